What follows belongs to an exercise in optimizing a design on an open flow for small area and few clock cycles per item; a production flow would make more cautious choices. The RTL was checked by simulation tests, not by an equivalence proof against the original design. Runs are listed by start time; runs that overlapped did not see each other's results, and the first one shown may already differ from the original design. The series may have gaps, and a smaller design here may also do less where the tests do not look.

### flow/constraint.sdc
create_clock -name core_clock -period 8.0 [get_ports {clk}]
set_input_delay 1.6000 -clock core_clock [delete_from_list [all_inputs] [get_ports {clk}]]
set_output_delay 1.6000 -clock core_clock [all_outputs]
set_load 0.01 [all_outputs]
### flow/run.sh
#!/bin/bash
# synth_recipe.tcl (not shown) runs the flow's synth.tcl, then flattens the netlist and writes it again
# the make line also repeats each setting of config.mk as NAME=value (left out here)
make -C /OpenROAD-flow-scripts/flow DESIGN_CONFIG=/design/flow/config.mk WORK_HOME=/design/flow/orfs CLKGATE_MAP_FILE= SYNTH_SCRIPT=/design/flow/synth_recipe.tcl finish
### flow/design.v
`default_nettype none
package mexp_pkg;
  localparam int FIELD_BITS = 64;
  localparam int CFG_INDEX_BITS = 8;
  localparam int ACC_BITS = 67;
  localparam int OP_BITS = 66;
  localparam int STEPS = 2;
  localparam int PASS_CYCLES = OP_BITS / STEPS;
  localparam int CYC_BITS = $clog2(PASS_CYCLES);
  typedef logic [FIELD_BITS-1:0] field_t;
  typedef logic [CFG_INDEX_BITS-1:0] cfg_index_t;
  typedef logic [ACC_BITS-1:0] acc_t;
  typedef logic [OP_BITS-1:0] op_t;
  localparam cfg_index_t REG_MODULUS = cfg_index_t'(0);
  localparam cfg_index_t REG_POWER = cfg_index_t'(1);
  typedef enum logic [2:0] {
    ST_IDLE,
    ST_PREP,
    ST_MUL,
    ST_CPA,
    ST_FIX,
    ST_ADJ,
    ST_ACPA,
    ST_DONE
  } state_t;
endpackage
`default_nettype wire
`default_nettype none
module mexp_step (
  input  mexp_pkg::acc_t  s_in,
  input  mexp_pkg::acc_t  c_in,
  input  logic            x,
  input  logic            neg,
  input  mexp_pkg::acc_t  y,
  input  logic [63:0]     n,
  input  logic [3:0]      t1,
  input  logic [5:0]      t3,
  input  logic            frc,     
  input  logic            fsub,    
  output mexp_pkg::acc_t  s_out,
  output mexp_pkg::acc_t  c_out
);
  localparam int AW = mexp_pkg::ACC_BITS;
  mexp_pkg::acc_t a, b, c, s1, c1, d, c1i, m1, m2;
  logic [7:0] th;
  logic ge3, ge1, gem1, gem3;
  logic qp1, qp2, qn1, qn2, qpos;
  always_comb begin
    a = {s_in[AW-2:0], x & neg};
    b = {c_in[AW-2:0], 1'b0};
    c = x ? (neg ? ~y : y) : '0;
    s1 = a ^ b ^ c;
    m1 = (a & b) | (a & c) | (b & c);
    c1 = {m1[AW-2:0], 1'b0};
  end
  assign th = s1[AW-1:AW-8] + c1[AW-1:AW-8];
  logic [7:0] thu;
  assign thu = th ^ 8'h80;
  assign ge3 = thu >= (8'd128 + {2'b00, t3});
  assign ge1 = thu >= (8'd128 + {4'b0000, t1});
  assign gem1 = thu >= (8'd128 - {4'b0000, t1});
  assign gem3 = thu >= (8'd128 - {2'b00, t3});
  always_comb begin
    if (frc) begin
      qp1 = fsub;
      qn1 = !fsub;
      qp2 = 1'b0;
      qn2 = 1'b0;
    end else begin
      qp2 = ge3;
      qp1 = ge1 & !ge3;
      qn1 = !gem1 & gem3;
      qn2 = !gem3;
    end
    qpos = qp1 | qp2;
    d = ({AW{qp1 | qn1}} & {3'b000, n}) | ({AW{qp2 | qn2}} & {2'b00, n, 1'b0});
    d = d ^ {AW{qpos}};
    c1i = {c1[AW-1:1], qpos};
    s_out = s1 ^ c1i ^ d;
    m2 = (s1 & c1i) | (s1 & d) | (c1i & d);
    c_out = {m2[AW-2:0], 1'b0};
  end
endmodule
`default_nettype wire
`default_nettype none
module modular_exponentiation (
  input  logic                  clk,
  input  logic                  rst,
  input  logic                  cfg_valid,
  output logic                  cfg_ready,
  input  mexp_pkg::cfg_index_t  cfg_index,
  input  mexp_pkg::field_t      cfg_data,
  input  logic                  operand_valid,
  output logic                  operand_ready,
  input  mexp_pkg::field_t      operand_base_value,
  output logic                  result_valid,
  input  logic                  result_ready,
  output mexp_pkg::field_t      result_residue
);
  localparam int K = mexp_pkg::STEPS;
  localparam int AW = mexp_pkg::ACC_BITS;
  localparam int PW = mexp_pkg::OP_BITS;
  localparam int D = mexp_pkg::PASS_CYCLES;
  localparam int CB = mexp_pkg::CYC_BITS;
  mexp_pkg::state_t state;
  logic [63:0]     modulus;
  logic [63:0]     power;
  mexp_pkg::op_t   p_reg;
  mexp_pkg::op_t   b_reg;
  mexp_pkg::acc_t  s_reg;
  mexp_pkg::acc_t  c_reg;
  logic [K-1:0]    xd;
  logic [CB-1:0]   cyc;
  logic [5:0]      idx;
  logic [5:0]      sh;
  logic            first;
  logic            ysel_b;      
  logic            base_pass;
  logic            fsub;
  logic            in_accept;
  logic            mod_small;
  logic            ebit;
  mexp_pkg::acc_t  sum;
  mexp_pkg::acc_t  y_ext;
  logic [3:0]      t1;
  logic [5:0]      t3;
  logic [4:0]      ntop;
  logic [CB-1:0]   cyc_nxt;
  mexp_pkg::acc_t  s_ch [K+1];
  mexp_pkg::acc_t  c_ch [K+1];
  assign cfg_ready = 1'b1;
  assign operand_ready = (state == mexp_pkg::ST_IDLE) ||
                         ((state == mexp_pkg::ST_DONE) && result_ready);
  assign in_accept = operand_valid && operand_ready;
  assign mod_small = (modulus[63:1] == '0);
  assign ebit = power[idx];
  assign sum = s_reg + c_reg;
  assign y_ext = ysel_b ? {b_reg[PW-1], b_reg} : {p_reg[PW-1], p_reg};
  assign ntop = {1'b1, modulus[62:59]};
  assign t1 = ntop[4:1];
  assign t3 = {1'b0, ntop} + {2'b00, ntop[4:1]};
  assign cyc_nxt = cyc + CB'(1);
  assign s_ch[0] = s_reg;
  assign c_ch[0] = c_reg;
  for (genvar g = 0; g < K; g++) begin : g_step
    mexp_step u_step (
      .s_in  (s_ch[g]),
      .c_in  (c_ch[g]),
      .x     (xd[K-1-g]),
      .neg   ((g == 0) ? first : 1'b0),
      .y     (y_ext),
      .n     (modulus),
      .t1    (t1),
      .t3    (t3),
      .frc   ((g == K-1) ? (state == mexp_pkg::ST_ADJ) : 1'b0),
      .fsub  (fsub),
      .s_out (s_ch[g+1]),
      .c_out (c_ch[g+1])
    );
  end
  always_ff @(posedge clk) begin
    if (rst) begin
      modulus <= 64'd1;
      power <= '0;
    end else if (cfg_valid && cfg_ready) begin
      if (cfg_index == mexp_pkg::REG_MODULUS) begin
        modulus <= cfg_data;
      end else if (cfg_index == mexp_pkg::REG_POWER) begin
        power <= cfg_data;
      end
    end else if (state == mexp_pkg::ST_PREP && !modulus[63]) begin
      modulus <= modulus << 1;
    end else if (state == mexp_pkg::ST_FIX && !p_reg[PW-1] && sh != '0) begin
      modulus <= modulus >> 1;
    end
  end
  always_ff @(posedge clk) begin
    if (state == mexp_pkg::ST_MUL || state == mexp_pkg::ST_ADJ) begin
      s_reg <= s_ch[K];
      c_reg <= c_ch[K];
    end else begin
      s_reg <= '0;
      c_reg <= '0;
    end
  end
  always_ff @(posedge clk) begin
    if (rst) begin
      state <= mexp_pkg::ST_IDLE;
    end else begin
      unique case (state)
        mexp_pkg::ST_IDLE, mexp_pkg::ST_DONE: begin
          if (in_accept) begin
            state <= (mod_small || power == '0) ? mexp_pkg::ST_DONE : mexp_pkg::ST_PREP;
          end else if (state == mexp_pkg::ST_DONE && result_ready) begin
            state <= mexp_pkg::ST_IDLE;
          end
        end
        mexp_pkg::ST_PREP: begin
          if (modulus[63] && ebit) begin
            state <= mexp_pkg::ST_MUL;
          end
        end
        mexp_pkg::ST_MUL: begin
          if (cyc == CB'(D - 1)) begin
            state <= mexp_pkg::ST_CPA;
          end
        end
        mexp_pkg::ST_CPA: begin
          if (!base_pass && !ysel_b && ebit) begin
            state <= mexp_pkg::ST_MUL;      
          end else if (idx == '0) begin
            state <= mexp_pkg::ST_FIX;
          end else begin
            state <= mexp_pkg::ST_MUL;
          end
        end
        mexp_pkg::ST_FIX: begin
          if (p_reg[PW-1] || sh != '0) begin
            state <= mexp_pkg::ST_ADJ;
          end else begin
            state <= mexp_pkg::ST_DONE;
          end
        end
        mexp_pkg::ST_ADJ: state <= mexp_pkg::ST_ACPA;
        mexp_pkg::ST_ACPA: state <= mexp_pkg::ST_FIX;
        default: state <= mexp_pkg::ST_IDLE;
      endcase
    end
  end
  always_ff @(posedge clk) begin
    unique case (state)
      mexp_pkg::ST_IDLE, mexp_pkg::ST_DONE: begin
        if (in_accept) begin
          idx <= 6'd63;
          sh <= '0;
          b_reg <= mexp_pkg::op_t'(1);
          if (mod_small) begin
            p_reg <= '0;
          end else if (power == '0) begin
            p_reg <= mexp_pkg::op_t'(1);
          end else begin
            p_reg <= {2'b00, operand_base_value};
          end
        end
      end
      mexp_pkg::ST_PREP: begin
        if (!modulus[63]) begin
          sh <= sh + 6'd1;
        end
        if (!ebit) begin
          idx <= idx - 6'd1;
        end
        first <= 1'b1;
        ysel_b <= 1'b1;
        base_pass <= 1'b1;
        cyc <= '0;
        xd <= p_reg[PW-1 -: K];
      end
      mexp_pkg::ST_MUL: begin
        first <= 1'b0;
        cyc <= cyc + CB'(1);
        if (cyc != CB'(D - 1)) begin
          xd <= p_reg[PW - 1 - K * cyc_nxt -: K];
        end
      end
      mexp_pkg::ST_CPA: begin
        p_reg <= sum[PW-1:0];
        if (base_pass) begin
          b_reg <= sum[PW-1:0];
        end
        base_pass <= 1'b0;
        first <= 1'b1;
        cyc <= '0;
        xd <= sum[PW-1 -: K];
        if (!base_pass && !ysel_b && ebit) begin
          ysel_b <= 1'b1;             
        end else begin
          ysel_b <= 1'b0;             
          if (idx != '0) begin
            idx <= idx - 6'd1;
          end
        end
      end
      mexp_pkg::ST_FIX: begin
        first <= 1'b0;
        ysel_b <= 1'b0;
        xd <= K'(1);
        if (p_reg[PW-1]) begin
          fsub <= 1'b0;               
        end else begin
          fsub <= 1'b1;               
          if (sh != '0) begin
            sh <= sh - 6'd1;
          end
        end
      end
      mexp_pkg::ST_ACPA: begin
        if (!fsub || !sum[AW-1]) begin
          p_reg <= sum[PW-1:0];
        end
      end
      default: begin
      end
    endcase
  end
  assign result_valid = (state == mexp_pkg::ST_DONE);
  assign result_residue = p_reg[63:0];
endmodule
`default_nettype wire
### flow/config.mk
export PLATFORM = sky130hd
export DESIGN_NAME = modular_exponentiation
export DESIGN_NICKNAME = modular_exponentiation
export VERILOG_FILES = /design/flow/design.v
export SDC_FILE = /design/flow/constraint.sdc
export NUM_CORES = 4
export LEC_CHECK = 0
export CAP_MARGIN = 20
export CORE_MARGIN = 2
export CORE_UTILIZATION = 40
export SLEW_MARGIN = 20
==> results.tsv, run 1 <==
metric	value	unit
vias in the first global route	27570	
Main synth FF type	dfxtp_1	
Hold Crit Depth	2	
worst reg2reg startpoint	ysel_b$_DFFE_PP_	
clock root buffer	clkbuf_16	
Max H-tree Level	2	
row cnt	107	
Hold Path Class	flop to flop	
Worst Tran Pin Value	1.144	ns
Largest register FFs	67	
residual DRC count	0	
die area	87680	sq um
Initial Util	40.21	%
Syn Area/Cell	8.925	sq um
CTS tree	built	
global-route wire length before repair	169.8	mm
die width	296.1	um
Clock Latency Late Sink	0.65	ns
final number of setup-violating endpoints	133	
Pins Over Slew Limit	0	
post-synthesis sequential area ratio	29.21	%
Post-Route WL	113.5	mm
Post-Place Cell Area	37770	sq um
share of cells above drive strength 1	17.04	%
CTS Buf Count	51	
RSZ-0062 raised after global routing	yes	
NumNets Final	4491	
HPWL after DPL	82.35	mm
DR WL/cell	22.08	um
gr usage total	25.35	%
Post-synth EDFFs	156	
Worst path depth	42	
die span in y	296.1	um
Req. time, crit path	8.50	ns
final hold viol count	0	
asr flop ratio synth	0	%
slowest library cell on the worst path	or4_4	
top-area cell type share of the netlist area	15.49	%
worst setup path startpoint	ysel_b$_DFFE_PP_	
cell area after layout	41560	sq um
Setup TNS	-100.99	ns
critical path capture point type	flop	
commonest non-fill, non-tap cell in the layout	nand2_1	
r2r setup slk	-0.96	ns
grt total ovfl	0	
clock skew	0.04750	ns
first-pass iteration count of the detailed router	6	
most frequent cells in the layout	nand2_1, inv_1, dfxtp_1, a21oi_1, nor2_1	
Data arrival, critical path	9.46	ns
Yosys cell types	76	
max-slew headroom at the worst pin	23.43	%
Hold WS	0.4709	ns
worst-path maximum fanout	6	
Syn. warnings	6	
critical path capture point	s_reg[31]$_SDFF_PN0_	
Critical Path Source Type	flop	
Buffers on Ports	206	
worst setup margin	-0.9574	ns
cell family with most CP delay	adder cells	
clk buf depth	3	
remaining antenna violation count	0	
# Max-Cap Violations	0	
final worst path period share	112.0	%
synthesized area	34130	sq um
Fmax	0.1116	GHz
status	finished with violations	
largest net degree at the start of global routing	107	
min Tclk post-route	8.957	ns
flops & latches, synth	420	
top post-synthesis cells by area	dfxtp_1, fa_1, edfxtp_1	
SO Viols	setup timing	
Via density	5.459	
slowest stage delay, CP	0.58	ns
area growth from synthesis to layout	21.77	%
I/O pins	208	
core box area	84880	sq um
TritonCTS Sinks	420	
Final Wtd Congestion	0.9142	
Crit Path Category	flop to flop	
CP bufs+invs	7	
number of diodes	0	
crit-path most repeated cell	fa_2	
total number of vias	28060	
Mapped Cells	3824	
area leader, netlist	dfxtp_1	
Initial DRC Count	2167	
initial antenna violation count	1	
R2R depth	42	
clock slew at reported path FFs	0.06	ns
worst reg2reg endpoint	s_reg[31]$_SDFF_PN0_	
-- Yosys cell counts (all sizes together), types with 47 or more instances --
cell    number
nor2b      155
edfxtp     156
mux2        61
ha         134
buf        114
inv        309
xor2        47
fa         261
nand2      591
xnor2      192
nand3b      55
a21o        56
a21oi      245
nor2       219
a22oi      128
o21ai      194
mux2i       86
clkbuf     219
dfxtp      264
-- layout make-up --
| class | instances | area [sq um] |
|---|---|---|
| sequential | 420 | 9970 |
| clock buffer | 65 | 1359 |
| fill | 7926 | 43320 |
| multi-input combinational | 2766 | 23040 |
| clock inverter | 30 | 404.1 |
| timing repair buffer | 407 | 4189 |
| tap | 1144 | 1431 |
| inverter | 309 | 1160 |
-- kinds of logic (layout without fill, tap and decap cells) --
family | count (synthesis) | in the layout | synth area share, %
multiplexers | 182 | 182 | 6.845
AND/OR/NAND/NOR | 1198 | 1198 | 16.16
flip-flops | 420 | 420 | 29.21
XOR/XNOR | 239 | 239 | 6.155
buffers and inverters | 642 | 811 | 8.040
adder cells (fa/ha/maj) | 395 | 395 | 20.22
other | 2 | 5 | 0.02200
AO/OA/AOI/OAI | 746 | 747 | 13.35
-- per-layer routing --
metal	part of all wire, %	track usage [%]	vias to the layer above	routed length (um)
li1	-	-	13030	-
met1	45	36.17	13920	51500
met2	45	39.24	954	50710
met3	6.8	4.152	157	7665
met4	3.2	7.859	0	3626
met5	0	0	-	0
-- stage by stage --
stage,cells,worst slack (ns),utilization (%)
after floorplan,3827,-0.6715,-
after global placement,4992,-0.7705,44.47
after detailed placement,4993,-0.8518,44.50
after CTS,5122,-0.7398,47.94
after global routing,5141,-1.277,48.96
final,5141,-0.9574,48.96
-- tightest hold or removal path, delay by kind of cell (launching register included) --
family	cells	cell delay (ns)
DFF	1	0.31
and+or+nand+nor	1	0.05
AOI/OAI and AO/OA	1	0.05
-- worst min-delay path by stage --
stage | slack (ns) | from | to
finish | 0.47 | power[35]$_SDFFE_PP0P_ | power[35]$_SDFFE_PP0P_
global route | 0.50 | power[43]$_SDFFE_PP0P_ | power[43]$_SDFFE_PP0P_
floorplan | 0.45 | power[22]$_SDFFE_PP0P_ | power[22]$_SDFFE_PP0P_
CTS | 0.47 | power[43]$_SDFFE_PP0P_ | power[43]$_SDFFE_PP0P_
global placement | 0.46 | power[13]$_SDFFE_PP0P_ | power[13]$_SDFFE_PP0P_
detailed placement | 0.46 | power[43]$_SDFFE_PP0P_ | power[43]$_SDFFE_PP0P_
-- repair_timing --
| action | CTS | global route |
|---|---|---|
| hold buffers | 0 | 0 |
| pin swaps | 68 | 41 |
| cloned | 11 | 8 |
| resized for setup | 146 | 116 |
| setup endpoints to repair | 133 | 133 |
| setup buffers | 24 | 13 |
Testbench counts, summed over its fixed seeds: cycles 415,614, items 128.
Power of run 1 is not shown: default switching activity piles up to over one toggle a cycle in this logic, so the estimate is an artifact.
==> run 2: changes to the inputs <==
--- a/flow/design.v
+++ b/flow/design.v
@@ -21,3 +21,3 @@
     ST_FIX,
-    ST_ADJ,
+    ST_SPARE,
     ST_ACPA,
@@ -32,9 +32,8 @@
   input  logic            x,
-  input  logic            neg,
+  input  logic            neg,     
   input  mexp_pkg::acc_t  y,
   input  logic [63:0]     n,
-  input  logic [3:0]      t1,
-  input  logic [5:0]      t3,
-  input  logic            frc,     
-  input  logic            fsub,    
+  input  logic            usey,    
+  input  logic [31:0]     kz,      
+  input  logic [31:0]     ky,      
   output mexp_pkg::acc_t  s_out,
@@ -43,6 +42,49 @@
   localparam int AW = mexp_pkg::ACC_BITS;
-  mexp_pkg::acc_t a, b, c, s1, c1, d, c1i, m1, m2;
-  logic [7:0] th;
-  logic ge3, ge1, gem1, gem3;
-  logic qp1, qp2, qn1, qn2, qpos;
+  mexp_pkg::acc_t a, b, c, s1, c1, m1, m2, d, c1i, nn, n2;
+  logic [31:0] kk;
+  logic [3:0]  ge;
+  logic qp1, qp2, qn1, qn2;
+  function automatic logic est_ge(input logic [7:0] sh, input logic [7:0] ch,
+                                  input logic [7:0] kt);
+    logic [7:0] u;
+    logic [7:0] v;
+    logic [6:0] g;
+    logic [6:0] p;
+    logic [6:0] g1;
+    logic [6:0] p1;
+    logic [6:0] g2;
+    logic [6:0] p2;
+    logic [6:0] g3;
+    u = sh ^ ch ^ kt;
+    v = {((sh[6:0] & ch[6:0]) | (sh[6:0] & kt[6:0]) | (ch[6:0] & kt[6:0])), 1'b0};
+    g = u[6:0] & v[6:0];
+    p = u[6:0] ^ v[6:0];
+    g1 = g;
+    p1 = p;
+    for (int i = 1; i < 7; i++) begin
+      g1[i] = g[i] | (p[i] & g[i-1]);
+      p1[i] = p[i] & p[i-1];
+    end
+    g2 = g1;
+    p2 = p1;
+    for (int i = 2; i < 7; i++) begin
+      g2[i] = g1[i] | (p1[i] & g1[i-2]);
+      p2[i] = p1[i] & p1[i-2];
+    end
+    g3 = g2;
+    for (int i = 4; i < 7; i++) begin
+      g3[i] = g2[i] | (p2[i] & g2[i-4]);
+    end
+    est_ge = !(u[7] ^ v[7] ^ g3[6]);
+  endfunction
+  assign kk = usey ? ky : kz;
+  always_comb begin
+    for (int i = 0; i < 4; i++) begin
+      ge[i] = est_ge(s_in[AW-2:AW-9], c_in[AW-2:AW-9], kk[8*i +: 8]);
+    end
+  end
+  assign qp2 = ge[0];
+  assign qp1 = ge[1] & !ge[0];
+  assign qn1 = !ge[2] & ge[3];
+  assign qn2 = !ge[3];
   always_comb begin
@@ -54,26 +96,6 @@
     c1 = {m1[AW-2:0], 1'b0};
-  end
-  assign th = s1[AW-1:AW-8] + c1[AW-1:AW-8];
-  logic [7:0] thu;
-  assign thu = th ^ 8'h80;
-  assign ge3 = thu >= (8'd128 + {2'b00, t3});
-  assign ge1 = thu >= (8'd128 + {4'b0000, t1});
-  assign gem1 = thu >= (8'd128 - {4'b0000, t1});
-  assign gem3 = thu >= (8'd128 - {2'b00, t3});
-  always_comb begin
-    if (frc) begin
-      qp1 = fsub;
-      qn1 = !fsub;
-      qp2 = 1'b0;
-      qn2 = 1'b0;
-    end else begin
-      qp2 = ge3;
-      qp1 = ge1 & !ge3;
-      qn1 = !gem1 & gem3;
-      qn2 = !gem3;
-    end
-    qpos = qp1 | qp2;
-    d = ({AW{qp1 | qn1}} & {3'b000, n}) | ({AW{qp2 | qn2}} & {2'b00, n, 1'b0});
-    d = d ^ {AW{qpos}};
-    c1i = {c1[AW-1:1], qpos};
+    nn = {3'b000, n};
+    n2 = {2'b00, n, 1'b0};
+    d = ({AW{qp1}} & ~nn) | ({AW{qp2}} & ~n2) | ({AW{qn1}} & nn) | ({AW{qn2}} & n2);
+    c1i = {c1[AW-1:1], qp1 | qp2};
     s_out = s1 ^ c1i ^ d;
@@ -83,2 +105,30 @@
 endmodule
+module mexp_add (
+  input  mexp_pkg::acc_t  a,
+  input  mexp_pkg::acc_t  b,
+  input  logic            cin,
+  output mexp_pkg::acc_t  sum
+);
+  localparam int AW = mexp_pkg::ACC_BITS;
+  mexp_pkg::acc_t p, g, gg, pp;
+  always_comb begin
+    p = a ^ b;
+    g = a & b;
+    g[0] = g[0] | (p[0] & cin);
+    gg = g;
+    pp = p;
+    for (int d = 1; d < AW; d = d * 2) begin
+      for (int i = 2 * d - 1; i < AW; i = i + 2 * d) begin
+        gg[i] = gg[i] | (pp[i] & gg[i-d]);
+        pp[i] = pp[i] & pp[i-d];
+      end
+    end
+    for (int d = 32; d >= 1; d = d / 2) begin
+      for (int i = 3 * d - 1; i < AW; i = i + 2 * d) begin
+        gg[i] = gg[i] | (pp[i] & gg[i-d]);
+      end
+    end
+    sum = p ^ {gg[AW-2:0], cin};
+  end
+endmodule
 `default_nettype wire
@@ -119,2 +169,4 @@
   logic            fsub;
+  logic [31:0]     kz;          
+  logic [31:0]     ky;          
   logic            in_accept;
@@ -122,2 +174,3 @@
   logic            ebit;
+  logic            cin;
   mexp_pkg::acc_t  sum;
@@ -128,2 +181,6 @@
   logic [CB-1:0]   cyc_nxt;
+  logic [63:0]     mod_half;
+  logic            go_mul;      
+  logic [7:0]      yh_next;
+  mexp_pkg::op_t   y_next;
   mexp_pkg::acc_t  s_ch [K+1];
@@ -136,4 +193,6 @@
   assign ebit = power[idx];
-  assign sum = s_reg + c_reg;
   assign y_ext = ysel_b ? {b_reg[PW-1], b_reg} : {p_reg[PW-1], p_reg};
+  assign cyc_nxt = cyc + CB'(1);
+  assign mod_half = {1'b0, modulus[63:1]};
+  assign go_mul = !base_pass && !ysel_b && ebit;
   assign ntop = {1'b1, modulus[62:59]};
@@ -141,3 +200,11 @@
   assign t3 = {1'b0, ntop} + {2'b00, ntop[4:1]};
-  assign cyc_nxt = cyc + CB'(1);
+  assign cin = (state == mexp_pkg::ST_ACPA) && fsub;
+  mexp_add u_add (
+    .a   (s_reg),
+    .b   (c_reg),
+    .cin (cin),
+    .sum (sum)
+  );
+  assign y_next = (go_mul || base_pass) ? b_reg : sum[PW-1:0];
+  assign yh_next = go_mul ? {b_reg[PW-1], b_reg[PW-1:PW-7]} : {sum[PW-1], sum[PW-1:PW-7]};
   assign s_ch[0] = s_reg;
@@ -152,6 +219,5 @@
       .n     (modulus),
-      .t1    (t1),
-      .t3    (t3),
-      .frc   ((g == K-1) ? (state == mexp_pkg::ST_ADJ) : 1'b0),
-      .fsub  (fsub),
+      .usey  ((g == 0) ? (xd[K-1-g] && !first) : xd[K-1-g]),
+      .kz    (kz),
+      .ky    (ky),
       .s_out (s_ch[g+1]),
@@ -173,3 +239,3 @@
     end else if (state == mexp_pkg::ST_FIX && !p_reg[PW-1] && sh != '0) begin
-      modulus <= modulus >> 1;
+      modulus <= mod_half;
     end
@@ -177,5 +243,12 @@
   always_ff @(posedge clk) begin
-    if (state == mexp_pkg::ST_MUL || state == mexp_pkg::ST_ADJ) begin
+    if (state == mexp_pkg::ST_MUL) begin
       s_reg <= s_ch[K];
       c_reg <= c_ch[K];
+    end else if (state == mexp_pkg::ST_FIX) begin
+      s_reg <= {p_reg[PW-1], p_reg};
+      if (p_reg[PW-1]) begin
+        c_reg <= {3'b000, modulus};           
+      end else begin
+        c_reg <= ~{3'b000, mod_half};         
+      end
     end else begin
@@ -208,5 +281,3 @@
         mexp_pkg::ST_CPA: begin
-          if (!base_pass && !ysel_b && ebit) begin
-            state <= mexp_pkg::ST_MUL;      
-          end else if (idx == '0) begin
+          if (!go_mul && idx == '0) begin
             state <= mexp_pkg::ST_FIX;
@@ -218,3 +289,3 @@
           if (p_reg[PW-1] || sh != '0) begin
-            state <= mexp_pkg::ST_ADJ;
+            state <= mexp_pkg::ST_ACPA;
           end else begin
@@ -223,3 +294,2 @@
         end
-        mexp_pkg::ST_ADJ: state <= mexp_pkg::ST_ACPA;
         mexp_pkg::ST_ACPA: state <= mexp_pkg::ST_FIX;
@@ -252,2 +322,4 @@
         end
+        kz <= {{2'b00, t3}, {4'b0000, t1}, 8'd0 - {4'b0000, t1}, 8'd0 - {2'b00, t3}};
+        ky <= {{2'b00, t3}, {4'b0000, t1}, 8'd0 - {4'b0000, t1}, 8'd0 - {2'b00, t3}};
         first <= 1'b1;
@@ -260,3 +332,3 @@
         first <= 1'b0;
-        cyc <= cyc + CB'(1);
+        cyc <= cyc_nxt;
         if (cyc != CB'(D - 1)) begin
@@ -274,3 +346,6 @@
         xd <= sum[PW-1 -: K];
-        if (!base_pass && !ysel_b && ebit) begin
+        for (int i = 0; i < 4; i++) begin
+          ky[8*i +: 8] <= kz[8*i +: 8] + yh_next;
+        end
+        if (go_mul) begin
           ysel_b <= 1'b1;             
@@ -284,5 +359,2 @@
       mexp_pkg::ST_FIX: begin
-        first <= 1'b0;
-        ysel_b <= 1'b0;
-        xd <= K'(1);
         if (p_reg[PW-1]) begin
==> results.tsv, run 2 <==
metric	value	unit	change
multiplexer area fraction after synthesis	7.076	%	+0.23 points
Final Wtd Congestion	0.9355		+2.3%
Initial Util	40.31	%	+0.097 points
worst-path maximum fanout	16		+10
clock skew	0.02965	ns	-0.01785 ns
most frequent cell after synthesis	nand2_1		
die width	318.5	um	+7.5%
Initial DRC Count	2975		+37%
# Max-Cap Violations	0		unchanged
Synth top cells by count	nand2_1, nor2_1, inv_1		
post-synthesis adder-cell area fraction	21.97	%	+1.8 points
Data arrival, critical path	8.35	ns	-1.11 ns
DR WL/cell	23.71	um	+7.4%
CTS tree	built		
flops & latches, synth	469		+12%
Setup TNS	0	ns	+100.99 ns
final worst path period share	97.72	%	-14 points
Syn Area/Cell	8.856	sq um	-0.77%
max layer used	met5		
RSZ-0062 raised after global routing	yes		
Clock Latency Late Sink	0.66	ns	about the same
Main synth FF type	dfxtp_1		
Post-Route WL	136.9	mm	+21%
crit-path most repeated cell	fa_1		
Mapped Cells	4466		+17%
Yosys cell types	72		-5.3%
Max H-tree Level	2		unchanged
I/O pins	208		unchanged
detailed route wirelength on metal3	9.217	mm	+20%
xor and xnor area share after synthesis	2.325	%	-3.8 points
Req. time, crit path	8.53	ns	+0.03 ns
Placed Cells	5659		+13%
slowest stage delay, CP	0.56	ns	-0.02 ns
area growth from synthesis to layout	14.26	%	
Buffers on Ports	206		unchanged
Via density	5.777		+5.8%
clock root buffer	clkbuf_16		
remaining antenna violation count	0		unchanged
top-area cell type share of the netlist area	17.51	%	+2.0 points
gr usage total	26.36	%	+1.0 points
CTS Buf Count	57		+12%
fin util	46.05	%	-2.9 points
status	complete, no violations		
Hold Path Class	flop to flop		
Syn. warnings	7		+1
slowest library cell on the worst path	fa_1		
Met1 Routed Length	56.32	mm	+9.4%
grt total ovfl	0		unchanged
worst setup margin	0.1825	ns	+1.140 ns
clock slew at reported path FFs	0.06	ns	about the same
min Tclk post-route	7.818	ns	-1.140 ns
residual DRC count	0		unchanged
synthesized area	39550	sq um	+16%
top post-synthesis cells by area	fa_1, edfxtp_1, dfxtp_1		
post-synthesis compound-gate area fraction	15.53	%	+2.2 points
met2 WL	63.94	mm	+26%
Fmax	0.1279	GHz	+15%
Finished Layout Cells	5774		+12%
hold_buf cts	0		unchanged
Worst Tran Pin Value	1.143	ns	-0.001769 ns
critical path capture point type	flop		
vias in the first global route	32870		+19%
asr flop ratio synth	0	%	unchanged
Post-synth EDFFs	204		+31%
share of cells above drive strength 1	10.05	%	-7.0 points
HPWL after DPL	98.13	mm	+19%
final number of setup-violating endpoints	0		-100%
Critical Path Source Type	flop		
clk buf depth	3		unchanged
pre-CTS WS	-0.08727	ns	+0.7645 ns
FF+latch area	11430	sq um	+15%
first-pass iteration count of the detailed router	5		-1
most frequent cells in the layout	nand2_1, nor2_1, inv_1, fa_1, a21oi_1		
final hold viol count	0		unchanged
multi-input logic area	25270	sq um	+9.7%
Pins Over Slew Limit	0		unchanged
TritonCTS Sinks	469		+12%
total number of vias	33360		+19%
global-route wire length before repair	205.6	mm	+21%
synthesized-area fraction occupied by and/or/nand/nor cells	15.43	%	-0.73 points
core box area	98130	sq um	+16%
die area	101400	sq um	+16%
FILL cells	9458		+19%
die span in y	318.5	um	+7.5%
largest net degree at the start of global routing	102		-4.7%
largest family of logic cells by synthesized area	adder cells		
post-synthesis sequential area ratio	28.90	%	-0.31 points
Crit Path Category	flop to flop		
number of diodes	0		unchanged
max-slew headroom at the worst pin	23.37	%	-0.058 points
NumNets Final	5067		+13%
row cnt	115		+7.5%
commonest non-fill, non-tap cell in the layout	nand2_1		
initial antenna violation count	5		+4
area leader, netlist	fa_1		
==> run 2: cell count changes after synthesis, sizes merged, moves of 48 or more <==
| cell | before | now |
|---|---|---|
| nor3 | 24 | 151 |
| fa | 261 | 346 |
| xnor2 | 192 | 84 |
| nor2b | 155 | 21 |
| nor2 | 219 | 468 |
| inv | 309 | 425 |
| a22o | 1 | 67 |
| edfxtp | 156 | 204 |
| nand2 | 591 | 488 |
| a221oi | 4 | 119 |
| o22ai | 4 | 160 |
| clkbuf | 219 | 300 |
| a21oi | 245 | 326 |
| a22oi | 128 | 1 |
==> run 2: layout make-up <==
type | count | area share (%)
clock inverter | 22 | 0.3129
timing repair buffer | 332 | 7.434
clock buffer | 85 | 3.920
sequential | 469 | 25.30
multi-input combinational | 3152 | 55.92
inverter | 427 | 3.549
tap | 1287 | 3.563
==> run 2: what timing repair did <==
item / in CTS / in global routing
cloned: 0 / 4
endpoints found under the setup margin: 69 / 132
pin swaps: 1 / 10
gates resized for setup: 6 / 87
setup buffers: 0 / 4
==> run 2: cell families (layout without fill, tap and decap cells) <==
| logic type | after synthesis | count (layout) |
|---|---|---|
| simple gates | 1371 | 1371 |
| compound gates | 963 | 963 |
| buf+inv | 846 | 866 |
| fa+ha+maj | 487 | 487 |
| flops | 469 | 469 |
| mux | 224 | 224 |
| xor+xnor | 105 | 105 |
| other cells | 1 | 2 |
==> run 2: path summary, 6_finish.rpt <==
check / from / to / slack [ns] / cells after the start
worst max-delay path: first$_DFFE_PP_ / s_reg[10]$_DFF_P_ / 0.18 / 29
worst min-delay path: power[43]$_SDFFE_PP0P_ / power[43]$_SDFFE_PP0P_ / 0.47 / 2
worst max register to register: first$_DFFE_PP_ / s_reg[10]$_DFF_P_ / 0.18 / 29
worst min register to register: power[43]$_SDFFE_PP0P_ / power[43]$_SDFFE_PP0P_ / 0.47 / 2
==> run 2: metal layers <==
metal  global-route usage (%)  vias up
met5                        0        -
met3                    3.536      273
met2                    43.50     1366
met4                    12.41        2
met1                    34.27    16490
li1                         -    15230
==> run 2: stage by stage <==
stage	hold slack [ns]	cell area [sq um]
after floorplan	0.4323	39580
after global placement	0.4528	42630
after detailed placement	0.4615	42660
after CTS	0.4694	44600
after global routing	0.4879	45190
final	0.4724	45190
==> run 2: worst max-delay path: cells and delay by family, from the launching register on <==
family                     cells  cell delay [ns]
and+or+nand+nor                8             1.47
DFF                            1             0.39
AOI/OAI and AO/OA              8             1.88
muxes                          2             0.66
buffers and inverters          5             0.75
adders and majority gates      6             2.53
Testbench counts for the RTL of run 2, summed over its fixed seeds: cycles 415,544, items 128.
Power of run 2 is left out for the same reason.
==> run 3: changes to the inputs <==
--- a/flow/design.v
+++ b/flow/design.v
@@ -6,3 +6,3 @@
   localparam int OP_BITS = 66;
-  localparam int STEPS = 2;
+  localparam int STEPS = 3;
   localparam int PASS_CYCLES = OP_BITS / STEPS;
@@ -32,10 +32,10 @@
   input  logic            x,
-  input  logic            neg,     
+  input  logic            neg,      
   input  mexp_pkg::acc_t  y,
   input  logic [63:0]     n,
-  input  logic            usey,    
-  input  logic [31:0]     kz,      
-  input  logic [31:0]     ky,      
+  input  logic [3:0]      ge_in,    
+  input  logic [35:0]     kn,       
   output mexp_pkg::acc_t  s_out,
-  output mexp_pkg::acc_t  c_out
+  output mexp_pkg::acc_t  c_out,
+  output logic [3:0]      ge_out    
 );
@@ -43,23 +43,25 @@
   mexp_pkg::acc_t a, b, c, s1, c1, m1, m2, d, c1i, nn, n2;
-  logic [31:0] kk;
-  logic [3:0]  ge;
   logic qp1, qp2, qn1, qn2;
-  function automatic logic est_ge(input logic [7:0] sh, input logic [7:0] ch,
-                                  input logic [7:0] kt);
-    logic [7:0] u;
-    logic [7:0] v;
-    logic [6:0] g;
-    logic [6:0] p;
-    logic [6:0] g1;
-    logic [6:0] p1;
-    logic [6:0] g2;
-    logic [6:0] p2;
-    logic [6:0] g3;
-    u = sh ^ ch ^ kt;
-    v = {((sh[6:0] & ch[6:0]) | (sh[6:0] & kt[6:0]) | (ch[6:0] & kt[6:0])), 1'b0};
-    g = u[6:0] & v[6:0];
-    p = u[6:0] ^ v[6:0];
+  function automatic logic est_ge(input logic [8:0] sh, input logic [8:0] ch,
+                                  input logic [8:0] kt, input logic [8:0] dh);
+    logic [8:0] u1;
+    logic [8:0] v1;
+    logic [8:0] u;
+    logic [8:0] v;
+    logic [7:0] g;
+    logic [7:0] p;
+    logic [7:0] g1;
+    logic [7:0] p1;
+    logic [7:0] g2;
+    logic [7:0] p2;
+    logic [7:0] g3;
+    u1 = sh ^ ch ^ kt;
+    v1 = {((sh[7:0] & ch[7:0]) | (sh[7:0] & kt[7:0]) | (ch[7:0] & kt[7:0])), 1'b0};
+    u = u1 ^ v1 ^ dh;
+    v = {((u1[7:0] & v1[7:0]) | (u1[7:0] & dh[7:0]) | (v1[7:0] & dh[7:0])), 1'b0};
+    g = u[7:0] & v[7:0];
+    p = u[7:0] ^ v[7:0];
     g1 = g;
     p1 = p;
-    for (int i = 1; i < 7; i++) begin
+    for (int i = 1; i < 8; i++) begin
       g1[i] = g[i] | (p[i] & g[i-1]);
@@ -69,3 +71,3 @@
     p2 = p1;
-    for (int i = 2; i < 7; i++) begin
+    for (int i = 2; i < 8; i++) begin
       g2[i] = g1[i] | (p1[i] & g1[i-2]);
@@ -74,17 +76,11 @@
     g3 = g2;
-    for (int i = 4; i < 7; i++) begin
+    for (int i = 4; i < 8; i++) begin
       g3[i] = g2[i] | (p2[i] & g2[i-4]);
     end
-    est_ge = !(u[7] ^ v[7] ^ g3[6]);
+    est_ge = !(u[8] ^ v[8] ^ g3[7]);
   endfunction
-  assign kk = usey ? ky : kz;
-  always_comb begin
-    for (int i = 0; i < 4; i++) begin
-      ge[i] = est_ge(s_in[AW-2:AW-9], c_in[AW-2:AW-9], kk[8*i +: 8]);
-    end
-  end
-  assign qp2 = ge[0];
-  assign qp1 = ge[1] & !ge[0];
-  assign qn1 = !ge[2] & ge[3];
-  assign qn2 = !ge[3];
+  assign qp2 = ge_in[0];
+  assign qp1 = ge_in[1] & !ge_in[0];
+  assign qn1 = !ge_in[2] & ge_in[3];
+  assign qn2 = !ge_in[3];
   always_comb begin
@@ -104,2 +100,7 @@
   end
+  always_comb begin
+    for (int i = 0; i < 4; i++) begin
+      ge_out[i] = est_ge(s1[AW-1:AW-9], c1i[AW-1:AW-9], kn[9*i +: 9], d[AW-1:AW-9]);
+    end
+  end
 endmodule
@@ -169,4 +170,5 @@
   logic            fsub;
-  logic [31:0]     kz;          
-  logic [31:0]     ky;          
+  logic [35:0]     kz;          
+  logic [35:0]     ky;          
+  logic [3:0]      ge_reg;      
   logic            in_accept;
@@ -183,6 +185,8 @@
   logic            go_mul;      
-  logic [7:0]      yh_next;
-  mexp_pkg::op_t   y_next;
+  logic [8:0]      yh_next;
+  logic            x_nxt;       
+  mexp_pkg::op_t   x_src;
   mexp_pkg::acc_t  s_ch [K+1];
   mexp_pkg::acc_t  c_ch [K+1];
+  logic [3:0]      ge_ch [K+1];
   assign cfg_ready = 1'b1;
@@ -193,3 +197,4 @@
   assign ebit = power[idx];
-  assign y_ext = ysel_b ? {b_reg[PW-1], b_reg} : {p_reg[PW-1], p_reg};
+  assign y_ext = {p_reg[PW-1], p_reg};
+  assign x_src = ysel_b ? b_reg : p_reg;
   assign cyc_nxt = cyc + CB'(1);
@@ -207,19 +212,26 @@
   );
-  assign y_next = (go_mul || base_pass) ? b_reg : sum[PW-1:0];
-  assign yh_next = go_mul ? {b_reg[PW-1], b_reg[PW-1:PW-7]} : {sum[PW-1], sum[PW-1:PW-7]};
+  assign yh_next = {sum[PW-1], sum[PW-1], sum[PW-1:PW-7]};
+  assign x_nxt = x_src[PW - 1 - K * cyc_nxt];
   assign s_ch[0] = s_reg;
   assign c_ch[0] = c_reg;
+  assign ge_ch[0] = ge_reg;
   for (genvar g = 0; g < K; g++) begin : g_step
+    logic xn;
+    if (g < K - 1) begin : g_xn
+      assign xn = xd[K-2-g];
+    end else begin : g_xl
+      assign xn = x_nxt;
+    end
     mexp_step u_step (
-      .s_in  (s_ch[g]),
-      .c_in  (c_ch[g]),
-      .x     (xd[K-1-g]),
-      .neg   ((g == 0) ? first : 1'b0),
-      .y     (y_ext),
-      .n     (modulus),
-      .usey  ((g == 0) ? (xd[K-1-g] && !first) : xd[K-1-g]),
-      .kz    (kz),
-      .ky    (ky),
-      .s_out (s_ch[g+1]),
-      .c_out (c_ch[g+1])
+      .s_in   (s_ch[g]),
+      .c_in   (c_ch[g]),
+      .x      (xd[K-1-g]),
+      .neg    ((g == 0) ? first : 1'b0),
+      .y      (y_ext),
+      .n      (modulus),
+      .ge_in  (ge_ch[g]),
+      .kn     (xn ? ky : kz),
+      .s_out  (s_ch[g+1]),
+      .c_out  (c_ch[g+1]),
+      .ge_out (ge_ch[g+1])
     );
@@ -305,10 +317,4 @@
           sh <= '0;
-          b_reg <= mexp_pkg::op_t'(1);
-          if (mod_small) begin
-            p_reg <= '0;
-          end else if (power == '0) begin
-            p_reg <= mexp_pkg::op_t'(1);
-          end else begin
-            p_reg <= {2'b00, operand_base_value};
-          end
+          b_reg <= {2'b00, operand_base_value};
+          p_reg <= mod_small ? '0 : mexp_pkg::op_t'(1);
         end
@@ -322,4 +328,5 @@
         end
-        kz <= {{2'b00, t3}, {4'b0000, t1}, 8'd0 - {4'b0000, t1}, 8'd0 - {2'b00, t3}};
-        ky <= {{2'b00, t3}, {4'b0000, t1}, 8'd0 - {4'b0000, t1}, 8'd0 - {2'b00, t3}};
+        kz <= {{3'b000, t3}, {5'b00000, t1}, 9'd0 - {5'b00000, t1}, 9'd0 - {3'b000, t3}};
+        ky <= {{3'b000, t3}, {5'b00000, t1}, 9'd0 - {5'b00000, t1}, 9'd0 - {3'b000, t3}};
+        ge_reg <= 4'b1100;            
         first <= 1'b1;
@@ -328,3 +335,3 @@
         cyc <= '0;
-        xd <= p_reg[PW-1 -: K];
+        xd <= b_reg[PW-1 -: K];
       end
@@ -333,4 +340,5 @@
         cyc <= cyc_nxt;
+        ge_reg <= ge_ch[K];
         if (cyc != CB'(D - 1)) begin
-          xd <= p_reg[PW - 1 - K * cyc_nxt -: K];
+          xd <= x_src[PW - 1 - K * cyc_nxt -: K];
         end
@@ -345,6 +353,7 @@
         cyc <= '0;
-        xd <= sum[PW-1 -: K];
+        xd <= go_mul ? b_reg[PW-1 -: K] : sum[PW-1 -: K];
         for (int i = 0; i < 4; i++) begin
-          ky[8*i +: 8] <= kz[8*i +: 8] + yh_next;
+          ky[9*i +: 9] <= kz[9*i +: 9] + yh_next;
         end
+        ge_reg <= 4'b1100;            
         if (go_mul) begin
--- a/flow/config.mk
+++ b/flow/config.mk
@@ -7,2 +7,3 @@
 export LEC_CHECK = 0
+export ABC_AREA = 1
 export CAP_MARGIN = 20
==> results.tsv, run 3 <==
metric	value	unit	change
status	complete, no violations		
Via density	5.651		-2.2%
Initial DRC Count	4554		+53%
final number of setup-violating endpoints	0		unchanged
Mapped Cells	5936		+33%
gr usage total	29.10	%	+2.7 points
multi-input logic area	31810	sq um	+26%
die span in y	351.6	um	+10%
post-synthesis sequential area ratio	24.02	%	-4.9 points
die area	123600	sq um	+22%
top post-synthesis cells by area	fa_1, edfxtp_1, dfxtp_1		
Buffers on Ports	206		unchanged
CP bufs+invs	11		+6
slowest stage delay, CP	0.53	ns	-0.03 ns
first-pass iteration count of the detailed router	6		+1
clock root buffer	clkbuf_16		
row cnt	127		+10%
Syn. warnings	9		+2
Main synth FF type	dfxtp_1		
min Tclk post-route	7.841	ns	+0.02389 ns
post-synthesis adder-cell area fraction	29.48	%	+7.5 points
RSZ-0062 raised after global routing	yes		
Hold Path Class	flop to flop		
Post-synth EDFFs	210		+2.9%
top-area cell type share of the netlist area	24.35	%	+6.8 points
grt total ovfl	0		unchanged
worst setup path startpoint	first$_DFFE_PP_		
largest family of logic cells by synthesized area	adder cells		
initial antenna violation count	5		unchanged
multiplexer area fraction after synthesis	0	%	-7.1 points
Initial Util	40.29	%	about the same
slowest library cell on the worst path	edfxtp_1		
final hold viol count	0		unchanged
Hold EP	power[12]$_SDFFE_PP0P_		
cell area after layout	54800	sq um	+21%
Clock Latency Late Sink	0.69	ns	+0.03 ns
I/O pins	208		unchanged
TritonCTS Sinks	475		+1.3%
Post-Place Cell Area	52250	sq um	+22%
most frequent cells in the layout	nand2_1, inv_1, o21ai_0, fa_1, nor2_1		
Yosys cell types	64		-11%
Fmax	0.1275	GHz	-0.30%
DR WL/cell	23.69	um	about the same
Req. time, crit path	8.41	ns	-0.12 ns
r2r setup slk	0.16	ns	-0.02 ns
hold_sp	power[12]$_SDFFE_PP0P_		
Worst path depth	44		+52%
HPWL after DPL	141.0	mm	+44%
Worst Tran Pin Value	1.057	ns	-0.08594 ns
worst-path maximum fanout	7		-9
Pins Over Slew Limit	0		unchanged
critical path capture point type	flop		
global-route wire length before repair	270.0	mm	+31%
remaining antenna violation count	0		unchanged
area leader, netlist	fa_1		
R2R depth	44		+52%
final worst path period share	98.02	%	+0.30 points
synthesized area	48340	sq um	+22%
die width	351.6	um	+10%
commonest non-fill, non-tap cell in the layout	nand2_1		
max-slew headroom at the worst pin	29.56	%	+6.2 points
Hold Crit Depth	2		unchanged
most frequent cell after synthesis	nand2_1		
clock slew at reported path FFs	0.07	ns	about the same
clock skew	0.03280	ns	+0.003154 ns
synthesized-area fraction occupied by and/or/nand/nor cells	13.87	%	-1.6 points
vias in the first global route	41870		+27%
Data arrival, critical path	8.26	ns	-0.09 ns
area growth from synthesis to layout	13.37	%	
Syn Area/Cell	8.143	sq um	-8.1%
Post-Route WL	181.2	mm	+32%
total number of vias	43220		+30%
residual DRC count	0		unchanged
FF+latch area	11610	sq um	+1.6%
asr flop ratio synth	0	%	unchanged
Synth top cells by count	nand2_1, inv_1, o21ai_0		
Final Wtd Congestion	1.019		+8.9%
Max H-tree Level	2		unchanged
CTS tree	built		
# Max-Cap Violations	0		unchanged
Placed Cells	7516		+33%
FILL cells	11850		+25%
Finished Layout Cells	7648		+32%
cell family with most CP delay	adder cells		
xor and xnor area share after synthesis	1.952	%	-0.37 points
flops & latches, synth	475		+1.3%
Crit Path Category	flop to flop		
largest net degree at the start of global routing	132		+29%
Critical Path Source Type	flop		
post-synthesis compound-gate area fraction	19.60	%	+4.1 points
worst reg2reg startpoint	first$_DFFE_PP_		
share of cells above drive strength 1	8.205	%	-1.8 points
clk buf depth	3		unchanged
CTS Buf Count	58		+1.8%
worst reg2reg endpoint	ge_reg[2]$_SDFFCE_PP1P_		
NumNets Final	6911		+36%
core box area	120000	sq um	+22%
-- run 3: cell types whose count changed in the layout (fill, tap and decap cells not counted), sizes merged, moves of 116 or more --
| cell | delta |
|---|---|
| o21ai | +569 |
| nand2 | +484 |
| fa | +242 |
| nand3 | +118 |
| buf | +116 |
| nor3 | -130 |
| inv | +439 |
-- run 3: worst max-delay path by stage --
stage	to
after floorplan	ge_reg[0]$_SDFFCE_PP0P_
after global placement	ge_reg[2]$_SDFFCE_PP1P_
after detailed placement	ge_reg[2]$_SDFFCE_PP1P_
after CTS	ge_reg[2]$_SDFFCE_PP1P_
after global routing	ge_reg[1]$_SDFFCE_PP0P_
final	ge_reg[2]$_SDFFCE_PP1P_
-- run 3: through the flow --
step	TNS [ns]	hold WS [ns]	setup slack [ns]	utilization (%)
3_5_place_dp	-0.3817	0.4628	-0.1370	43.55
5_1_grt	-0.9728	0.5060	-0.2574	45.67
6_report	0	0.4712	0.1586	45.68
3_3_place_gp	-0.002256	0.4533	-0.002256	43.55
4_1_cts	0	0.4727	0.001137	45.22
2_1_floorplan	-0.1338	0.4338	-0.03675	-
-- run 3: cells by family (layout without fill, tap and decap cells) --
| group | after synthesis | count (layout) |
|---|---|---|
| AND/OR/NAND/NOR | 1620 | 1620 |
| AO/OA/AOI/OAI | 1609 | 1609 |
| buffers and inverters | 1342 | 1438 |
| XOR/XNOR | 103 | 103 |
| flip-flops | 475 | 475 |
| adder cells (fa/ha/maj) | 786 | 786 |
| other | 1 | 5 |
-- run 3: metal layers --
metal	wire length, um	vias up	GRT usage [%]	share of wire [%]
met3	12080	396	3.813	6.7
li1	-	19820	-	-
met1	72890	21160	37.38	40
met5	43	-	0	0.024
met4	12120	6	16.97	6.7
met2	84070	1832	47.12	46
-- run 3: cell type report --
type | instances | share of cell area (%)
multi-input combinational | 4120 | 58.04
sequential | 475 | 21.19
timing repair buffer | 449 | 7.425
inverter | 880 | 6.057
tap | 1612 | 3.680
clock buffer | 78 | 2.989
clock inverter | 31 | 0.6050
antenna | 3 | 0.01370
-- run 3: what timing repair did --
item / in CTS / in global routing
hold endpoints to repair: 0 / 0
resized for setup: 5 / 95
setup buffers: 3 / 14
cloned: 0 / 2
setup endpoints to repair: 4 / 122
pin swaps: 1 / 30
hold buffers: 0 / 0
-- run 3: worst reg2reg max path, delay by kind of cell (launching register included) --
family | cells | cell delay (ns)
adder cells (fa/ha/maj) | 8 | 3.03
buffers and inverters | 11 | 1.34
AND/OR/NAND/NOR | 18 | 1.49
flip-flops | 1 | 0.53
AO/OA/AOI/OAI | 7 | 1.22
Testbench counts for the RTL of run 3, summed over its fixed seeds: cycles 281,298, items 128.
Power of run 3 is left out for the same reason.
==> run 4: changes to the inputs <==
--- a/flow/design.v
+++ b/flow/design.v
@@ -31,4 +31,5 @@
   input  mexp_pkg::acc_t  c_in,
-  input  logic            x,
-  input  logic            neg,      
+  input  logic            xpos,     
+  input  logic            xneg,     
+  input  logic            qz,       
   input  mexp_pkg::acc_t  y,
@@ -81,10 +82,10 @@
   endfunction
-  assign qp2 = ge_in[0];
-  assign qp1 = ge_in[1] & !ge_in[0];
-  assign qn1 = !ge_in[2] & ge_in[3];
-  assign qn2 = !ge_in[3];
+  assign qp2 = ge_in[0] & !qz;
+  assign qp1 = ge_in[1] & !ge_in[0] & !qz;
+  assign qn1 = !ge_in[2] & ge_in[3] & !qz;
+  assign qn2 = !ge_in[3] & !qz;
   always_comb begin
-    a = {s_in[AW-2:0], x & neg};
+    a = {s_in[AW-2:0], xneg};
     b = {c_in[AW-2:0], 1'b0};
-    c = x ? (neg ? ~y : y) : '0;
+    c = ({AW{xpos}} & y) | ({AW{xneg}} & ~y);
     s1 = a ^ b ^ c;
@@ -173,2 +174,4 @@
   logic [3:0]      ge_reg;      
+  logic            x0p;         
+  logic            x0n;         
   logic            in_accept;
@@ -227,4 +230,5 @@
       .c_in   (c_ch[g]),
-      .x      (xd[K-1-g]),
-      .neg    ((g == 0) ? first : 1'b0),
+      .xpos   ((g == 0) ? x0p : xd[K-1-g]),
+      .xneg   ((g == 0) ? x0n : 1'b0),
+      .qz     ((g == 0) ? first : 1'b0),
       .y      (y_ext),
@@ -271,2 +275,5 @@
   always_ff @(posedge clk) begin
+    ge_reg <= ge_ch[K];
+  end
+  always_ff @(posedge clk) begin
     if (rst) begin
@@ -330,3 +337,2 @@
         ky <= {{3'b000, t3}, {5'b00000, t1}, 9'd0 - {5'b00000, t1}, 9'd0 - {3'b000, t3}};
-        ge_reg <= 4'b1100;            
         first <= 1'b1;
@@ -336,2 +342,4 @@
         xd <= b_reg[PW-1 -: K];
+        x0p <= 1'b0;
+        x0n <= b_reg[PW-1];
       end
@@ -340,3 +348,2 @@
         cyc <= cyc_nxt;
-        ge_reg <= ge_ch[K];
         if (cyc != CB'(D - 1)) begin
@@ -344,2 +351,4 @@
         end
+        x0p <= x_nxt;
+        x0n <= 1'b0;
       end
@@ -354,2 +363,4 @@
         xd <= go_mul ? b_reg[PW-1 -: K] : sum[PW-1 -: K];
+        x0p <= 1'b0;
+        x0n <= go_mul ? b_reg[PW-1] : sum[PW-1];
         for (int i = 0; i < 4; i++) begin
@@ -357,3 +368,2 @@
         end
-        ge_reg <= 4'b1100;            
         if (go_mul) begin
==> results.tsv, run 4 <==
metric	value	unit	change
status	complete, no violations		
Via density	5.538		-2.0%
Mapped Cells	5856		-1.3%
clock root buffer	clkbuf_16		
FF+latch area	11600	sq um	about the same
initial antenna violation count	5		unchanged
synthesized-area fraction occupied by and/or/nand/nor cells	14.29	%	+0.42 points
RSZ-0062 raised after global routing	yes		
largest net degree at the start of global routing	102		-23%
worst reg2reg startpoint	x0p$_SDFFCE_PP0P_		
CTS tree	built		
Fmax	0.1286	GHz	+0.85%
critical path capture point type	flop		
first-pass iteration count of the detailed router	5		-1
asr flop ratio synth	0	%	unchanged
Hold Path Class	flop to flop		
remaining antenna violation count	0		unchanged
hold_sp	power[61]$_SDFFE_PP0P_		
min Tclk post-route	7.775	ns	-0.06639 ns
Yosys cell types	68		+6.3%
final number of setup-violating endpoints	0		unchanged
hold_buf cts	0		unchanged
Critical Path Source Type	flop		
HPWL after DPL	133.3	mm	-5.5%
met2 WL	79.28	mm	-5.7%
Post-Route WL	169.6	mm	-6.4%
synthesized area	48170	sq um	-0.34%
NumNets Final	6810		-1.5%
commonest non-fill, non-tap cell in the layout	nand2_1		
area growth from synthesis to layout	12.54	%	
area leader, netlist	fa_1		
final worst path period share	97.19	%	-0.83 points
CP bufs+invs	7		-4
Post-synth EDFFs	207		-1.4%
worst-path maximum fanout	7		unchanged
max layer used	met4		
detailed route wirelength on metal3	11.87	mm	-1.8%
multiplexer area fraction after synthesis	0	%	unchanged
die area	123200	sq um	-0.34%
die width	351.0	um	-0.17%
I/O pins	208		unchanged
Data arrival, critical path	8.32	ns	+0.06 ns
residual DRC count	0		unchanged
Placed Cells	7438		-1.0%
vias in the first global route	40990		-2.1%
Initial Util	40.26	%	about the same
CTS Buf Count	55		-5.2%
Final Wtd Congestion	0.9671		-5.1%
flops & latches, synth	476		+0.21%
DR WL/cell	22.46	um	-5.2%
core box area	119700	sq um	-0.26%
crit-path most repeated cell	nand2_1		
xor and xnor area share after synthesis	2.434	%	+0.48 points
Synth top cells by count	nand2_1, inv_1, o21ai_0		
Crit Path Category	flop to flop		
Main synth FF type	dfxtp_1		
Met1 Routed Length	72.36	mm	-0.73%
max-slew headroom at the worst pin	24.91	%	-4.6 points
# Max-Cap Violations	0		unchanged
Syn. warnings	9		unchanged
gr usage total	27.43	%	-1.7 points
post-synthesis compound-gate area fraction	19.24	%	-0.36 points
clock slew at reported path FFs	0.06	ns	about the same
Worst Tran Pin Value	1.125	ns	+0.06842 ns
most frequent cells in the layout	nand2_1, inv_1, o21ai_0, fa_1, nor2_1		
post-synthesis adder-cell area fraction	28.95	%	-0.53 points
multi-input logic area	31650	sq um	-0.51%
number of diodes	0		-3
cell family with most CP delay	adder cells		
Clock Latency Late Sink	0.65	ns	-0.04 ns
Syn Area/Cell	8.226	sq um	+1.0%
Initial DRC Count	3618		-21%
share of cells above drive strength 1	8.805	%	+0.60 points
FILL cells	11780		-0.62%
slowest library cell on the worst path	fa_1		
Finished Layout Cells	7552		-1.3%
clock skew	0.02265	ns	-0.01016 ns
top-area cell type share of the netlist area	23.65	%	-0.71 points
grt total ovfl	0		unchanged
total number of vias	41830		-3.2%
Buffers on Ports	206		unchanged
final hold viol count	0		unchanged
post-synthesis sequential area ratio	24.08	%	+0.062 points
Max H-tree Level	2		unchanged
worst setup path startpoint	x0p$_SDFFCE_PP0P_		
row cnt	127		unchanged
TritonCTS Sinks	476		+0.21%
slowest stage delay, CP	0.58	ns	+0.05 ns
Pins Over Slew Limit	0		unchanged
Setup TNS	0	ns	unchanged
clk buf depth	3		unchanged
global-route wire length before repair	256.3	mm	-5.0%
largest family of logic cells by synthesized area	adder cells		
Req. time, crit path	8.55	ns	+0.14 ns
most frequent cell after synthesis	nand2_1		
die span in y	351.0	um	-0.17%
top post-synthesis cells by area	fa_1, edfxtp_1, dfxtp_1		
run 4: path summary, 6_finish.rpt:
check / endpoint / slack, ns / depth (start not counted)
worst max-delay path: ge_reg[0]$_DFF_P_ / 0.22 / 41
worst min-delay path: power[61]$_SDFFE_PP0P_ / 0.47 / 2
worst max register to register: ge_reg[0]$_DFF_P_ / 0.22 / 41
worst min register to register: power[61]$_SDFFE_PP0P_ / 0.47 / 2
run 4: cell type report:
| class | count | share of cell area (%) |
|---|---|---|
| clock inverter | 19 | 0.3831 |
| sequential | 476 | 21.40 |
| multi-input combinational | 4081 | 58.37 |
| inverter | 851 | 5.959 |
| clock buffer | 82 | 3.090 |
| tap | 1612 | 3.720 |
| timing repair buffer | 431 | 7.074 |
run 4: cells by family (layout without fill, tap and decap cells):
| logic type | after synthesis | in the layout |
|---|---|---|
| xor+xnor | 130 | 130 |
| compound gates | 1512 | 1512 |
| simple gates | 1664 | 1664 |
| buf+inv | 1300 | 1383 |
| other cells | 1 | 2 |
| fa+ha+maj | 773 | 773 |
| flops | 476 | 476 |
run 4: timing repair:
action	4_1_cts	5_1_grt
hold endpoints to repair	0	0
setup buffers	0	14
endpoints found under the setup margin	22	117
pin swaps	0	43
resized for setup	4	84
run 4: worst min-delay path, cell delays in order (launching register included):
cell and delay, ns:
dfxtp_1 0.31, inv_1 0.06, a21oi_1 0.05
run 4: routing by layer:
metal  GRT usage (%)  up-vias
met5               0        -
met4           8.776        0
met3           3.606      270
met2           45.30     1569
met1           37.25    20520
li1                -    19460
run 4: metrics by stage:
stage | hold WS (ns) | utilization (%) | instance area [sq um] | setup WS, ns
floorplan | 0.4323 | - | 48190 | 0.05055
global placement | 0.4566 | 43.35 | 51870 | -0.1715
detailed placement | 0.4610 | 43.38 | 51900 | -0.2138
CTS | 0.4770 | 44.97 | 53810 | 0.05537
global route | 0.5005 | 45.31 | 54210 | -0.1548
finish | 0.4740 | 45.31 | 54210 | 0.2250
Testbench counts for the RTL of run 4, summed over its fixed seeds: cycles 281,298, items 128.
Power of run 4 is left out for the same reason.
==> run 5: changes to the inputs <==
--- a/flow/design.v
+++ b/flow/design.v
@@ -356,5 +356,2 @@
         p_reg <= sum[PW-1:0];
-        if (base_pass) begin
-          b_reg <= sum[PW-1:0];
-        end
         base_pass <= 1'b0;
==> results.tsv, run 5 <==
metric	value	unit	change
hold_buf cts	0		unchanged
clock skew	0.03881	ns	+0.01616 ns
Mapped Cells	5730		-2.2%
gr usage total	28.43	%	+1.0 points
clock slew at reported path FFs	0.06	ns	about the same
Placed Cells	7195		-3.3%
vias in the first global route	40270		-1.8%
global-route wire length before repair	259.1	mm	+1.1%
clock root buffer	clkbuf_16		
share of cells above drive strength 1	7.679	%	-1.1 points
min Tclk post-route	7.744	ns	-0.03100 ns
cell area after layout	52970	sq um	-2.3%
grt total ovfl	0		unchanged
Fmax	0.1291	GHz	+0.40%
Syn Area/Cell	8.213	sq um	-0.16%
largest net degree at the start of global routing	94		-7.8%
crit-path most repeated cell	fa_1		
Syn. warnings	9		unchanged
final hold viol count	0		unchanged
I/O pins	208		unchanged
Crit Path Category	flop to flop		
asr flop ratio synth	0	%	unchanged
most frequent cell after synthesis	nand2_1		
Req. time, crit path	8.49	ns	-0.06 ns
worst setup margin	0.2560	ns	+0.03100 ns
Initial DRC Count	4044		+12%
worst-path maximum fanout	29		+22
Initial Util	40.44	%	+0.18 points
final number of setup-violating endpoints	0		unchanged
Final Wtd Congestion	0.9834		+1.7%
most frequent cells in the layout	nand2_1, inv_1, o21ai_0, fa_1, nor2_1		
Hold Path Class	flop to flop		
Finished Layout Cells	7321		-3.1%
initial antenna violation count	4		-1
max-slew headroom at the worst pin	24.53	%	-0.38 points
Post-synth EDFFs	205		-0.97%
# Max-Cap Violations	0		unchanged
Post-Place Cell Area	50570	sq um	-2.6%
core box area	116400	sq um	-2.8%
synthesized area	47060	sq um	-2.3%
die span in y	347.0	um	-1.1%
Critical Path Source Type	flop		
Setup TNS	0	ns	unchanged
RSZ-0062 raised after global routing	yes		
Post-Route WL	174.1	mm	+2.6%
critical path capture point type	flop		
HPWL after DPL	135.5	mm	+1.6%
clk buf depth	3		unchanged
Max H-tree Level	2		unchanged
CP bufs+invs	8		+1
Yosys cell types	63		-7.4%
residual DRC count	0		unchanged
Main synth FF type	dfxtp_1		
DR WL/cell	23.78	um	+5.9%
NumNets Final	6660		-2.2%
flops & latches, synth	474		-0.42%
die width	347.0	um	-1.1%
remaining antenna violation count	0		unchanged
Synth top cells by count	nand2_1, inv_1, o21ai_0		
Via density	5.686		+2.7%
Worst Tran Pin Value	1.132	ns	+0.006942 ns
slowest library cell on the worst path	fa_1		
post-synthesis sequential area ratio	24.52	%	+0.44 points
area leader, netlist	fa_1		
TritonCTS Sinks	474		-0.42%
commonest non-fill, non-tap cell in the layout	nand2_1		
Data arrival, critical path	8.23	ns	-0.09 ns
first-pass iteration count of the detailed router	6		+1
final worst path period share	96.80	%	-0.39 points
CTS tree	built		
Pins Over Slew Limit	0		unchanged
die area	120400	sq um	-2.3%
area growth from synthesis to layout	12.56	%	about the same
top post-synthesis cells by area	fa_1, edfxtp_1, dfxtp_1		
row cnt	125		-1.6%
slowest stage delay, CP	0.56	ns	-0.02 ns
FILL cells	11500		-2.3%
pre-CTS WS	-0.2455	ns	-0.03169 ns
status	complete, no violations		
total number of vias	41630		-0.48%
Clock Latency Late Sink	0.68	ns	+0.03 ns
CTS Buf Count	57		+3.6%
cell family with most CP delay	adder cells		
top-area cell type share of the netlist area	24.21	%	+0.56 points
Buffers on Ports	206		unchanged
-- run 5: cell count changes in the layout (fill, tap and decap cells not counted), moves of 8 or more --
cell / delta
nor3_1: +8
nand4_1: -12
buf_4: -12
nand2_1: -89
nand3_1: -12
nor2_1: +15
o21ai_0: -19
a21oi_1: +11
o22ai_1: +60
o22ai_2: -58
o21ai_1: -49
o311ai_0: +8
inv_1: +11
-- run 5: metal layers --
metal / part of all wire (%) / track usage, % / vias up
met1: 42 / 38.79 / 20430
met4: 4.2 / 10.77 / 0
met2: 46 / 45.30 / 1882
met3: 8.4 / 4.661 / 318
li1: - / - / 19000
met5: 0 / 0 / -
-- run 5: area by class of cell --
cell class | count | area [sq um] | share of cell area [%]
multi-input cells | 3942 | 30640 | 57.84
well taps | 1524 | 1907 | 3.600
repair buffers | 416 | 3695 | 6.975
flip-flops and latches | 474 | 11540 | 21.79
diodes | 2 | 5.005 | 0.009448
clock inverters | 36 | 385.4 | 0.7275
inverters | 855 | 3224 | 6.087
clock buffers | 72 | 1577 | 2.976
-- run 5: logic make-up after synthesis --
logic type / share of synthesized area (%)
and+or+nand+nor: 13.77
DFF: 24.52
xor gates and xnor gates: 2.422
AOI/OAI and AO/OA: 18.51
other: 0.007969
adders and majority gates: 29.63
buffers and inverters: 11.14
-- run 5: worst register-to-register path: cells and delay by family (launching register included) --
family	cells	cell delay, ns
AOI/OAI and AO/OA	11	1.60
adders and majority gates	7	3.10
buffers and inverters	8	1.13
DFF	1	0.44
and+or+nand+nor	12	1.30
-- run 5: metrics by stage --
step	util, %	hold slack (ns)
finish	45.52	0.4674
global route	45.52	0.4958
floorplan	-	0.4338
global placement	43.45	0.4474
CTS	45.16	0.4592
detailed placement	43.46	0.4505
-- run 5: final timing paths --
| check | end | slack, ns | cells after the start | from |
|---|---|---|---|---|
| min | power[18]$_SDFFE_PP0P_ | 0.47 | 2 | power[18]$_SDFFE_PP0P_ |
| min reg2reg | power[18]$_SDFFE_PP0P_ | 0.47 | 2 | power[18]$_SDFFE_PP0P_ |
| max | c_reg[10]$_DFF_P_ | 0.26 | 38 | x0p$_SDFFCE_PP0P_ |
| max reg2reg | c_reg[10]$_DFF_P_ | 0.26 | 38 | x0p$_SDFFCE_PP0P_ |
-- run 5: what timing repair did --
| action | in CTS | in global routing |
|---|---|---|
| pin swaps | 0 | 31 |
| resized for setup | 2 | 80 |
| setup buffers | 0 | 17 |
| setup endpoints to repair | 4 | 133 |
Testbench counts for the RTL of run 5, summed over its fixed seeds: cycles 281,300, items 128.
Power of run 5 is left out for the same reason.
==> run 6: changes to the inputs <==
--- a/flow/design.v
+++ b/flow/design.v
@@ -160,3 +160,3 @@
   mexp_pkg::op_t   p_reg;
-  mexp_pkg::op_t   b_reg;
+  mexp_pkg::op_t   b_op;        
   mexp_pkg::acc_t  s_reg;
@@ -176,3 +176,5 @@
   logic            x0n;         
-  logic            in_accept;
+  logic            starting;    
+  logic            quick;       
+  logic            finishing;   
   logic            mod_small;
@@ -195,5 +197,10 @@
   assign cfg_ready = 1'b1;
-  assign operand_ready = (state == mexp_pkg::ST_IDLE) ||
-                         ((state == mexp_pkg::ST_DONE) && result_ready);
-  assign in_accept = operand_valid && operand_ready;
+  assign quick = mod_small || (power == '0);
+  assign starting = operand_valid &&
+                    ((state == mexp_pkg::ST_IDLE) || ((state == mexp_pkg::ST_DONE) && result_ready));
+  assign finishing = (state == mexp_pkg::ST_FIX) && !p_reg[PW-1] && (sh == '0);
+  assign operand_ready = finishing ||
+                         (quick && ((state == mexp_pkg::ST_IDLE) ||
+                                    ((state == mexp_pkg::ST_DONE) && result_ready)));
+  assign b_op = {2'b00, operand_base_value};
   assign mod_small = (modulus[63:1] == '0);
@@ -201,3 +208,3 @@
   assign y_ext = {p_reg[PW-1], p_reg};
-  assign x_src = ysel_b ? b_reg : p_reg;
+  assign x_src = ysel_b ? b_op : p_reg;
   assign cyc_nxt = cyc + CB'(1);
@@ -283,4 +290,4 @@
         mexp_pkg::ST_IDLE, mexp_pkg::ST_DONE: begin
-          if (in_accept) begin
-            state <= (mod_small || power == '0) ? mexp_pkg::ST_DONE : mexp_pkg::ST_PREP;
+          if (starting) begin
+            state <= quick ? mexp_pkg::ST_DONE : mexp_pkg::ST_PREP;
           end else if (state == mexp_pkg::ST_DONE && result_ready) begin
@@ -321,6 +328,5 @@
       mexp_pkg::ST_IDLE, mexp_pkg::ST_DONE: begin
-        if (in_accept) begin
+        if (starting) begin
           idx <= 6'd63;
           sh <= '0;
-          b_reg <= {2'b00, operand_base_value};
           p_reg <= mod_small ? '0 : mexp_pkg::op_t'(1);
@@ -341,5 +347,5 @@
         cyc <= '0;
-        xd <= b_reg[PW-1 -: K];
+        xd <= b_op[PW-1 -: K];
         x0p <= 1'b0;
-        x0n <= b_reg[PW-1];
+        x0n <= b_op[PW-1];
       end
@@ -359,5 +365,5 @@
         cyc <= '0;
-        xd <= go_mul ? b_reg[PW-1 -: K] : sum[PW-1 -: K];
+        xd <= go_mul ? b_op[PW-1 -: K] : sum[PW-1 -: K];
         x0p <= 1'b0;
-        x0n <= go_mul ? b_reg[PW-1] : sum[PW-1];
+        x0n <= go_mul ? b_op[PW-1] : sum[PW-1];
         for (int i = 0; i < 4; i++) begin
==> results.tsv, run 6 <==
metric	value	unit	change
Pins Over Slew Limit	0		unchanged
Synth top cells by count	nand2_1, inv_1, o21ai_0		
Clock Latency Late Sink	0.65	ns	-0.03 ns
asr flop ratio synth	0	%	unchanged
most frequent cell after synthesis	nand2_1		
status	complete, no violations		
vias in the first global route	39700		-1.4%
final hold viol count	0		unchanged
initial antenna violation count	5		+1
NumNets Final	6590		-1.1%
DR WL/cell	23.07	um	-3.0%
Syn. warnings	9		unchanged
cell family with most CP delay	adder cells		
fin util	45.30	%	-0.22 points
first-pass iteration count of the detailed router	8		+2
CP bufs+invs	7		-1
Critical Path Source Type	flop		
largest net degree at the start of global routing	129		+37%
TritonCTS Sinks	410		-14%
clock root buffer	clkbuf_16		
top post-synthesis cells by area	fa_1, dfxtp_1, edfxtp_1		
CTS Buf Count	53		-7.0%
final number of setup-violating endpoints	0		unchanged
clock skew	0.02976	ns	-0.009048 ns
total number of vias	40790		-2.0%
area leader, netlist	fa_1		
Post-synth EDFFs	141		-31%
residual DRC count	0		unchanged
remaining antenna violation count	0		unchanged
I/O pins	208		unchanged
Initial DRC Count	4176		+3.3%
FILL cells	11210		-2.5%
Yosys cell types	64		+1.6%
Syn Area/Cell	7.967	sq um	-3.0%
clock slew at reported path FFs	0.06	ns	about the same
area growth from synthesis to layout	12.58	%	about the same
min Tclk post-route	7.745	ns	+0.001360 ns
clk buf depth	3		unchanged
cell area after layout	50890	sq um	-3.9%
gr usage total	28.40	%	-0.029 points
die area	115700	sq um	-3.9%
Post-Route WL	166.7	mm	-4.2%
max-slew headroom at the worst pin	29.49	%	+5.0 points
grt total ovfl	0		unchanged
Worst Tran Pin Value	1.058	ns	-0.07438 ns
Hold Path Class	flop to flop		
flops & latches, synth	410		-14%
post-synthesis sequential area ratio	21.28	%	-3.2 points
Req. time, crit path	8.52	ns	+0.03 ns
Post-Place Cell Area	48500	sq um	-4.1%
Data arrival, critical path	8.27	ns	+0.04 ns
share of cells above drive strength 1	7.499	%	-0.18 points
Final Wtd Congestion	1.003		+2.0%
HPWL after DPL	129.8	mm	-4.2%
core box area	112300	sq um	-3.5%
Mapped Cells	5674		-0.98%
# Max-Cap Violations	0		unchanged
Via density	5.645		-0.71%
Main synth FF type	dfxtp_1		
CTS tree	built		
die width	340.2	um	-2.0%
slowest stage delay, CP	0.64	ns	+0.08 ns
die span in y	340.2	um	-2.0%
Initial Util	40.24	%	-0.20 points
final worst path period share	96.82	%	about the same
top-area cell type share of the netlist area	25.20	%	+0.99 points
row cnt	123		-1.6%
synthesized area	45210	sq um	-3.9%
crit-path most repeated cell	nand2_1		
Max H-tree Level	2		unchanged
global-route wire length before repair	250.2	mm	-3.4%
Fmax	0.1291	GHz	about the same
slowest library cell on the worst path	fa_2		
commonest non-fill, non-tap cell in the layout	nand2_1		
Buffers on Ports	206		unchanged
Crit Path Category	flop to flop		
most frequent cells in the layout	nand2_1, inv_1, o21ai_0, fa_1, nor2_1		
worst-path maximum fanout	7		-76%
critical path capture point type	flop		
==> run 6: cell types whose count changed after synthesis, sizes merged, moves of 5 or more <==
| cell | delta |
|---|---|
| edfxtp | -64 |
| clkbuf | -12 |
| a221oi | +8 |
| inv | +19 |
| nor3 | +5 |
| nand2 | -6 |
| a21oi | -5 |
| buf | +11 |
| o311ai | -7 |
==> run 6: area by class of cell <==
cell class	instances	area [sq um]	share of cell area, %
clock inverter	23	236.5	0.4646
antenna	4	10.01	0.01967
tap	1500	1877	3.688
multi-input combinational	3934	30680	60.28
clock buffer	77	1519	2.985
sequential	410	9619	18.90
timing repair buffer	405	3657	7.186
inverter	872	3294	6.473
==> run 6: layer usage <==
layer | part of all wire [%] | vias to the layer above | global-route usage, %
li1 | - | 18710 | -
met5 | 0.016 | - | 0
met2 | 45 | 1863 | 45.40
met4 | 4.6 | 4 | 11.15
met1 | 42 | 19870 | 39.19
met3 | 7.6 | 338 | 3.636
==> run 6: stage by stage <==
| stage | TNS, ns | hold slack, ns | setup WS (ns) | std cells |
|---|---|---|---|---|
| 2_1_floorplan | 0 | 0.4323 | 0.02808 | 5675 |
| 3_3_place_gp | 0 | 0.4606 | 0.08853 | 7087 |
| 3_5_place_dp | -0.05055 | 0.4652 | -0.05055 | 7087 |
| 4_1_cts | 0 | 0.4730 | 0.01988 | 7187 |
| 5_1_grt | -0.4586 | 0.5055 | -0.1495 | 7221 |
| 6_report | 0 | 0.4718 | 0.2546 | 7225 |
==> run 6: what timing repair did <==
action,CTS,global route
setup buffers,0,35
pin swaps,0,42
resized for setup,3,78
hold buffers,0,0
endpoints found under the setup margin,3,117
==> run 6: kinds of logic (layout without fill, tap and decap cells) <==
kind of cell	Yosys count	after routing	synth area share, %
flops	410	410	21.28
other cells	1	6	0.008295
simple gates	1572	1572	14.32
mux	1	1	0.02214
fa+ha+maj	773	773	30.84
compound gates	1460	1460	19.24
xor+xnor	126	126	2.549
buf+inv	1331	1377	11.74
==> run 6: path summary, 6_finish.rpt <==
kind	depth (start not counted)	endpoint	slack [ns]	start
setup reg to reg	41	ge_reg[1]$_DFF_P_	0.25	x0p$_SDFFCE_PP0P_
hold reg to reg	2	power[53]$_SDFFE_PP0P_	0.47	power[53]$_SDFFE_PP0P_
hold / removal	2	power[53]$_SDFFE_PP0P_	0.47	power[53]$_SDFFE_PP0P_
setup / recovery	41	ge_reg[1]$_DFF_P_	0.25	x0p$_SDFFCE_PP0P_
==> run 6: tightest hold or removal path: stages (launching register included) <==
cell and delay (ns):
dfxtp_1 0.31, inv_1 0.06, a21oi_1 0.06
Testbench counts for the RTL of run 6, summed over its fixed seeds: cycles 281,300, items 128.
Power of run 6 is left out for the same reason.
==> run 7: changes to the inputs <==
--- a/flow/config.mk
+++ b/flow/config.mk
@@ -10,3 +10,5 @@
 export CORE_MARGIN = 2
-export CORE_UTILIZATION = 40
+export CORE_UTILIZATION = 60
+export CTS_CLUSTER_DIAMETER = 100
+export CTS_CLUSTER_SIZE = 40
 export SLEW_MARGIN = 20
==> results.tsv, run 7 <==
metric	value	unit	change
status	complete, no violations		
die width	278.5	um	-18%
area leader, netlist	fa_1		
FILL cells	6511		-42%
clock root buffer	clkbuf_16		
clock slew at reported path FFs	0.11	ns	+0.05 ns
worst reg2reg endpoint	ge_reg[3]$_DFF_P_		
commonest non-fill, non-tap cell in the layout	nand2_1		
DR WL/cell	24.22	um	+5.0%
R2R depth	42		+2.4%
CTS Buf Count	26		-51%
worst-path maximum fanout	6		-1
CTS tree	built		
Crit Path Category	flop to flop		
Post-synth EDFFs	141		unchanged
Main synth FF type	dfxtp_1		
share of cells above drive strength 1	7.325	%	-0.17 points
Hold Path Class	flop to flop		
Hold Crit Depth	2		unchanged
synthesized area	45210	sq um	unchanged
r2r setup slk	0.20	ns	-0.06 ns
asr flop ratio synth	0	%	unchanged
Clock Latency Late Sink	0.66	ns	about the same
Syn. warnings	9		unchanged
grt total ovfl	0		unchanged
Hold WS	0.4818	ns	+0.009995 ns
top-area cell type share of the netlist area	25.20	%	unchanged
flops & latches, synth	410		unchanged
critical path capture point type	flop		
Initial Util	60.62	%	+20 points
Req. time, crit path	8.52	ns	about the same
Final Wtd Congestion	1.040		+3.7%
TritonCTS Sinks	410		unchanged
HPWL after DPL	123.7	mm	-4.7%
# Max-Cap Violations	0		unchanged
final hold viol count	0		unchanged
row cnt	100		-19%
residual DRC count	0		unchanged
worst reg2reg startpoint	x0n$_DFFE_PP_		
Buffers on Ports	206		unchanged
Via density	6.271		+11%
Syn Area/Cell	7.967	sq um	unchanged
clk buf depth	3		unchanged
Worst Tran Pin Value	1.161	ns	+0.1029 ns
Fmax	0.1282	GHz	-0.71%
top post-synthesis cells by area	fa_1, dfxtp_1, edfxtp_1		
min Tclk post-route	7.801	ns	+0.05535 ns
final worst path period share	97.51	%	+0.69 points
Post-Route WL	161.0	mm	-3.4%
slowest stage delay, CP	0.61	ns	-0.03 ns
final number of setup-violating endpoints	0		unchanged
Hold EP	power[45]$_SDFFE_PP0P_		
multi-input logic area	30760	sq um	+0.27%
clock skew	0.05000	ns	+0.02024 ns
global-route wire length before repair	241.9	mm	-3.3%
slowest library cell on the worst path	fa_2		
Mapped Cells	5674		unchanged
first-pass iteration count of the detailed router	6		-2
most frequent cells in the layout	nand2_1, inv_1, o21ai_0, fa_1, nor2_1		
initial antenna violation count	4		-1
largest net degree at the start of global routing	137		+6.2%
die span in y	278.5	um	-18%
Pins Over Slew Limit	0		unchanged
vias in the first global route	39840		+0.37%
FF+latch area	9619	sq um	unchanged
gr usage total	41.17	%	+13 points
area growth from synthesis to layout	9.767	%	
crit-path most repeated cell	nand2_1		
most frequent cell after synthesis	nand2_1		
Initial DRC Count	5129		+23%
Yosys cell types	64		unchanged
NumNets Final	6573		-0.26%
I/O pins	208		unchanged
Max H-tree Level	1		-1
hold_sp	power[45]$_SDFFE_PP0P_		
core box area	74570	sq um	-34%
max-slew headroom at the worst pin	22.35	%	-7.1 points
remaining antenna violation count	0		unchanged
Critical Path Source Type	flop		
post-synthesis sequential area ratio	21.28	%	unchanged
Synth top cells by count	nand2_1, inv_1, o21ai_0		
die area	77550	sq um	-33%
Data arrival, critical path	8.32	ns	+0.05 ns
total number of vias	41700		+2.2%
run 7: worst max path at each step:
stage / start / endpoint / slack [ns] / cells after the start
2_1_floorplan: xd[1]$_DFFE_PP_ / ge_reg[0]$_DFF_P_ / 0.03 / 43
3_3_place_gp: p_reg[59]$_SDFFCE_PN0P_ / ge_reg[3]$_DFF_P_ / 0.30 / 42
3_5_place_dp: x0n$_DFFE_PP_ / ge_reg[1]$_DFF_P_ / 0.09 / 42
4_1_cts: x0n$_DFFE_PP_ / ge_reg[0]$_DFF_P_ / 0.07 / 42
5_1_grt: x0n$_DFFE_PP_ / ge_reg[3]$_DFF_P_ / -0.13 / 42
6_report: x0n$_DFFE_PP_ / ge_reg[3]$_DFF_P_ / 0.20 / 42
run 7: logic make-up (layout without fill, tap and decap cells):
family	after synthesis	after routing	share of synthesized area [%]
mux	1	1	0.02214
flops	410	410	21.28
buf+inv	1331	1335	11.74
fa+ha+maj	773	773	30.84
compound gates	1460	1460	19.24
other cells	1	4	0.008295
simple gates	1572	1572	14.32
xor+xnor	126	126	2.549
run 7: area by class of cell:
| class | count | share of cell area, % |
|---|---|---|
| antenna | 2 | 0.01009 |
| tap | 969 | 2.443 |
| timing repair inverter | 1 | 0.01513 |
| clock inverter | 21 | 0.6758 |
| inverter | 872 | 6.629 |
| timing repair buffer | 414 | 7.524 |
| multi-input combinational | 3934 | 62.00 |
| clock buffer | 27 | 1.319 |
| sequential | 410 | 19.39 |
run 7: stage by stage:
stage	std cells	TNS, ns	utilization [%]	area (sq um)	worst slack (ns)
after floorplan	5675	0	-	45240	0.02808
after global placement	6569	0	64.27	47930	0.2976
after detailed placement	6569	0	64.27	47930	0.08857
after CTS	6617	0	65.60	48920	0.06642
after global routing	6649	-0.3726	66.54	49620	-0.1271
final	6650	0	66.54	49620	0.1993
run 7: what timing repair did:
item                       CTS  global route
resized for setup            0           100
hold buffers                 0             0
setup buffers                0            29
setup endpoints to repair    0           128
run 7: critical path: cells and delay by family (launching register included):
| family | cells | cell delay [ns] |
|---|---|---|
| DFF | 1 | 0.44 |
| adders and majority gates | 8 | 3.36 |
| and+or+nand+nor | 17 | 1.58 |
| AOI/OAI and AO/OA | 8 | 1.26 |
| buffers and inverters | 9 | 1.01 |
run 7: per-layer routing:
layer | global-route usage (%) | up-vias | wire (um)
met2 | 63.77 | 2576 | 71240
met1 | 54.30 | 19950 | 61460
li1 | - | 18650 | -
met5 | 0 | - | 27
met4 | 22.88 | 4 | 10790
met3 | 8.336 | 518 | 17520
Power of run 7 is left out for the same reason.
==> run 8: changes to the inputs <==
--- a/flow/design.v
+++ b/flow/design.v
@@ -28,19 +28,4 @@
 `default_nettype none
-module mexp_step (
-  input  mexp_pkg::acc_t  s_in,
-  input  mexp_pkg::acc_t  c_in,
-  input  logic            xpos,     
-  input  logic            xneg,     
-  input  logic            qz,       
-  input  mexp_pkg::acc_t  y,
-  input  logic [63:0]     n,
-  input  logic [3:0]      ge_in,    
-  input  logic [35:0]     kn,       
-  output mexp_pkg::acc_t  s_out,
-  output mexp_pkg::acc_t  c_out,
-  output logic [3:0]      ge_out    
-);
-  localparam int AW = mexp_pkg::ACC_BITS;
-  mexp_pkg::acc_t a, b, c, s1, c1, m1, m2, d, c1i, nn, n2;
-  logic qp1, qp2, qn1, qn2;
+package mexp_arith;
+  localparam int AW = 67;    
   function automatic logic est_ge(input logic [8:0] sh, input logic [8:0] ch,
@@ -82,7 +67,28 @@
   endfunction
-  assign qp2 = ge_in[0] & !qz;
-  assign qp1 = ge_in[1] & !ge_in[0] & !qz;
-  assign qn1 = !ge_in[2] & ge_in[3] & !qz;
-  assign qn2 = !ge_in[3] & !qz;
-  always_comb begin
+  function automatic logic [2*AW+3:0] mexp_step(
+      input logic [AW-1:0] s_in, input logic [AW-1:0] c_in, input logic xpos,
+      input logic xneg, input logic qz, input logic [AW-1:0] y, input logic [63:0] n,
+      input logic [3:0] ge_in, input logic [35:0] kn);
+    logic [AW-1:0] a;
+    logic [AW-1:0] b;
+    logic [AW-1:0] c;
+    logic [AW-1:0] s1;
+    logic [AW-1:0] c1;
+    logic [AW-1:0] m1;
+    logic [AW-1:0] m2;
+    logic [AW-1:0] d;
+    logic [AW-1:0] c1i;
+    logic [AW-1:0] nn;
+    logic [AW-1:0] n2;
+    logic [AW-1:0] s_out;
+    logic [AW-1:0] c_out;
+    logic [3:0] ge_out;
+    logic qp1;
+    logic qp2;
+    logic qn1;
+    logic qn2;
+    qp2 = ge_in[0] & !qz;
+    qp1 = ge_in[1] & !ge_in[0] & !qz;
+    qn1 = !ge_in[2] & ge_in[3] & !qz;
+    qn2 = !ge_in[3] & !qz;
     a = {s_in[AW-2:0], xneg};
@@ -100,4 +106,2 @@
     c_out = {m2[AW-2:0], 1'b0};
-  end
-  always_comb begin
     for (int i = 0; i < 4; i++) begin
@@ -105,13 +109,10 @@
     end
-  end
-endmodule
-module mexp_add (
-  input  mexp_pkg::acc_t  a,
-  input  mexp_pkg::acc_t  b,
-  input  logic            cin,
-  output mexp_pkg::acc_t  sum
-);
-  localparam int AW = mexp_pkg::ACC_BITS;
-  mexp_pkg::acc_t p, g, gg, pp;
-  always_comb begin
+    mexp_step = {ge_out, c_out, s_out};
+  endfunction
+  function automatic logic [AW-1:0] mexp_add(input logic [AW-1:0] a, input logic [AW-1:0] b,
+                                             input logic cin);
+    logic [AW-1:0] p;
+    logic [AW-1:0] g;
+    logic [AW-1:0] gg;
+    logic [AW-1:0] pp;
     p = a ^ b;
@@ -132,5 +133,5 @@
     end
-    sum = p ^ {gg[AW-2:0], cin};
-  end
-endmodule
+    mexp_add = p ^ {gg[AW-2:0], cin};
+  endfunction
+endpackage
 `default_nettype wire
@@ -216,8 +217,3 @@
   assign cin = (state == mexp_pkg::ST_ACPA) && fsub;
-  mexp_add u_add (
-    .a   (s_reg),
-    .b   (c_reg),
-    .cin (cin),
-    .sum (sum)
-  );
+  assign sum = mexp_arith::mexp_add(s_reg, c_reg, cin);
   assign yh_next = {sum[PW-1], sum[PW-1], sum[PW-1:PW-7]};
@@ -234,16 +230,5 @@
     end
-    mexp_step u_step (
-      .s_in   (s_ch[g]),
-      .c_in   (c_ch[g]),
-      .xpos   ((g == 0) ? x0p : xd[K-1-g]),
-      .xneg   ((g == 0) ? x0n : 1'b0),
-      .qz     ((g == 0) ? first : 1'b0),
-      .y      (y_ext),
-      .n      (modulus),
-      .ge_in  (ge_ch[g]),
-      .kn     (xn ? ky : kz),
-      .s_out  (s_ch[g+1]),
-      .c_out  (c_ch[g+1]),
-      .ge_out (ge_ch[g+1])
-    );
+    assign {ge_ch[g+1], c_ch[g+1], s_ch[g+1]} = mexp_arith::mexp_step(
+        s_ch[g], c_ch[g], (g == 0) ? x0p : xd[K-1-g], (g == 0) ? x0n : 1'b0,
+        (g == 0) ? first : 1'b0, y_ext, modulus, ge_ch[g], xn ? ky : kz);
   end
==> flow/flow/run.sh (new file) <==
#!/bin/bash
set -euo pipefail
export BUFFER_PORTS_ARGS="-buffer_cell sky130_fd_sc_hd__buf_1"
export CTS_ARGS="-sink_clustering_enable -repair_clock_nets -dont_use_dummy_load"
bash standard.sh finish \
  "BUFFER_PORTS_ARGS=${BUFFER_PORTS_ARGS}" \
  "CTS_ARGS=${CTS_ARGS}" > flow_run.log 2>&1
==> flow/standard.sh (new file) <==
#!/bin/bash
# synth_recipe.tcl (not shown) runs the flow's synth.tcl, then flattens the netlist and writes it again
# the make line also repeats each setting of config.mk as NAME=value (left out here)
make -C /OpenROAD-flow-scripts/flow DESIGN_CONFIG=/design/flow/config.mk WORK_HOME=/design/flow/orfs CLKGATE_MAP_FILE= SYNTH_SCRIPT=/design/flow/synth_recipe.tcl "${@:-finish}"
--- a/flow/config.mk
+++ b/flow/config.mk
@@ -10,5 +10,3 @@
 export CORE_MARGIN = 2
-export CORE_UTILIZATION = 60
-export CTS_CLUSTER_DIAMETER = 100
-export CTS_CLUSTER_SIZE = 40
+export CORE_UTILIZATION = 40
 export SLEW_MARGIN = 20
removed: flow/run.sh
==> results.tsv, run 8 <==
metric	value	unit	change
status	complete, no violations		
final hold viol count	0		unchanged
initial antenna violation count	6		+2
final worst path period share	96.63	%	-0.88 points
Syn Area/Cell	8.028	sq um	+0.76%
vias in the first global route	39090		-1.9%
Synth top cells by count	nand2_1, inv_1, o21ai_0		
largest net degree at the start of global routing	91		-34%
I/O pins	208		unchanged
TritonCTS Sinks	410		unchanged
CTS Buf Count	48		+85%
commonest non-fill, non-tap cell in the layout	nand2_1		
detailed route wirelength on metal3	13.18	mm	-25%
# Max-Cap Violations	0		unchanged
asr flop ratio synth	0	%	unchanged
met2 WL	74.37	mm	+4.4%
NumNets Final	6550		-0.35%
slowest stage delay, CP	0.58	ns	-0.03 ns
share of cells above drive strength 1	7.082	%	-0.24 points
Post-synth EDFFs	141		unchanged
first-pass iteration count of the detailed router	6		unchanged
clock slew at reported path FFs	0.06	ns	-0.05 ns
clock skew	0.03282	ns	-0.01719 ns
clock root buffer	clkbuf_16		
Hold Path Class	flop to flop		
clk buf depth	3		unchanged
row cnt	123		+23%
residual DRC count	0		unchanged
global-route wire length before repair	247.8	mm	+2.5%
Data arrival, critical path	8.23	ns	-0.09 ns
Met1 Routed Length	69.57	mm	+13%
Final Wtd Congestion	0.9830		-5.5%
Main synth FF type	dfxtp_1		
gr usage total	28.06	%	-13 points
CTS tree	built		
Fmax	0.1294	GHz	+0.91%
top-area cell type share of the netlist area	25.33	%	+0.13 points
Worst Tran Pin Value	1.195	ns	+0.03426 ns
Req. time, crit path	8.50	ns	-0.02 ns
slowest library cell on the worst path	fa_2		
Via density	5.651		-9.9%
core box area	112000	sq um	+50%
Placed Cells	7064		+7.5%
top post-synthesis cells by area	fa_1, dfxtp_1, edfxtp_1		
flops & latches, synth	410		unchanged
Post-Route WL	163.4	mm	+1.5%
remaining antenna violation count	0		unchanged
die width	339.3	um	+22%
cell area after layout	49030	sq um	-1.2%
HPWL after DPL	128.8	mm	+4.1%
most frequent cell after synthesis	nand2_1		
final number of setup-violating endpoints	0		unchanged
worst-path maximum fanout	6		unchanged
Max H-tree Level	2		+1
die span in y	339.3	um	+22%
total number of vias	40320		-3.3%
Crit Path Category	flop to flop		
Syn. warnings	4		-5
area leader, netlist	fa_1		
Initial DRC Count	4087		-20%
die area	115100	sq um	+48%
Yosys cell types	64		unchanged
Post-Place Cell Area	47250	sq um	-1.4%
area growth from synthesis to layout	9.030	%	
r2r setup slk	0.27	ns	+0.07 ns
DR WL/cell	22.90	um	-5.4%
post-synthesis sequential area ratio	21.39	%	+0.11 points
critical path capture point type	flop		
Finished Layout Cells	7136		+7.3%
Mapped Cells	5601		-1.3%
synthesized area	44970	sq um	-0.53%
max-slew headroom at the worst pin	19.86	%	-2.5 points
Clock Latency Late Sink	0.62	ns	-0.04 ns
Buffers on Ports	206		unchanged
Initial Util	40.13	%	-20 points
hold_buf cts	0		unchanged
min Tclk post-route	7.731	ns	-0.07002 ns
Critical Path Source Type	flop		
grt total ovfl	0		unchanged
Pins Over Slew Limit	0		unchanged
max layer used	met5		
most frequent cells in the layout	nand2_1, inv_1, o21ai_0, fa_1, nor2_1		
run 8: cell count changes after synthesis, sizes merged, moves of 13 or more:
cell and delta:
a21oi +25, clkbuf -25, inv -16, nand2 +30
nand4 +13, nor2 -75, nor3 -13, o21ai -31
run 8: cells by family (layout without fill, tap and decap cells):
logic type	after synthesis	after routing	share of synthesized area, %
simple gates	1530	1530	14.02
compound gates	1472	1472	19.59
buf+inv	1285	1317	11.37
fa+ha+maj	773	773	31.01
flops	410	410	21.39
xor+xnor	125	125	2.493
mux	5	5	0.1113
other cells	1	4	0.008340
run 8: through the flow:
stage	setup TNS [ns]	worst slack, ns	hold WS [ns]	util [%]
2_1_floorplan	0	0.06031	0.4323	-
6_report	0	0.2693	0.4737	43.76
5_1_grt	-0.1529	-0.08286	0.4976	43.75
3_5_place_dp	-0.7874	-0.2277	0.4617	42.17
3_3_place_gp	-0.03346	-0.01287	0.4541	42.15
4_1_cts	0	0.01662	0.4707	43.27
run 8: path summary, 6_finish.rpt:
kind,startpoint,end,cells past startpoint
max,x0p$_SDFFCE_PP0P_,ge_reg[0]$_DFF_P_,41
min,power[16]$_SDFFE_PP0P_,power[16]$_SDFFE_PP0P_,2
max reg2reg,x0p$_SDFFCE_PP0P_,ge_reg[0]$_DFF_P_,41
min reg2reg,power[16]$_SDFFE_PP0P_,power[16]$_SDFFE_PP0P_,2
run 8: critical path: cells and delay by family, from the launching register on:
kind	cells	cell delay, ns
adders and majority gates	8	3.32
AOI/OAI and AO/OA	12	1.77
and+or+nand+nor	13	1.29
buffers and inverters	8	0.84
DFF	1	0.42
run 8: what timing repair did:
action,CTS,global route
setup buffers,2,18
endpoints found under the setup margin,17,123
pin swaps,0,31
endpoints found under the hold margin,0,0
resized for setup,3,88
gates cloned,0,1
run 8: area by class of cell:
type | count | area, sq um
Timing Repair Buffer | 414 | 2474
Multi-Input combinational cell | 3907 | 30630
Antenna cell | 2 | 5.005
Clock buffer | 48 | 1201
Tap cell | 1500 | 1877
Fill cell | 11380 | 63010
Inverter | 855 | 3221
Sequential cell | 410 | 9619
run 8: layer usage:
metal | GRT usage (%) | vias up
li1 | - | 18570
met1 | 38.89 | 19740
met2 | 44.90 | 1737
met3 | 4.206 | 278
met4 | 9.403 | 2
met5 | 0 | -
Testbench counts for the RTL of run 8, summed over its fixed seeds: cycles 281,300, items 128.
Power of run 8 is left out for the same reason.
==> run 9: changes to the inputs <==
--- a/flow/design.v
+++ b/flow/design.v
@@ -173,2 +173,6 @@
   logic [35:0]     kz;          
+  logic [5:0]      kt3;         
+  logic [3:0]      kt1;         
+  logic [3:0]      kn1;         
+  logic [5:0]      kn3;         
   logic [35:0]     ky;          
@@ -216,2 +220,3 @@
   assign t3 = {1'b0, ntop} + {2'b00, ntop[4:1]};
+  assign kz = {3'b000, kt3, 5'b00000, kt1, 5'b11111, kn1, 3'b111, kn3};
   assign cin = (state == mexp_pkg::ST_ACPA) && fsub;
@@ -326,3 +331,6 @@
         end
-        kz <= {{3'b000, t3}, {5'b00000, t1}, 9'd0 - {5'b00000, t1}, 9'd0 - {3'b000, t3}};
+        kt3 <= t3;
+        kt1 <= t1;
+        kn1 <= 4'd0 - t1;
+        kn3 <= 6'd0 - t3;
         ky <= {{3'b000, t3}, {5'b00000, t1}, 9'd0 - {5'b00000, t1}, 9'd0 - {3'b000, t3}};
==> flow/flow/run.sh (replaced) <==
#!/bin/bash
set -euo pipefail
export BUFFER_PORTS_ARGS="-buffer_cell sky130_fd_sc_hd__buf_1"
export CTS_ARGS="-sink_clustering_enable -repair_clock_nets -dont_use_dummy_load"
export REMOVE_ABC_BUFFERS=1
bash standard.sh finish \
  "BUFFER_PORTS_ARGS=${BUFFER_PORTS_ARGS}" \
  "CTS_ARGS=${CTS_ARGS}" \
  REMOVE_ABC_BUFFERS=1 > flow_run.log 2>&1
==> results.tsv, run 9 <==
metric	value	unit	change
min Tclk post-route	7.752	ns	+0.02171 ns
Met1 Routed Length	69.26	mm	-0.43%
detailed route wirelength on metal3	12.40	mm	-5.9%
Pins Over Slew Limit	0		unchanged
Fmax	0.1290	GHz	-0.28%
remaining antenna violation count	0		unchanged
Initial Util	40.42	%	+0.29 points
residual DRC count	0		unchanged
critical path capture point type	flop		
core box area	110800	sq um	-1.1%
Buffers on Ports	206		unchanged
total number of vias	40280		-0.11%
Synth top cells by count	nand2_1, inv_1, o21ai_0		
clock root buffer	clkbuf_16		
Mapped Cells	5595		-0.11%
Final Wtd Congestion	0.9624		-2.1%
die span in y	338.7	um	-0.18%
slowest stage delay, CP	0.66	ns	+0.08 ns
Syn. warnings	4		unchanged
area growth from synthesis to layout	9.719	%	
final number of setup-violating endpoints	0		unchanged
commonest non-fill, non-tap cell in the layout	nand2_1		
worst setup margin	0.2476	ns	-0.02171 ns
gr usage total	27.22	%	-0.84 points
clk buf depth	3		unchanged
final worst path period share	96.91	%	+0.27 points
Via density	5.647		about the same
die width	338.7	um	-0.18%
I/O pins	208		unchanged
global-route wire length before repair	241.0	mm	-2.8%
flops & latches, synth	407		-0.73%
row cnt	122		-0.81%
Max H-tree Level	2		unchanged
first-pass iteration count of the detailed router	7		+1
# Max-Cap Violations	0		unchanged
Initial DRC Count	4124		+0.91%
most frequent cell after synthesis	nand2_1		
met2 WL	71.88	mm	-3.3%
Critical Path Source Type	flop		
most frequent cells in the layout	nand2_1, inv_1, o21ai_0, fa_1, nor2_1		
TritonCTS Sinks	407		-0.73%
pre-CTS WS	-0.2757	ns	-0.04797 ns
synthesized area	44800	sq um	-0.37%
slowest library cell on the worst path	fa_2		
Data arrival, critical path	8.25	ns	+0.02 ns
HPWL after DPL	123.9	mm	-3.8%
post-synthesis sequential area ratio	21.27	%	-0.12 points
vias in the first global route	38950		-0.35%
max-slew headroom at the worst pin	25.50	%	+5.6 points
CP bufs+invs	13		+5
Hold Path Class	flop to flop		
initial antenna violation count	4		-2
clock skew	0.05488	ns	+0.02206 ns
Req. time, crit path	8.49	ns	about the same
DR WL/cell	22.33	um	-2.5%
status	complete, no violations		
CTS tree	built		
Post-synth EDFFs	138		-2.1%
Hold WS	0.4681	ns	-0.005539 ns
Main synth FF type	dfxtp_1		
worst-path maximum fanout	5		-1
hold_buf cts	0		unchanged
Yosys cell types	64		unchanged
largest net degree at the start of global routing	129		+42%
CTS Buf Count	54		+13%
NumNets Final	6561		+0.17%
grt total ovfl	0		unchanged
Syn Area/Cell	8.007	sq um	-0.26%
Post-Route WL	159.3	mm	-2.6%
top-area cell type share of the netlist area	25.47	%	+0.14 points
max layer used	met5		
Clock Latency Late Sink	0.65	ns	+0.03 ns
number of diodes	0		-2
crit-path most repeated cell	nand2_1		
cell family with most CP delay	adder cells		
final hold viol count	0		unchanged
Crit Path Category	flop to flop		
FILL cells	11240		-1.2%
share of cells above drive strength 1	7.671	%	+0.59 points
Worst Tran Pin Value	1.118	ns	-0.07728 ns
top post-synthesis cells by area	fa_1, dfxtp_1, edfxtp_1		
die area	114700	sq um	-0.36%
asr flop ratio synth	0	%	unchanged
area leader, netlist	fa_1		
clock slew at reported path FFs	0.06	ns	about the same
[run 9: path summary, 6_finish.rpt]
check / endpoint / slack [ns] / startpoint / depth (start not counted)
hold reg to reg: power[8]$_SDFFE_PP0P_ / 0.47 / power[8]$_SDFFE_PP0P_ / 2
setup / recovery: ge_reg[1]$_DFF_P_ / 0.25 / x0p$_SDFFCE_PP0P_ / 49
hold / removal: power[8]$_SDFFE_PP0P_ / 0.47 / power[8]$_SDFFE_PP0P_ / 2
setup reg to reg: ge_reg[1]$_DFF_P_ / 0.25 / x0p$_SDFFCE_PP0P_ / 49
[run 9: cell families (layout without fill, tap and decap cells)]
family                   after synthesis  in the layout  share of synthesized area [%]
adder cells (fa/ha/maj)              773            773                          31.14
AO/OA/AOI/OAI                       1447           1447                          19.20
flip-flops                           407            407                          21.27
buffers and inverters               1284           1334                          11.41
other                                  1              1                       0.008371
XOR/XNOR                             127            127                          2.609
AND/OR/NAND/NOR                     1555           1555                          14.33
multiplexers                           1              1                        0.02513
[run 9: area by class of cell]
| class | count | area, sq um | share of cell area [%] |
|---|---|---|---|
| clock buffers | 54 | 1351 | 2.749 |
| inverters | 867 | 3272 | 6.656 |
| multi-input cells | 3904 | 30680 | 62.42 |
| flip-flops and latches | 407 | 9529 | 19.39 |
| well taps | 1488 | 1862 | 3.788 |
| repair buffers | 412 | 2447 | 4.979 |
| repair inverters | 1 | 8.758 | 0.01782 |
[run 9: metal layers]
metal	vias to the layer above	global-route usage (%)
li1	18540	-
met2	1668	43.09
met4	6	9.000
met1	19800	38.28
met3	263	3.774
met5	-	0
[run 9: timing repair]
| action | in CTS | in global routing |
|---|---|---|
| pin swaps | 1 | 48 |
| setup buffers | 3 | 26 |
| resized for setup | 6 | 126 |
| gates cloned | 0 | 1 |
| endpoints found under the setup margin | 40 | 120 |
[run 9: through the flow]
step / std cells / TNS, ns / cell area [sq um] / utilization, %
after floorplan: 5178 / -368.49 / 42940 / -
after CTS: 7106 / 0 / 48420 / 43.69
after global routing: 7133 / -0.3926 / 49150 / 44.35
final: 7133 / 0 / 49150 / 44.35
after global placement: 7049 / -0.5759 / 47030 / 42.44
after detailed placement: 7049 / -1.139 / 47030 / 42.44
[run 9: tightest hold or removal path, cell delays in order (launching register included)]
cell and delay [ns]:
dfxtp_1 0.31, inv_1 0.06, a21oi_1 0.05
Testbench counts for the RTL of run 9, summed over its fixed seeds: cycles 281,300, items 128.
Power of run 9 is left out for the same reason.
==> run 10: changes to the inputs <==
==> flow/flow/run.sh (replaced) <==
#!/bin/bash
set -euo pipefail
export BUFFER_PORTS_ARGS="-buffer_cell sky130_fd_sc_hd__buf_1"
export CTS_ARGS="-sink_clustering_enable -repair_clock_nets -dont_use_dummy_load"
bash standard.sh finish \
  "BUFFER_PORTS_ARGS=${BUFFER_PORTS_ARGS}" \
  "CTS_ARGS=${CTS_ARGS}" > flow_run.log 2>&1
--- a/flow/config.mk
+++ b/flow/config.mk
@@ -10,3 +10,3 @@
 export CORE_MARGIN = 2
-export CORE_UTILIZATION = 40
+export CORE_UTILIZATION = 60
 export SLEW_MARGIN = 20
==> results.tsv, run 10 <==
metric	value	unit	change
status	complete, no violations		
NumNets Final	6536		-0.38%
final hold viol count	0		unchanged
Data arrival, critical path	8.34	ns	+0.09 ns
worst reg2reg startpoint	x0p$_SDFFCE_PP0P_		
crit-path most repeated cell	nand2_1		
initial antenna violation count	2		-2
vias in the first global route	39620		+1.7%
CTS Buf Count	50		-7.4%
critical path capture point type	flop		
final number of setup-violating endpoints	0		unchanged
gr usage total	40.38	%	+13 points
slowest library cell on the worst path	fa_1		
I/O pins	208		unchanged
HPWL after DPL	121.3	mm	-2.1%
top-area cell type share of the netlist area	25.47	%	unchanged
Fmax	0.1272	GHz	-1.4%
Post-synth EDFFs	138		unchanged
Syn Area/Cell	8.007	sq um	unchanged
Synth top cells by count	nand2_1, inv_1, o21ai_0		
most frequent cells in the layout	nand2_1, inv_1, o21ai_0, fa_1, nor2_1		
r2r setup slk	0.14	ns	-0.11 ns
most frequent cell after synthesis	nand2_1		
worst setup path startpoint	x0p$_SDFFCE_PP0P_		
R2R depth	43		-12%
Clock Latency Late Sink	0.62	ns	-0.03 ns
global-route wire length before repair	237.0	mm	-1.7%
Req. time, crit path	8.48	ns	about the same
core box area	74200	sq um	-33%
Via density	6.182		+9.5%
TritonCTS Sinks	407		unchanged
die span in y	277.3	um	-18%
max-slew headroom at the worst pin	28.57	%	+3.1 points
FF+latch area	9529	sq um	unchanged
Final Wtd Congestion	1.003		+4.2%
Syn. warnings	4		unchanged
grt total ovfl	0		unchanged
commonest non-fill, non-tap cell in the layout	nand2_1		
top post-synthesis cells by area	fa_1, dfxtp_1, edfxtp_1		
slowest stage delay, CP	0.58	ns	-0.08 ns
Hold Path Class	flop to flop		
die width	277.3	um	-18%
area leader, netlist	fa_1		
hold_buf cts	0		unchanged
# Max-Cap Violations	0		unchanged
Mapped Cells	5595		unchanged
asr flop ratio synth	0	%	unchanged
worst reg2reg endpoint	ge_reg[3]$_DFF_P_		
worst-path maximum fanout	6		+1
flops & latches, synth	407		unchanged
Post-Route WL	155.7	mm	-2.2%
share of cells above drive strength 1	7.117	%	-0.55 points
RSZ-0062 raised after global routing	yes		
remaining antenna violation count	0		unchanged
hold_sp	power[41]$_SDFFE_PP0P_		
Max H-tree Level	2		unchanged
total number of vias	40750		+1.2%
Initial DRC Count	4746		+15%
Crit Path Category	flop to flop		
Buffers on Ports	206		unchanged
area growth from synthesis to layout	7.426	%	
FILL cells	6645		-41%
Worst Tran Pin Value	1.071	ns	-0.04606 ns
Setup TNS	0	ns	unchanged
Initial Util	60.38	%	+20 points
Main synth FF type	dfxtp_1		
Pins Over Slew Limit	0		unchanged
multi-input logic area	30610	sq um	-0.23%
residual DRC count	0		unchanged
Critical Path Source Type	flop		
Yosys cell types	64		unchanged
clock slew at reported path FFs	0.05	ns	about the same
largest net degree at the start of global routing	111		-14%
synthesized area	44800	sq um	unchanged
CTS tree	built		
row cnt	100		-18%
die area	76870	sq um	-33%
clock skew	0.05063	ns	-0.004254 ns
final worst path period share	98.25	%	+1.3 points
DR WL/cell	23.62	um	+5.8%
min Tclk post-route	7.860	ns	+0.1073 ns
clk buf depth	3		unchanged
critical path capture point	ge_reg[3]$_DFF_P_		
clock root buffer	clkbuf_16		
post-synthesis sequential area ratio	21.27	%	unchanged
first-pass iteration count of the detailed router	9		+2
run 10: layer usage:
layer,vias to the layer above,global-route usage [%],part of all wire (%)
li1,18510,-,-
met1,19610,53.24,39
met2,2184,64.05,45
met3,453,6.881,9.4
met4,2,21.27,6.3
met5,-,0.1876,0.0083
run 10: final cells by class:
type | count | share of cell area [%]
Antenna cell | 3 | 0.01560
Clock buffer | 50 | 2.600
Inverter | 867 | 6.783
Multi-Input combinational cell | 3904 | 63.61
Sequential cell | 407 | 19.80
Tap cell | 969 | 2.519
Timing Repair Buffer | 392 | 4.675
run 10: repair_timing:
| item | CTS | global route |
|---|---|---|
| pin swaps | 0 | 50 |
| setup endpoints to repair | 4 | 124 |
| resized for setup | 4 | 101 |
| hold endpoints to repair | 0 | 0 |
| setup buffers | 1 | 25 |
run 10: cell families after synthesis:
kind of cell             share of synthesized area, %
AO/OA/AOI/OAI                                   19.20
XOR/XNOR                                        2.609
adder cells (fa/ha/maj)                         31.14
buffers and inverters                           11.41
flip-flops                                      21.27
multiplexers                                  0.02513
other                                        0.008371
AND/OR/NAND/NOR                                 14.33
run 10: worst min-delay path by stage:
stage | end | slack (ns) | cells after the start
final | power[41]$_SDFFE_PP0P_ | 0.47 | 2
after global routing | power[53]$_SDFFE_PP0P_ | 0.50 | 2
after CTS | power[12]$_SDFFE_PP0P_ | 0.47 | 2
after detailed placement | power[12]$_SDFFE_PP0P_ | 0.46 | 2
after global placement | power[16]$_SDFFE_PP0P_ | 0.46 | 2
after floorplan | power[46]$_SDFFE_PP0P_ | 0.44 | 2
run 10: through the flow:
| step | util, % | cell area [sq um] | hold WS (ns) | worst slack, ns | std cells |
|---|---|---|---|---|---|
| 4_1_cts | 64.08 | 47540 | 0.4691 | 0.009965 | 6564 |
| 5_1_grt | 64.85 | 48120 | 0.4981 | -0.1457 | 6589 |
| 3_5_place_dp | 62.35 | 46260 | 0.4620 | -0.1919 | 6513 |
| 3_3_place_gp | 62.35 | 46260 | 0.4578 | -0.02887 | 6513 |
| 6_report | 64.86 | 48130 | 0.4699 | 0.1402 | 6592 |
| 2_1_floorplan | - | 44810 | 0.4390 | -0.009223 | 5595 |
run 10: worst max-delay path: cells and delay by family, from the launching register on:
kind | cells | cell delay (ns)
fa+ha+maj | 8 | 3.43
simple gates | 17 | 1.52
compound gates | 9 | 1.35
buf+inv | 9 | 0.87
flops | 1 | 0.54
Power of run 10 is left out for the same reason.
==> run 11: changes to the inputs <==
==> flow/flow/run.sh (replaced) <==
#!/bin/bash
set -euo pipefail
export BUFFER_PORTS_ARGS="-buffer_cell sky130_fd_sc_hd__buf_1"
export CTS_ARGS="-sink_clustering_enable -repair_clock_nets -dont_use_dummy_load -sink_clustering_size 30 -sink_clustering_max_diameter 80"
bash standard.sh finish \
  "BUFFER_PORTS_ARGS=${BUFFER_PORTS_ARGS}" \
  "CTS_ARGS=${CTS_ARGS}" > flow_run.log 2>&1
==> results.tsv, run 11 <==
metric	value	unit	change
final number of setup-violating endpoints	0		unchanged
area growth from synthesis to layout	6.465	%	
Synth top cells by count	nand2_1, inv_1, o21ai_0		
Req. time, crit path	8.42	ns	-0.06 ns
Final Wtd Congestion	1.003		unchanged
Syn. warnings	4		unchanged
worst reg2reg startpoint	x0p$_SDFFCE_PP0P_		
Finished Layout Cells	6568		-0.36%
DR WL/cell	23.60	um	about the same
status	complete, no violations		
Fmax	0.1278	GHz	+0.43%
I/O pins	208		unchanged
fin util	64.28	%	-0.58 points
Placed Cells	6513		unchanged
clock skew	0.07462	ns	+0.02399 ns
first-pass iteration count of the detailed router	7		-2
area leader, netlist	fa_1		
CP bufs+invs	9		unchanged
most frequent cell after synthesis	nand2_1		
row cnt	100		unchanged
Critical Path Source Type	flop		
share of cells above drive strength 1	6.718	%	-0.40 points
min Tclk post-route	7.826	ns	-0.03401 ns
Pins Over Slew Limit	0		unchanged
cell area after layout	47700	sq um	-0.89%
remaining antenna violation count	0		unchanged
initial antenna violation count	2		unchanged
Via density	6.192		+0.16%
commonest non-fill, non-tap cell in the layout	nand2_1		
Data arrival, critical path	8.25	ns	-0.09 ns
Hold Path Class	flop to flop		
most frequent cells in the layout	nand2_1, inv_1, o21ai_0, fa_1, nor2_1		
worst setup margin	0.1742	ns	+0.03401 ns
top-area cell type share of the netlist area	25.47	%	unchanged
die width	277.3	um	unchanged
final worst path period share	97.82	%	-0.43 points
Clock Latency Late Sink	0.60	ns	-0.02 ns
R2R depth	37		-14%
crit-path most repeated cell	nand2_1		
Initial Util	60.38	%	unchanged
max-slew headroom at the worst pin	27.49	%	-1.1 points
RSZ-0062 raised after global routing	yes		
hold_buf cts	0		unchanged
clk buf depth	3		unchanged
Post-Place Cell Area	46260	sq um	unchanged
pre-CTS WS	-0.1919	ns	unchanged
core box area	74200	sq um	unchanged
Initial DRC Count	4743		-0.063%
largest net degree at the start of global routing	111		unchanged
# Max-Cap Violations	0		unchanged
slowest library cell on the worst path	fa_1		
TritonCTS Sinks	407		unchanged
global-route wire length before repair	235.6	mm	-0.59%
Hold EP	power[12]$_SDFFE_PP0P_		
synthesized area	44800	sq um	unchanged
grt total ovfl	0		unchanged
total number of vias	40670		-0.20%
residual DRC count	0		unchanged
Crit Path Category	flop to flop		
gr usage total	40.16	%	-0.22 points
critical path capture point type	flop		
Post-Route WL	155.0	mm	-0.45%
slowest stage delay, CP	0.66	ns	+0.08 ns
hold_sp	power[12]$_SDFFE_PP0P_		
CTS Buf Count	34		-32%
Mapped Cells	5595		unchanged
Max H-tree Level	2		unchanged
asr flop ratio synth	0	%	unchanged
Post-synth EDFFs	138		unchanged
Yosys cell types	64		unchanged
cell family with most CP delay	adder cells		
die span in y	277.3	um	unchanged
die area	76870	sq um	unchanged
top post-synthesis cells by area	fa_1, dfxtp_1, edfxtp_1		
NumNets Final	6513		-0.35%
worst-path maximum fanout	6		unchanged
CTS tree	built		
clock root buffer	clkbuf_16		
Syn Area/Cell	8.007	sq um	unchanged
Buffers on Ports	206		unchanged
clock slew at reported path FFs	0.10	ns	+0.05 ns
worst reg2reg endpoint	ge_reg[1]$_DFF_P_		
Worst Tran Pin Value	1.088	ns	+0.01627 ns
Hold Crit Depth	2		unchanged
HPWL after DPL	121.3	mm	unchanged
Main synth FF type	dfxtp_1		
post-synthesis sequential area ratio	21.27	%	unchanged
final hold viol count	0		unchanged
vias in the first global route	39440		-0.47%
flops & latches, synth	407		unchanged
r2r setup slk	0.17	ns	+0.03 ns
## run 11: cell counts after synthesis
Identical to the previous run, type by type.
## run 11: final cells by class
type / count / area [sq um]
multi-input cells: 3904 / 30630
fillers: 6685 / 26500
flip-flops and latches: 407 / 9529
inverters: 867 / 3264
repair buffers: 385 / 2202
well taps: 969 / 1212
clock buffers: 34 / 850.8
diodes: 2 / 5.005
## run 11: worst reg2reg max path, delay by kind of cell, from the launching register on
family,cells,cell delay [ns]
buffers and inverters,9,1.03
DFF,1,0.56
adders and majority gates,9,4.33
AOI/OAI and AO/OA,5,0.68
and+or+nand+nor,14,1.07
## run 11: cells by family after synthesis
| logic type | share of synthesized area, % |
|---|---|
| AND/OR/NAND/NOR | 14.33 |
| other | 0.008371 |
| multiplexers | 0.02513 |
| flip-flops | 21.27 |
| buffers and inverters | 11.41 |
| XOR/XNOR | 2.609 |
| AO/OA/AOI/OAI | 19.20 |
| adder cells (fa/ha/maj) | 31.14 |
## run 11: routing by layer
metal	vias up	track usage, %	share of wire (%)
met1	19540	53.06	39
met3	434	7.075	9.6
met5	-	0	0.011
li1	18450	-	-
met2	2239	63.88	46
met4	4	20.14	6.0
## run 11: worst max path at each step
stage | to | from | slack, ns | cells after the start
after global placement | ge_reg[3]$_DFF_P_ | x0p$_SDFFCE_PP0P_ | -0.03 | 41
after detailed placement | ge_reg[0]$_DFF_P_ | x0p$_SDFFCE_PP0P_ | -0.19 | 41
after CTS | ge_reg[0]$_DFF_P_ | x0p$_SDFFCE_PP0P_ | -0.007 | 39
final | ge_reg[1]$_DFF_P_ | x0p$_SDFFCE_PP0P_ | 0.17 | 37
after floorplan | ge_reg[0]$_DFF_P_ | x0n$_DFFE_PP_ | -0.009 | 41
after global routing | ge_reg[1]$_DFF_P_ | x0p$_SDFFCE_PP0P_ | -0.13 | 43
## run 11: per-stage QoR
stage | TNS [ns] | hold WS (ns)
after global routing | -0.3942 | 0.4960
after detailed placement | -0.7178 | 0.4620
after CTS | -0.006565 | 0.4725
final | 0 | 0.4734
after floorplan | -0.009223 | 0.4390
after global placement | -0.06584 | 0.4578
## run 11: repair_timing
item                                    in CTS  in global routing
endpoints found under the setup margin       4                122
endpoints found under the hold margin        0                  0
setup buffers                                1                 21
resized for setup                            4                101
pin swaps                                    0                 51
Power of run 11 is left out for the same reason.
==> run 12: changes to the inputs <==
--- a/flow/design.v
+++ b/flow/design.v
@@ -30,8 +30,3 @@
   localparam int AW = 67;    
-  function automatic logic est_ge(input logic [8:0] sh, input logic [8:0] ch,
-                                  input logic [8:0] kt, input logic [8:0] dh);
-    logic [8:0] u1;
-    logic [8:0] v1;
-    logic [8:0] u;
-    logic [8:0] v;
+  function automatic logic est_sign(input logic [8:0] u, input logic [8:0] v);
     logic [7:0] g;
@@ -43,6 +38,2 @@
     logic [7:0] g3;
-    u1 = sh ^ ch ^ kt;
-    v1 = {((sh[7:0] & ch[7:0]) | (sh[7:0] & kt[7:0]) | (ch[7:0] & kt[7:0])), 1'b0};
-    u = u1 ^ v1 ^ dh;
-    v = {((u1[7:0] & v1[7:0]) | (u1[7:0] & dh[7:0]) | (v1[7:0] & dh[7:0])), 1'b0};
     g = u[7:0] & v[7:0];
@@ -65,47 +56,3 @@
     end
-    est_ge = !(u[8] ^ v[8] ^ g3[7]);
-  endfunction
-  function automatic logic [2*AW+3:0] mexp_step(
-      input logic [AW-1:0] s_in, input logic [AW-1:0] c_in, input logic xpos,
-      input logic xneg, input logic qz, input logic [AW-1:0] y, input logic [63:0] n,
-      input logic [3:0] ge_in, input logic [35:0] kn);
-    logic [AW-1:0] a;
-    logic [AW-1:0] b;
-    logic [AW-1:0] c;
-    logic [AW-1:0] s1;
-    logic [AW-1:0] c1;
-    logic [AW-1:0] m1;
-    logic [AW-1:0] m2;
-    logic [AW-1:0] d;
-    logic [AW-1:0] c1i;
-    logic [AW-1:0] nn;
-    logic [AW-1:0] n2;
-    logic [AW-1:0] s_out;
-    logic [AW-1:0] c_out;
-    logic [3:0] ge_out;
-    logic qp1;
-    logic qp2;
-    logic qn1;
-    logic qn2;
-    qp2 = ge_in[0] & !qz;
-    qp1 = ge_in[1] & !ge_in[0] & !qz;
-    qn1 = !ge_in[2] & ge_in[3] & !qz;
-    qn2 = !ge_in[3] & !qz;
-    a = {s_in[AW-2:0], xneg};
-    b = {c_in[AW-2:0], 1'b0};
-    c = ({AW{xpos}} & y) | ({AW{xneg}} & ~y);
-    s1 = a ^ b ^ c;
-    m1 = (a & b) | (a & c) | (b & c);
-    c1 = {m1[AW-2:0], 1'b0};
-    nn = {3'b000, n};
-    n2 = {2'b00, n, 1'b0};
-    d = ({AW{qp1}} & ~nn) | ({AW{qp2}} & ~n2) | ({AW{qn1}} & nn) | ({AW{qn2}} & n2);
-    c1i = {c1[AW-1:1], qp1 | qp2};
-    s_out = s1 ^ c1i ^ d;
-    m2 = (s1 & c1i) | (s1 & d) | (c1i & d);
-    c_out = {m2[AW-2:0], 1'b0};
-    for (int i = 0; i < 4; i++) begin
-      ge_out[i] = est_ge(s1[AW-1:AW-9], c1i[AW-1:AW-9], kn[9*i +: 9], d[AW-1:AW-9]);
-    end
-    mexp_step = {ge_out, c_out, s_out};
+    est_sign = !(u[8] ^ v[8] ^ g3[7]);
   endfunction
@@ -136,2 +83,12 @@
 endpackage
+module mexp_fa (
+  input  logic a,
+  input  logic b,
+  input  logic c,
+  output logic s,
+  output logic co
+);
+  assign s = a ^ b ^ c;
+  assign co = (a & b) | (a & c) | (b & c);
+endmodule
 `default_nettype wire
@@ -230,2 +187,4 @@
     logic xn;
+    logic [35:0] kn;
+    assign kn = xn ? ky : kz;
     if (g < K - 1) begin : g_xn
@@ -235,5 +194,47 @@
     end
-    assign {ge_ch[g+1], c_ch[g+1], s_ch[g+1]} = mexp_arith::mexp_step(
-        s_ch[g], c_ch[g], (g == 0) ? x0p : xd[K-1-g], (g == 0) ? x0n : 1'b0,
-        (g == 0) ? first : 1'b0, y_ext, modulus, ge_ch[g], xn ? ky : kz);
+    logic xpos, xneg, qz;
+    logic qp1, qp2, qn1, qn2;
+    mexp_pkg::acc_t a, b, c, s1, m1, c1, d, c1i, m2, nn, n2;
+    logic [8:0] dh;
+    assign dh = d[AW-1:AW-9];
+    assign xpos = (g == 0) ? x0p : xd[K-1-g];
+    assign xneg = (g == 0) ? x0n : 1'b0;
+    assign qz = (g == 0) ? first : 1'b0;
+    assign qp2 = ge_ch[g][0] & !qz;
+    assign qp1 = ge_ch[g][1] & !ge_ch[g][0] & !qz;
+    assign qn1 = !ge_ch[g][2] & ge_ch[g][3] & !qz;
+    assign qn2 = !ge_ch[g][3] & !qz;
+    assign a = {s_ch[g][AW-2:0], xneg};
+    assign b = {c_ch[g][AW-2:0], 1'b0};
+    assign c = ({AW{xpos}} & y_ext) | ({AW{xneg}} & ~y_ext);
+    assign nn = {3'b000, modulus};
+    assign n2 = {2'b00, modulus, 1'b0};
+    assign d = ({AW{qp1}} & ~nn) | ({AW{qp2}} & ~n2) | ({AW{qn1}} & nn) | ({AW{qn2}} & n2);
+    for (genvar i = 0; i < AW; i++) begin : g_bit
+      if (i == 0 || (i == 1 && g > 0)) begin : g_r1h
+        assign s1[i] = a[i] ^ b[i] ^ c[i];
+        assign m1[i] = (a[i] & b[i]) | (a[i] & c[i]) | (b[i] & c[i]);
+      end else begin : g_r1
+        mexp_fa u_r1 (.a(a[i]), .b(b[i]), .c(c[i]), .s(s1[i]), .co(m1[i]));
+      end
+      mexp_fa u_r2 (.a(s1[i]), .b(c1i[i]), .c(d[i]), .s(s_ch[g+1][i]), .co(m2[i]));
+    end
+    assign c1 = {m1[AW-2:0], 1'b0};
+    assign c1i = {c1[AW-1:1], qp1 | qp2};
+    assign c_ch[g+1] = {m2[AW-2:0], 1'b0};
+    for (genvar k = 0; k < 4; k++) begin : g_ge
+      logic [8:0] u1, v1, w1, u, v, w;
+      for (genvar i = 0; i < 9; i++) begin : g_eb
+        mexp_fa u_e1 (.a(s1[AW-9+i]), .b(c1i[AW-9+i]), .c(kn[9*k+i]), .s(u1[i]), .co(w1[i]));
+        if (i == 0) begin : g_e2h
+          assign u[i] = u1[i] ^ dh[i];
+          assign w[i] = u1[i] & dh[i];
+        end else begin : g_e2
+          mexp_fa u_e2 (.a(u1[i]), .b(v1[i]), .c(dh[i]), .s(u[i]), .co(w[i]));
+        end
+      end
+      assign v1 = {w1[7:0], 1'b0};
+      assign v = {w[7:0], 1'b0};
+      assign ge_ch[g+1][k] = mexp_arith::est_sign(u, v);
+    end
   end
--- a/flow/config.mk
+++ b/flow/config.mk
@@ -12 +12,2 @@
 export SLEW_MARGIN = 20
+export SYNTH_HIERARCHICAL = 1
==> results.tsv, run 12 <==
metric	value	unit	change
final number of setup-violating endpoints	0		unchanged
pre-CTS WS	-0.2319	ns	-0.04001 ns
slowest library cell on the worst path	fa_2		
clk buf depth	3		unchanged
# Max-Cap Violations	0		unchanged
Syn Area/Cell	8.283	sq um	+3.5%
Initial Util	60.42	%	about the same
Req. time, crit path	8.46	ns	+0.04 ns
first-pass iteration count of the detailed router	6		-1
residual DRC count	0		unchanged
gr usage total	40.87	%	+0.72 points
Post-Route WL	152.9	mm	-1.3%
Yosys cell types	61		-4.7%
grt met1 use	59.00	%	+5.9 points
final hold viol count	0		unchanged
Main synth FF type	dfxtp_1		
layer with the highest usage	met2		
Final Wtd Congestion	1.029		+2.6%
most frequent cell after synthesis	nand2_1		
FILL cells	6476		-3.1%
remaining antenna violation count	0		unchanged
global-route wire length before repair	231.5	mm	-1.7%
Crit Path Category	flop to flop		
synthesized area	43930	sq um	-1.9%
Finished Layout Cells	6208		-5.5%
die width	274.6	um	-0.96%
Hold Crit Depth	2		unchanged
Mapped Cells	5304		-5.2%
area growth from synthesis to layout	4.904	%	
I/O pins	208		unchanged
NumNets Final	6210		-4.7%
slowest stage delay, CP	0.71	ns	+0.05 ns
Critical Path Source Type	flop		
clock slew at reported path FFs	0.07	ns	-0.03 ns
crit-path most repeated cell	nand2_1		
worst reg2reg startpoint	x0p$_SDFFCE_PP0P_		
Hold EP	power[50]$_SDFFE_PP0P_		
final worst path period share	96.34	%	-1.5 points
CTS tree	built		
TritonCTS Sinks	407		unchanged
clock root buffer	clkbuf_16		
Post-synth EDFFs	138		unchanged
Via density	6.255		+1.0%
Fmax	0.1297	GHz	+1.5%
die area	75410	sq um	-1.9%
Placed Cells	6157		-5.5%
share of cells above drive strength 1	4.518	%	-2.2 points
commonest non-fill, non-tap cell in the layout	nand2_1		
post-synthesis sequential area ratio	21.69	%	+0.42 points
Initial DRC Count	4866		+2.6%
area leader, netlist	fa_1		
met2 Use GR	61.20	%	-2.7 points
worst setup margin	0.2927	ns	+0.1184 ns
Syn. warnings	13		+9
Max H-tree Level	2		unchanged
die span in y	274.6	um	-0.96%
Data arrival, critical path	8.17	ns	-0.08 ns
min Tclk post-route	7.707	ns	-0.1184 ns
core box area	72710	sq um	-2.0%
Hold Path Class	flop to flop		
CTS Buf Count	35		+2.9%
r2r setup slk	0.29	ns	+0.12 ns
hold_buf cts	0		unchanged
worst reg2reg endpoint	ge_reg[0]$_DFF_P_		
fin util	63.39	%	-0.90 points
grt total ovfl	0		unchanged
row cnt	99		-1.0%
R2R depth	38		+2.7%
clock skew	0.09496	ns	+0.02034 ns
top-area cell type share of the netlist area	29.12	%	+3.6 points
HPWL after DPL	118.8	mm	-2.1%
critical path capture point type	flop		
largest net degree at the start of global routing	101		-9.0%
flops & latches, synth	407		unchanged
asr flop ratio synth	0	%	unchanged
initial antenna violation count	4		+2
Pins Over Slew Limit	0		unchanged
status	complete, no violations		
most frequent cells in the layout	nand2_1, fa_1, o21ai_0, inv_1, a21oi_1		
total number of vias	38830		-4.5%
max-slew headroom at the worst pin	24.17	%	-3.3 points
top post-synthesis cells by area	fa_1, dfxtp_1, edfxtp_1		
vias in the first global route	37250		-5.6%
Buffers on Ports	206		unchanged
Worst Tran Pin Value	1.134	ns	+0.04584 ns
met3 track demand over resource	9.156	%	+2.1 points
hold_sp	power[50]$_SDFFE_PP0P_		
worst-path maximum fanout	7		+1
DR WL/cell	24.64	um	+4.4%
Clock Latency Late Sink	0.63	ns	+0.03 ns
Synth top cells by count	nand2_1, fa_1, o21ai_0		
RSZ-0062 raised after global routing	yes		
==> run 12: what timing repair did <==
item / CTS / global route
setup endpoints to repair: 4 / 122
pin swaps: 1 / 12
setup buffers: 3 / 10
gates resized for setup: 5 / 45
==> run 12: kinds of logic after synthesis <==
logic type	count (synthesis)	synth area share, %
XOR/XNOR	61	1.216
AO/OA/AOI/OAI	1449	19.13
buffers and inverters	964	8.991
adder cells (fa/ha/maj)	821	34.30
other	2	0.01709
flip-flops	407	21.69
AND/OR/NAND/NOR	1600	14.65
==> run 12: how the worst max path moves through the flow <==
stage | startpoint | endpoint | cells past startpoint
global placement | x0n$_DFFE_PP_ | ge_reg[3]$_DFF_P_ | 36
floorplan | x0n$_DFFE_PP_ | ge_reg[0]$_DFF_P_ | 40
finish | x0p$_SDFFCE_PP0P_ | ge_reg[0]$_DFF_P_ | 38
global route | x0p$_SDFFCE_PP0P_ | ge_reg[0]$_DFF_P_ | 38
detailed placement | x0n$_DFFE_PP_ | ge_reg[1]$_DFF_P_ | 36
CTS | x0p$_SDFFCE_PP0P_ | ge_reg[2]$_DFF_P_ | 40
==> run 12: per-layer routing <==
metal / vias to the layer above / share of wire (%)
met5: - / 0.014
met4: 4 / 4.1
met3: 334 / 11
met2: 2204 / 43
met1: 18750 / 41
li1: 17540 / -
==> run 12: cell type report <==
class / instances / area, sq um / share of cell area [%]
diodes: 3 / 7.507 / 0.01629
clock buffers: 35 / 875.8 / 1.900
inverters: 554 / 2088 / 4.531
multi-input cells: 3934 / 30740 / 66.69
flip-flops and latches: 407 / 9529 / 20.68
well taps: 959 / 1200 / 2.603
repair buffers: 316 / 1652 / 3.583
==> run 12: worst max-delay path, delay by kind of cell, from the launching register on <==
kind	cells	cell delay, ns
simple gates	15	1.24
compound gates	11	1.75
flops	1	0.48
buf+inv	4	0.51
fa+ha+maj	8	3.59
==> run 12: per-stage QoR <==
step / hold slack [ns] / cell area [sq um] / setup TNS (ns)
finish: 0.4781 / 46090 / 0
global route: 0.4920 / 46080 / -0.03947
CTS: 0.4717 / 45810 / 0
detailed placement: 0.4632 / 44900 / -0.8751
global placement: 0.4589 / 44890 / -0.1933
floorplan: 0.4433 / 43960 / 0
==> run 12: Yosys stat by module, one instance, submodules excluded <==
module / area (sq um) / flops+latches / cells / copies in the design
modular_exponentiation: 31940 / 407 / 4705 / 1
mexp_fa: 20.02 / 0 / 1 / 599
Testbench counts for the RTL of run 12, summed over its fixed seeds: cycles 281,300, items 128.
Power of run 12 is left out for the same reason.
==> run 13: changes to the inputs <==
--- a/flow/config.mk
+++ b/flow/config.mk
@@ -10,3 +10,3 @@
 export CORE_MARGIN = 2
-export CORE_UTILIZATION = 60
+export CORE_UTILIZATION = 70
 export SLEW_MARGIN = 20
==> results.tsv, run 13 <==
metric	value	unit	change
detailed route wirelength on metal3	25.44	mm	+45%
Initial DRC Count	5686		+17%
critical path capture point type	flop		
top-area cell type share of the netlist area	29.12	%	unchanged
remaining antenna violation count	0		unchanged
Worst path depth	38		unchanged
row cnt	91		-8.1%
global-route wire length before repair	231.3	mm	about the same
min Tclk post-route	7.825	ns	+0.1177 ns
met2 WL	63.27	mm	-4.7%
top post-synthesis cells by area	fa_1, dfxtp_1, edfxtp_1		
status	complete, no violations		
Synth top cells by count	nand2_1, fa_1, o21ai_0		
final worst path period share	97.81	%	+1.5 points
largest net degree at the start of global routing	112		+11%
residual DRC count	0		unchanged
die width	254.5	um	-7.3%
Mapped Cells	5304		unchanged
max layer used	met5		
max-slew headroom at the worst pin	19.99	%	-4.2 points
Post-Route WL	153.8	mm	+0.56%
final number of setup-violating endpoints	0		unchanged
# Max-Cap Violations	0		unchanged
flops & latches, synth	407		unchanged
clk buf depth	3		unchanged
DR WL/cell	25.17	um	+2.2%
clock skew	0.1153	ns	+0.02030 ns
NumNets Final	6233		+0.37%
Initial Util	71.06	%	+11 points
Pins Over Slew Limit	0		unchanged
Critical Path Source Type	flop		
CTS Buf Count	30		-14%
CTS tree	built		
Main synth FF type	dfxtp_1		
Syn. warnings	13		unchanged
I/O pins	208		unchanged
Syn Area/Cell	8.283	sq um	unchanged
Final Wtd Congestion	1.036		+0.69%
Fmax	0.1278	GHz	-1.5%
Yosys cell types	61		unchanged
initial antenna violation count	9		+5
Hold Path Class	flop to flop		
area leader, netlist	fa_1		
hold_buf cts	0		unchanged
clock root buffer	clkbuf_16		
post-synthesis sequential area ratio	21.69	%	unchanged
fin util	74.62	%	+11 points
slowest stage delay, CP	0.60	ns	-0.11 ns
area growth from synthesis to layout	5.001	%	about the same
gr usage total	47.83	%	+7.0 points
Worst Tran Pin Value	1.200	ns	+0.06662 ns
Crit Path Category	flop to flop		
Data arrival, critical path	8.32	ns	+0.15 ns
HPWL after DPL	116.4	mm	-2.0%
most frequent cells in the layout	nand2_1, fa_1, o21ai_0, inv_1, a21oi_1		
Post-synth EDFFs	138		unchanged
asr flop ratio synth	0	%	unchanged
Met1 Routed Length	55.92	mm	-11%
Max H-tree Level	1		-1
Req. time, crit path	8.49	ns	+0.03 ns
Buffers on Ports	206		unchanged
Setup TNS	0	ns	unchanged
clock slew at reported path FFs	0.11	ns	+0.04 ns
Hold Crit Depth	2		unchanged
Clock Latency Late Sink	0.68	ns	+0.05 ns
Via density	6.621		+5.9%
CP bufs+invs	5		+1
total number of vias	40460		+4.2%
cell family with most CP delay	adder cells		
TritonCTS Sinks	407		unchanged
core box area	61830	sq um	-15%
R2R depth	38		unchanged
Hold WS	0.4809	ns	+0.002795 ns
worst-path maximum fanout	9		+2
commonest non-fill, non-tap cell in the layout	nand2_1		
FILL cells	4781		-26%
vias in the first global route	38590		+3.6%
slowest library cell on the worst path	fa_1		
die area	64780	sq um	-14%
first-pass iteration count of the detailed router	9		+3
share of cells above drive strength 1	5.276	%	+0.76 points
most frequent cell after synthesis	nand2_1		
die span in y	254.5	um	-7.3%
final hold viol count	0		unchanged
grt total ovfl	0		unchanged
synthesized area	43930	sq um	unchanged
## run 13: path summary, 6_finish.rpt
kind                                             start                endpoint  slack (ns)
worst max-delay path                     x0n$_DFFE_PP_       ge_reg[3]$_DFF_P_        0.17
worst max register to register           x0n$_DFFE_PP_       ge_reg[3]$_DFF_P_        0.17
worst min-delay path            power[62]$_SDFFE_PP0P_  power[62]$_SDFFE_PP0P_        0.48
worst min register to register  power[62]$_SDFFE_PP0P_  power[62]$_SDFFE_PP0P_        0.48
## run 13: worst min-delay path, cell delays in order, from the launching register on
cell,delay [ns]
dfxtp_1,0.32
inv_1,0.07
a21oi_1,0.05
## run 13: area by class of cell
type / instances / area (sq um) / area share, %
multi-input cells: 3934 / 30830 / 66.82
flip-flops and latches: 407 / 9529 / 20.66
inverters: 554 / 2090 / 4.529
repair buffers: 344 / 1876 / 4.066
well taps: 837 / 1047 / 2.270
clock buffers: 30 / 750.7 / 1.627
diodes: 5 / 12.51 / 0.02712
## run 13: modules after synthesis (local to each module, per instance)
module | copies in the design | area, sq um
modular_exponentiation | 1 | 31940
mexp_fa | 599 | 20.02
## run 13: routing by layer
layer	up-vias	track usage (%)
li1	17600	-
met1	18940	65.21
met2	3236	67.94
met3	676	17.97
met4	10	22.03
met5	-	0
## run 13: repair_timing
item                       4_1_cts  5_1_grt
pin swaps                        1       25
gates cloned                     0        0
resized for setup                6       66
setup buffers                    3       28
setup endpoints to repair        4      122
## run 13: cell families after synthesis
family                     count (synthesis)  synth area share, %
buffers and inverters                    964                8.991
DFF                                      407                21.69
adders and majority gates                821                34.30
AOI/OAI and AO/OA                       1449                19.13
and+or+nand+nor                         1600                14.65
xor gates and xnor gates                  61                1.216
other                                      2              0.01709
## run 13: through the flow
stage               setup slack, ns  cells  instance area (sq um)
global route                -0.1432   6106                  46120
finish                       0.1749   6111                  46130
global placement          -0.008662   6044                  44790
CTS                        0.002845   6077                  45580
floorplan                   0.02692   5305                  43960
detailed placement         -0.05693   6044                  44790
Power of run 13 is left out for the same reason.
==> run 14: changes to the inputs <==
==> flow/flow/run.sh (replaced) <==
#!/bin/bash
set -euo pipefail
export BUFFER_PORTS_ARGS="-buffer_cell sky130_fd_sc_hd__buf_1"
export CTS_ARGS="-sink_clustering_enable -repair_clock_nets -dont_use_dummy_load -sink_clustering_size 25 -sink_clustering_max_diameter 70"
bash standard.sh finish \
  "BUFFER_PORTS_ARGS=${BUFFER_PORTS_ARGS}" \
  "CTS_ARGS=${CTS_ARGS}" > flow_run.log 2>&1
--- a/flow/config.mk
+++ b/flow/config.mk
@@ -10,3 +10,3 @@
 export CORE_MARGIN = 2
-export CORE_UTILIZATION = 70
+export CORE_UTILIZATION = 60
 export SLEW_MARGIN = 20
==> results.tsv, run 14 <==
metric	value	unit	change
HPWL after DPL	118.8	mm	+2.0%
global-route wire length before repair	232.0	mm	+0.32%
Finished Layout Cells	6217		+1.7%
commonest non-fill, non-tap cell in the layout	nand2_1		
Req. time, crit path	8.46	ns	-0.03 ns
Mapped Cells	5304		unchanged
largest net degree at the start of global routing	101		-9.8%
Syn. warnings	13		unchanged
Crit Path Category	flop to flop		
synthesized area	43930	sq um	unchanged
fin util	63.69	%	-11 points
first-pass iteration count of the detailed router	6		-3
clk buf depth	3		unchanged
row cnt	99		+8.8%
Worst Tran Pin Value	1.180	ns	-0.02060 ns
CTS Buf Count	44		+47%
Critical Path Source Type	flop		
Syn Area/Cell	8.283	sq um	unchanged
critical path capture point type	flop		
flops & latches, synth	407		unchanged
most frequent cell after synthesis	nand2_1		
clock root buffer	clkbuf_16		
status	complete, no violations		
Final Wtd Congestion	1.029		-0.69%
die area	75410	sq um	+16%
Hold Path Class	flop to flop		
NumNets Final	6218		-0.24%
die span in y	274.6	um	+7.9%
final worst path period share	96.35	%	-1.5 points
area leader, netlist	fa_1		
TritonCTS Sinks	407		unchanged
max-slew headroom at the worst pin	21.10	%	+1.1 points
FF+latch area	9529	sq um	unchanged
asr flop ratio synth	0	%	unchanged
hold_buf cts	0		unchanged
post-synthesis sequential area ratio	21.69	%	unchanged
Buffers on Ports	206		unchanged
vias in the first global route	37530		-2.7%
worst-path maximum fanout	11		+2
CTS tree	built		
Initial DRC Count	4982		-12%
crit-path most repeated cell	nand2_1		
Yosys cell types	61		unchanged
Post-Route WL	153.6	mm	-0.11%
initial antenna violation count	8		-1
Post-Place Cell Area	44900	sq um	+0.24%
slowest stage delay, CP	0.71	ns	+0.11 ns
DR WL/cell	24.71	um	-1.8%
Placed Cells	6157		+1.9%
clock slew at reported path FFs	0.05	ns	-0.06 ns
clock skew	0.07500	ns	-0.04026 ns
slowest library cell on the worst path	fa_2		
min Tclk post-route	7.708	ns	-0.1170 ns
Via density	6.286		-5.1%
final hold viol count	0		unchanged
Post-synth EDFFs	138		unchanged
core box area	72710	sq um	+18%
Max H-tree Level	2		+1
# Max-Cap Violations	0		unchanged
total number of vias	39080		-3.4%
residual DRC count	0		unchanged
FILL cells	6443		+35%
remaining antenna violation count	0		unchanged
I/O pins	208		unchanged
top-area cell type share of the netlist area	29.12	%	unchanged
Data arrival, critical path	8.17	ns	-0.15 ns
Initial Util	60.42	%	-11 points
final number of setup-violating endpoints	0		unchanged
Main synth FF type	dfxtp_1		
share of cells above drive strength 1	4.663	%	-0.61 points
most frequent cells in the layout	nand2_1, fa_1, o21ai_0, inv_1, a21oi_1		
Fmax	0.1297	GHz	+1.5%
Clock Latency Late Sink	0.64	ns	-0.04 ns
Synth top cells by count	nand2_1, fa_1, o21ai_0		
Pins Over Slew Limit	0		unchanged
grt total ovfl	0		unchanged
gr usage total	40.99	%	-6.8 points
top post-synthesis cells by area	fa_1, dfxtp_1, edfxtp_1		
cell area after layout	46310	sq um	+0.39%
area growth from synthesis to layout	5.405	%	
multi-input logic area	30740	sq um	-0.29%
RSZ-0062 raised after global routing	yes		
die width	274.6	um	+7.9%
## run 14: metrics by stage
step	worst slack, ns	hold WS, ns	TNS [ns]
floorplan	0.02692	0.4433	0
global placement	-0.05235	0.4589	-0.1933
detailed placement	-0.2319	0.4632	-0.8751
CTS	0.05382	0.4700	0
global route	-0.03247	0.4897	-0.05394
finish	0.2919	0.4689	0
## run 14: layer usage
| layer | track usage [%] | vias up | part of all wire, % | wire length (um) |
|---|---|---|---|---|
| met3 | 8.885 | 379 | 11 | 17090 |
| met5 | 0 | - | 0.046 | 71 |
| met2 | 61.07 | 2271 | 43 | 66480 |
| li1 | - | 17550 | - | - |
| met4 | 15.13 | 12 | 4.4 | 6801 |
| met1 | 58.98 | 18860 | 41 | 63190 |
## run 14: area by class of cell
class | count | share of cell area, %
antenna | 4 | 0.02161
clock buffer | 44 | 2.378
inverter | 554 | 4.509
multi-input combinational | 3934 | 66.37
sequential | 407 | 20.58
tap | 959 | 2.591
timing repair buffer | 315 | 3.550
## run 14: timing repair
action	CTS	global route
pin swaps	1	12
endpoints found under the setup margin	4	121
setup buffers	3	9
resized for setup	5	45
hold endpoints to repair	0	0
## run 14: cell families after synthesis
group / Yosys count / share of synthesized area, %
xor gates and xnor gates: 61 / 1.216
other: 2 / 0.01709
adders and majority gates: 821 / 34.30
and+or+nand+nor: 1600 / 14.65
AOI/OAI and AO/OA: 1449 / 19.13
DFF: 407 / 21.69
buffers and inverters: 964 / 8.991
## run 14: path summary, 6_finish.rpt
kind | slack, ns | endpoint | from | cells after the start
worst max-delay path | 0.29 | ge_reg[0]$_DFF_P_ | x0p$_SDFFCE_PP0P_ | 38
worst min register to register | 0.47 | power[34]$_SDFFE_PP0P_ | power[34]$_SDFFE_PP0P_ | 2
worst max register to register | 0.29 | ge_reg[0]$_DFF_P_ | x0p$_SDFFCE_PP0P_ | 38
worst min-delay path | 0.47 | power[34]$_SDFFE_PP0P_ | power[34]$_SDFFE_PP0P_ | 2
## run 14: worst max-delay path: cells and delay by family (launching register included)
family	cells	cell delay (ns)
fa+ha+maj	8	3.54
buf+inv	3	0.43
flops	1	0.48
compound gates	12	1.90
simple gates	15	1.24
## run 14: Yosys stat by module, one instance, submodules excluded
module,flops+latches,copies in the design,cells,area [sq um]
mexp_fa,0,599,1,20.02
modular_exponentiation,407,1,4705,31940
Power of run 14 is left out for the same reason.
==> run 15: changes to the inputs <==
==> flow/flow/run.sh (replaced) <==
#!/bin/bash
set -euo pipefail
export BUFFER_PORTS_ARGS="-buffer_cell sky130_fd_sc_hd__buf_1"
export CTS_ARGS="-sink_clustering_enable -repair_clock_nets -dont_use_dummy_load -sink_clustering_size 30 -sink_clustering_max_diameter 80"
bash standard.sh finish \
  "BUFFER_PORTS_ARGS=${BUFFER_PORTS_ARGS}" \
  "CTS_ARGS=${CTS_ARGS}" > flow_run.log 2>&1
--- a/flow/config.mk
+++ b/flow/config.mk
@@ -8,6 +8,6 @@
 export ABC_AREA = 1
-export CAP_MARGIN = 20
+export CAP_MARGIN = 5
 export CORE_MARGIN = 2
 export CORE_UTILIZATION = 60
-export SLEW_MARGIN = 20
+export SLEW_MARGIN = 5
 export SYNTH_HIERARCHICAL = 1
==> results.tsv, run 15 <==
metric	value	unit	change
top-area cell type share of the netlist area	29.12	%	unchanged
Syn Area/Cell	8.283	sq um	unchanged
commonest non-fill, non-tap cell in the layout	nand2_1		
CTS tree	built		
remaining antenna violation count	0		unchanged
slowest stage delay, CP	0.69	ns	-0.02 ns
clock slew at reported path FFs	0.06	ns	about the same
# Max-Cap Violations	0		unchanged
area leader, netlist	fa_1		
post-synthesis sequential area ratio	21.69	%	unchanged
CTS Buf Count	35		-20%
Finished Layout Cells	6214		-0.048%
NumNets Final	6215		-0.048%
Initial DRC Count	4737		-4.9%
Clock Latency Late Sink	0.64	ns	about the same
most frequent cells in the layout	nand2_1, fa_1, o21ai_0, inv_1, a21oi_1		
area growth from synthesis to layout	4.989	%	
RSZ-0062 raised after global routing	yes		
Placed Cells	6157		unchanged
hold_sp	power[34]$_SDFFE_PP0P_		
die span in y	274.6	um	unchanged
final number of setup-violating endpoints	0		unchanged
Post-Place Cell Area	44890	sq um	about the same
Final Wtd Congestion	1.029		unchanged
Initial Util	60.42	%	unchanged
Pins Over Slew Limit	0		unchanged
Main synth FF type	dfxtp_1		
min Tclk post-route	7.634	ns	-0.07430 ns
Synth top cells by count	nand2_1, fa_1, o21ai_0		
Worst Tran Pin Value	1.197	ns	+0.01696 ns
clock root buffer	clkbuf_16		
FILL cells	6526		+1.3%
I/O pins	208		unchanged
HPWL after DPL	118.8	mm	about the same
final worst path period share	95.42	%	-0.93 points
worst-path maximum fanout	8		-3
Post-synth EDFFs	138		unchanged
Fmax	0.1310	GHz	+0.97%
slowest library cell on the worst path	fa_2		
Crit Path Category	flop to flop		
die width	274.6	um	unchanged
gr usage total	40.91	%	-0.082 points
crit-path most repeated cell	nand2_1		
top post-synthesis cells by area	fa_1, dfxtp_1, edfxtp_1		
Data arrival, critical path	8.08	ns	-0.09 ns
die area	75410	sq um	unchanged
Post-Route WL	153.0	mm	-0.38%
Critical Path Source Type	flop		
critical path capture point type	flop		
clk buf depth	3		unchanged
total number of vias	38910		-0.42%
vias in the first global route	37580		+0.11%
worst reg2reg startpoint	x0p$_SDFFCE_PP0P_		
core box area	72710	sq um	unchanged
Hold Path Class	flop to flop		
DR WL/cell	24.63	um	-0.34%
Yosys cell types	61		unchanged
share of cells above drive strength 1	4.590	%	-0.074 points
residual DRC count	0		unchanged
max-slew headroom at the worst pin	19.50	%	-1.6 points
Buffers on Ports	206		unchanged
Max H-tree Level	2		unchanged
flops & latches, synth	407		unchanged
grt total ovfl	0		unchanged
synthesized area	43930	sq um	unchanged
pre-CTS WS	-0.2349	ns	-0.002997 ns
Req. time, crit path	8.45	ns	about the same
first-pass iteration count of the detailed router	6		unchanged
global-route wire length before repair	231.9	mm	about the same
worst setup path startpoint	x0p$_SDFFCE_PP0P_		
TritonCTS Sinks	407		unchanged
Syn. warnings	13		unchanged
cell area after layout	46130	sq um	-0.39%
Mapped Cells	5304		unchanged
Via density	6.262		-0.38%
hold_buf cts	0		unchanged
most frequent cell after synthesis	nand2_1		
largest net degree at the start of global routing	101		unchanged
clock skew	0.1062	ns	+0.03123 ns
worst setup margin	0.3662	ns	+0.07430 ns
initial antenna violation count	7		-1
status	complete, no violations		
row cnt	99		unchanged
final hold viol count	0		unchanged
asr flop ratio synth	0	%	unchanged
==> run 15: cell types whose count changed in the layout (fill, tap and decap cells not counted), sizes merged <==
cell and delta:
clkbuf -9, buf +6
==> run 15: final cells by class <==
class                      count  area (sq um)  area share (%)
multi-input combinational   3934         30740           66.64
sequential                   407          9529           20.66
inverter                     554          2088           4.527
timing repair buffer         321          1687           3.656
tap                          959          1200           2.601
clock buffer                  35         875.8           1.899
antenna                        4         10.01         0.02170
==> run 15: repair_timing <==
action | 4_1_cts | 5_1_grt
pin swaps | 1 | 10
setup buffers | 2 | 15
setup endpoints to repair | 4 | 121
gates resized for setup | 4 | 48
gates cloned | 0 | 0
==> run 15: worst max-delay path: cells and delay by family, from the launching register on <==
kind                       cells  cell delay, ns
DFF                            1            0.48
and+or+nand+nor               15            1.24
adders and majority gates      8            3.47
buffers and inverters          3            0.42
AOI/OAI and AO/OA             12            1.89
==> run 15: per-layer routing <==
layer  GRT usage [%]  vias up  part of all wire (%)
met2           61.05     2201                    43
met3           9.514      360                    11
met4           14.66       10                   4.2
met1           58.52    18790                    41
met5               0        -                 0.035
li1                -    17550                     -
==> run 15: cells by family (layout without fill, tap and decap cells) <==
logic type | after synthesis | after routing | synth area share (%)
AO/OA/AOI/OAI | 1449 | 1449 | 19.13
AND/OR/NAND/NOR | 1600 | 1600 | 14.65
other | 2 | 7 | 0.01709
flip-flops | 407 | 407 | 21.69
buffers and inverters | 964 | 910 | 8.991
adder cells (fa/ha/maj) | 821 | 821 | 34.30
XOR/XNOR | 61 | 61 | 1.216
==> run 15: metrics by stage <==
step                      hold WS [ns]  util (%)  setup TNS, ns
final                           0.4775     63.44              0
after global routing            0.4922     63.42       -0.04270
after CTS                       0.4731     62.98              0
after detailed placement        0.4642     61.73        -0.8895
after global placement          0.4589     61.73        -0.1933
after floorplan                 0.4433         -              0
==> run 15: path summary, 6_finish.rpt <==
check | to | slack, ns | cells after the start
max | ge_reg[0]$_DFF_P_ | 0.37 | 38
min | power[34]$_SDFFE_PP0P_ | 0.48 | 2
max reg2reg | ge_reg[0]$_DFF_P_ | 0.37 | 38
min reg2reg | power[34]$_SDFFE_PP0P_ | 0.48 | 2
==> run 15: per-module statistics from Yosys, one instance, submodules excluded <==
| module | times used | cells inside |
|---|---|---|
| modular_exponentiation | 1 | 4705 |
| mexp_fa | 599 | 1 |
Power of run 15 is left out for the same reason.
==> run 16: changes to the inputs <==
--- a/flow/design.v
+++ b/flow/design.v
@@ -21,3 +21,3 @@
     ST_FIX,
-    ST_SPARE,
+    ST_SUBL,
     ST_ACPA,
@@ -127,3 +127,3 @@
   logic            ysel_b;      
-  logic            base_pass;
+  logic            base_pass;   
   logic            fsub;
@@ -151,2 +151,5 @@
   logic [63:0]     mod_half;
+  logic            load_base;   
+  logic            load_sub;    
+  logic            load_add;    
   logic            go_mul;      
@@ -174,2 +177,5 @@
   assign go_mul = !base_pass && !ysel_b && ebit;
+  assign load_base = (state == mexp_pkg::ST_PREP) && modulus[63] && ebit;
+  assign load_sub = (state == mexp_pkg::ST_SUBL);
+  assign load_add = (state == mexp_pkg::ST_FIX) && p_reg[PW-1];
   assign ntop = {1'b1, modulus[62:59]};
@@ -178,3 +184,3 @@
   assign kz = {3'b000, kt3, 5'b00000, kt1, 5'b11111, kn1, 3'b111, kn3};
-  assign cin = (state == mexp_pkg::ST_ACPA) && fsub;
+  assign cin = fsub && ((state == mexp_pkg::ST_ACPA) || (state == mexp_pkg::ST_CPA));
   assign sum = mexp_arith::mexp_add(s_reg, c_reg, cin);
@@ -253,3 +259,3 @@
     end else if (state == mexp_pkg::ST_FIX && !p_reg[PW-1] && sh != '0) begin
-      modulus <= mod_half;
+      modulus <= mod_half;                
     end
@@ -260,9 +266,5 @@
       c_reg <= c_ch[K];
-    end else if (state == mexp_pkg::ST_FIX) begin
-      s_reg <= {p_reg[PW-1], p_reg};
-      if (p_reg[PW-1]) begin
-        c_reg <= {3'b000, modulus};           
-      end else begin
-        c_reg <= ~{3'b000, mod_half};         
-      end
+    end else if (load_base || load_sub || load_add) begin
+      s_reg <= load_base ? {1'b0, b_op} : {p_reg[PW-1], p_reg};
+      c_reg <= {3'b000, modulus} ^ {AW{!load_add}};
     end else begin
@@ -289,3 +291,3 @@
           if (modulus[63] && ebit) begin
-            state <= mexp_pkg::ST_MUL;
+            state <= mexp_pkg::ST_CPA;      
           end
@@ -305,4 +307,6 @@
         mexp_pkg::ST_FIX: begin
-          if (p_reg[PW-1] || sh != '0) begin
+          if (p_reg[PW-1]) begin
             state <= mexp_pkg::ST_ACPA;
+          end else if (sh != '0) begin
+            state <= mexp_pkg::ST_SUBL;
           end else begin
@@ -311,2 +315,3 @@
         end
+        mexp_pkg::ST_SUBL: state <= mexp_pkg::ST_ACPA;
         mexp_pkg::ST_ACPA: state <= mexp_pkg::ST_FIX;
@@ -336,10 +341,4 @@
         kn3 <= 6'd0 - t3;
-        ky <= {{3'b000, t3}, {5'b00000, t1}, 9'd0 - {5'b00000, t1}, 9'd0 - {3'b000, t3}};
-        first <= 1'b1;
-        ysel_b <= 1'b1;
         base_pass <= 1'b1;
-        cyc <= '0;
-        xd <= b_op[PW-1 -: K];
-        x0p <= 1'b0;
-        x0n <= b_op[PW-1];
+        fsub <= 1'b1;
       end
@@ -357,2 +356,3 @@
         base_pass <= 1'b0;
+        fsub <= 1'b0;
         first <= 1'b1;
--- a/flow/config.mk
+++ b/flow/config.mk
@@ -8,6 +8,6 @@
 export ABC_AREA = 1
-export CAP_MARGIN = 5
+export CAP_MARGIN = 20
 export CORE_MARGIN = 2
 export CORE_UTILIZATION = 60
-export SLEW_MARGIN = 5
+export SLEW_MARGIN = 20
 export SYNTH_HIERARCHICAL = 1
==> results.tsv, run 16 <==
metric	value	unit	change
status	complete, no violations		
post-synthesis adder-cell area fraction	33.79	%	-0.51 points
hold_buf cts	0		unchanged
fin util	64.09	%	+0.66 points
worst reg2reg endpoint	ge_reg[2]$_DFF_P_		
residual DRC count	0		unchanged
first-pass iteration count of the detailed router	7		+1
most frequent cells in the layout	nand2_1, fa_1, o21ai_0, inv_1, nor2_1		
gr usage total	42.26	%	+1.4 points
max-slew headroom at the worst pin	18.40	%	-1.1 points
post-synthesis sequential area ratio	21.36	%	-0.33 points
Clock Latency Late Sink	0.61	ns	-0.03 ns
CTS tree	built		
Syn. warnings	13		unchanged
Post-synth EDFFs	138		unchanged
Post-Route WL	161.2	mm	+5.3%
clk buf depth	3		unchanged
Pins Over Slew Limit	0		unchanged
Buffers on Ports	206		unchanged
hold_sp	power[34]$_SDFFE_PP0P_		
worst-path maximum fanout	8		unchanged
asr flop ratio synth	0	%	unchanged
top post-synthesis cells by area	fa_1, dfxtp_1, nand2_1		
final worst path period share	95.13	%	-0.30 points
global-route wire length before repair	244.5	mm	+5.5%
vias in the first global route	39350		+4.7%
TritonCTS Sinks	407		unchanged
largest family of logic cells by synthesized area	adder cells		
area leader, netlist	fa_1		
Via density	6.317		+0.89%
top-area cell type share of the netlist area	28.72	%	-0.40 points
Main synth FF type	dfxtp_1		
Hold EP	power[34]$_SDFFE_PP0P_		
Syn Area/Cell	8.113	sq um	-2.1%
Data arrival, critical path	8.03	ns	-0.05 ns
HPWL after DPL	124.9	mm	+5.1%
DR WL/cell	25.05	um	+1.7%
share of cells above drive strength 1	4.905	%	+0.32 points
I/O pins	208		unchanged
Initial DRC Count	5289		+12%
remaining antenna violation count	0		unchanged
largest net degree at the start of global routing	104		+3.0%
commonest non-fill, non-tap cell in the layout	nand2_1		
clock slew at reported path FFs	0.06	ns	about the same
Worst Tran Pin Value	1.223	ns	+0.02630 ns
post-synthesis compound-gate area fraction	18.48	%	-0.66 points
Final Wtd Congestion	1.039		+0.96%
most frequent cell after synthesis	nand2_1		
slowest stage delay, CP	0.67	ns	-0.02 ns
crit-path most repeated cell	nand2_1		
Mapped Cells	5499		+3.7%
Max H-tree Level	2		unchanged
R2R depth	38		unchanged
Hold Crit Depth	2		unchanged
final number of setup-violating endpoints	0		unchanged
flops & latches, synth	407		unchanged
min Tclk post-route	7.610	ns	-0.02380 ns
final hold viol count	0		unchanged
Req. time, crit path	8.42	ns	-0.03 ns
initial antenna violation count	18		+11
row cnt	99		unchanged
Critical Path Source Type	flop		
critical path capture point type	flop		
clock skew	0.08375	ns	-0.02248 ns
CTS Buf Count	36		+2.9%
FILL cells	6560		+0.52%
Crit Path Category	flop to flop		
NumNets Final	6428		+3.4%
grt total ovfl	0		unchanged
total number of vias	40660		+4.5%
die span in y	276.7	um	+0.76%
synthesized-area fraction occupied by and/or/nand/nor cells	16.16	%	+1.5 points
die area	76550	sq um	+1.5%
Fmax	0.1314	GHz	+0.31%
r2r setup slk	0.39	ns	+0.02 ns
Synth top cells by count	nand2_1, fa_1, o21ai_0		
worst reg2reg startpoint	x0p$_SDFFCE_PP0P_		
Initial Util	60.84	%	+0.42 points
slowest library cell on the worst path	fa_2		
die width	276.7	um	+0.76%
# Max-Cap Violations	0		unchanged
area growth from synthesis to layout	5.348	%	
Hold Path Class	flop to flop		
xor and xnor area share after synthesis	1.413	%	+0.20 points
Yosys cell types	62		+1.6%
synthesized area	44610	sq um	+1.5%
core box area	73330	sq um	+0.85%
multiplexer area fraction after synthesis	0.07011	%	+0.070 points
clock root buffer	clkbuf_16		
## run 16: how the worst max path moves through the flow
stage / start / endpoint / slack [ns] / depth (start not counted)
after global routing: x0p$_SDFFCE_PP0P_ / ge_reg[0]$_DFF_P_ / -0.07 / 38
after detailed placement: x0p$_SDFFCE_PP0P_ / ge_reg[3]$_DFF_P_ / 0.10 / 40
after CTS: x0n$_DFFE_PP_ / ge_reg[2]$_DFF_P_ / 0.02 / 37
after floorplan: x0n$_DFFE_PP_ / ge_reg[0]$_DFF_P_ / 0.02 / 38
after global placement: x0n$_DFFE_PP_ / ge_reg[3]$_DFF_P_ / 0.30 / 39
final: x0p$_SDFFCE_PP0P_ / ge_reg[2]$_DFF_P_ / 0.39 / 38
## run 16: per-module statistics from Yosys, one instance, submodules excluded
module | cells | copies in the design | flip-flops and latches
mexp_fa | 1 | 599 | 0
modular_exponentiation | 4900 | 1 | 407
## run 16: cell type report
type | instances | area (sq um) | area share, %
Tap cell | 959 | 1200 | 2.553
Timing Repair Buffer | 349 | 1876 | 3.991
Clock buffer | 36 | 900.9 | 1.917
Antenna cell | 13 | 32.53 | 0.06922
Inverter | 530 | 2002 | 4.259
Sequential cell | 407 | 9529 | 20.27
Multi-Input combinational cell | 4142 | 31460 | 66.94
## run 16: cells by family after synthesis
family,after synthesis
DFF,407
adders and majority gates,821
buffers and inverters,951
muxes,3
xor gates and xnor gates,72
and+or+nand+nor,1805
other,2
AOI/OAI and AO/OA,1438
## run 16: timing repair
item                       4_1_cts  5_1_grt
setup buffers                    0        8
setup endpoints to repair        0       86
resized for setup                0       43
## run 16: layer usage
metal	global-route usage (%)	up-vias	wire length [um]
li1	-	18110	-
met1	58.14	19510	62950
met2	62.36	2572	68750
met3	12.59	444	21400
met4	17.80	16	7985
met5	0	-	118
## run 16: through the flow
| step | std cells | worst slack (ns) | hold slack, ns | setup TNS (ns) | area (sq um) |
|---|---|---|---|---|---|
| floorplan | 5500 | 0.01933 | 0.4323 | 0 | 44640 |
| global placement | 6379 | 0.2963 | 0.4592 | 0 | 45840 |
| detailed placement | 6379 | 0.1043 | 0.4644 | 0 | 45840 |
| CTS | 6415 | 0.01595 | 0.4728 | 0 | 46740 |
| global route | 6425 | -0.06951 | 0.4846 | -0.09964 | 46970 |
| finish | 6436 | 0.3900 | 0.4759 | 0 | 47000 |
## run 16: critical path: cells and delay by family (launching register included)
family	cells	cell delay [ns]
buf+inv	3	0.40
compound gates	11	1.60
fa+ha+maj	8	3.56
flops	1	0.44
simple gates	16	1.44
Testbench counts for the RTL of run 16, summed over its fixed seeds: cycles 278,484, items 128.
Power of run 16 is left out for the same reason.

[port drivers added, routing unchanged]
No port has a modelled driver above. Below, the same layouts with a new extraction and two added sets of constraints. Step 1: set_driving_cell puts a clkbuf_16 on clk and a buf_2 on each other input, an assumption about the parent block. Step 2 times the ports against the registers' clock, not the clock port: input delays grow and output delays shrink by t, the midpoint of the rising clock arrivals with the driver on. a / b / c = ideal / step 1 / step 2; a / b = the first two.
run | shift t [ns] | slack for setup (ns) | worst hold slack (ns)
run 1 | 0.692 | -0.957 / -0.957 / -0.957 | 0.471 / 0.471 / 0.471
run 2 | 0.720 | 0.182 / 0.182 / 0.182 | 0.472 / 0.472 / 0.472
run 3 | 0.744 | 0.159 / 0.159 / 0.159 | 0.471 / 0.471 / 0.471
run 4 | 0.716 | 0.225 / 0.225 / 0.225 | 0.474 / 0.474 / 0.474
run 5 | 0.732 | 0.256 / 0.256 / 0.256 | 0.467 / 0.467 / 0.467
run 6 | 0.712 | 0.255 / 0.255 / 0.255 | 0.472 / 0.472 / 0.472
run 7 | 0.703 | 0.199 / 0.199 / 0.199 | 0.482 / 0.482 / 0.482
run 8 | 0.671 | 0.269 / 0.269 / 0.269 | 0.474 / 0.474 / 0.474
run 9 | 0.692 | 0.248 / 0.248 / 0.248 | 0.468 / 0.468 / 0.468
run 10 | 0.659 | 0.140 / 0.140 / 0.140 | 0.470 / 0.470 / 0.470
run 11 | 0.631 | 0.174 / 0.174 / 0.174 | 0.473 / 0.473 / 0.473
run 12 | 0.654 | 0.293 / 0.293 / 0.293 | 0.478 / 0.478 / 0.478
run 13 | 0.692 | 0.175 / 0.175 / 0.175 | 0.481 / 0.481 / 0.481
run 14 | 0.671 | 0.292 / 0.292 / 0.292 | 0.469 / 0.469 / 0.469
run 15 | 0.656 | 0.366 / 0.366 / 0.366 | 0.478 / 0.478 / 0.478
run 16 | 0.638 | 0.390 / 0.390 / 0.390 | 0.476 / 0.476 / 0.476
